Source: an optimization exercise on an open RTL-to-GDS flow (aim: small area). Production flows keep margins and buffers that such runs may drop.
At most, simulation tests tie the RTL to the original design; equivalence was not proved.
Order is by start time. A run may have started before the one above it ended, and the first run may already hold edits.
Not every run is shown, and edits may drop behaviour that the tests do not exercise.
The RTL of runs 1 and 8 was laid out without a check of its function.

==> config.mk <==
export PLATFORM = sky130hd
export DESIGN_NAME = operand_fetch
export DESIGN_NICKNAME = operand_fetch
export VERILOG_FILES = /design/flow/design.v
export SDC_FILE = /design/flow/constraint.sdc
export NUM_CORES = 4
export LEC_CHECK = 0
export CAP_MARGIN = 20
export CORE_MARGIN = 2
export CORE_UTILIZATION = 40
export SLEW_MARGIN = 20
==> constraint.sdc <==
create_clock -name core_clock -period 5.0 [get_ports {clk}]
set_input_delay 1.0000 -clock core_clock [delete_from_list [all_inputs] [get_ports {clk}]]
set_output_delay 1.0000 -clock core_clock [all_outputs]
set_load 0.01 [all_outputs]
==> design.v <==
`default_nettype none
module operand_fetch (
  input  logic        clk,
  input  logic        rst,
  input  logic [31:0] Instruction,
  input  logic        InValid,
  output logic        InReady,
  input  logic        WriteEnable,
  input  logic [4:0]  WriteAddr,
  input  logic [31:0] WriteData,
  output logic [31:0] DR1,
  output logic [31:0] DR2,
  output logic [2:0]  ALUControl,
  output logic [4:0]  DestReg,
  output logic        IllegalOp,
  output logic        OutValid,
  input  logic        OutReady,
  output logic [15:0] IssueCount
);
  typedef enum logic [0:0] {
    ST_EMPTY = 1'b0,
    ST_FULL  = 1'b1
  } state_t;
  state_t      r_state;
  state_t      w_state_nxt;
  logic [31:0] r_regs [32];
  logic [31:0] r_dr1;
  logic [31:0] r_dr2;
  logic [2:0]  r_alu_ctrl;
  logic [4:0]  r_dest;
  logic        r_illegal;
  logic [15:0] r_issue_count;
  logic [4:0]  w_rs;
  logic [4:0]  w_rt;
  logic [4:0]  w_rd;
  logic [5:0]  w_funct;
  logic        w_out_valid;
  logic        w_accept;
  logic [31:0] w_rs_val;
  logic [31:0] w_rt_val;
  logic [2:0]  w_alu_ctrl;
  logic        w_illegal;
  logic        w_unused;
  assign w_rs    = Instruction[25:21];
  assign w_rt    = Instruction[20:16];
  assign w_rd    = Instruction[15:11];
  assign w_funct = Instruction[5:0];
  assign w_unused = ^{Instruction[31:26], Instruction[10:6]};
  assign w_out_valid = (r_state == ST_FULL);
  assign w_accept    = InValid && InReady;
  always_ff @(posedge clk) begin
    if (rst) r_state <= ST_EMPTY;
    else     r_state <= w_state_nxt;
  end
  always_comb begin
    w_state_nxt = r_state;
    case (r_state)
      ST_EMPTY: if (w_accept) w_state_nxt = ST_FULL;
      ST_FULL:  if (OutReady && !w_accept) w_state_nxt = ST_EMPTY;
      default:  w_state_nxt = ST_EMPTY;
    endcase
  end
  always_ff @(posedge clk) begin
    if (rst) begin
      for (int i = 0; i < 32; i++) r_regs[i] <= '0;
    end else if (WriteEnable && (WriteAddr != 5'd0)) begin
      r_regs[WriteAddr] <= WriteData;
    end
  end
  always_comb begin
    w_rs_val = r_regs[w_rs];
    w_rt_val = r_regs[w_rt];
    if (w_rs == 5'd0)
      w_rs_val = '0;
    else if (WriteEnable && (WriteAddr == w_rs))
      w_rs_val = WriteData;
    if (w_rt == 5'd0)
      w_rt_val = '0;
    else if (WriteEnable && (WriteAddr == w_rt))
      w_rt_val = WriteData;
  end
  always_comb begin
    w_alu_ctrl = 3'b000;
    w_illegal  = 1'b0;
    case (w_funct)
      6'h20:   w_alu_ctrl = 3'b001;
      6'h22:   w_alu_ctrl = 3'b010;
      6'h2A:   w_alu_ctrl = 3'b011;
      6'h24:   w_alu_ctrl = 3'b100;
      6'h25:   w_alu_ctrl = 3'b101;
      6'h26:   w_alu_ctrl = 3'b110;
      6'h27:   w_alu_ctrl = 3'b111;
      default: w_illegal  = 1'b1;
    endcase
  end
  always_ff @(posedge clk) begin
    if (rst) begin
      r_dr1         <= '0;
      r_dr2         <= '0;
      r_alu_ctrl    <= '0;
      r_dest        <= '0;
      r_illegal     <= 1'b0;
      r_issue_count <= '0;
    end else if (w_accept) begin
      r_dr1         <= w_rs_val;
      r_dr2         <= w_rt_val;
      r_alu_ctrl    <= w_alu_ctrl;
      r_dest        <= w_rd;
      r_illegal     <= w_illegal;
      r_issue_count <= r_issue_count + 16'd1;
    end
  end
  assign InReady    = !w_out_valid || OutReady;
  assign OutValid   = w_out_valid;
  assign DR1        = r_dr1;
  assign DR2        = r_dr2;
  assign ALUControl = r_alu_ctrl;
  assign DestReg    = r_dest;
  assign IllegalOp  = r_illegal;
  assign IssueCount = r_issue_count;
endmodule
`default_nettype wire
==> run.sh <==
#!/bin/bash
# synth_recipe.tcl (not shown) runs the flow's synth.tcl, then flattens the netlist and writes it again
# the make line also repeats each setting of config.mk as NAME=value (left out here)
make -C /OpenROAD-flow-scripts/flow DESIGN_CONFIG=/design/flow/config.mk WORK_HOME=/design/flow/orfs CLKGATE_MAP_FILE= SYNTH_SCRIPT=/design/flow/synth_recipe.tcl finish
==> results of run 1 <==
==> cell usage after synthesis, drive strengths merged, types with 9 or more instances <==
library cell  count
or2              33
and2            995
nor2             82
o21ai            38
mux2i           257
clkinv           31
nand2            59
a32oi            33
o32ai            32
xnor2             9
o22ai           128
o221ai           63
xor2             13
a21oi            44
buf             130
clkbuf          315
mux2            129
nand3            38
dfxtp            90
a22oi            98
a2111oi          32
and3             35
a22o             62
edfxtp         1024
mux4            351
==> per-stage QoR <==
| step | utilization | instances |
|---|---|---|
| after floorplan | - | 4210 |
| after global placement | 0.430 | 5991 |
| after detailed placement | 0.430 | 5991 |
| after CTS | 0.458 | 6222 |
| after global routing | 0.457 | 6223 |
| final | 0.457 | 6225 |
==> flip-flops by register name (all words and copies together), names as in the netlist <==
signal and flops:
r_regs 1024, r_dr1 32, r_dr2 32, r_issue_count 16, r_dest 5, r_alu_ctrl 3, r_illegal 1, r_state 1
==> critical path: stages <==
cell and delay [ns]:
sky130_fd_sc_hd__clkdlybuf4s50_1 0.86, sky130_fd_sc_hd__nor3b_1 0.63, sky130_fd_sc_hd__nand2_1 0.42, sky130_fd_sc_hd__nor2_4 0.19
sky130_fd_sc_hd__or2_2 0.58, sky130_fd_sc_hd__buf_4 0.36
==> layer usage <==
metal  up-vias  wire [um]
met5         -         13
met4         2       8180
met3       494      27000
met2      2592      95300
met1     20300      84100
li1      16000          -
==> kinds of logic (layout without fill, tap and decap cells) <==
family                     count (synthesis)  in the layout  share of synthesized area
and+or+nand+nor                         1286           1286                      0.131
DFF                                     1114           1114                      0.557
buffers and inverters                    480            575                     0.0356
xor gates and xnor gates                  22             22                    0.00330
other                                      1             35                  0.0000642
AOI/OAI and AO/OA                        538            538                     0.0678
muxes                                    737            737                      0.204
adders and majority gates                  1              1                   0.000214
==> worst max path at each step <==
stage	startpoint	cells past startpoint	to	slack [ns]
floorplan	rst	5	r_regs[4][0]	2.16
detailed placement	WriteEnable	6	r_regs[18][4]	0.82
finish	WriteEnable	6	r_regs[18][7]	1.39
CTS	WriteEnable	6	r_regs[18][2]	1.61
global route	WriteEnable	6	r_regs[18][30]	1.41
global placement	Instruction[17]	7	r_dr2[16]	0.86
==> area by class of cell <==
cell class / count / area share
flip-flops and latches: 1114 / 0.490
multi-input cells: 2616 / 0.365
clock buffers: 179 / 0.0530
repair buffers: 309 / 0.0471
well taps: 1917 / 0.0361
clock inverters: 52 / 0.00693
inverters: 35 / 0.00198
diodes: 3 / 0.000113
==> results.txt, run 1 <==
total global-route track usage 0.285; min-delay src r_dest[4]; Synth Warn # 1; Post-Place Setup Slack 0.820 ns; most used cells in the layout excluding fill and tap cells 1024 x sky130_fd_sc_hd__edfxtp_1, 992 x sky130_fd_sc_hd__and2_1, 351 x sky130_fd_sc_hd__mux4_2; multi-input logic area 0.0243 mm2; wirelength, routed 215 mm; # nets final 4272; DRC Markers 0; minimum clock period after layout 3.61 ns; RSZ-0062 raised after global routing no; area delta synth->final 13.8%; R2R Path Start r_state; sequential-to-total area share from yosys stat 0.557; clock sink count 1114; dpl cell area 0.0625 mm2; vias in the first global route 38800; maximum number of pins on one net before global-route repair 124; final clock skew 0.0250 ns; TritonCTS clock tree done; floorplan die area 0.149 mm2; Horiz. Die Dim 386 um; detailed-routing iteration count for the pre-antenna-repair pass 6; Syn Inst Count 4179; setup_tns 0 ns; Mapped Area 0.0584 mm2; y dimension of the die 386 um; via density per instance 6.33; Initial Util 0.402; deepest level of the CTS H-tree 3; Port Buffer Count 153; post-synthesis cell type count 55; # hold bufs at CTS 0; FMAX 0.277 GHz; Tcrit/Tclk final 0.721; busiest layer in global routing met2; met1 track demand over resource 0.388; last weighted congestion value of the routability-driven placer 0.869; max-slew headroom at the worst pin 0.254; CTS clk-pin slew, worst paths 0.06 ns; share of synthesized registers carrying an async set or reset 0; outcome timing/DRC/antenna clean; deepest clock path buffer count 3; vias after detailed routing 39400; class of the most critical setup path input port to flip-flop; fraction of layout instances using a drive strength above 1 0.216; first-pass GRT wire length 298 mm; flop2flop setup slack 2.22 ns; total gr overflow 0; # setup viols final 0; Cell Rows 140; number of antenna violations at the first check in global routing 17; post-cts gate resize count 0; Worst-Margin Slew 1.12 ns; number of max-slew violations in the final report 0; Worst Reg2Reg Path Length in Cells 7; number of hold violations in the final report 0; worst flop-to-flop path endpoint r_dr1[31]; most area-consuming cells after synthesis sky130_fd_sc_hd__edfxtp_1 53%, sky130_fd_sc_hd__mux4_2 14%, sky130_fd_sc_hd__and2_1 11%; worst hold path cell count 2; register area 0.0326 mm2; Root Buffer Master sky130_fd_sc_hd__clkbuf_16; worst endpoint required time 5.43 ns; mean instance size in the synthesized netlist 14.0 um2; type of the worst min-delay path flip-flop to flip-flop; worst hold margin 0.455 ns; number of fill cells in the layout 12800; number of max-cap violations 0; area share of the largest cell type after synthesis 0.526; Final Instance Area 0.0665 mm2; total half-perimeter wirelength after legalization and detailed placement 125 mm; kind of launch point of the worst setup path input port; register bit total from synthesis 1114; I/O pin total 165; most common library cell in the layout ignoring fill and taps sky130_fd_sc_hd__edfxtp_1; setup ws final 1.39 ns; core region area 0.145 mm2; met2 track demand over resource in global routing 0.433; leading register cell type out of synthesis sky130_fd_sc_hd__edfxtp_1; critical path data arrival time 4.04 ns; Post-synth EDFFs 1024; crit end category flip-flop; number of buffers inserted to repair setup after CTS 0; met3 track demand over resource in global routing 0.0850; number of nets with antenna violations after routing 0; post-synth top area cell sky130_fd_sc_hd__edfxtp_1; crit path max fanout 12; clock latency of the later-clocked register in the worst-skew pair 0.76 ns; hold worst-path end r_dest[4]; clock buffers created by TritonCTS 121; drt initial violations 5469; Routed WL per cell 34.5 um
Power of run 1 is not shown: the default activity estimate is doubtful for this run.
==> run 2, diff against run 1 <==
==> design.v (replaced) <==
`default_nettype none
module of_ao22 (
  input  logic a0, b0, a1, b1,
  output logic y
);
  assign y = (a0 & b0) | (a1 & b1);
endmodule
module of_aoi222 (
  input  logic a0, b0, a1, b1, a2, b2,
  output logic y
);
  assign y = ~((a0 & b0) | (a1 & b1) | (a2 & b2));
endmodule
module of_nand4 (
  input  logic a, b, c, d,
  output logic y
);
  assign y = ~(a & b & c & d);
endmodule
module of_nand3 (
  input  logic a, b, c,
  output logic y
);
  assign y = ~(a & b & c);
endmodule
module of_or3 (
  input  logic a, b, c,
  output logic y
);
  assign y = a | b | c;
endmodule
module of_sel33 (
  input  logic [32:0] s,
  input  logic [32:0] d,
  output logic        y
);
  logic [10:0] w_g;
  logic [2:0]  w_h;
  genvar k;
  generate
    for (k = 0; k < 11; k++) begin : g_aoi
      of_aoi222 u_aoi (
        .a0(s[3*k]),   .b0(d[3*k]),
        .a1(s[3*k+1]), .b1(d[3*k+1]),
        .a2(s[3*k+2]), .b2(d[3*k+2]),
        .y(w_g[k])
      );
    end
  endgenerate
  of_nand4 u_n0 (.a(w_g[0]), .b(w_g[1]), .c(w_g[2]),  .d(w_g[3]), .y(w_h[0]));
  of_nand4 u_n1 (.a(w_g[4]), .b(w_g[5]), .c(w_g[6]),  .d(w_g[7]), .y(w_h[1]));
  of_nand3 u_n2 (.a(w_g[8]), .b(w_g[9]), .c(w_g[10]),             .y(w_h[2]));
  of_or3   u_o  (.a(w_h[0]), .b(w_h[1]), .c(w_h[2]), .y(y));
endmodule
module operand_fetch (
  input  logic        clk,
  input  logic        rst,
  input  logic [31:0] Instruction,
  input  logic        InValid,
  output logic        InReady,
  input  logic        WriteEnable,
  input  logic [4:0]  WriteAddr,
  input  logic [31:0] WriteData,
  output logic [31:0] DR1,
  output logic [31:0] DR2,
  output logic [2:0]  ALUControl,
  output logic [4:0]  DestReg,
  output logic        IllegalOp,
  output logic        OutValid,
  input  logic        OutReady,
  output logic [15:0] IssueCount
);
  logic        r_full;
  logic [31:0] r_regs [1:31];
  logic [31:0] r_dr1;
  logic [31:0] r_dr2;
  logic [2:0]  r_alu_ctrl;
  logic [4:0]  r_dest;
  logic        r_illegal;
  logic [15:0] r_issue_count;
  logic [4:0]  w_rs;
  logic [4:0]  w_rt;
  logic [4:0]  w_rd;
  logic [5:0]  w_funct;
  logic        w_unused;
  logic        w_load;       
  logic        w_hold;       
  logic [2:0]  w_alu_ctrl;
  logic        w_illegal;
  logic [15:0] w_count_inc;
  assign w_rs    = Instruction[25:21];
  assign w_rt    = Instruction[20:16];
  assign w_rd    = Instruction[15:11];
  assign w_funct = Instruction[5:0];
  assign w_unused = ^{Instruction[31:26], Instruction[10:6]};
  assign InReady = !r_full || OutReady;
  assign w_load  = !rst && InValid && InReady;
  assign w_hold  = !rst && !(InValid && InReady);
  always_ff @(posedge clk) begin
    r_full <= !rst && ((InValid && InReady) || (r_full && !OutReady));
  end
  logic [31:1] w_wsel;      
  logic [31:1] w_wr;        
  logic [31:1] w_keep;      
  logic [31:0] w_reg_nxt [1:31];
  genvar gi, gb;
  generate
    for (gi = 1; gi < 32; gi++) begin : g_row
      assign w_wsel[gi] = WriteEnable && (WriteAddr == gi);
      assign w_wr[gi]   = !rst && w_wsel[gi];
      assign w_keep[gi] = !rst && !w_wsel[gi];
      for (gb = 0; gb < 32; gb++) begin : g_bit
        of_ao22 u_mux (
          .a0(w_wr[gi]),   .b0(WriteData[gb]),
          .a1(w_keep[gi]), .b1(r_regs[gi][gb]),
          .y(w_reg_nxt[gi][gb])
        );
      end
      always_ff @(posedge clk) begin
        r_regs[gi] <= w_reg_nxt[gi];
      end
    end
  endgenerate
  logic [32:0] w_s1, w_s2;
  logic [31:0] w_n1, w_n2;
  generate
    for (gi = 1; gi < 32; gi++) begin : g_sel
      assign w_s1[gi] = w_load && (w_rs == gi) && !w_wsel[gi];
      assign w_s2[gi] = w_load && (w_rt == gi) && !w_wsel[gi];
    end
  endgenerate
  assign w_s1[0]  = w_load && WriteEnable && (WriteAddr == w_rs) && (w_rs != 5'd0);
  assign w_s2[0]  = w_load && WriteEnable && (WriteAddr == w_rt) && (w_rt != 5'd0);
  assign w_s1[32] = w_hold;
  assign w_s2[32] = w_hold;
  generate
    for (gb = 0; gb < 32; gb++) begin : g_rd
      logic [32:0] w_d1, w_d2;
      assign w_d1[0]  = WriteData[gb];
      assign w_d2[0]  = WriteData[gb];
      assign w_d1[32] = r_dr1[gb];
      assign w_d2[32] = r_dr2[gb];
      for (gi = 1; gi < 32; gi++) begin : g_col
        assign w_d1[gi] = r_regs[gi][gb];
        assign w_d2[gi] = r_regs[gi][gb];
      end
      of_sel33 u_sel1 (.s(w_s1), .d(w_d1), .y(w_n1[gb]));
      of_sel33 u_sel2 (.s(w_s2), .d(w_d2), .y(w_n2[gb]));
    end
  endgenerate
  always_comb begin
    w_alu_ctrl = 3'b000;
    w_illegal  = 1'b0;
    case (w_funct)
      6'h20:   w_alu_ctrl = 3'b001;
      6'h22:   w_alu_ctrl = 3'b010;
      6'h2A:   w_alu_ctrl = 3'b011;
      6'h24:   w_alu_ctrl = 3'b100;
      6'h25:   w_alu_ctrl = 3'b101;
      6'h26:   w_alu_ctrl = 3'b110;
      6'h27:   w_alu_ctrl = 3'b111;
      default: w_illegal  = 1'b1;
    endcase
  end
  assign w_count_inc = r_issue_count + 16'd1;
  always_ff @(posedge clk) begin
    r_dr1         <= w_n1;
    r_dr2         <= w_n2;
    r_alu_ctrl    <= ({3{w_load}} & w_alu_ctrl)  | ({3{w_hold}} & r_alu_ctrl);
    r_dest        <= ({5{w_load}} & w_rd)        | ({5{w_hold}} & r_dest);
    r_illegal     <= (w_load & w_illegal)        | (w_hold & r_illegal);
    r_issue_count <= ({16{w_load}} & w_count_inc) | ({16{w_hold}} & r_issue_count);
  end
  assign OutValid   = r_full;
  assign DR1        = r_dr1;
  assign DR2        = r_dr2;
  assign ALUControl = r_alu_ctrl;
  assign DestReg    = r_dest;
  assign IllegalOp  = r_illegal;
  assign IssueCount = r_issue_count;
endmodule
`default_nettype wire
--- a/config.mk
+++ b/config.mk
@@ -9,3 +9,5 @@
 export CORE_MARGIN = 2
 export CORE_UTILIZATION = 40
 export SLEW_MARGIN = 20
+export SYNTH_HIERARCHICAL = 1
+export SYNTH_MINIMUM_KEEP_SIZE = 0
==> run 2 against run 1 <==
Net effect:
- utilization grew 3.8 points
- critical path depth is 3 higher
- register-to-register slack got worse by 0.54 ns
- via count up 5.3%
- synthesized cell count decreased by 18%
==> results.txt, run 2 <==
outcome timing/DRC/antenna clean; via density per instance 7.80; leading register cell type out of synthesis sky130_fd_sc_hd__dfxtp_1; final clock skew 0.0607 ns; Worst Reg2Reg Path Length in Cells 9; post-synthesis cell type count 44; cell types with the highest counts after synthesis 1082 x sky130_fd_sc_hd__dfxtp_1, 992 x sky130_fd_sc_hd__a22o_1, 704 x sky130_fd_sc_hd__a222oi_1; R2R Path Start r_full; DRC Markers 0; y dimension of the die 324 um; clock latency of the later-clocked register in the worst-skew pair 0.73 ns; Port Buffer Count 153; Mapped Area 0.0411 mm2; clock buffers created by TritonCTS 112; min-delay src r_alu_ctrl[2]; detailed-routing iteration count for the pre-antenna-repair pass 15; most used cells in the layout excluding fill and tap cells 1082 x sky130_fd_sc_hd__dfxtp_1, 992 x sky130_fd_sc_hd__a22o_1, 704 x sky130_fd_sc_hd__a222oi_1; RSZ-0062 raised after global routing no; number of antenna violations at the first check in global routing 11; deepest level of the CTS H-tree 3; most area-consuming cells after synthesis sky130_fd_sc_hd__dfxtp_1 53%, sky130_fd_sc_hd__a22o_1 21%, sky130_fd_sc_hd__a222oi_1 17%; last weighted congestion value of the routability-driven placer 0.950; drt initial violations 10000; Post-synth EDFFs 0; Root Buffer Master sky130_fd_sc_hd__clkbuf_16; register area 0.0217 mm2; number of buffers inserted to repair setup after CTS 0; number of hold violations in the final report 0; Horiz. Die Dim 324 um; top flop regs r_regs (992), r_dr1 (32), r_dr2 (32); type of the worst min-delay path flip-flop to flip-flop; sequential-to-total area share from yosys stat 0.527; fraction of layout instances using a drive strength above 1 0.139; worst endpoint required time 5.61 ns; most common library cell in the layout ignoring fill and taps sky130_fd_sc_hd__dfxtp_1; Initial Util 0.404; number of flip-flops under the largest register name 992; share of synthesized registers carrying an async set or reset 0; critical path data arrival time 4.81 ns; number of fill cells in the layout 9061; # setup viols final 0; vias in the first global route 38700; core region area 0.102 mm2; Cell Rows 117; max-slew headroom at the worst pin 0.217; Worst-Margin Slew 1.17 ns; crit-path cells clkdlybuf4s50_1, buf_4, nand2b_1, nor2_1, nor3_2, buf_4, a222oi_1, nand4_1, or3_1; slowest stage cell on the critical path sky130_fd_sc_hd__clkdlybuf4s50_1; dpl cell area 0.0464 mm2; Syn Inst Count 3429; I/O pin total 165; mean instance size in the synthesized netlist 12.0 um2; vias after detailed routing 41500; Worst path most repeated cell sky130_fd_sc_hd__buf_4; setup_tns 0 ns; critical path's largest stage delay 0.76 ns; class of the most critical setup path input port to flip-flop; startpoint of the most critical setup path WriteAddr[2]; CTS clk-pin slew, worst paths 0.06 ns; number of max-slew violations in the final report 0; Final Instance Area 0.0504 mm2; kind of launch point of the worst setup path input port; post-synth top area cell sky130_fd_sc_hd__dfxtp_1; wirelength, routed 199 mm; total gr overflow 0; clock sink count 1082; total half-perimeter wirelength after legalization and detailed placement 112 mm; floorplan die area 0.105 mm2; number of nets with antenna violations after routing 0; final core utilization 0.495; area share of the largest cell type after synthesis 0.527; number of max-cap violations 0; deepest clock path buffer count 3; top register by number of flip-flops r_regs; Synth Warn # 10; first-pass GRT wire length 279 mm; multi-input logic area 0.0198 mm2; Routed WL per cell 37.3 um; area delta synth->final 22.7%; crit end category flip-flop; FMAX 0.238 GHz; total global-route track usage 0.356; # nets final 3927; worst hold path cell count 2; most frequently used cell type in the post-synthesis netlist sky130_fd_sc_hd__dfxtp_1; maximum number of pins on one net before global-route repair 47; minimum clock period after layout 4.20 ns; Tcrit/Tclk final 0.840; # hold bufs at CTS 0; post-cts gate resize count 0; register bit total from synthesis 1082; TritonCTS clock tree done; crit path max fanout 32
[run 2: cell count changes after synthesis, sizes merged, moves of 130 or more]
cell    previous run  this run
a22o              62       992
a222oi             0       704
edfxtp          1024         0
and2             995         2
mux4             351         0
clkbuf           315        20
nand4              8       138
dfxtp             90      1082
mux2i            257         0
[run 2: path summary, 6_finish.rpt]
kind / end / slack, ns
max: r_dr1[30] / 0.80
min: r_alu_ctrl[2] / 0.45
max reg2reg: r_dr1[21] / 1.68
min reg2reg: r_alu_ctrl[2] / 0.45
[run 2: worst max-delay path, delay by kind of cell]
kind | cells | cell delay (ns)
buffers and inverters | 3 | 1.36
AOI/OAI and AO/OA | 1 | 0.43
and+or+nand+nor | 5 | 2.00
[run 2: cell type report]
| cell class | count | share of cell area |
|---|---|---|
| Clock inverter | 45 | 0.0125 |
| Timing Repair Buffer | 372 | 0.0649 |
| Tap cell | 1368 | 0.0340 |
| Inverter | 5 | 0.000422 |
| Sequential cell | 1082 | 0.430 |
| Antenna cell | 3 | 0.000149 |
| Clock buffer | 166 | 0.0660 |
| Multi-Input combinational cell | 2279 | 0.392 |
[run 2: cell families after synthesis]
group / after synthesis / synth area share
buffers and inverters: 68 / 0.00972
AND/OR/NAND/NOR: 533 / 0.0712
XOR/XNOR: 14 / 0.00299
flip-flops: 1082 / 0.527
multiplexers: 1 / 0.000274
adder cells (fa/ha/maj): 1 / 0.000305
AO/OA/AOI/OAI: 1730 / 0.388
[run 2: metal layers]
metal,global-route usage,share of wire
met2,0.488,0.39
met4,0.222,0.072
met1,0.467,0.37
met3,0.135,0.16
met5,0,0.00055
[run 2: stage by stage]
step,cells,setup WS [ns],hold WS [ns]
finish,5320,0.798,0.451
global route,5317,0.713,0.476
CTS,5316,1.11,0.451
detailed placement,5105,0.384,0.443
global placement,5104,0.402,0.441
floorplan,3429,0.202,0.460
[run 2: Yosys stat by module, one instance, submodules excluded, excerpt]
| module | cell area (um2) | cells | times used | flops+latches |
|---|---|---|---|---|
| of_ao22 | 8.76 | 1 | 992 | 0 |
| of_nand3 | 5.00 | 1 | 64 | 0 |
| of_aoi222 | 10.0 | 1 | 704 | 0 |
| operand_fetch | 23800 | 1477 | 1 | 1082 |
| of_nand4 | 6.26 | 1 | 128 | 0 |
| of_or3 | 6.26 | 1 | 64 | 0 |
Power of run 2 is not shown: the default activity estimate is doubtful for this run.
==> run 3, diff against run 2 <==
--- a/design.v
+++ b/design.v
@@ -29,16 +29,22 @@
 );
   assign y = a | b | c;
 endmodule
-module of_sel33 (
-  input  logic [32:0] s,
-  input  logic [32:0] d,
+module of_aoi22 (
+  input  logic a0, b0, a1, b1,
+  output logic y
+);
+  assign y = ~((a0 & b0) | (a1 & b1));
+endmodule
+module of_sel32 (
+  input  logic [31:0] s,
+  input  logic [31:0] d,
   output logic        y
 );
   logic [10:0] w_g;
   logic [2:0]  w_h;
   genvar k;
   generate
-    for (k = 0; k < 11; k++) begin : g_aoi
+    for (k = 0; k < 10; k++) begin : g_aoi
       of_aoi222 u_aoi (
         .a0(s[3*k]),   .b0(d[3*k]),
         .a1(s[3*k+1]), .b1(d[3*k+1]),
@@ -47,6 +53,7 @@
       );
     end
   endgenerate
+  of_aoi22 u_aoi_l (.a0(s[30]), .b0(d[30]), .a1(s[31]), .b1(d[31]), .y(w_g[10]));
   of_nand4 u_n0 (.a(w_g[0]), .b(w_g[1]), .c(w_g[2]),  .d(w_g[3]), .y(w_h[0]));
   of_nand4 u_n1 (.a(w_g[4]), .b(w_g[5]), .c(w_g[6]),  .d(w_g[7]), .y(w_h[1]));
   of_nand3 u_n2 (.a(w_g[8]), .b(w_g[9]), .c(w_g[10]),             .y(w_h[2]));
@@ -121,31 +128,27 @@
       end
     end
   endgenerate
-  logic [32:0] w_s1, w_s2;
+  logic [31:0] w_s1, w_s2;
   logic [31:0] w_n1, w_n2;
   generate
     for (gi = 1; gi < 32; gi++) begin : g_sel
-      assign w_s1[gi] = w_load && (w_rs == gi) && !w_wsel[gi];
-      assign w_s2[gi] = w_load && (w_rt == gi) && !w_wsel[gi];
+      assign w_s1[gi] = w_load && (w_rs == gi);
+      assign w_s2[gi] = w_load && (w_rt == gi);
     end
   endgenerate
-  assign w_s1[0]  = w_load && WriteEnable && (WriteAddr == w_rs) && (w_rs != 5'd0);
-  assign w_s2[0]  = w_load && WriteEnable && (WriteAddr == w_rt) && (w_rt != 5'd0);
-  assign w_s1[32] = w_hold;
-  assign w_s2[32] = w_hold;
+  assign w_s1[0] = w_hold;
+  assign w_s2[0] = w_hold;
   generate
     for (gb = 0; gb < 32; gb++) begin : g_rd
-      logic [32:0] w_d1, w_d2;
-      assign w_d1[0]  = WriteData[gb];
-      assign w_d2[0]  = WriteData[gb];
-      assign w_d1[32] = r_dr1[gb];
-      assign w_d2[32] = r_dr2[gb];
+      logic [31:0] w_d1, w_d2;
+      assign w_d1[0] = r_dr1[gb];
+      assign w_d2[0] = r_dr2[gb];
       for (gi = 1; gi < 32; gi++) begin : g_col
-        assign w_d1[gi] = r_regs[gi][gb];
-        assign w_d2[gi] = r_regs[gi][gb];
+        assign w_d1[gi] = w_reg_nxt[gi][gb];
+        assign w_d2[gi] = w_reg_nxt[gi][gb];
       end
-      of_sel33 u_sel1 (.s(w_s1), .d(w_d1), .y(w_n1[gb]));
-      of_sel33 u_sel2 (.s(w_s2), .d(w_d2), .y(w_n2[gb]));
+      of_sel32 u_sel1 (.s(w_s1), .d(w_d1), .y(w_n1[gb]));
+      of_sel32 u_sel2 (.s(w_s2), .d(w_d2), .y(w_n2[gb]));
     end
   endgenerate
   always_comb begin
==> flow/run.sh (new file) <==
#!/bin/bash
# Standard layout with smaller port buffers and no CTS dummy loads.
set -e
cp "$FLOW_CONFIG" config.orig.mk
cat >> "$FLOW_CONFIG" <<'EOC'
export BUFFER_PORTS_ARGS = -buffer_cell sky130_fd_sc_hd__buf_1
export CTS_ARGS = -sink_clustering_enable -repair_clock_nets -dont_use_dummy_load -buf_list {sky130_fd_sc_hd__clkbuf_8} -sink_clustering_size 16 -sink_clustering_max_diameter 50
EOC

bash standard.sh finish > standard.log 2>&1
==> standard.sh (new file) <==
#!/bin/bash
# synth_recipe.tcl (not shown) runs the flow's synth.tcl, then flattens the netlist and writes it again
# the make line also repeats each setting of config.mk as NAME=value (left out here)
make -C /OpenROAD-flow-scripts/flow DESIGN_CONFIG=/design/flow/config.mk WORK_HOME=/design/flow/orfs CLKGATE_MAP_FILE= SYNTH_SCRIPT=/design/flow/synth_recipe.tcl "${@:-finish}"
--- a/config.mk
+++ b/config.mk
@@ -5,9 +5,11 @@
 export SDC_FILE = /design/flow/constraint.sdc
 export NUM_CORES = 4
 export LEC_CHECK = 0
-export CAP_MARGIN = 20
+export CAP_MARGIN = 10
 export CORE_MARGIN = 2
-export CORE_UTILIZATION = 40
-export SLEW_MARGIN = 20
+export CORE_UTILIZATION = 50
+export SLEW_MARGIN = 10
 export SYNTH_HIERARCHICAL = 1
 export SYNTH_MINIMUM_KEEP_SIZE = 0
+export BUFFER_PORTS_ARGS = -buffer_cell sky130_fd_sc_hd__buf_1
+export CTS_ARGS = -sink_clustering_enable -repair_clock_nets -dont_use_dummy_load -buf_list {sky130_fd_sc_hd__clkbuf_8} -sink_clustering_size 16 -sink_clustering_max_diameter 50
removed: run.sh
==> run 3 against run 2 <==
Net effect:
- still clean on timing, DRC and antenna
- worst hold slack worse by 0.025 ns
- clock-buffer cell count down 51
- synthesized cell count fell by 0.87%
- worst setup slack gained 0.19 ns
- final cell count shrank 8.8%
- die area decreased by 20%
==> results.txt, run 3 <==
outcome timing/DRC/antenna clean; cell types with the highest counts after synthesis 1082 x sky130_fd_sc_hd__dfxtp_1, 992 x sky130_fd_sc_hd__a22o_1, 640 x sky130_fd_sc_hd__a222oi_1; Initial Util 0.507; Port Buffer Count 153; first-pass GRT wire length 284 mm; Post-synth EDFFs 0; total global-route track usage 0.455; post-synth top area cell sky130_fd_sc_hd__dfxtp_1; multi-input logic area 0.0199 mm2; register bit total from synthesis 1082; class of the most critical setup path input port to flip-flop; Final Instance Area 0.0466 mm2; kind of cell adding the most delay to the critical path simple AND/OR/NAND/NOR gates; Post-Place Setup Slack 0.423 ns; top flop regs r_regs (992), r_dr1 (32), r_dr2 (32); min-delay src Instruction[15]; number of fill cells in the layout 6658; area share of the largest cell type after synthesis 0.529; register area 0.0217 mm2; crit-path cells buf_1, inv_1, nor4b_1, nand2b_1, nor2_4, a222oi_1, nand4_1, or3_1; # hold bufs at CTS 0; post-cts gate resize count 0; number of flip-flops under the largest register name 992; TritonCTS clock tree done; slowest stage cell on the critical path sky130_fd_sc_hd__nor2_4; kind of launch point of the worst setup path input port; max-slew headroom at the worst pin 0.0876; # nets final 3858; number of hold violations in the final report 0; number of max-slew violations in the final report 0; FMAX 0.249 GHz; number of nets with antenna violations after routing 0; detailed-routing iteration count for the pre-antenna-repair pass 11; vias after detailed routing 41400; worst flop-to-flop path endpoint r_dr2[14]; Worst Reg2Reg Path Length in Cells 8; number of max-cap violations 0; vias in the first global route 40800; worst hold path cell count 3; final clock skew 0.0722 ns; y dimension of the die 290 um; setup_tns 0 ns; via density per instance 8.53; I/O pin total 165; total half-perimeter wirelength after legalization and detailed placement 111 mm; DRC Markers 0; Synth Warn # 10; startpoint of the most critical setup path InValid; dpl cell area 0.0449 mm2; leading register cell type out of synthesis sky130_fd_sc_hd__dfxtp_1; sequential-to-total area share from yosys stat 0.529; drt initial violations 9195; Mapped Area 0.0409 mm2; # setup viols final 0; mean instance size in the synthesized netlist 12.0 um2; deepest clock path buffer count 3; area delta synth->final 13.8%; Cell Rows 104; fin cells 4850; total gr overflow 0; R2R Path Start r_full; last weighted congestion value of the routability-driven placer 0.899; most used cells in the layout excluding fill and tap cells 1082 x sky130_fd_sc_hd__dfxtp_1, 992 x sky130_fd_sc_hd__a22o_1, 640 x sky130_fd_sc_hd__a222oi_1; hold worst-path end r_dest[4]; most frequently used cell type in the post-synthesis netlist sky130_fd_sc_hd__dfxtp_1; number of buffers inserted to repair setup after CTS 0; number of cells in the design after placement 4724; Syn Inst Count 3399; worst endpoint required time 5.69 ns; flop2flop setup slack 1.03 ns; crit path max fanout 32; number of antenna violations at the first check in global routing 15; setup ws final 0.991 ns; maximum number of pins on one net before global-route repair 65; fraction of layout instances using a drive strength above 1 0.127; Tcrit/Tclk final 0.802; core region area 0.0808 mm2; clock latency of the later-clocked register in the worst-skew pair 0.80 ns; Routed WL per cell 41.6 um; Horiz. Die Dim 290 um; top register by number of flip-flops r_regs; CTS clk-pin slew, worst paths 0.09 ns; critical path data arrival time 4.70 ns; deepest level of the CTS H-tree 3; wirelength, routed 202 mm; RSZ-0062 raised after global routing no; clock buffers created by TritonCTS 115; most area-consuming cells after synthesis sky130_fd_sc_hd__dfxtp_1 53%, sky130_fd_sc_hd__a22o_1 21%, sky130_fd_sc_hd__a222oi_1 16%; post-synthesis cell type count 39; most common library cell in the layout ignoring fill and taps sky130_fd_sc_hd__dfxtp_1; crit end category flip-flop; minimum clock period after layout 4.01 ns; number of buffer and inverter stages on the critical path 2; clock sink count 1082; Worst-Margin Slew 1.37 ns; floorplan die area 0.0842 mm2; type of the worst min-delay path input port to flip-flop; share of synthesized registers carrying an async set or reset 0; Root Buffer Master sky130_fd_sc_hd__clkbuf_8; critical path's largest stage delay 1.06 ns
run 3: how the worst max path moves through the flow:
| stage | to | cells after the start | slack (ns) |
|---|---|---|---|
| floorplan | r_dr2[0] | 8 | 0.67 |
| global placement | r_dr2[12] | 9 | 0.56 |
| detailed placement | r_dr1[12] | 9 | 0.42 |
| CTS | r_dr1[12] | 9 | 1.21 |
| global route | r_dr2[14] | 8 | 0.87 |
| finish | r_dr2[14] | 8 | 0.99 |
run 3: logic make-up after synthesis:
kind of cell,count (synthesis),share of synthesized area
compound gates,1761,0.397
flops,1082,0.529
simple gates,487,0.0635
buf+inv,62,0.00883
xor+xnor,6,0.00128
fa+ha+maj,1,0.000306
run 3: cell type report:
| class | instances | area share |
|---|---|---|
| Timing Repair Buffer | 322 | 0.0435 |
| Multi-Input combinational cell | 2255 | 0.428 |
| Tap cell | 1060 | 0.0285 |
| Inverter | 7 | 0.000564 |
| Antenna cell | 9 | 0.000483 |
| Sequential cell | 1082 | 0.465 |
| Clock buffer | 115 | 0.0340 |
run 3: metal layers:
metal  up-vias  wire length [um]  global-route usage
met5         -                83             0.00794
met4        12             18200               0.351
li1      16200                 -                   -
met1     20100             70200               0.550
met3      1003             31200               0.171
met2      4008             82000               0.653
run 3: modules after synthesis, one instance, submodules excluded, a selection:
module | area [um2] | cells inside | flops+latches | times used
of_ao22 | 8.76 | 1 | 0 | 992
of_nand3 | 5.00 | 1 | 0 | 64
of_or3 | 6.26 | 1 | 0 | 64
of_nand4 | 6.26 | 1 | 0 | 128
of_aoi22 | 12.5 | 1 | 0 | 64
operand_fetch | 23500 | 1447 | 1082 | 1
of_aoi222 | 10.0 | 1 | 0 | 640
run 3: tightest hold or removal path, cell delays in order:
cell	delay, ns
sky130_fd_sc_hd__buf_1	0.07
sky130_fd_sc_hd__nand2_1	0.05
sky130_fd_sc_hd__a21oi_1	0.05
run 3: through the flow:
step / utilization / hold WS [ns]
3_3_place_gp: 0.556 / 0.443
5_1_grt: 0.576 / 0.411
4_1_cts: 0.575 / 0.391
6_report: 0.576 / 0.425
2_1_floorplan: - / 0.459
3_5_place_dp: 0.556 / 0.447
Power of run 3 is not shown: the default activity estimate is doubtful for this run.
==> run 4, diff against run 3 <==
--- a/design.v
+++ b/design.v
@@ -17,30 +17,30 @@
 );
   assign y = ~(a & b & c & d);
 endmodule
-module of_nand3 (
-  input  logic a, b, c,
-  output logic y
-);
-  assign y = ~(a & b & c);
-endmodule
 module of_or3 (
   input  logic a, b, c,
   output logic y
 );
   assign y = a | b | c;
 endmodule
-module of_aoi22 (
-  input  logic a0, b0, a1, b1,
-  output logic y
-);
-  assign y = ~((a0 & b0) | (a1 & b1));
+module of_last (
+  input  logic y8, y9, a0, b0, a1, b1,
+  output logic y
+);
+  assign y = ~(y8 & y9 & ~((a0 & b0) | (a1 & b1)));
+endmodule
+module of_nor2 (
+  input  logic a, b,
+  output logic y
+);
+  assign y = ~(a | b);
 endmodule
 module of_sel32 (
   input  logic [31:0] s,
   input  logic [31:0] d,
   output logic        y
 );
-  logic [10:0] w_g;
+  logic [9:0]  w_g;
   logic [2:0]  w_h;
   genvar k;
   generate
@@ -53,10 +53,10 @@
       );
     end
   endgenerate
-  of_aoi22 u_aoi_l (.a0(s[30]), .b0(d[30]), .a1(s[31]), .b1(d[31]), .y(w_g[10]));
   of_nand4 u_n0 (.a(w_g[0]), .b(w_g[1]), .c(w_g[2]),  .d(w_g[3]), .y(w_h[0]));
   of_nand4 u_n1 (.a(w_g[4]), .b(w_g[5]), .c(w_g[6]),  .d(w_g[7]), .y(w_h[1]));
-  of_nand3 u_n2 (.a(w_g[8]), .b(w_g[9]), .c(w_g[10]),             .y(w_h[2]));
+  of_last  u_n2 (.y8(w_g[8]), .y9(w_g[9]),
+                 .a0(s[30]), .b0(d[30]), .a1(s[31]), .b1(d[31]), .y(w_h[2]));
   of_or3   u_o  (.a(w_h[0]), .b(w_h[1]), .c(w_h[2]), .y(y));
 endmodule
 module operand_fetch (
@@ -106,20 +106,32 @@
   always_ff @(posedge clk) begin
     r_full <= !rst && ((InValid && InReady) || (r_full && !OutReady));
   end
-  logic [31:1] w_wsel;      
-  logic [31:1] w_wr;        
-  logic [31:1] w_keep;      
+  logic [3:0]  w_whi;       
+  logic [3:0]  w_nwhi;      
+  logic [7:0]  w_wlo;       
+  logic [7:0]  w_nwlo;
+  logic [1:0]  w_wr   [1:31];    
+  logic [1:0]  w_keep [1:31];    
   logic [31:0] w_reg_nxt [1:31];
-  genvar gi, gb;
-  generate
+  genvar gi, gb, gh;
+  generate
+    for (gi = 0; gi < 4; gi++) begin : g_whi
+      assign w_whi[gi]  = WriteEnable && (WriteAddr[4:3] == gi);
+      assign w_nwhi[gi] = !(w_whi[gi] && !rst);
+    end
+    for (gi = 0; gi < 8; gi++) begin : g_wlo
+      assign w_wlo[gi]  = (WriteAddr[2:0] == gi);
+      assign w_nwlo[gi] = !w_wlo[gi];
+    end
     for (gi = 1; gi < 32; gi++) begin : g_row
-      assign w_wsel[gi] = WriteEnable && (WriteAddr == gi);
-      assign w_wr[gi]   = !rst && w_wsel[gi];
-      assign w_keep[gi] = !rst && !w_wsel[gi];
+      for (gh = 0; gh < 2; gh++) begin : g_half
+        of_nor2  u_wr   (.a(w_nwhi[gi/8]), .b(w_nwlo[gi%8]), .y(w_wr[gi][gh]));
+        of_nor2  u_keep (.a(w_wr[gi][gh]), .b(rst), .y(w_keep[gi][gh]));
+      end
       for (gb = 0; gb < 32; gb++) begin : g_bit
         of_ao22 u_mux (
-          .a0(w_wr[gi]),   .b0(WriteData[gb]),
-          .a1(w_keep[gi]), .b1(r_regs[gi][gb]),
+          .a0(w_wr[gi][gb/16]),   .b0(WriteData[gb]),
+          .a1(w_keep[gi][gb/16]), .b1(r_regs[gi][gb]),
           .y(w_reg_nxt[gi][gb])
         );
       end
@@ -128,16 +140,30 @@
       end
     end
   endgenerate
-  logic [31:0] w_s1, w_s2;
+  logic [3:0]  w_nhi1, w_nhi2;   
+  logic [7:0]  w_nlo1, w_nlo2;   
+  logic [31:0] w_s1 [2], w_s2 [2];
   logic [31:0] w_n1, w_n2;
-  generate
-    for (gi = 1; gi < 32; gi++) begin : g_sel
-      assign w_s1[gi] = w_load && (w_rs == gi);
-      assign w_s2[gi] = w_load && (w_rt == gi);
-    end
-  endgenerate
-  assign w_s1[0] = w_hold;
-  assign w_s2[0] = w_hold;
+  logic        w_acc;
+  assign w_acc = InValid && InReady;
+  generate
+    for (gi = 0; gi < 4; gi++) begin : g_rhi
+      assign w_nhi1[gi] = !(w_load && (w_rs[4:3] == gi));
+      assign w_nhi2[gi] = !(w_load && (w_rt[4:3] == gi));
+    end
+    for (gi = 0; gi < 8; gi++) begin : g_rlo
+      assign w_nlo1[gi] = !(w_rs[2:0] == gi);
+      assign w_nlo2[gi] = !(w_rt[2:0] == gi);
+    end
+    for (gh = 0; gh < 2; gh++) begin : g_shalf
+      for (gi = 1; gi < 32; gi++) begin : g_sel
+        of_nor2 u_s1 (.a(w_nhi1[gi/8]), .b(w_nlo1[gi%8]), .y(w_s1[gh][gi]));
+        of_nor2 u_s2 (.a(w_nhi2[gi/8]), .b(w_nlo2[gi%8]), .y(w_s2[gh][gi]));
+      end
+      of_nor2 u_h1 (.a(rst), .b(w_acc), .y(w_s1[gh][0]));
+      of_nor2 u_h2 (.a(rst), .b(w_acc), .y(w_s2[gh][0]));
+    end
+  endgenerate
   generate
     for (gb = 0; gb < 32; gb++) begin : g_rd
       logic [31:0] w_d1, w_d2;
@@ -147,8 +173,8 @@
         assign w_d1[gi] = w_reg_nxt[gi][gb];
         assign w_d2[gi] = w_reg_nxt[gi][gb];
       end
-      of_sel32 u_sel1 (.s(w_s1), .d(w_d1), .y(w_n1[gb]));
-      of_sel32 u_sel2 (.s(w_s2), .d(w_d2), .y(w_n2[gb]));
+      of_sel32 u_sel1 (.s(w_s1[gb/16]), .d(w_d1), .y(w_n1[gb]));
+      of_sel32 u_sel2 (.s(w_s2[gb/16]), .d(w_d2), .y(w_n2[gb]));
     end
   endgenerate
   always_comb begin
--- a/config.mk
+++ b/config.mk
@@ -5,10 +5,10 @@
 export SDC_FILE = /design/flow/constraint.sdc
 export NUM_CORES = 4
 export LEC_CHECK = 0
-export CAP_MARGIN = 10
+export CAP_MARGIN = 15
 export CORE_MARGIN = 2
 export CORE_UTILIZATION = 50
-export SLEW_MARGIN = 10
+export SLEW_MARGIN = 15
 export SYNTH_HIERARCHICAL = 1
 export SYNTH_MINIMUM_KEEP_SIZE = 0
 export BUFFER_PORTS_ARGS = -buffer_cell sky130_fd_sc_hd__buf_1
==> run 4 against run 3 <==
Net effect:
- worst setup slack got worse by 0.29 ns
- still clean on timing, DRC and antenna
- clock skew increased by 0.0099 ns
- die area decreased by 0.14%
- highest routed layer unchanged
- critical path type is now flip-flop to flip-flop
- sequential share of layout area increased by 0.15 points
==> results.txt, run 4 <==
core region area 0.0807 mm2; # hold bufs at CTS 0; synthesized-area fraction occupied by xor and xnor cells 0.00171; Routed WL per cell 38.5 um; Port Buffer Count 153; top flop regs r_regs (992), r_dr1 (32), r_dr2 (32); most area-consuming cells after synthesis sky130_fd_sc_hd__dfxtp_1 53%, sky130_fd_sc_hd__a22o_1 21%, sky130_fd_sc_hd__a222oi_1 16%; hold worst-path end r_dest[4]; kind of launch point of the worst setup path flip-flop; flop2flop setup slack 0.71 ns; Root Buffer Master sky130_fd_sc_hd__clkbuf_8; class of the most critical setup path flip-flop to flip-flop; Cell Rows 104; vias after detailed routing 41300; Synth Warn # 14; register bit total from synthesis 1082; FMAX 0.233 GHz; drt initial violations 9664; # setup viols final 0; crit path max fanout 16; number of max-cap violations 0; R2R Path Start r_full; post-synthesis cell type count 39; deepest clock path buffer count 3; total global-route track usage 0.434; share of synthesized registers carrying an async set or reset 0; # nets final 4060; Initial Util 0.507; number of buffers inserted to repair setup after CTS 0; fraction of layout instances using a drive strength above 1 0.125; multi-input logic area 0.0191 mm2; vias in the first global route 37800; RSZ-0062 raised after global routing no; most used cells in the layout excluding fill and tap cells 1082 x sky130_fd_sc_hd__dfxtp_1, 992 x sky130_fd_sc_hd__a22o_1, 640 x sky130_fd_sc_hd__a222oi_1; setup_tns 0 ns; most frequently used cell type in the post-synthesis netlist sky130_fd_sc_hd__dfxtp_1; sequential-to-total area share from yosys stat 0.530; deepest level of the CTS H-tree 3; share of cell area taken by muxes after synthesis 0; number of flip-flops under the largest register name 992; complex-gate fraction of the synthesized area 0.385; crit end category flip-flop; Mapped Area 0.0409 mm2; final clock skew 0.0820 ns; y dimension of the die 290 um; floorplan die area 0.0840 mm2; DRC Markers 0; synthesized-area fraction occupied by and/or/nand/nor cells 0.0757; largest family of logic cells by synthesized area compound AO/OA/AOI/OAI gates; Worst-Margin Slew 1.29 ns; total gr overflow 0; I/O pin total 165; cell types with the highest counts after synthesis 1082 x sky130_fd_sc_hd__dfxtp_1, 992 x sky130_fd_sc_hd__a22o_1, 640 x sky130_fd_sc_hd__a222oi_1; critical path data arrival time 5.02 ns; Syn Inst Count 3475; number of fill cells in the layout 6786; area share of the largest cell type after synthesis 0.530; type of the worst min-delay path input port to flip-flop; post-synth top area cell sky130_fd_sc_hd__dfxtp_1; Post-synth EDFFs 0; total half-perimeter wirelength after legalization and detailed placement 127 mm; TritonCTS clock tree done; number of max-slew violations in the final report 0; first-pass GRT wire length 271 mm; worst hold path cell count 3; post-cts gate resize count 0; mean instance size in the synthesized netlist 11.8 um2; clock sink count 1082; top register by number of flip-flops r_regs; most common library cell in the layout ignoring fill and taps sky130_fd_sc_hd__dfxtp_1; worst endpoint required time 5.72 ns; max-slew headroom at the worst pin 0.137; final core utilization 0.575; Worst Reg2Reg Path Length in Cells 10; clock latency of the later-clocked register in the worst-skew pair 0.80 ns; wirelength, routed 194 mm; Tcrit/Tclk final 0.859; number of antenna violations at the first check in global routing 17; number of hold violations in the final report 0; number of nets with antenna violations after routing 0; Horiz. Die Dim 290 um; min-delay src Instruction[15]; last weighted congestion value of the routability-driven placer 1.09; via density per instance 8.18; clock buffers created by TritonCTS 115; area delta synth->final 13.6%; maximum number of pins on one net before global-route repair 41; register area 0.0217 mm2; worst hold margin 0.431 ns; CTS clk-pin slew, worst paths 0.09 ns; adder and majority cell fraction of the synthesized area 0.000306; leading register cell type out of synthesis sky130_fd_sc_hd__dfxtp_1; detailed-routing iteration count for the pre-antenna-repair pass 14; minimum clock period after layout 4.29 ns; outcome timing/DRC/antenna clean; worst flop-to-flop path endpoint r_dr2[15]
[run 4: changes by cell type after synthesis, sizes merged, moves of 10 or more]
cell,change
nand2b,-12
nor3,-14
a21oi,-35
clkbuf,-15
nand2,-12
nor2,+164
nand3b,+10
[run 4: cell type report]
class | count | share of cell area
antenna | 4 | 0.000216
clock buffer | 115 | 0.0341
inverter | 5 | 0.000404
multi-input combinational | 2350 | 0.411
sequential | 1082 | 0.467
tap | 1060 | 0.0286
timing repair buffer | 431 | 0.0594
[run 4: worst max path at each step]
stage                   from         to  slack (ns)  cells past startpoint
detailed placement  OutReady  r_dr2[15]        0.32                     11
global route          r_full  r_dr2[15]        0.66                     10
finish                r_full  r_dr2[15]        0.71                     10
CTS                   r_full   r_dr2[0]        0.99                     10
global placement    OutReady  r_dr2[15]        0.40                     11
floorplan                rst   r_dr1[0]        1.13                      8
[run 4: cells by family after synthesis]
kind of cell	after synthesis
compound gates	1725
xor+xnor	8
fa+ha+maj	1
buf+inv	43
flops	1082
simple gates	616
[run 4: worst max-delay path, cell delays in order (launching register included)]
cell	delay (ns)
sky130_fd_sc_hd__dfxtp_1	0.31
sky130_fd_sc_hd__nor2b_1	0.14
sky130_fd_sc_hd__inv_1	0.20
sky130_fd_sc_hd__nand2_1	0.15
sky130_fd_sc_hd__nor2_1	0.49
sky130_fd_sc_hd__nand3_1	0.59
sky130_fd_sc_hd__buf_4	0.38
sky130_fd_sc_hd__nor2_1	0.93
sky130_fd_sc_hd__a222oi_1	0.38
sky130_fd_sc_hd__nand3_1	0.47
sky130_fd_sc_hd__or3_1	0.18
[run 4: per-module statistics from Yosys, one instance, submodules excluded, excerpt]
module	flip-flops and latches	cell area [um2]	cells	copies in the design
of_or3	0	6.26	1	64
of_ao22	0	8.76	1	992
operand_fetch	1082	22800	1271	1
of_last	0	12.5	2	64
of_aoi222	0	10.0	1	640
of_nand4	0	6.26	1	128
[run 4: metrics by stage]
stage	instances	instance area (um2)	worst slack (ns)
global route	5044	46400	0.664
floorplan	3475	40900	1.13
finish	5047	46400	0.706
global placement	4919	44600	0.401
detailed placement	4920	44600	0.324
CTS	5035	46200	0.991
[run 4: routing by layer]
metal,wire (um),GRT usage,vias to the layer above
met5,253,0,-
met4,11200,0.209,20
met3,31100,0.174,601
met2,79000,0.613,3632
met1,72400,0.574,20300
li1,-,-,16700
Power of run 4 is not shown: the default activity estimate is doubtful for this run.
==> run 5, diff against run 4 <==
--- a/config.mk
+++ b/config.mk
@@ -8,6 +8,7 @@
 export CAP_MARGIN = 15
 export CORE_MARGIN = 2
 export CORE_UTILIZATION = 50
+export GPL_TIMING_DRIVEN = 0
 export SLEW_MARGIN = 15
 export SYNTH_HIERARCHICAL = 1
 export SYNTH_MINIMUM_KEEP_SIZE = 0
==> run 5 against run 4 <==
Net effect:
- register-to-register slack got worse by 0.70 ns
- clock-buffer cell count rose by 2
- cell area fell by 0.60%
- now fails the layout checks on negative setup slack
- first-iteration DRC count fell by 5.6%
==> results.txt, run 5 <==
number of nets with antenna violations after routing 0; minimum clock period after layout 5.30 ns; most area-consuming cells after synthesis sky130_fd_sc_hd__dfxtp_1 53%, sky130_fd_sc_hd__a22o_1 21%, sky130_fd_sc_hd__a222oi_1 16%; detailed-routing iteration count for the pre-antenna-repair pass 13; share of cell area taken by muxes after synthesis 0; min-delay src r_dest[4]; Port Buffer Count 153; total gr overflow 0; first-pass GRT wire length 267 mm; kind of launch point of the worst setup path input port; RSZ-0062 raised after global routing yes; setup ws final -0.299 ns; I/O pin total 165; final clock skew 0.0678 ns; maximum number of pins on one net before global-route repair 32; number of max-cap violations 0; deepest level of the CTS H-tree 3; multi-input logic area 0.0197 mm2; max-slew headroom at the worst pin 0.0859; critical path data arrival time 5.96 ns; largest family of logic cells by synthesized area compound AO/OA/AOI/OAI gates; type of the worst min-delay path flip-flop to flip-flop; via density per instance 8.32; area delta synth->final 12.9%; number of buffer and inverter stages on the critical path 3; crit-path cells buf_2, buf_12, buf_12, nand2b_1, nor2_1, nand2_2, nor2_2, nor2_2, a22o_1, a222oi_1, nand4_1, or3_1; complex-gate fraction of the synthesized area 0.385; worst flop-to-flop path endpoint r_dr2[26]; crit path max fanout 19; most frequently used cell type in the post-synthesis netlist sky130_fd_sc_hd__dfxtp_1; TritonCTS clock tree done; Worst-Margin Slew 1.37 ns; Worst Reg2Reg Path Length in Cells 10; wirelength, routed 189 mm; number of flip-flops under the largest register name 992; Tcrit/Tclk final 1.06; critical path depth in cells 12; Mapped Area 0.0409 mm2; area share of the largest cell type after synthesis 0.530; Post-synth EDFFs 0; hold worst-path end r_dest[4]; FMAX 0.189 GHz; clock sink count 1082; Failed Checks negative setup slack; post-synthesis cell type count 39; clock latency of the later-clocked register in the worst-skew pair 0.79 ns; critical path's largest stage delay 1.03 ns; most common library cell in the layout ignoring fill and taps sky130_fd_sc_hd__dfxtp_1; total global-route track usage 0.424; class of the most critical setup path input port to flip-flop; Horiz. Die Dim 290 um; core region area 0.0807 mm2; register area 0.0217 mm2; crit end category flip-flop; last weighted congestion value of the routability-driven placer 1.08; Syn Inst Count 3475; # hold bufs at CTS 0; Root Buffer Master sky130_fd_sc_hd__clkbuf_8; slowest stage cell on the critical path sky130_fd_sc_hd__nor2_2; adder and majority cell fraction of the synthesized area 0.000306; mean instance size in the synthesized netlist 11.8 um2; worst endpoint required time 5.66 ns; register bit total from synthesis 1082; synthesized-area fraction occupied by xor and xnor cells 0.00171; worst hold path cell count 2; top register by number of flip-flops r_regs; number of hold violations in the final report 0; CTS clk-pin slew, worst paths 0.08 ns; clock buffers created by TritonCTS 117; Initial Util 0.507; top flop regs r_regs (992), r_dr1 (32), r_dr2 (32); cell types with the highest counts after synthesis 1082 x sky130_fd_sc_hd__dfxtp_1, 992 x sky130_fd_sc_hd__a22o_1, 640 x sky130_fd_sc_hd__a222oi_1; number of antenna violations at the first check in global routing 17; leading register cell type out of synthesis sky130_fd_sc_hd__dfxtp_1; Synth Warn # 14; number of max-slew violations in the final report 0; Routed WL per cell 38.6 um; # setup viols final 24; setup_tns -3.16 ns; y dimension of the die 290 um; vias after detailed routing 40800; number of fill cells in the layout 6782; outcome complete, but fails checks; share of synthesized registers carrying an async set or reset 0; post-synth top area cell sky130_fd_sc_hd__dfxtp_1; sequential-to-total area share from yosys stat 0.530; flop2flop setup slack 0.01 ns; DRC Markers 0; synthesized-area fraction occupied by and/or/nand/nor cells 0.0757; deepest clock path buffer count 3; kind of cell adding the most delay to the critical path simple AND/OR/NAND/NOR gates; most used cells in the layout excluding fill and tap cells 1082 x sky130_fd_sc_hd__dfxtp_1, 992 x sky130_fd_sc_hd__a22o_1, 640 x sky130_fd_sc_hd__a222oi_1; fraction of layout instances using a drive strength above 1 0.131; total half-perimeter wirelength after legalization and detailed placement 123 mm; R2R Path Start r_full; vias in the first global route 37600; floorplan die area 0.0840 mm2; # nets final 3892; Cell Rows 104; drt initial violations 9125
## run 5: how the worst max path moves through the flow
stage,start,slack [ns],endpoint
after floorplan,rst,1.13,r_dr1[0]
after global placement,rst,-3.92,r_dr2[10]
after detailed placement,rst,-1.38,r_dr1[22]
after CTS,rst,0.0008,r_dr2[12]
after global routing,rst,-0.12,r_dr1[3]
final,rst,-0.30,r_dr2[8]
## run 5: what timing repair did
action,4_1_cts,5_1_grt
setup buffers,10,12
pin swaps,2,8
endpoints found under the setup margin,64,61
gates resized for setup,23,19
## run 5: worst reg2reg max path, cell delays in order, from the launching register on
cell,delay (ns)
sky130_fd_sc_hd__dfxtp_1,0.32
sky130_fd_sc_hd__nor2b_1,0.36
sky130_fd_sc_hd__inv_1,0.22
sky130_fd_sc_hd__nand2_1,0.33
sky130_fd_sc_hd__buf_2,0.39
sky130_fd_sc_hd__nor2_1,0.20
sky130_fd_sc_hd__nand3b_1,0.74
sky130_fd_sc_hd__nor2_1,0.55
sky130_fd_sc_hd__a222oi_1,0.87
sky130_fd_sc_hd__nand4_1,0.47
sky130_fd_sc_hd__or3_1,0.49
## run 5: layer usage
| layer | track usage | share of wire | vias to the layer above |
|---|---|---|---|
| li1 | - | - | 16400 |
| met1 | 0.535 | 0.36 | 20200 |
| met2 | 0.619 | 0.42 | 3489 |
| met3 | 0.176 | 0.15 | 656 |
| met4 | 0.212 | 0.064 | 8 |
| met5 | 0.0431 | 0.0014 | - |
## run 5: stage by stage
step / cells / worst slack, ns / hold WS [ns] / cell area, um2 / utilization
4_1_cts: 4856 / 0.000781 / 0.442 / 45600 / 0.565
2_1_floorplan: 3475 / 1.13 / 0.459 / 40900 / -
6_report: 4898 / -0.299 / 0.465 / 46200 / 0.572
5_1_grt: 4891 / -0.117 / 0.473 / 46100 / 0.572
3_5_place_dp: 4729 / -1.38 / 0.457 / 43800 / 0.543
3_3_place_gp: 4688 / -3.92 / 0.448 / 42800 / 0.530
## run 5: final cells by class
class	instances	share of cell area
diodes	23	0.00125
plain buffers	38	0.00577
clock buffers	117	0.0349
inverters	5	0.000407
multi-input cells	2350	0.426
flip-flops and latches	1082	0.469
well taps	1060	0.0287
repair buffers	223	0.0337
## run 5: modules after synthesis (local to each module, per instance), a selection
module         cells inside  times used  area (um2)
of_ao22                   1         992        8.76
of_aoi222                 1         640        10.0
of_nor2                   1         252        3.75
of_or3                    1          64        6.26
operand_fetch          1271           1       22800
of_last                   2          64        12.5
of_nand4                  1         128        6.26
## run 5: cell families after synthesis
family          count (synthesis)
flops                        1082
compound gates               1725
simple gates                  616
xor+xnor                        8
fa+ha+maj                       1
buf+inv                        43
Power of run 5 is not shown: the default activity estimate is doubtful for this run.
==> run 6, diff against run 5 <==
==> flow/run.sh (replaced) <==
#!/bin/bash
# Standard layout with smaller port buffers and no CTS dummy loads.
set -e
cp "$FLOW_CONFIG" config.orig.mk
cat >> "$FLOW_CONFIG" <<'EOC'
export BUFFER_PORTS_ARGS = -buffer_cell sky130_fd_sc_hd__buf_1
export CTS_ARGS = -sink_clustering_enable -repair_clock_nets -dont_use_dummy_load -buf_list {sky130_fd_sc_hd__clkbuf_4} -sink_clustering_size 8 -sink_clustering_max_diameter 40
EOC

bash standard.sh finish > standard.log 2>&1
==> config.mk (replaced) <==
export PLATFORM = sky130hd
export DESIGN_NAME = operand_fetch
export DESIGN_NICKNAME = operand_fetch
export VERILOG_FILES = /design/flow/design.v
export SDC_FILE = /design/flow/constraint.sdc
export NUM_CORES = 4
export LEC_CHECK = 0
export CAP_MARGIN = 15
export CORE_MARGIN = 2
export CORE_UTILIZATION = 58
export GPL_TIMING_DRIVEN = 0
export SLEW_MARGIN = 15
export SYNTH_HIERARCHICAL = 1
export SYNTH_MINIMUM_KEEP_SIZE = 0
export BUFFER_PORTS_ARGS = -buffer_cell sky130_fd_sc_hd__buf_1
export CTS_ARGS = -sink_clustering_enable -repair_clock_nets -dont_use_dummy_load -buf_list {sky130_fd_sc_hd__clkbuf_4} -sink_clustering_size 8 -sink_clustering_max_diameter 40
==> run 6 against run 5 <==
Net effect:
- still fails the layout checks on negative setup slack
- clock-buffer cell count increased by 45
- clock skew increased by 0.024 ns
- critical path depth decreased by 1
- via count increased by 0.72%
- global-route usage increased by 4.3 points
- worst setup slack got worse by 0.040 ns
- highest routed layer unchanged
==> results.txt, run 6 <==
outcome complete, but fails checks; Failed Checks negative setup slack; Horiz. Die Dim 269 um; slowest stage cell on the critical path sky130_fd_sc_hd__or3b_2; number of hold violations in the final report 0; type of the worst min-delay path input port to flip-flop; # hold bufs at CTS 0; Routed WL per cell 37.4 um; max-slew headroom at the worst pin 0.0607; final clock skew 0.0916 ns; Root Buffer Master sky130_fd_sc_hd__clkbuf_4; Initial Util 0.585; wirelength, routed 179 mm; Cell Rows 97; setup ws final -0.339 ns; worst endpoint required time 5.94 ns; vias after detailed routing 41000; mean instance size in the synthesized netlist 11.8 um2; Worst path most repeated cell sky130_fd_sc_hd__nor2_2; kind of launch point of the worst setup path input port; minimum clock period after layout 5.34 ns; clock latency of the later-clocked register in the worst-skew pair 1.08 ns; crit path max fanout 22; post-synth top area cell sky130_fd_sc_hd__dfxtp_1; kind of cell adding the most delay to the critical path simple AND/OR/NAND/NOR gates; critical path data arrival time 6.28 ns; clock buffers created by TritonCTS 162; top register by number of flip-flops r_regs; number of max-slew violations in the final report 0; DRC Markers 0; y dimension of the die 269 um; final core utilization 0.645; FMAX 0.187 GHz; detailed-routing iteration count for the pre-antenna-repair pass 14; deepest level of the CTS H-tree 4; register bit total from synthesis 1082; fraction of layout instances using a drive strength above 1 0.132; deepest clock path buffer count 3; last weighted congestion value of the routability-driven placer 1.01; # nets final 3911; critical path's largest stage delay 0.83 ns; first-pass GRT wire length 257 mm; area share of the largest cell type after synthesis 0.530; sequential-to-total area share from yosys stat 0.530; cell types with the highest counts after synthesis 1082 x sky130_fd_sc_hd__dfxtp_1, 992 x sky130_fd_sc_hd__a22o_1, 640 x sky130_fd_sc_hd__a222oi_1; class of the most critical setup path input port to flip-flop; most common library cell in the layout ignoring fill and taps sky130_fd_sc_hd__dfxtp_1; most used cells in the layout excluding fill and tap cells 1082 x sky130_fd_sc_hd__dfxtp_1, 992 x sky130_fd_sc_hd__a22o_1, 640 x sky130_fd_sc_hd__a222oi_1; number of max-cap violations 0; number of fill cells in the layout 5536; CTS clk-pin slew, worst paths 0.09 ns; Mapped Area 0.0409 mm2; Tcrit/Tclk final 1.07; number of buffer and inverter stages on the critical path 3; number of flip-flops under the largest register name 992; post-synthesis cell type count 39; total half-perimeter wirelength after legalization and detailed placement 115 mm; leading register cell type out of synthesis sky130_fd_sc_hd__dfxtp_1; drt initial violations 10400; Synth Warn # 14; total gr overflow 0; total global-route track usage 0.467; maximum number of pins on one net before global-route repair 32; number of nets with antenna violations after routing 0; most frequently used cell type in the post-synthesis netlist sky130_fd_sc_hd__dfxtp_1; TritonCTS clock tree done; # setup viols final 31; floorplan die area 0.0726 mm2; Worst-Margin Slew 1.40 ns; most area-consuming cells after synthesis sky130_fd_sc_hd__dfxtp_1 53%, sky130_fd_sc_hd__a22o_1 21%, sky130_fd_sc_hd__a222oi_1 16%; I/O pin total 165; share of synthesized registers carrying an async set or reset 0; via density per instance 8.57; core region area 0.0699 mm2; crit-path cells buf_2, buf_12, buf_16, nand2b_1, or3b_2, nor2_2, nor2_2, a22o_1, a222oi_1, nand4_1, or3_1; Syn Inst Count 3475; RSZ-0062 raised after global routing yes; Post-synth EDFFs 0; clock sink count 1082; vias in the first global route 38300; number of antenna violations at the first check in global routing 18; top flop regs r_regs (992), r_dr1 (32), r_dr2 (32); area delta synth->final 10.4%; Port Buffer Count 153; crit end category flip-flop
run 6: changes by cell type in the layout (fill, tap and decap cells not counted), moves of 6 or more:
cell / before / now
sky130_fd_sc_hd__buf_12: 18 / 8
sky130_fd_sc_hd__buf_4: 55 / 42
sky130_fd_sc_hd__buf_6: 18 / 11
sky130_fd_sc_hd__buf_8: 8 / 14
sky130_fd_sc_hd__clkbuf_4: 0 / 162
sky130_fd_sc_hd__clkbuf_8: 117 / 0
sky130_fd_sc_hd__diode_2: 23 / 16
sky130_fd_sc_hd__nor2_1: 40 / 49
sky130_fd_sc_hd__nor2_2: 199 / 211
sky130_fd_sc_hd__nor2_4: 29 / 8
run 6: layout make-up:
type,instances,area [um2],area share
Tap cell,940,1180,0.0261
Multi-Input combinational cell,2350,19500,0.433
Buffer,38,267,0.00591
Timing Repair Buffer,197,1210,0.0269
Clock buffer,162,1220,0.0270
Sequential cell,1082,21700,0.480
Antenna cell,16,40.0,0.000888
Inverter,5,18.8,0.000416
run 6: worst reg2reg max path, stage by stage, from the launching register on:
cell and delay [ns]:
sky130_fd_sc_hd__dfxtp_1 0.33, sky130_fd_sc_hd__nor2b_1 0.36, sky130_fd_sc_hd__inv_1 0.22, sky130_fd_sc_hd__nand2_1 0.24, sky130_fd_sc_hd__buf_2 0.26, sky130_fd_sc_hd__nor2_1 0.15, sky130_fd_sc_hd__nand3b_1 0.73, sky130_fd_sc_hd__buf_8 0.25
sky130_fd_sc_hd__nor2_2 0.18, sky130_fd_sc_hd__a222oi_1 0.81, sky130_fd_sc_hd__nand4_1 0.69, sky130_fd_sc_hd__or3_1 0.60
run 6: path summary, 6_finish.rpt:
path | from | endpoint | slack, ns | cells past startpoint
min | Instruction[11] | r_dest[0] | 0.16 | 3
max reg2reg | r_full | r_dr2[30] | 0.06 | 11
min reg2reg | r_dest[3] | r_dest[3] | 0.46 | 2
max | rst | r_dr2[30] | -0.34 | 11
run 6: per-module statistics from Yosys (local to each module, per instance), a selection:
module	area [um2]	copies in the design	cells	flip-flops and latches
of_aoi222	10.0	640	1	0
of_ao22	8.76	992	1	0
operand_fetch	22800	1	1271	1082
of_last	12.5	64	2	0
of_nor2	3.75	252	1	0
of_nand4	6.26	128	1	0
of_or3	6.26	64	1	0
run 6: through the flow:
stage	std cells	cell area, um2	setup WS (ns)	hold slack, ns	TNS, ns
floorplan	3475	40900	1.13	0.459	0
global placement	4568	42600	-3.20	0.441	-2185.40
detailed placement	4597	43400	-1.89	0.448	-105.54
CTS	4763	44700	0.0174	0.0972	0
global route	4787	45100	-0.166	0.120	-1.27
finish	4790	45100	-0.339	0.164	-4.01
run 6: cells by family after synthesis:
logic type | count (synthesis) | synth area share
compound gates | 1725 | 0.385
flops | 1082 | 0.530
simple gates | 616 | 0.0757
buf+inv | 43 | 0.00698
xor+xnor | 8 | 0.00171
fa+ha+maj | 1 | 0.000306
run 6: layer usage:
layer	up-vias	global-route usage	part of all wire
met1	19700	0.597	0.34
met5	-	0.00132	0.00050
li1	16500	-	-
met4	14	0.314	0.084
met2	4011	0.683	0.42
met3	820	0.137	0.15
run 6: what timing repair did:
| action | in CTS | in global routing |
|---|---|---|
| endpoints found under the setup margin | 64 | 21 |
| setup buffers | 4 | 0 |
| gates resized for setup | 28 | 4 |
| pin swaps | 1 | 0 |
Power of run 6 is not shown: the default activity estimate is doubtful for this run.
==> run 7, diff against run 6 <==
--- a/design.v
+++ b/design.v
@@ -28,6 +28,12 @@
   output logic y
 );
   assign y = ~(y8 & y9 & ~((a0 & b0) | (a1 & b1)));
+endmodule
+module of_aoi21 (
+  input  logic a0, a1, b,
+  output logic y
+);
+  assign y = ~((a0 & a1) | b);
 endmodule
 module of_nor2 (
   input  logic a, b,
@@ -126,7 +132,7 @@
     for (gi = 1; gi < 32; gi++) begin : g_row
       for (gh = 0; gh < 2; gh++) begin : g_half
         of_nor2  u_wr   (.a(w_nwhi[gi/8]), .b(w_nwlo[gi%8]), .y(w_wr[gi][gh]));
-        of_nor2  u_keep (.a(w_wr[gi][gh]), .b(rst), .y(w_keep[gi][gh]));
+        of_aoi21 u_keep (.a0(w_whi[gi/8]), .a1(w_wlo[gi%8]), .b(rst), .y(w_keep[gi][gh]));
       end
       for (gb = 0; gb < 32; gb++) begin : g_bit
         of_ao22 u_mux (
--- a/flow/run.sh
+++ b/flow/run.sh
@@ -3,6 +3,7 @@
 set -e
 cp "$FLOW_CONFIG" config.orig.mk
 cat >> "$FLOW_CONFIG" <<'EOC'
+export DONT_USE_CELLS += sky130_fd_sc_hd__buf_8 sky130_fd_sc_hd__buf_12 sky130_fd_sc_hd__buf_16 sky130_fd_sc_hd__bufbuf_8 sky130_fd_sc_hd__bufbuf_16
 export BUFFER_PORTS_ARGS = -buffer_cell sky130_fd_sc_hd__buf_1
 export CTS_ARGS = -sink_clustering_enable -repair_clock_nets -dont_use_dummy_load -buf_list {sky130_fd_sc_hd__clkbuf_4} -sink_clustering_size 8 -sink_clustering_max_diameter 40
 EOC
--- a/config.mk
+++ b/config.mk
@@ -7,10 +7,11 @@
 export LEC_CHECK = 0
 export CAP_MARGIN = 15
 export CORE_MARGIN = 2
-export CORE_UTILIZATION = 58
+export CORE_UTILIZATION = 52
 export GPL_TIMING_DRIVEN = 0
 export SLEW_MARGIN = 15
 export SYNTH_HIERARCHICAL = 1
 export SYNTH_MINIMUM_KEEP_SIZE = 0
+export DONT_USE_CELLS += sky130_fd_sc_hd__buf_8 sky130_fd_sc_hd__buf_12 sky130_fd_sc_hd__buf_16 sky130_fd_sc_hd__bufbuf_8 sky130_fd_sc_hd__bufbuf_16
 export BUFFER_PORTS_ARGS = -buffer_cell sky130_fd_sc_hd__buf_1
 export CTS_ARGS = -sink_clustering_enable -repair_clock_nets -dont_use_dummy_load -buf_list {sky130_fd_sc_hd__clkbuf_4} -sink_clustering_size 8 -sink_clustering_max_diameter 40
==> run 7 against run 6 <==
Net effect:
- the run now finishes clean
- die area increased by 12%
- highest routed layer unchanged
- worst setup slack improved by 0.53 ns
- flip-flop and latch count unchanged
- synthesized cell count increased by 0.40%
- cell area decreased by 0.18%
- clock-buffer cell count increased by 3
- via count decreased by 1.4%
- clock skew decreased by 0.017 ns
- critical endpoint is now r_dr1[12]
- utilization decreased by 7.3 points
==> results.txt, run 7 <==
wirelength, routed 174 mm; kind of cell adding the most delay to the critical path simple AND/OR/NAND/NOR gates; # setup viols final 0; type of the worst min-delay path input port to flip-flop; Post-synth EDFFs 0; number of flip-flops under the largest register name 992; post-synth top area cell sky130_fd_sc_hd__dfxtp_1; clock latency of the later-clocked register in the worst-skew pair 1.06 ns; # hold bufs at CTS 0; share of synthesized registers carrying an async set or reset 0; vias after detailed routing 40500; outcome timing/DRC/antenna clean; leading register cell type out of synthesis sky130_fd_sc_hd__dfxtp_1; Port Buffer Count 152; crit path max fanout 30; adder and majority cell fraction of the synthesized area 0.000304; last weighted congestion value of the routability-driven placer 1.04; I/O pin total 165; most common library cell in the layout ignoring fill and taps sky130_fd_sc_hd__dfxtp_1; clock buffers created by TritonCTS 165; Mapped Area 0.0412 mm2; deepest clock path buffer count 3; Synth Warn # 14; vias in the first global route 38500; top flop regs r_regs (992), r_dr1 (32), r_dr2 (32); crit-path cells buf_2, buf_6, clkbuf_1, nor2_1, nand3b_1, nor2_2, a222oi_1, nand4_1, or3_1; critical path's largest stage delay 0.94 ns; # nets final 3899; worst endpoint required time 5.89 ns; CTS clk-pin slew, worst paths 0.09 ns; floorplan die area 0.0815 mm2; sequential-to-total area share from yosys stat 0.526; number of nets with antenna violations after routing 0; number of buffers inserted to repair setup after CTS 0; top register by number of flip-flops r_regs; FMAX 0.208 GHz; synthesized-area fraction occupied by xor and xnor cells 0.00128; core region area 0.0787 mm2; via density per instance 8.29; number of max-slew violations in the final report 0; kind of launch point of the worst setup path input port; register bit total from synthesis 1082; TritonCTS clock tree done; total gr overflow 0; Routed WL per cell 35.7 um; post-synthesis cell type count 37; critical path data arrival time 5.70 ns; final clock skew 0.0743 ns; class of the most critical setup path input port to flip-flop; most used cells in the layout excluding fill and tap cells 1082 x sky130_fd_sc_hd__dfxtp_1, 992 x sky130_fd_sc_hd__a22o_1, 640 x sky130_fd_sc_hd__a222oi_1; cell types with the highest counts after synthesis 1082 x sky130_fd_sc_hd__dfxtp_1, 992 x sky130_fd_sc_hd__a22o_1, 640 x sky130_fd_sc_hd__a222oi_1; Initial Util 0.523; max-slew headroom at the worst pin 0.130; number of antenna violations at the first check in global routing 10; most area-consuming cells after synthesis sky130_fd_sc_hd__dfxtp_1 53%, sky130_fd_sc_hd__a22o_1 21%, sky130_fd_sc_hd__a222oi_1 16%; share of cell area taken by muxes after synthesis 0.000273; clock sink count 1082; crit end category flip-flop; Tcrit/Tclk final 0.962; minimum clock period after layout 4.81 ns; area delta synth->final 9.27%; drt initial violations 8920; Worst-Margin Slew 1.30 ns; Cell Rows 103; number of max-cap violations 0; Root Buffer Master sky130_fd_sc_hd__clkbuf_4; mean instance size in the synthesized netlist 11.8 um2; final core utilization 0.572; RSZ-0062 raised after global routing no; fraction of layout instances using a drive strength above 1 0.133; multi-input logic area 0.0197 mm2; largest family of logic cells by synthesized area compound AO/OA/AOI/OAI gates; number of hold violations in the final report 0; total half-perimeter wirelength after legalization and detailed placement 113 mm; y dimension of the die 285 um; Syn Inst Count 3489; number of buffer and inverter stages on the critical path 3; register area 0.0217 mm2; total global-route track usage 0.409; complex-gate fraction of the synthesized area 0.395; deepest level of the CTS H-tree 4; synthesized-area fraction occupied by and/or/nand/nor cells 0.0693; post-cts gate resize count 0; most frequently used cell type in the post-synthesis netlist sky130_fd_sc_hd__dfxtp_1; Horiz. Die Dim 285 um; DRC Markers 0; maximum number of pins on one net before global-route repair 32; number of fill cells in the layout 6760; first-pass GRT wire length 255 mm; slowest stage cell on the critical path sky130_fd_sc_hd__nand3b_1; area share of the largest cell type after synthesis 0.526; detailed-routing iteration count for the pre-antenna-repair pass 12
run 7: cell types whose count changed after synthesis, sizes merged, moves of 2 or more:
| cell | delta |
|---|---|
| xnor2 | -2 |
| or3b | -2 |
| o21ai | +3 |
| a21oi | +65 |
| nand4 | -2 |
| nor2b | +3 |
| nor4 | -2 |
| nand2 | +3 |
| nand3 | +4 |
| nor2 | -64 |
| inv | +8 |
run 7: area by class of cell:
class	count	share of cell area
Sequential cell	1082	0.481
Multi-Input combinational cell	2355	0.437
Inverter	13	0.00108
Buffer	39	0.00597
Antenna cell	9	0.000500
Tap cell	1050	0.0292
Clock buffer	165	0.0275
Timing Repair Buffer	168	0.0173
run 7: layer usage:
metal / GRT usage / share of wire
met1: 0.520 / 0.36
met4: 0.329 / 0.094
met5: 0 / 0.00020
met3: 0.0778 / 0.11
met2: 0.611 / 0.43
run 7: worst paths after layout:
kind / from / to / slack (ns) / depth (start not counted)
hold / removal: Instruction[11] / r_dest[0] / 0.18 / 3
setup reg to reg: r_full / r_dr1[12] / 0.37 / 10
hold reg to reg: r_dest[2] / r_dest[2] / 0.46 / 2
setup / recovery: rst / r_dr1[12] / 0.19 / 9
run 7: stage by stage:
step	TNS, ns	hold slack [ns]	cells	setup slack (ns)	instance area, um2
CTS	0	0.0943	4871	0.345	44800
global route	0	0.113	4874	0.288	45000
finish	0	0.177	4881	0.190	45000
detailed placement	-26.07	0.450	4706	-0.715	43600
global placement	-1469.05	0.441	4691	-3.06	43100
floorplan	0	0.459	3489	1.30	41200
run 7: tightest hold or removal path, delay by kind of cell:
| family | cells | cell delay, ns |
|---|---|---|
| AO/OA/AOI/OAI | 1 | 0.05 |
| buffers and inverters | 1 | 0.07 |
| AND/OR/NAND/NOR | 1 | 0.05 |
run 7: per-module statistics from Yosys (local to each module, per instance), excerpt:
module	copies in the design	flip-flops and latches	cells inside	area (um2)
of_nor2	190	0	1	3.75
of_ao22	992	0	1	8.76
of_aoi222	640	0	1	10.0
of_or3	64	0	1	6.26
of_nand4	128	0	1	6.26
of_last	64	0	2	12.5
run 7: logic make-up after synthesis:
group / count (synthesis)
adder cells (fa/ha/maj): 1
buffers and inverters: 52
flip-flops: 1082
AO/OA/AOI/OAI: 1790
XOR/XNOR: 6
AND/OR/NAND/NOR: 557
multiplexers: 1
Power of run 7 is not shown: the default activity estimate is doubtful for this run.
==> run 8, diff against run 7 <==
--- a/design.v
+++ b/design.v
@@ -115,7 +115,7 @@
   logic [3:0]  w_whi;       
   logic [3:0]  w_nwhi;      
   logic [7:0]  w_wlo;       
-  logic [7:0]  w_nwlo;
+  logic [7:0]  w_nwlo;      
   logic [1:0]  w_wr   [1:31];    
   logic [1:0]  w_keep [1:31];    
   logic [31:0] w_reg_nxt [1:31];
@@ -123,11 +123,11 @@
   generate
     for (gi = 0; gi < 4; gi++) begin : g_whi
       assign w_whi[gi]  = WriteEnable && (WriteAddr[4:3] == gi);
-      assign w_nwhi[gi] = !(w_whi[gi] && !rst);
+      assign w_nwhi[gi] = !w_whi[gi];
     end
     for (gi = 0; gi < 8; gi++) begin : g_wlo
       assign w_wlo[gi]  = (WriteAddr[2:0] == gi);
-      assign w_nwlo[gi] = !w_wlo[gi];
+      assign w_nwlo[gi] = !(w_wlo[gi] && !rst);
     end
     for (gi = 1; gi < 32; gi++) begin : g_row
       for (gh = 0; gh < 2; gh++) begin : g_half
@@ -154,12 +154,12 @@
   assign w_acc = InValid && InReady;
   generate
     for (gi = 0; gi < 4; gi++) begin : g_rhi
-      assign w_nhi1[gi] = !(w_load && (w_rs[4:3] == gi));
-      assign w_nhi2[gi] = !(w_load && (w_rt[4:3] == gi));
+      assign w_nhi1[gi] = !(w_rs[4:3] == gi);
+      assign w_nhi2[gi] = !(w_rt[4:3] == gi);
     end
     for (gi = 0; gi < 8; gi++) begin : g_rlo
-      assign w_nlo1[gi] = !(w_rs[2:0] == gi);
-      assign w_nlo2[gi] = !(w_rt[2:0] == gi);
+      assign w_nlo1[gi] = !(w_load && (w_rs[2:0] == gi));
+      assign w_nlo2[gi] = !(w_load && (w_rt[2:0] == gi));
     end
     for (gh = 0; gh < 2; gh++) begin : g_shalf
       for (gi = 1; gi < 32; gi++) begin : g_sel
==> run 8 against run 7 <==
Net effect:
- flip-flop and latch count unchanged
- die area about the same
- critical endpoint is now r_dr1[20]
- fmax decreased by 4.1%
- sequential share of layout area down 0.87 points
- non-clock buffer count is 64 higher
- largest cell class unchanged
- critical path type unchanged
- worst setup slack got worse by 0.21 ns
- now fails the layout checks on negative setup slack
==> results.txt, run 8 <==
Failed Checks negative setup slack; Cell Rows 103; CTS clk-pin slew, worst paths 0.09 ns; register area 0.0217 mm2; vias in the first global route 39500; core region area 0.0787 mm2; drt initial violations 9580; kind of launch point of the worst setup path input port; # setup viols final 2; Tcrit/Tclk final 1.00; most used cells in the layout excluding fill and tap cells 1082 x sky130_fd_sc_hd__dfxtp_1, 992 x sky130_fd_sc_hd__a22o_1, 640 x sky130_fd_sc_hd__a222oi_1; floorplan die area 0.0816 mm2; setup ws final -0.0173 ns; Mapped Area 0.0412 mm2; final clock skew 0.0984 ns; number of fill cells in the layout 6638; max-slew headroom at the worst pin 0.115; post-cts gate resize count 0; outcome complete, but fails checks; minimum clock period after layout 5.02 ns; crit end category flip-flop; FMAX 0.199 GHz; number of buffers inserted to repair setup after CTS 0; maximum number of pins on one net before global-route repair 32; last weighted congestion value of the routability-driven placer 1.02; number of max-cap violations 0; type of the worst min-delay path input port to flip-flop; multi-input logic area 0.0198 mm2; first-pass GRT wire length 268 mm; Syn Inst Count 3497; Root Buffer Master sky130_fd_sc_hd__clkbuf_4; dpl cell area 0.0444 mm2; mean instance size in the synthesized netlist 11.8 um2; number of flip-flops under the largest register name 992; share of synthesized registers carrying an async set or reset 0; DRC Markers 0; area share of the largest cell type after synthesis 0.525; final core utilization 0.582; area delta synth->final 11.2%; deepest clock path buffer count 3; number of hold violations in the final report 0; sequential-to-total area share from yosys stat 0.525; crit path max fanout 30; register bit total from synthesis 1082; RSZ-0062 raised after global routing no; fraction of layout instances using a drive strength above 1 0.148; Worst-Margin Slew 1.33 ns; # hold bufs at CTS 0; wirelength, routed 186 mm; most common library cell in the layout ignoring fill and taps sky130_fd_sc_hd__dfxtp_1; leading register cell type out of synthesis sky130_fd_sc_hd__dfxtp_1; flop2flop setup slack 0.54 ns; post-synth top area cell sky130_fd_sc_hd__dfxtp_1; via density per instance 8.33; post-synthesis cell type count 40; most area-consuming cells after synthesis sky130_fd_sc_hd__dfxtp_1 53%, sky130_fd_sc_hd__a22o_1 21%, sky130_fd_sc_hd__a222oi_1 16%; Initial Util 0.524; number of antenna violations at the first check in global routing 9; Post-synth EDFFs 0; detailed-routing iteration count for the pre-antenna-repair pass 17; top register by number of flip-flops r_regs; worst hold margin 0.166 ns; critical path data arrival time 5.91 ns; Routed WL per cell 37.5 um; TritonCTS clock tree done; total global-route track usage 0.437; most frequently used cell type in the post-synthesis netlist sky130_fd_sc_hd__dfxtp_1; Horiz. Die Dim 286 um; clock buffers created by TritonCTS 168; deepest level of the CTS H-tree 4; total gr overflow 0; number of nets with antenna violations after routing 0; setup_tns -0.0193 ns; class of the most critical setup path input port to flip-flop; number of max-slew violations in the final report 0; clock latency of the later-clocked register in the worst-skew pair 1.08 ns; Synth Warn # 14; Final Instance Area 0.0459 mm2; clock sink count 1082; cell types with the highest counts after synthesis 1082 x sky130_fd_sc_hd__dfxtp_1, 992 x sky130_fd_sc_hd__a22o_1, 640 x sky130_fd_sc_hd__a222oi_1; vias after detailed routing 41300; I/O pin total 165; worst endpoint required time 5.89 ns; Port Buffer Count 151; # nets final 3973; total half-perimeter wirelength after legalization and detailed placement 121 mm; y dimension of the die 286 um; top flop regs r_regs (992), r_dr1 (32), r_dr2 (32)
==> run 8: layer usage <==
metal	track usage	vias up	wire length [um]
met2	0.641	3814	77600
met4	0.315	4	16600
li1	-	16600	-
met5	0	-	27
met1	0.548	20100	66500
met3	0.130	838	25100
==> run 8: final cells by class <==
cell class / instances / area share
antenna: 14 / 0.000764
buffer: 40 / 0.00611
clock buffer: 168 / 0.0275
inverter: 10 / 0.000819
multi-input combinational: 2365 / 0.431
sequential: 1082 / 0.472
tap: 1050 / 0.0286
timing repair buffer: 231 / 0.0325
==> run 8: worst paths after layout <==
check,start,end,cells after the start
hold reg to reg,r_alu_ctrl[0],r_alu_ctrl[0],2
setup reg to reg,r_full,r_dr1[14],9
setup / recovery,rst,r_dr1[20],9
hold / removal,Instruction[12],r_dest[1],3
==> run 8: kinds of logic after synthesis <==
| family | after synthesis | synth area share |
|---|---|---|
| fa+ha+maj | 1 | 0.000303 |
| simple gates | 568 | 0.0697 |
| compound gates | 1788 | 0.395 |
| mux | 2 | 0.000546 |
| xor+xnor | 6 | 0.00127 |
| buf+inv | 50 | 0.00771 |
| flops | 1082 | 0.525 |
==> run 8: critical path: stages <==
cell,delay (ns)
sky130_fd_sc_hd__buf_2,0.72
sky130_fd_sc_hd__clkbuf_1,0.55
sky130_fd_sc_hd__nor2_1,0.19
sky130_fd_sc_hd__nand2_1,0.63
sky130_fd_sc_hd__nor2_1,0.49
sky130_fd_sc_hd__a22o_1,0.38
sky130_fd_sc_hd__a222oi_1,0.91
sky130_fd_sc_hd__nand4_1,0.53
sky130_fd_sc_hd__or3_1,0.47
==> run 8: through the flow <==
stage | worst slack, ns | std cells
6_report | -0.0173 | 4960
5_1_grt | 0.0777 | 4953
3_5_place_dp | -0.482 | 4776
4_1_cts | 0.638 | 4944
2_1_floorplan | 1.55 | 3497
3_3_place_gp | -3.02 | 4698
==> run 8: per-module statistics from Yosys, one instance, submodules excluded, a selection <==
module,copies in the design,cells,area (um2),flip-flops and latches
of_last,64,2,12.5,0
operand_fetch,1,1293,22900,1082
of_ao22,992,1,8.76,0
of_nor2,190,1,3.75,0
of_nand4,128,1,6.26,0
of_or3,64,1,6.26,0
of_aoi222,640,1,10.0,0
of_aoi21,62,1,8.76,0
Power of run 8 is not shown: the default activity estimate is doubtful for this run.
==> run 9, diff against run 8 <==
--- a/design.v
+++ b/design.v
@@ -29,11 +29,11 @@
 );
   assign y = ~(y8 & y9 & ~((a0 & b0) | (a1 & b1)));
 endmodule
-module of_aoi21 (
-  input  logic a0, a1, b,
-  output logic y
-);
-  assign y = ~((a0 & a1) | b);
+module of_nand2 (
+  input  logic a, b,
+  output logic y
+);
+  assign y = ~(a & b);
 endmodule
 module of_nor2 (
   input  logic a, b,
@@ -116,6 +116,8 @@
   logic [3:0]  w_nwhi;      
   logic [7:0]  w_wlo;       
   logic [7:0]  w_nwlo;      
+  logic [3:0]  w_whir;      
+  logic [7:0]  w_wlor;      
   logic [1:0]  w_wr   [1:31];    
   logic [1:0]  w_keep [1:31];    
   logic [31:0] w_reg_nxt [1:31];
@@ -124,15 +126,17 @@
     for (gi = 0; gi < 4; gi++) begin : g_whi
       assign w_whi[gi]  = WriteEnable && (WriteAddr[4:3] == gi);
       assign w_nwhi[gi] = !w_whi[gi];
+      assign w_whir[gi] = w_whi[gi] || rst;
     end
     for (gi = 0; gi < 8; gi++) begin : g_wlo
       assign w_wlo[gi]  = (WriteAddr[2:0] == gi);
       assign w_nwlo[gi] = !(w_wlo[gi] && !rst);
+      assign w_wlor[gi] = w_wlo[gi] || rst;
     end
     for (gi = 1; gi < 32; gi++) begin : g_row
       for (gh = 0; gh < 2; gh++) begin : g_half
         of_nor2  u_wr   (.a(w_nwhi[gi/8]), .b(w_nwlo[gi%8]), .y(w_wr[gi][gh]));
-        of_aoi21 u_keep (.a0(w_whi[gi/8]), .a1(w_wlo[gi%8]), .b(rst), .y(w_keep[gi][gh]));
+        of_nand2 u_keep (.a(w_whir[gi/8]), .b(w_wlor[gi%8]), .y(w_keep[gi][gh]));
       end
       for (gb = 0; gb < 32; gb++) begin : g_bit
         of_ao22 u_mux (
==> run 9 against run 8 <==
Net effect:
- the layout still fails its checks (negative setup slack)
- register-to-register slack got worse by 0.18 ns
- synthesized cell count barely moved
- utilization fell by 0.32 points
- clock-buffer cell count fell by 2
- non-clock buffer count fell by 32
- cell area fell by 1.8%
- global-route usage fell by 3.9 points
- clock skew rose by 0.020 ns
- largest cell class unchanged
- first-iteration DRC count fell by 2.3%
==> results.txt, run 9 <==
outcome complete, but fails checks; Failed Checks negative setup slack; deepest level of the CTS H-tree 4; vias in the first global route 37400; total gr overflow 0; Horiz. Die Dim 285 um; FMAX 0.198 GHz; last weighted congestion value of the routability-driven placer 0.997; final core utilization 0.579; Post-synth EDFFs 0; Tcrit/Tclk final 1.01; top flop regs r_regs (992), r_dr1 (32), r_dr2 (32); most used cells in the layout excluding fill and tap cells 1082 x sky130_fd_sc_hd__dfxtp_1, 992 x sky130_fd_sc_hd__a22o_1, 640 x sky130_fd_sc_hd__a222oi_1; worst endpoint required time 5.85 ns; capturing instance or port of the critical path r_dr1[22]; class of the most critical setup path input port to flip-flop; wirelength, routed 171 mm; worst flop-to-flop path endpoint r_dr1[4]; minimum clock period after layout 5.05 ns; number of nets with antenna violations after routing 0; setup ws final -0.0465 ns; type of the worst min-delay path input port to flip-flop; most common library cell in the layout ignoring fill and taps sky130_fd_sc_hd__dfxtp_1; number of buffers inserted to repair setup after CTS 0; # hold bufs at CTS 0; total global-route track usage 0.398; area delta synth->final 9.93%; clock latency of the later-clocked register in the worst-skew pair 1.06 ns; cell types with the highest counts after synthesis 1082 x sky130_fd_sc_hd__dfxtp_1, 992 x sky130_fd_sc_hd__a22o_1, 640 x sky130_fd_sc_hd__a222oi_1; number of max-slew violations in the final report 0; Port Buffer Count 152; critical path data arrival time 5.90 ns; clock buffers created by TritonCTS 166; startpoint of the most critical setup path rst; Synth Warn # 14; first-pass GRT wire length 248 mm; deepest clock path buffer count 3; CTS clk-pin slew, worst paths 0.08 ns; Worst Reg2Reg Path Length in Cells 9; Root Buffer Master sky130_fd_sc_hd__clkbuf_4; I/O pin total 165; sequential-to-total area share from yosys stat 0.529; vias after detailed routing 40200; final clock skew 0.119 ns; area share of the largest cell type after synthesis 0.529; detailed-routing iteration count for the pre-antenna-repair pass 14; Cell Rows 102; number of flip-flops under the largest register name 992; leading register cell type out of synthesis sky130_fd_sc_hd__dfxtp_1; Mapped Area 0.0409 mm2; post-synth top area cell sky130_fd_sc_hd__dfxtp_1; total half-perimeter wirelength after legalization and detailed placement 115 mm; flop2flop setup slack 0.36 ns; # setup viols final 3; drt initial violations 9355; via density per instance 8.19; Syn Inst Count 3499; number of max-cap violations 0; DRC Markers 0; core region area 0.0777 mm2; clock sink count 1082; most area-consuming cells after synthesis sky130_fd_sc_hd__dfxtp_1 53%, sky130_fd_sc_hd__a22o_1 21%, sky130_fd_sc_hd__a222oi_1 16%; most frequently used cell type in the post-synthesis netlist sky130_fd_sc_hd__dfxtp_1; Routed WL per cell 34.8 um; floorplan die area 0.0810 mm2; Worst-Margin Slew 1.36 ns; share of synthesized registers carrying an async set or reset 0; crit path max fanout 16; max-slew headroom at the worst pin 0.0889; TritonCTS clock tree done; Initial Util 0.527; y dimension of the die 285 um; number of hold violations in the final report 0; R2R Path Start r_full; number of antenna violations at the first check in global routing 14; RSZ-0062 raised after global routing no; maximum number of pins on one net before global-route repair 32; top register by number of flip-flops r_regs; register bit total from synthesis 1082; post-synthesis cell type count 44; mean instance size in the synthesized netlist 11.7 um2; kind of launch point of the worst setup path input port; crit end category flip-flop; fraction of layout instances using a drive strength above 1 0.119; # nets final 3938
==> run 9: changes by cell type after synthesis, sizes merged, moves of 4 or more <==
cell    previous run  this run
and2               6         2
nand2             42       100
a21oi             80        19
a21o               0         6
nand2b             5         9
inv               10         6
nor2b             12         8
==> run 9: how the worst min path moves through the flow <==
stage                               start            end  slack, ns  depth (start not counted)
after floorplan             r_regs[12][0]  r_regs[12][0]       0.46                          1
after CTS                 Instruction[11]      r_dest[0]       0.13                          3
final                     Instruction[15]      r_dest[4]       0.24                          3
after global routing      Instruction[11]      r_dest[0]       0.17                          3
after global placement          r_dest[1]      r_dest[1]       0.44                          2
after detailed placement        r_dest[1]      r_dest[1]       0.45                          2
==> run 9: modules after synthesis (local to each module, per instance), a selection <==
module         flops+latches  cells  times used
of_or3                     0      1          64
of_aoi222                  0      1         640
of_nor2                    0      1         190
of_nand2                   0      1          62
of_last                    0      2          64
operand_fetch           1082   1295           1
of_nand4                   0      1         128
of_ao22                    0      1         992
==> run 9: layer usage <==
layer	vias to the layer above	GRT usage	part of all wire
met5	-	0	0.0013
met4	10	0.123	0.037
met3	557	0.157	0.16
met2	3557	0.568	0.41
met1	19500	0.549	0.39
li1	16500	-	-
==> run 9: worst max-delay path: stages <==
cell and delay, ns:
sky130_fd_sc_hd__buf_1 0.41, sky130_fd_sc_hd__clkbuf_1 0.35, sky130_fd_sc_hd__clkbuf_1 0.47, sky130_fd_sc_hd__o21bai_1 0.66, sky130_fd_sc_hd__nand2_1 0.82, sky130_fd_sc_hd__a22o_1 0.46
sky130_fd_sc_hd__a222oi_1 0.66, sky130_fd_sc_hd__nand4_1 0.53, sky130_fd_sc_hd__or3_1 0.51
==> run 9: area by class of cell <==
type | count | area (um2)
diodes | 6 | 15.0
plain buffers | 43 | 295
clock buffers | 166 | 1250
fillers | 6545 | 32700
inverters | 6 | 22.5
multi-input cells | 2368 | 19400
flip-flops and latches | 1082 | 21700
well taps | 1040 | 1300
repair buffers | 196 | 1070
==> run 9: cell families (layout without fill, tap and decap cells) <==
kind of cell | Yosys count | after routing | synth area share
other | 0 | 6 | 0
XOR/XNOR | 6 | 6 | 0.00128
AND/OR/NAND/NOR | 624 | 624 | 0.0752
flip-flops | 1082 | 1082 | 0.529
AO/OA/AOI/OAI | 1736 | 1736 | 0.386
adder cells (fa/ha/maj) | 1 | 1 | 0.000306
buffers and inverters | 49 | 411 | 0.00776
multiplexers | 1 | 1 | 0.000275
==> run 9: repair_timing <==
| action | in CTS | in global routing |
|---|---|---|
| endpoints found under the hold margin | 0 | 0 |
| setup endpoints to repair | 0 | 14 |
| gates resized for setup | 0 | 1 |
==> run 9: stage by stage <==
step                      setup TNS (ns)  instance area, um2  cells  hold WS, ns  setup WS [ns]
after CTS                              0               44800   4894        0.133          0.406
after floorplan                        0               40900   3499        0.459           1.63
after global placement            -28.25               42800   4691        0.442         -0.656
final                            -0.0482               45000   4907        0.238        -0.0465
after detailed placement          -31.15               43600   4728        0.451         -0.668
after global routing                   0               45000   4903        0.167          0.108
Power of run 9 is not shown: the default activity estimate is doubtful for this run.
==> run 10, diff against run 9 <==
--- a/config.mk
+++ b/config.mk
@@ -7,7 +7,7 @@
 export LEC_CHECK = 0
 export CAP_MARGIN = 15
 export CORE_MARGIN = 2
-export CORE_UTILIZATION = 52
+export CORE_UTILIZATION = 58
 export GPL_TIMING_DRIVEN = 0
 export SLEW_MARGIN = 15
 export SYNTH_HIERARCHICAL = 1
==> run 10 against run 9 <==
Net effect:
- wire length is 2.4% lower
- utilization up 6.0 points
- worst setup slack worse by 0.031 ns
- sequential share of layout area up 0.34 points
- flip-flop and latch count unchanged
- first-iteration DRC count rose by 14%
- non-clock buffer count down 13
- cell area fell by 0.71%
- largest cell class unchanged
- critical path type unchanged
- the layout still fails its checks (negative setup slack)
==> results.txt, run 10 <==
worst hold margin 0.205 ns; top register by number of flip-flops r_regs; flop2flop setup slack 0.28 ns; minimum clock period after layout 5.08 ns; crit path max fanout 16; total gr overflow 0; vias after detailed routing 40800; worst endpoint required time 5.79 ns; number of fill cells in the layout 5620; CTS clk-pin slew, worst paths 0.08 ns; Port Buffer Count 152; post-synth top area cell sky130_fd_sc_hd__dfxtp_1; deepest clock path buffer count 3; post-synthesis cell type count 44; Worst-Margin Slew 1.39 ns; total half-perimeter wirelength after legalization and detailed placement 110 mm; number of hold violations in the final report 0; total global-route track usage 0.431; Post-Place Setup Slack -0.653 ns; number of max-cap violations 0; Routed WL per cell 34.7 um; core region area 0.0699 mm2; most used cells in the layout excluding fill and tap cells 1082 x sky130_fd_sc_hd__dfxtp_1, 992 x sky130_fd_sc_hd__a22o_1, 640 x sky130_fd_sc_hd__a222oi_1; Worst Reg2Reg Path Length in Cells 9; kind of cell adding the most delay to the critical path simple AND/OR/NAND/NOR gates; number of antenna violations at the first check in global routing 16; cell types with the highest counts after synthesis 1082 x sky130_fd_sc_hd__dfxtp_1, 992 x sky130_fd_sc_hd__a22o_1, 640 x sky130_fd_sc_hd__a222oi_1; hold worst-path end r_dest[4]; leading register cell type out of synthesis sky130_fd_sc_hd__dfxtp_1; number of flip-flops under the largest register name 992; Horiz. Die Dim 270 um; critical path's largest stage delay 0.78 ns; worst flop-to-flop path endpoint r_dr2[22]; maximum number of pins on one net before global-route repair 32; area delta synth->final 9.15%; R2R Path Start r_full; number of buffer and inverter stages on the critical path 3; Synth Warn # 14; crit end category flip-flop; wirelength, routed 167 mm; FMAX 0.197 GHz; area share of the largest cell type after synthesis 0.529; outcome complete, but fails checks; share of synthesized registers carrying an async set or reset 0; Mapped Area 0.0409 mm2; worst hold path cell count 3; number of cells in the design after placement 4613; vias in the first global route 37500; most common library cell in the layout ignoring fill and taps sky130_fd_sc_hd__dfxtp_1; sequential-to-total area share from yosys stat 0.529; deepest level of the CTS H-tree 4; Worst path most repeated cell sky130_fd_sc_hd__clkbuf_1; min-delay src Instruction[15]; y dimension of the die 270 um; final clock skew 0.120 ns; Post-synth EDFFs 0; clock sink count 1082; Tcrit/Tclk final 1.02; clock latency of the later-clocked register in the worst-skew pair 1.03 ns; max-slew headroom at the worst pin 0.0699; class of the most critical setup path input port to flip-flop; via density per instance 8.52; TritonCTS clock tree done; RSZ-0062 raised after global routing no; top flop regs r_regs (992), r_dr1 (32), r_dr2 (32); I/O pin total 165; floorplan die area 0.0727 mm2; mean instance size in the synthesized netlist 11.7 um2; fraction of layout instances using a drive strength above 1 0.112; slowest stage cell on the critical path sky130_fd_sc_hd__nand2_1; DRC Markers 0; drt initial violations 10700; crit-path cells buf_1, clkbuf_1, clkbuf_1, o21bai_1, nand2_1, a22o_1, a222oi_1, nand4_1, or3_1; last weighted congestion value of the routability-driven placer 1.04; number of nets with antenna violations after routing 0; fin cells 4794; # nets final 3920; # setup viols final 3; Failed Checks negative setup slack; Initial Util 0.586; number of max-slew violations in the final report 0; type of the worst min-delay path input port to flip-flop; kind of launch point of the worst setup path input port; register bit total from synthesis 1082; setup ws final -0.0777 ns; number of buffers inserted to repair setup after CTS 0; clock buffers created by TritonCTS 161; Syn Inst Count 3499; setup_tns -0.126 ns; Cell Rows 97; most frequently used cell type in the post-synthesis netlist sky130_fd_sc_hd__dfxtp_1; first-pass GRT wire length 243 mm; Root Buffer Master sky130_fd_sc_hd__clkbuf_4; critical path data arrival time 5.87 ns; detailed-routing iteration count for the pre-antenna-repair pass 15; most area-consuming cells after synthesis sky130_fd_sc_hd__dfxtp_1 53%, sky130_fd_sc_hd__a22o_1 21%, sky130_fd_sc_hd__a222oi_1 16%
## run 10: cell count changes in the layout (fill, tap and decap cells not counted), sizes merged
cell | before | now
clkbuf | 177 | 174
buf | 228 | 213
diode | 6 | 11
## run 10: how the worst max path moves through the flow
stage	from	to	slack (ns)	cells past startpoint
after floorplan	WriteAddr[4]	r_dr1[0]	1.63	7
after global placement	rst	r_dr1[14]	-0.41	9
after detailed placement	WriteAddr[4]	r_dr1[17]	-0.65	8
after CTS	WriteAddr[4]	r_dr1[17]	0.42	8
after global routing	rst	r_dr1[22]	0.18	9
final	rst	r_dr1[22]	-0.08	9
## run 10: layer usage
layer	up-vias	GRT usage	wire, um
li1	16500	-	-
met1	19700	0.572	61100
met2	3943	0.629	69500
met3	675	0.191	29600
met4	10	0.132	6290
met5	-	0.00395	86
## run 10: layout make-up
cell class | instances | area, um2 | area share
multi-input cells | 2368 | 19400 | 0.434
repair buffers | 183 | 922 | 0.0206
inverters | 6 | 22.5 | 0.000504
well taps | 940 | 1180 | 0.0263
clock buffers | 161 | 1210 | 0.0270
plain buffers | 43 | 295 | 0.00661
diodes | 11 | 27.5 | 0.000616
flip-flops and latches | 1082 | 21700 | 0.485
## run 10: timing repair
action                     4_1_cts  5_1_grt
resized for setup                0        1
hold buffers                     0        0
setup endpoints to repair        0        3
## run 10: tightest hold or removal path, delay by kind of cell
kind	cells	cell delay, ns
and+or+nand+nor	1	0.05
AOI/OAI and AO/OA	1	0.06
buffers and inverters	1	0.07
## run 10: Yosys stat by module, one instance, submodules excluded, a selection
| module | cells inside | flops+latches | area (um2) |
|---|---|---|---|
| of_nand2 | 1 | 0 | 3.75 |
| of_ao22 | 1 | 0 | 8.76 |
| of_last | 2 | 0 | 12.5 |
| operand_fetch | 1295 | 1082 | 22900 |
| of_aoi222 | 1 | 0 | 10.0 |
| of_nor2 | 1 | 0 | 3.75 |
| of_nand4 | 1 | 0 | 6.26 |
| of_or3 | 1 | 0 | 6.26 |
## run 10: cell families (layout without fill, tap and decap cells)
family                   after synthesis  after routing  share of synthesized area
AO/OA/AOI/OAI                       1736           1736                      0.386
flip-flops                          1082           1082                      0.529
AND/OR/NAND/NOR                      624            624                     0.0752
buffers and inverters                 49            393                    0.00776
XOR/XNOR                               6              6                    0.00128
adder cells (fa/ha/maj)                1              1                   0.000306
multiplexers                           1              1                   0.000275
other                                  0             11                          0
## run 10: metrics by stage
| stage | instance area, um2 | util |
|---|---|---|
| finish | 44700 | 0.639 |
| floorplan | 40900 | - |
| detailed placement | 43300 | 0.619 |
| global route | 44700 | 0.639 |
| CTS | 44500 | 0.636 |
| global placement | 42700 | 0.611 |
Power of run 10 is not shown: the default activity estimate is doubtful for this run.
==> run 11, diff against run 10 <==
--- a/config.mk
+++ b/config.mk
@@ -7,8 +7,9 @@
 export LEC_CHECK = 0
 export CAP_MARGIN = 15
 export CORE_MARGIN = 2
-export CORE_UTILIZATION = 58
+export CORE_UTILIZATION = 52
 export GPL_TIMING_DRIVEN = 0
+export SETUP_SLACK_MARGIN = 0.4
 export SLEW_MARGIN = 15
 export SYNTH_HIERARCHICAL = 1
 export SYNTH_MINIMUM_KEEP_SIZE = 0
==> run 11 against run 10 <==
Net effect:
- now clean on timing, DRC and antenna
- utilization fell by 6.0 points
- area after synthesis did not move
- final cell count rose by 2.4%
- clock-buffer cell count rose by 5
- flip-flop and latch count did not move
- cell area rose by 0.83%
- critical path depth did not move
- worst setup slack improved by 0.31 ns
- via count fell by 1.4%
- die area rose by 11%
- critical path type unchanged
- largest cell class unchanged
==> results.txt, run 11 <==
leading register cell type out of synthesis sky130_fd_sc_hd__dfxtp_1; DRC Markers 0; top flop regs r_regs (992), r_dr1 (32), r_dr2 (32); total global-route track usage 0.398; min-delay src Instruction[11]; deepest clock path buffer count 3; total gr overflow 0; critical path's largest stage delay 0.67 ns; floorplan die area 0.0810 mm2; vias after detailed routing 40200; final clock skew 0.107 ns; Met2 Routed Length 70.1 mm; FMAX 0.210 GHz; setup_tns 0 ns; type of the worst min-delay path input port to flip-flop; slowest stage cell on the critical path sky130_fd_sc_hd__nand2_1; Synth Warn # 14; crit-path cells buf_1, clkbuf_1, clkbuf_1, nand2b_2, nand2_1, a22o_1, a222oi_1, nand4_1, or3_1; fraction of layout instances using a drive strength above 1 0.123; startpoint of the most critical setup path rst; TritonCTS clock tree done; clock latency of the later-clocked register in the worst-skew pair 1.05 ns; number of max-cap violations 0; CTS clk-pin slew, worst paths 0.08 ns; worst hold margin 0.236 ns; deepest level of the CTS H-tree 4; number of hold violations in the final report 0; Mapped Area 0.0409 mm2; post-synth top area cell sky130_fd_sc_hd__dfxtp_1; critical path data arrival time 5.63 ns; crit end category flip-flop; core region area 0.0777 mm2; Worst path most repeated cell sky130_fd_sc_hd__clkbuf_1; R2R Path Start r_full; vias in the first global route 37400; minimum clock period after layout 4.77 ns; Port Buffer Count 152; top routing layer used met5; register bit total from synthesis 1082; # nets final 3938; most common library cell in the layout ignoring fill and taps sky130_fd_sc_hd__dfxtp_1; wirelength, routed 171 mm; RSZ-0062 raised after global routing yes; sequential-to-total area share from yosys stat 0.529; total half-perimeter wirelength after legalization and detailed placement 115 mm; Initial Util 0.527; Tcrit/Tclk final 0.954; Worst-Margin Slew 1.31 ns; first-pass GRT wire length 248 mm; outcome timing/DRC/antenna clean; number of flip-flops under the largest register name 992; post-synthesis cell type count 44; I/O pin total 165; clock buffers created by TritonCTS 166; number of max-slew violations in the final report 0; Cell Rows 102; top register by number of flip-flops r_regs; number of nets with antenna violations after routing 0; area delta synth->final 10.1%; total routed wire length on the met1 layer 67.7 mm; Root Buffer Master sky130_fd_sc_hd__clkbuf_4; most frequently used cell type in the post-synthesis netlist sky130_fd_sc_hd__dfxtp_1; last weighted congestion value of the routability-driven placer 0.997; fin cells 4908; class of the most critical setup path input port to flip-flop; Post-synth EDFFs 0; crit path max fanout 16; share of synthesized registers carrying an async set or reset 0; routed wire length on met3 26.6 mm; kind of launch point of the worst setup path input port; clock sink count 1082; drt initial violations 9406; maximum number of pins on one net before global-route repair 32; mean instance size in the synthesized netlist 11.7 um2; y dimension of the die 285 um; most area-consuming cells after synthesis sky130_fd_sc_hd__dfxtp_1 53%, sky130_fd_sc_hd__a22o_1 21%, sky130_fd_sc_hd__a222oi_1 16%; Horiz. Die Dim 285 um; worst endpoint required time 5.86 ns; max-slew headroom at the worst pin 0.126; # setup viols final 0; Syn Inst Count 3499; cell types with the highest counts after synthesis 1082 x sky130_fd_sc_hd__dfxtp_1, 992 x sky130_fd_sc_hd__a22o_1, 640 x sky130_fd_sc_hd__a222oi_1; area share of the largest cell type after synthesis 0.529; Routed WL per cell 34.8 um; number of antenna violations at the first check in global routing 15; number of cells in the design after placement 4728; most used cells in the layout excluding fill and tap cells 1082 x sky130_fd_sc_hd__dfxtp_1, 992 x sky130_fd_sc_hd__a22o_1, 640 x sky130_fd_sc_hd__a222oi_1; detailed-routing iteration count for the pre-antenna-repair pass 11; via density per instance 8.20
## run 11: worst max-delay path, delay by kind of cell
kind / cells / cell delay, ns
buffers and inverters: 3 / 1.36
AO/OA/AOI/OAI: 2 / 0.99
AND/OR/NAND/NOR: 4 / 2.24
## run 11: layout make-up
| type | instances | area [um2] |
|---|---|---|
| buffer | 43 | 295 |
| inverter | 6 | 22.5 |
| fill | 6534 | 32700 |
| clock buffer | 166 | 1250 |
| tap | 1040 | 1300 |
| antenna | 7 | 17.5 |
| timing repair buffer | 196 | 1070 |
| multi-input combinational | 2368 | 19500 |
| sequential | 1082 | 21700 |
## run 11: Yosys stat by module (local to each module, per instance), excerpt
| module | cells | flops+latches |
|---|---|---|
| of_ao22 | 1 | 0 |
| of_aoi222 | 1 | 0 |
| of_last | 2 | 0 |
| of_nand2 | 1 | 0 |
| of_nand4 | 1 | 0 |
| of_nor2 | 1 | 0 |
| of_or3 | 1 | 0 |
| operand_fetch | 1295 | 1082 |
## run 11: what timing repair did
action                                  CTS  global route
setup buffers                             0             0
resized for setup                         0            18
hold buffers                              0             0
endpoints found under the setup margin    0            64
## run 11: logic make-up (layout without fill, tap and decap cells)
kind of cell | after synthesis | in the layout | share of synthesized area
XOR/XNOR | 6 | 6 | 0.00128
other | 0 | 7 | 0
AND/OR/NAND/NOR | 624 | 624 | 0.0752
buffers and inverters | 49 | 411 | 0.00776
adder cells (fa/ha/maj) | 1 | 1 | 0.000306
AO/OA/AOI/OAI | 1736 | 1736 | 0.386
flip-flops | 1082 | 1082 | 0.529
multiplexers | 1 | 1 | 0.000275
## run 11: routing by layer
metal | global-route usage | up-vias
met1 | 0.549 | 19600
li1 | - | 16500
met5 | 0 | -
met4 | 0.123 | 10
met3 | 0.157 | 549
met2 | 0.568 | 3536
## run 11: per-stage QoR
stage	utilization	setup slack, ns	instance area (um2)
floorplan	-	1.63	40900
global placement	0.551	-0.656	42800
detailed placement	0.560	-0.668	43600
CTS	0.576	0.406	44800
global route	0.580	0.373	45100
finish	0.580	0.228	45100
## run 11: final timing paths
| kind | slack (ns) | cells after the start | to |
|---|---|---|---|
| hold / removal | 0.24 | 3 | r_dest[0] |
| setup reg to reg | 0.63 | 9 | r_dr2[27] |
| setup / recovery | 0.23 | 9 | r_dr1[11] |
| hold reg to reg | 0.46 | 2 | r_dest[1] |
Power of run 11 is not shown: the default activity estimate is doubtful for this run.
==> run 12, diff against run 11 <==
--- a/config.mk
+++ b/config.mk
@@ -7,10 +7,10 @@
 export LEC_CHECK = 0
 export CAP_MARGIN = 15
 export CORE_MARGIN = 2
-export CORE_UTILIZATION = 52
+export CORE_UTILIZATION = 58
 export GPL_TIMING_DRIVEN = 0
-export SETUP_SLACK_MARGIN = 0.4
-export SLEW_MARGIN = 15
+export SETUP_SLACK_MARGIN = 0.2
+export SLEW_MARGIN = 45
 export SYNTH_HIERARCHICAL = 1
 export SYNTH_MINIMUM_KEEP_SIZE = 0
 export DONT_USE_CELLS += sky130_fd_sc_hd__buf_8 sky130_fd_sc_hd__buf_12 sky130_fd_sc_hd__buf_16 sky130_fd_sc_hd__bufbuf_8 sky130_fd_sc_hd__bufbuf_16
==> run 12 against run 11 <==
Net effect:
- clock-buffer cell count down 4
- synthesized cell count unchanged
- worst hold slack better by 0.024 ns
- worst setup slack worse by 0.065 ns
- sequential share of layout area down 0.61 points
- critical path type unchanged
- highest routed layer unchanged
==> results.txt, run 12 <==
vias in the first global route 37700; register bit total from synthesis 1082; number of nets with antenna violations after routing 0; deepest level of the CTS H-tree 4; Routed WL per cell 34.8 um; outcome timing/DRC/antenna clean; detailed-routing iteration count for the pre-antenna-repair pass 14; I/O pin total 165; # hold bufs at CTS 0; core region area 0.0699 mm2; mean instance size in the synthesized netlist 11.7 um2; leading register cell type out of synthesis sky130_fd_sc_hd__dfxtp_1; via density per instance 8.50; worst endpoint required time 5.85 ns; post-synthesis cell type count 44; Cell Rows 97; worst flop-to-flop path endpoint r_dr1[22]; FMAX 0.207 GHz; number of antenna violations at the first check in global routing 12; top register by number of flip-flops r_regs; total global-route track usage 0.431; maximum number of pins on one net before global-route repair 32; Root Buffer Master sky130_fd_sc_hd__clkbuf_4; sequential-to-total area share from yosys stat 0.529; startpoint of the most critical setup path rst; Post-synth EDFFs 0; total half-perimeter wirelength after legalization and detailed placement 109 mm; setup_tns 0 ns; area delta synth->final 11.5%; kind of launch point of the worst setup path input port; CTS clk-pin slew, worst paths 0.09 ns; fraction of layout instances using a drive strength above 1 0.131; clock sink count 1082; critical path data arrival time 5.69 ns; type of the worst min-delay path input port to flip-flop; post-synth top area cell sky130_fd_sc_hd__dfxtp_1; Mapped Area 0.0409 mm2; most area-consuming cells after synthesis sky130_fd_sc_hd__dfxtp_1 53%, sky130_fd_sc_hd__a22o_1 21%, sky130_fd_sc_hd__a222oi_1 16%; Worst-Margin Slew 0.902 ns; most common library cell in the layout ignoring fill and taps sky130_fd_sc_hd__dfxtp_1; max-slew headroom at the worst pin 0.398; cell types with the highest counts after synthesis 1082 x sky130_fd_sc_hd__dfxtp_1, 992 x sky130_fd_sc_hd__a22o_1, 640 x sky130_fd_sc_hd__a222oi_1; number of flip-flops under the largest register name 992; R2R Path Start r_full; vias after detailed routing 40800; clock latency of the later-clocked register in the worst-skew pair 1.03 ns; RSZ-0062 raised after global routing no; first-pass GRT wire length 243 mm; Tcrit/Tclk final 0.968; Horiz. Die Dim 270 um; top flop regs r_regs (992), r_dr1 (32), r_dr2 (32); Initial Util 0.586; y dimension of the die 270 um; total gr overflow 0; post-cts gate resize count 0; drt initial violations 10600; wirelength, routed 167 mm; clock buffers created by TritonCTS 162; DRC Markers 0; TritonCTS clock tree done; number of max-cap violations 0; class of the most critical setup path input port to flip-flop; Worst Reg2Reg Path Length in Cells 10; fin cells 4795; number of hold violations in the final report 0; most used cells in the layout excluding fill and tap cells 1082 x sky130_fd_sc_hd__dfxtp_1, 992 x sky130_fd_sc_hd__a22o_1, 640 x sky130_fd_sc_hd__a222oi_1; capturing instance or port of the critical path r_dr2[22]; Synth Warn # 14; number of cells in the design after placement 4627; crit end category flip-flop; floorplan die area 0.0727 mm2; number of max-slew violations in the final report 0; Port Buffer Count 152; final clock skew 0.0860 ns; number of buffers inserted to repair setup after CTS 0; Syn Inst Count 3499; area share of the largest cell type after synthesis 0.529; deepest clock path buffer count 3; crit path max fanout 16; flop2flop setup slack 0.84 ns; most frequently used cell type in the post-synthesis netlist sky130_fd_sc_hd__dfxtp_1; last weighted congestion value of the routability-driven placer 1.04; # nets final 3926; minimum clock period after layout 4.84 ns; # setup viols final 0; share of synthesized registers carrying an async set or reset 0
-- run 12: cell counts after synthesis --
No cell type changed its count.
-- run 12: routing by layer --
layer,wire (um),track usage
met1,61900,0.576
met2,70300,0.635
met3,29400,0.189
met4,5180,0.112
met5,158,0.0138
-- run 12: how the worst min path moves through the flow --
stage                     to  slack (ns)  depth (start not counted)             from
6_report           r_dest[4]        0.26                          3  Instruction[15]
5_1_grt            r_dest[3]        0.19                          3  Instruction[14]
4_1_cts            r_dest[3]        0.17                          3  Instruction[14]
3_5_place_dp   r_alu_ctrl[0]        0.45                          2    r_alu_ctrl[0]
3_3_place_gp   r_alu_ctrl[1]        0.44                          2    r_alu_ctrl[1]
2_1_floorplan  r_regs[12][0]        0.46                          1    r_regs[12][0]
-- run 12: cell type report --
| cell class | instances | area [um2] |
|---|---|---|
| Timing Repair Buffer | 188 | 967 |
| Inverter | 6 | 22.5 |
| Multi-Input combinational cell | 2368 | 20300 |
| Clock buffer | 162 | 1220 |
| Fill cell | 5563 | 24300 |
| Buffer | 43 | 295 |
| Antenna cell | 6 | 15.0 |
| Sequential cell | 1082 | 21700 |
| Tap cell | 940 | 1180 |
-- run 12: logic make-up after synthesis --
logic type | after synthesis | share of synthesized area
buffers and inverters | 49 | 0.00776
XOR/XNOR | 6 | 0.00128
multiplexers | 1 | 0.000275
AND/OR/NAND/NOR | 624 | 0.0752
AO/OA/AOI/OAI | 1736 | 0.386
flip-flops | 1082 | 0.529
adder cells (fa/ha/maj) | 1 | 0.000306
-- run 12: worst max-delay path, stage by stage --
cell	delay, ns
sky130_fd_sc_hd__buf_1	0.39
sky130_fd_sc_hd__clkbuf_1	0.37
sky130_fd_sc_hd__clkbuf_1	0.57
sky130_fd_sc_hd__nand2b_2	0.61
sky130_fd_sc_hd__nand2_1	0.51
sky130_fd_sc_hd__a22o_1	0.39
sky130_fd_sc_hd__a222oi_1	0.72
sky130_fd_sc_hd__nand4_1	0.59
sky130_fd_sc_hd__or3_1	0.51
-- run 12: per-module statistics from Yosys (local to each module, per instance), a selection --
module | cells inside | cell area, um2 | times used | flip-flops and latches
of_ao22 | 1 | 8.76 | 992 | 0
of_aoi222 | 1 | 10.0 | 640 | 0
of_last | 2 | 12.5 | 64 | 0
of_nand2 | 1 | 3.75 | 62 | 0
of_nand4 | 1 | 6.26 | 128 | 0
of_nor2 | 1 | 3.75 | 190 | 0
of_or3 | 1 | 6.26 | 64 | 0
operand_fetch | 1295 | 22900 | 1 | 1082
-- run 12: per-stage QoR --
stage | worst slack (ns) | hold slack (ns) | cell area, um2 | util
final | 0.162 | 0.261 | 45600 | 0.653
after global routing | 0.253 | 0.186 | 45600 | 0.653
after CTS | 0.641 | 0.169 | 45500 | 0.650
after detailed placement | -0.409 | 0.448 | 44200 | 0.633
after global placement | -0.414 | 0.440 | 42700 | 0.611
after floorplan | 1.63 | 0.459 | 40900 | -
Power of run 12 is not shown: the default activity estimate is doubtful for this run.
==> run 13, diff against run 12 <==
--- a/config.mk
+++ b/config.mk
@@ -9,8 +9,8 @@
 export CORE_MARGIN = 2
 export CORE_UTILIZATION = 58
 export GPL_TIMING_DRIVEN = 0
-export SETUP_SLACK_MARGIN = 0.2
-export SLEW_MARGIN = 45
+export SETUP_SLACK_MARGIN = 1.0
+export SLEW_MARGIN = 15
 export SYNTH_HIERARCHICAL = 1
 export SYNTH_MINIMUM_KEEP_SIZE = 0
 export DONT_USE_CELLS += sky130_fd_sc_hd__buf_8 sky130_fd_sc_hd__buf_12 sky130_fd_sc_hd__buf_16 sky130_fd_sc_hd__bufbuf_8 sky130_fd_sc_hd__bufbuf_16
==> run 13 against run 12 <==
Net effect:
- now fails the layout checks on max-capacitance violations, max-slew violations
- register-to-register slack better by 0.06 ns
- critical endpoint is now r_dr1[4]
- cell area is 1.5% lower
- critical path depth unchanged
==> results.txt, run 13 <==
outcome complete, but fails checks; Failed Checks max-capacitance violations, max-slew violations; Port Buffer Count 152; mean instance size in the synthesized netlist 11.7 um2; detailed-routing iteration count for the pre-antenna-repair pass 15; FMAX 0.236 GHz; fin cells 4797; worst hold path cell count 3; vias in the first global route 37500; # setup viols final 0; worst flop-to-flop path endpoint r_dr2[22]; Mapped Area 0.0409 mm2; multi-input logic area 0.0196 mm2; Synth Warn # 14; RSZ-0062 raised after global routing yes; CTS clk-pin slew, worst paths 0.09 ns; area share of the largest cell type after synthesis 0.529; Routed WL per cell 34.7 um; clock latency of the later-clocked register in the worst-skew pair 1.02 ns; Syn Inst Count 3499; y dimension of the die 270 um; sequential-to-total area share from yosys stat 0.529; hold worst-path end r_dest[4]; Initial Util 0.586; most frequently used cell type in the post-synthesis netlist sky130_fd_sc_hd__dfxtp_1; # nets final 3929; leading register cell type out of synthesis sky130_fd_sc_hd__dfxtp_1; max-slew headroom at the worst pin -0.0537; floorplan die area 0.0727 mm2; Horiz. Die Dim 270 um; first-pass GRT wire length 243 mm; total global-route track usage 0.431; via density per instance 8.48; drt initial violations 10700; top register by number of flip-flops r_regs; type of the worst min-delay path input port to flip-flop; register area 0.0217 mm2; Worst-Margin Slew 1.58 ns; most area-consuming cells after synthesis sky130_fd_sc_hd__dfxtp_1 53%, sky130_fd_sc_hd__a22o_1 21%, sky130_fd_sc_hd__a222oi_1 16%; cell types with the highest counts after synthesis 1082 x sky130_fd_sc_hd__dfxtp_1, 992 x sky130_fd_sc_hd__a22o_1, 640 x sky130_fd_sc_hd__a222oi_1; last weighted congestion value of the routability-driven placer 1.04; total half-perimeter wirelength after legalization and detailed placement 110 mm; most used cells in the layout excluding fill and tap cells 1082 x sky130_fd_sc_hd__dfxtp_1, 992 x sky130_fd_sc_hd__a22o_1, 640 x sky130_fd_sc_hd__a222oi_1; DRC Markers 0; Tcrit/Tclk final 0.847; number of flip-flops under the largest register name 992; class of the most critical setup path input port to flip-flop; slowest stage cell on the critical path sky130_fd_sc_hd__nand2_1; critical path data arrival time 5.09 ns; number of max-slew violations in the final report 17; crit path max fanout 16; post-synth top area cell sky130_fd_sc_hd__dfxtp_1; Post-synth EDFFs 0; flop2flop setup slack 0.90 ns; number of nets with antenna violations after routing 0; TritonCTS clock tree done; kind of cell adding the most delay to the critical path simple AND/OR/NAND/NOR gates; top flop regs r_regs (992), r_dr1 (32), r_dr2 (32); crit-path cells buf_1, clkbuf_2, clkbuf_2, a21o_1, nand2_1, a22o_1, a222oi_1, nand4_1, or3_1; crit end category flip-flop; vias after detailed routing 40700; wirelength, routed 167 mm; number of buffer and inverter stages on the critical path 3; number of max-cap violations 1; final clock skew 0.103 ns; worst endpoint required time 5.86 ns; startpoint of the most critical setup path rst; number of antenna violations at the first check in global routing 18; fraction of layout instances using a drive strength above 1 0.128; number of fill cells in the layout 5611; area delta synth->final 9.80%; number of cells in the design after placement 4613; register bit total from synthesis 1082; number of hold violations in the final report 0; deepest clock path buffer count 3; minimum clock period after layout 4.23 ns; clock buffers created by TritonCTS 161; kind of launch point of the worst setup path input port; R2R Path Start r_full; Cell Rows 97; critical path's largest stage delay 0.71 ns; maximum number of pins on one net before global-route repair 32; total gr overflow 0; I/O pin total 165; most common library cell in the layout ignoring fill and taps sky130_fd_sc_hd__dfxtp_1; deepest level of the CTS H-tree 4; Root Buffer Master sky130_fd_sc_hd__clkbuf_4; post-synthesis cell type count 44; share of synthesized registers carrying an async set or reset 0; min-delay src Instruction[15]; Worst path most repeated cell sky130_fd_sc_hd__clkbuf_2; core region area 0.0699 mm2; Worst Reg2Reg Path Length in Cells 9; clock sink count 1082
-- run 13: repair_timing --
action	in CTS	in global routing
setup endpoints to repair	64	64
resized for setup	26	55
hold buffers	0	0
pin swaps	0	6
setup buffers	2	9
-- run 13: stage by stage --
step	setup TNS (ns)	cell area [um2]	hold WS (ns)	util	setup WS [ns]
floorplan	0	40900	0.459	-	1.63
global placement	-18.57	42700	0.440	0.611	-0.414
detailed placement	-30.89	43300	0.447	0.619	-0.653
CTS	0	44600	0.120	0.637	1.00
global route	0	45000	0.179	0.643	0.964
finish	0	45000	0.218	0.643	0.767
-- run 13: worst min-delay path, delay by kind of cell --
kind	cells	cell delay [ns]
buffers and inverters	1	0.07
AOI/OAI and AO/OA	1	0.06
and+or+nand+nor	1	0.05
-- run 13: cell families after synthesis --
kind of cell	after synthesis	share of synthesized area
buf+inv	49	0.00776
simple gates	624	0.0752
xor+xnor	6	0.00128
fa+ha+maj	1	0.000306
flops	1082	0.529
mux	1	0.000275
compound gates	1736	0.386
-- run 13: Yosys stat by module, one instance, submodules excluded, excerpt --
| module | flops+latches | times used | area, um2 |
|---|---|---|---|
| operand_fetch | 1082 | 1 | 22900 |
| of_last | 0 | 64 | 12.5 |
| of_aoi222 | 0 | 640 | 10.0 |
| of_ao22 | 0 | 992 | 8.76 |
| of_nand4 | 0 | 128 | 6.26 |
| of_or3 | 0 | 64 | 6.26 |
| of_nand2 | 0 | 62 | 3.75 |
| of_nor2 | 0 | 190 | 3.75 |
-- run 13: cell type report --
cell class | instances | area share
sequential | 1082 | 0.482
multi-input combinational | 2368 | 0.436
clock buffer | 161 | 0.0269
tap | 940 | 0.0262
timing repair buffer | 192 | 0.0215
buffer | 43 | 0.00668
inverter | 6 | 0.000501
antenna | 5 | 0.000278
-- run 13: worst max path at each step --
stage                     end  cells after the start  slack (ns)
floorplan            r_dr1[0]                      7        1.63
global placement    r_dr1[14]                      9       -0.41
detailed placement  r_dr1[17]                      8       -0.65
CTS                 r_dr1[17]                     10        1.00
global route        r_dr2[20]                      9        0.96
finish               r_dr1[4]                      9        0.77
-- run 13: per-layer routing --
layer | part of all wire | global-route usage
met3 | 0.17 | 0.190
met4 | 0.038 | 0.134
met2 | 0.42 | 0.628
met5 | 0.00080 | 0.00789
met1 | 0.37 | 0.573
Power of run 13 is not shown: the default activity estimate is doubtful for this run.
==> run 14, diff against run 13 <==
--- a/config.mk
+++ b/config.mk
@@ -8,8 +8,7 @@
 export CAP_MARGIN = 15
 export CORE_MARGIN = 2
 export CORE_UTILIZATION = 58
-export GPL_TIMING_DRIVEN = 0
-export SETUP_SLACK_MARGIN = 1.0
+export GPL_TIMING_DRIVEN = 1
 export SLEW_MARGIN = 15
 export SYNTH_HIERARCHICAL = 1
 export SYNTH_MINIMUM_KEEP_SIZE = 0
==> run 14 against run 13 <==
Net effect:
- now clean on timing, DRC and antenna
- global-route usage is 1.3 points higher
- first-iteration DRC count is 4.1% lower
- worst setup slack better by 0.13 ns
- cell area is 0.13% lower
- synthesized cell count stayed put
- clock skew is 0.027 ns lower
- flip-flop and latch count stayed put
- fmax is 3.3% higher
- register-to-register slack better by 0.60 ns
- non-clock buffer count is 126 higher
- area after synthesis stayed put
- sequential share of layout area is 0.060 points higher
- critical path type unchanged
- critical endpoint is now r_dr2[18]
- highest routed layer unchanged
==> results.txt, run 14 <==
outcome timing/DRC/antenna clean; number of max-cap violations 0; vias in the first global route 38700; Mapped Area 0.0409 mm2; total global-route track usage 0.444; FMAX 0.244 GHz; crit end category flip-flop; total gr overflow 0; final core utilization 0.642; kind of launch point of the worst setup path input port; # nets final 4058; most used cells in the layout excluding fill and tap cells 1082 x sky130_fd_sc_hd__dfxtp_1, 992 x sky130_fd_sc_hd__a22o_1, 640 x sky130_fd_sc_hd__a222oi_1; first-pass GRT wire length 250 mm; post-synth top area cell sky130_fd_sc_hd__dfxtp_1; mean instance size in the synthesized netlist 11.7 um2; area share of the largest cell type after synthesis 0.529; # setup viols final 0; CTS clk-pin slew, worst paths 0.09 ns; Synth Warn # 14; post-cts gate resize count 0; clock sink count 1082; number of buffers inserted to repair setup after CTS 0; setup_tns 0 ns; minimum clock period after layout 4.10 ns; top flop regs r_regs (992), r_dr1 (32), r_dr2 (32); area delta synth->final 9.66%; maximum number of pins on one net before global-route repair 32; number of nets with antenna violations after routing 0; max-slew headroom at the worst pin 0.126; clock latency of the later-clocked register in the worst-skew pair 1.03 ns; post-synthesis cell type count 44; top register by number of flip-flops r_regs; wirelength, routed 170 mm; Post-synth EDFFs 0; leading register cell type out of synthesis sky130_fd_sc_hd__dfxtp_1; Syn Inst Count 3499; last weighted congestion value of the routability-driven placer 1.05; Initial Util 0.586; clock buffers created by TritonCTS 164; fraction of layout instances using a drive strength above 1 0.115; slowest stage cell on the critical path sky130_fd_sc_hd__nand2b_1; via density per instance 8.38; cell types with the highest counts after synthesis 1082 x sky130_fd_sc_hd__dfxtp_1, 992 x sky130_fd_sc_hd__a22o_1, 640 x sky130_fd_sc_hd__a222oi_1; most frequently used cell type in the post-synthesis netlist sky130_fd_sc_hd__dfxtp_1; most area-consuming cells after synthesis sky130_fd_sc_hd__dfxtp_1 53%, sky130_fd_sc_hd__a22o_1 21%, sky130_fd_sc_hd__a222oi_1 16%; type of the worst min-delay path input port to flip-flop; Post-Place Setup Slack 0.451 ns; y dimension of the die 270 um; TritonCTS clock tree done; core region area 0.0699 mm2; Tcrit/Tclk final 0.820; Root Buffer Master sky130_fd_sc_hd__clkbuf_4; drt initial violations 10300; Horiz. Die Dim 270 um; critical path data arrival time 4.98 ns; setup ws final 0.902 ns; class of the most critical setup path input port to flip-flop; register bit total from synthesis 1082; DRC Markers 0; share of synthesized registers carrying an async set or reset 0; RSZ-0062 raised after global routing no; deepest level of the CTS H-tree 4; crit path max fanout 16; I/O pin total 165; sequential-to-total area share from yosys stat 0.529; worst endpoint required time 5.88 ns; deepest clock path buffer count 3; total half-perimeter wirelength after legalization and detailed placement 110 mm; Cell Rows 97; vias after detailed routing 41300; floorplan die area 0.0727 mm2; detailed-routing iteration count for the pre-antenna-repair pass 14; most common library cell in the layout ignoring fill and taps sky130_fd_sc_hd__dfxtp_1; number of antenna violations at the first check in global routing 28; critical path's largest stage delay 0.72 ns; flop2flop setup slack 1.50 ns; crit-path cells buf_1, nand3b_1, nand2b_1, nand2_1, a22o_1, a222oi_1, nand4_1, or3_1; number of hold violations in the final report 0; # hold bufs at CTS 0; Worst-Margin Slew 1.31 ns; Routed WL per cell 34.4 um; number of flip-flops under the largest register name 992; final clock skew 0.0761 ns; number of max-slew violations in the final report 0; number of fill cells in the layout 5664; Port Buffer Count 153
run 14: cell counts after synthesis:
No cell type changed its count.
run 14: per-stage QoR:
step / std cells / area, um2 / hold WS [ns]
detailed placement: 4747 / 43500 / 0.451
CTS: 4911 / 44700 / 0.168
floorplan: 3499 / 40900 / 0.459
global route: 4925 / 44900 / 0.218
global placement: 4742 / 43400 / 0.439
finish: 4935 / 44900 / 0.244
run 14: cells by family (layout without fill, tap and decap cells):
| group | after synthesis | count (layout) | synth area share |
|---|---|---|---|
| adder cells (fa/ha/maj) | 1 | 1 | 0.000306 |
| AO/OA/AOI/OAI | 1736 | 1736 | 0.386 |
| multiplexers | 1 | 1 | 0.000275 |
| XOR/XNOR | 6 | 6 | 0.00128 |
| flip-flops | 1082 | 1082 | 0.529 |
| buffers and inverters | 49 | 531 | 0.00776 |
| other | 0 | 14 | 0 |
| AND/OR/NAND/NOR | 624 | 624 | 0.0752 |
run 14: worst paths after layout:
path	start	end	depth (start not counted)
worst max register to register	r_full	r_dr2[4]	8
worst max-delay path	WriteEnable	r_dr2[18]	8
worst min register to register	r_dest[0]	r_dest[0]	2
worst min-delay path	Instruction[15]	r_dest[4]	3
run 14: layout make-up:
class	instances	area [um2]	share of cell area
antenna	14	35.0	0.000780
clock buffer	164	1230	0.0274
inverter	6	22.5	0.000502
multi-input combinational	2368	19100	0.425
sequential	1082	21700	0.482
tap	940	1180	0.0262
timing repair buffer	361	1690	0.0377
run 14: worst max-delay path, delay by kind of cell:
family / cells / cell delay (ns)
AOI/OAI and AO/OA: 2 / 1.02
buffers and inverters: 1 / 0.16
and+or+nand+nor: 5 / 2.77
run 14: Yosys stat by module (local to each module, per instance), excerpt:
| module | flops+latches | cell area (um2) |
|---|---|---|
| operand_fetch | 1082 | 22900 |
| of_aoi222 | 0 | 10.0 |
| of_nand4 | 0 | 6.26 |
| of_or3 | 0 | 6.26 |
| of_nor2 | 0 | 3.75 |
| of_nand2 | 0 | 3.75 |
| of_ao22 | 0 | 8.76 |
| of_last | 0 | 12.5 |
run 14: routing by layer:
metal / up-vias / wire, um / GRT usage / part of all wire
met2: 3973 / 69000 / 0.633 / 0.41
met1: 19800 / 62800 / 0.594 / 0.37
met5: - / 297 / 0.00461 / 0.0017
met4: 20 / 6760 / 0.142 / 0.040
met3: 744 / 30900 / 0.205 / 0.18
li1: 16800 / - / - / -
Power of run 14 is not shown: the default activity estimate is doubtful for this run.
==> run 15, diff against run 14 <==
--- a/config.mk
+++ b/config.mk
@@ -7,7 +7,7 @@
 export LEC_CHECK = 0
 export CAP_MARGIN = 15
 export CORE_MARGIN = 2
-export CORE_UTILIZATION = 58
+export CORE_UTILIZATION = 62
 export GPL_TIMING_DRIVEN = 1
 export SLEW_MARGIN = 15
 export SYNTH_HIERARCHICAL = 1
==> run 15 against run 14 <==
Net effect:
- still clean on timing, DRC and antenna
- die area fell by 6.4%
- worst setup slack gained 0.079 ns
- wire length decreased by 1.9%
- flip-flop and latch count did not move
- sequential share of layout area grew 0.23 points
- critical endpoint is now r_dr1[20]
- highest routed layer unchanged
==> results.txt, run 15 <==
most frequently used cell type in the post-synthesis netlist sky130_fd_sc_hd__dfxtp_1; total routed wire length on the met1 layer 59.8 mm; number of buffer and inverter stages on the critical path 0; last weighted congestion value of the routability-driven placer 1.04; area share of the largest cell type after synthesis 0.529; top routing layer used met5; class of the most critical setup path flip-flop to flip-flop; number of max-slew violations in the final report 0; clock sink count 1082; worst endpoint required time 5.96 ns; min-delay src Instruction[11]; share of synthesized registers carrying an async set or reset 0; complex-gate fraction of the synthesized area 0.386; synthesized-area fraction occupied by xor and xnor cells 0.00128; Port Buffer Count 153; via density per instance 8.57; share of cell area taken by muxes after synthesis 0.000275; critical path data arrival time 4.98 ns; area delta synth->final 9.15%; floorplan die area 0.0681 mm2; register bit total from synthesis 1082; vias in the first global route 38300; number of fill cells in the layout 5034; kind of cell adding the most delay to the critical path simple AND/OR/NAND/NOR gates; number of hold violations in the final report 0; first-pass GRT wire length 242 mm; wirelength, routed 167 mm; number of flip-flops under the largest register name 992; CTS clk-pin slew, worst paths 0.09 ns; deepest level of the CTS H-tree 4; most used cells in the layout excluding fill and tap cells 1082 x sky130_fd_sc_hd__dfxtp_1, 992 x sky130_fd_sc_hd__a22o_1, 640 x sky130_fd_sc_hd__a222oi_1; detailed-routing iteration count for the pre-antenna-repair pass 14; number of antenna violations at the first check in global routing 12; # setup viols final 0; fraction of layout instances using a drive strength above 1 0.112; vias after detailed routing 41400; leading register cell type out of synthesis sky130_fd_sc_hd__dfxtp_1; top flop regs r_regs (992), r_dr1 (32), r_dr2 (32); R2R Path Start r_full; type of the worst min-delay path input port to flip-flop; outcome timing/DRC/antenna clean; RSZ-0062 raised after global routing no; total half-perimeter wirelength after legalization and detailed placement 109 mm; Worst-Margin Slew 1.24 ns; total global-route track usage 0.466; Cell Rows 94; Initial Util 0.624; minimum clock period after layout 4.02 ns; Post-synth EDFFs 0; FMAX 0.249 GHz; post-synthesis cell type count 44; Met2 Routed Length 68.4 mm; crit path max fanout 16; number of buffers inserted to repair setup after CTS 0; total gr overflow 0; synthesized-area fraction occupied by and/or/nand/nor cells 0.0752; Tcrit/Tclk final 0.804; deepest clock path buffer count 3; sequential-to-total area share from yosys stat 0.529; largest family of logic cells by synthesized area compound AO/OA/AOI/OAI gates; # nets final 4039; crit-path cells nand2b_1, nand2_1, nor3_1, nand3_1, nor2_1, a222oi_1, nand4_1, or3_1; routed wire length on met3 30.9 mm; Routed WL per cell 34.4 um; core region area 0.0656 mm2; Root Buffer Master sky130_fd_sc_hd__clkbuf_4; TritonCTS clock tree done; number of nets with antenna violations after routing 0; y dimension of the die 261 um; most common library cell in the layout ignoring fill and taps sky130_fd_sc_hd__dfxtp_1; fin cells 4838; clock buffers created by TritonCTS 161; crit end category flip-flop; most area-consuming cells after synthesis sky130_fd_sc_hd__dfxtp_1 53%, sky130_fd_sc_hd__a22o_1 21%, sky130_fd_sc_hd__a222oi_1 16%; final clock skew 0.0680 ns; startpoint of the most critical setup path r_full; I/O pin total 165; kind of launch point of the worst setup path flip-flop; post-synth top area cell sky130_fd_sc_hd__dfxtp_1; slowest stage cell on the critical path sky130_fd_sc_hd__nor2_1; Synth Warn # 14; number of max-cap violations 0; adder and majority cell fraction of the synthesized area 0.000306; number of cells in the design after placement 4663; max-slew headroom at the worst pin 0.173; setup_tns 0 ns; DRC Markers 0; post-cts gate resize count 0; maximum number of pins on one net before global-route repair 32; drt initial violations 10400; Mapped Area 0.0409 mm2; critical path's largest stage delay 1.19 ns; clock latency of the later-clocked register in the worst-skew pair 1.08 ns; # hold bufs at CTS 0; Horiz. Die Dim 261 um; cell types with the highest counts after synthesis 1082 x sky130_fd_sc_hd__dfxtp_1, 992 x sky130_fd_sc_hd__a22o_1, 640 x sky130_fd_sc_hd__a222oi_1; Syn Inst Count 3499; top register by number of flip-flops r_regs; mean instance size in the synthesized netlist 11.7 um2
## run 15: cell counts after synthesis
No cell type changed its count.
## run 15: Yosys stat by module (local to each module, per instance), a selection
module,flip-flops and latches,times used,cells inside
of_nor2,0,190,1
of_or3,0,64,1
of_nand2,0,62,1
of_ao22,0,992,1
of_last,0,64,2
of_nand4,0,128,1
operand_fetch,1082,1,1295
of_aoi222,0,640,1
## run 15: path summary, 6_finish.rpt
| kind | endpoint | slack [ns] | cells past startpoint |
|---|---|---|---|
| worst max-delay path | r_dr1[20] | 0.98 | 8 |
| worst min-delay path | r_dest[0] | 0.19 | 3 |
| worst max register to register | r_dr1[20] | 0.98 | 8 |
| worst min register to register | r_alu_ctrl[1] | 0.45 | 2 |
## run 15: final cells by class
| cell class | count | area, um2 | area share |
|---|---|---|---|
| Timing Repair Buffer | 345 | 1590 | 0.0356 |
| Antenna cell | 12 | 30.0 | 0.000672 |
| Tap cell | 864 | 1080 | 0.0242 |
| Multi-Input combinational cell | 2368 | 19100 | 0.427 |
| Clock buffer | 161 | 1210 | 0.0270 |
| Inverter | 6 | 22.5 | 0.000504 |
| Sequential cell | 1082 | 21700 | 0.485 |
## run 15: worst reg2reg max path, cell delays in order (launching register included)
cell	delay, ns
sky130_fd_sc_hd__dfxtp_1	0.32
sky130_fd_sc_hd__nand2b_1	0.24
sky130_fd_sc_hd__nand2_1	0.26
sky130_fd_sc_hd__nor3_1	0.45
sky130_fd_sc_hd__nand3_1	0.77
sky130_fd_sc_hd__nor2_1	1.19
sky130_fd_sc_hd__a222oi_1	0.37
sky130_fd_sc_hd__nand4_1	0.22
sky130_fd_sc_hd__or3_1	0.13
## run 15: through the flow
step | util | worst slack, ns | instance area, um2 | hold slack (ns)
2_1_floorplan | - | 1.63 | 40900 | 0.459
5_1_grt | 0.681 | 0.932 | 44700 | 0.113
4_1_cts | 0.679 | 1.26 | 44600 | 0.121
6_report | 0.681 | 0.981 | 44700 | 0.188
3_5_place_dp | 0.661 | 0.476 | 43400 | 0.445
3_3_place_gp | 0.660 | 0.644 | 43300 | 0.440
## run 15: cell families after synthesis
family,count (synthesis)
compound gates,1736
flops,1082
simple gates,624
buf+inv,49
xor+xnor,6
mux,1
fa+ha+maj,1
## run 15: layer usage
metal  global-route usage  vias to the layer above
met3                0.214                      775
li1                     -                    16700
met1                0.614                    19700
met2                0.673                     4184
met5               0.0181                        -
met4                0.156                       19
Power of run 15 is not shown: the default activity estimate is doubtful for this run.

==> static timing again, ports no longer ideal <==
The results above use ideal ports. As a check the final layouts listed here were re-extracted and re-timed, cells and wires unchanged.
Step 1 (the two cells are an assumption about what drives the block):
set clk [get_ports {clk}]
set_driving_cell -lib_cell sky130_fd_sc_hd__clkbuf_16 $clk
set_driving_cell -lib_cell sky130_fd_sc_hd__buf_2 [delete_from_list [all_inputs] $clk]
Step 2 times the ports against the registers' clock, not the clock port: input delays grow and output delays shrink by t, the midpoint of the rising clock arrivals with the driver on.
Three values: ideal ports, drivers, drivers and shift; two values: the first two.
run | t (ns) | setup WS [ns] | hold WS [ns] | clock arrival spread, ns | worst register clock-pin slew, ns
run 1 | 0.829 | 1.394 / 1.442 / 0.614 | 0.455 / 0.455 / 0.455 | 0.027 / 0.027 | 0.07 / 0.07
run 2 | 0.769 | 0.798 / 0.819 / 0.050 | 0.451 / 0.451 / 0.451 | 0.067 / 0.066 | 0.07 / 0.07
run 3 | 0.826 | 0.991 / 1.026 / 0.200 | 0.425 / 0.378 / 0.459 | 0.085 / 0.085 | 0.11 / 0.11
run 4 | 0.827 | 0.706 / 0.706 / 0.017 | 0.431 / 0.397 / 0.463 | 0.088 / 0.088 | 0.11 / 0.11
run 5 | 0.823 | -0.299 / -0.246 / -1.068 | 0.465 / 0.436 / 0.465 | 0.081 / 0.081 | 0.10 / 0.10
run 6 | 1.104 | -0.339 / -0.292 / -1.396 | 0.164 / 0.122 / 0.465 | 0.102 / 0.102 | 0.10 / 0.10
run 7 | 1.076 | 0.190 / 0.220 / -0.856 | 0.177 / 0.140 / 0.462 | 0.095 / 0.094 | 0.10 / 0.10
run 8 | 1.095 | -0.017 / -0.005 / -1.099 | 0.166 / 0.123 / 0.462 | 0.113 / 0.113 | 0.10 / 0.10
run 9 | 1.076 | -0.046 / -0.003 / -1.079 | 0.238 / 0.189 / 0.460 | 0.126 / 0.126 | 0.10 / 0.10
run 10 | 1.045 | -0.078 / -0.043 / -1.088 | 0.205 / 0.156 / 0.462 | 0.128 / 0.128 | 0.10 / 0.10
run 11 | 1.075 | 0.228 / 0.268 / -0.807 | 0.236 / 0.195 / 0.460 | 0.121 / 0.122 | 0.10 / 0.10
run 12 | 1.050 | 0.162 / 0.196 / -0.855 | 0.261 / 0.212 / 0.459 | 0.101 / 0.101 | 0.10 / 0.10
run 13 | 1.038 | 0.767 / 0.800 / -0.238 | 0.218 / 0.169 / 0.461 | 0.124 / 0.124 | 0.10 / 0.10
run 14 | 1.054 | 0.902 / 0.949 / -0.105 | 0.244 / 0.197 / 0.459 | 0.105 / 0.106 | 0.10 / 0.10
run 15 | 1.103 | 0.981 / 0.981 / 0.085 | 0.188 / 0.141 / 0.455 | 0.097 / 0.097 | 0.10 / 0.10
The setup slack of run 8, which loses most, moves by +0.012 ns with the drivers and by -1.082 ns with both steps.
